Source: an optimization exercise on an open RTL-to-GDS flow (aim: small area). Production flows keep margins and buffers that such runs may drop. Where RTL was checked, it was by simulation tests only, not by an equivalence proof against the original. The runs stand in the order in which they began. Some may have run side by side, so a run need not build on the results above it, and the first need not be the original design. Not every run is shown, and edits may drop behaviour that the tests do not exercise. No functional check of the RTL was part of runs 2 and 3. No driver is modelled on the clock port, so clocking that relies on it looks cheaper here than on a real chip.

===== design/flow/run.sh =====
#!/bin/bash
# synth_recipe.tcl (not shown) runs the flow's synth.tcl, then flattens the netlist and writes it again
# the make line also repeats each setting of config.mk as NAME=value (left out here)
make -C /OpenROAD-flow-scripts/flow DESIGN_CONFIG=/design/flow/config.mk WORK_HOME=/design/flow/orfs CLKGATE_MAP_FILE= SYNTH_SCRIPT=/design/flow/synth_recipe.tcl finish

===== design/flow/design.v =====
module life_core_param #(
    parameter int          LOG_W           = 5,
    parameter int          LOG_H           = 5,
    parameter int          UPDATE_INTERVAL = 3000,
    parameter logic [15:0] LFSR_SEED       = 16'h0001
) (
    input  logic                   clk,
    input  logic                   rst_n,
    input  logic                   run,
    input  logic                   step,
    input  logic                   randomize,
    input  logic                   clear,
    input  logic                   wrap_en,
    input  logic [8:0]             birth_mask,
    input  logic [8:0]             survive_mask,
    input  logic                   vsync_in,
    input  logic [LOG_W-1:0]       rd_x,
    input  logic [LOG_H-1:0]       rd_y,
    output logic                   rd_cell,
    output logic                   busy,
    output logic [15:0]            gen_count,
    output logic [LOG_W+LOG_H:0]   pop_count,
    output logic                   stable
);
    localparam int CELLS_W = LOG_W + LOG_H;
    localparam int CELLS   = 1 << CELLS_W;
    localparam int W       = 1 << LOG_W;
    localparam int POP_W   = CELLS_W + 1;
    localparam int TIMER_W = $clog2(UPDATE_INTERVAL + 1);
    localparam logic [TIMER_W-1:0] INTERVAL = TIMER_W'(UPDATE_INTERVAL);
    typedef enum logic [1:0] {
        IDLE,
        INIT,
        CLEAR,
        UPDATE
    } state_t;
    state_t               state_q, state_d;
    logic [CELLS_W-1:0]   idx_q, idx_d;
    logic [CELLS_W-1:0]   head_q;           
    logic [15:0]          lfsr_q, lfsr_d;
    logic                 bankSel_q, bankSel_d;
    logic [15:0]          genCount_q, genCount_d;
    logic [POP_W-1:0]     popCount_q, popCount_d;
    logic [POP_W-1:0]     popAcc_q, popAcc_d;
    logic [TIMER_W-1:0]   timer_q, timer_d;
    logic                 stepPending_q, stepPending_d;
    logic                 wrapLat_q;
    logic [8:0]           birthLat_q;
    logic [8:0]           survLat_q;
    logic                 startUpd;
    logic [CELLS-1:0]     ringA, ringB;
    logic [CELLS-1:0]     disp;
    logic                 wrEn;
    logic                 wrData;
    logic [LOG_W-1:0]     curX;
    logic [LOG_H-1:0]     curY;
    logic                 xmOk, xpOk, ymOk, ypOk;
    logic                 xLo, xHi;
    logic [7:0]           nb;
    logic [3:0]           nSum;
    logic                 curCell;
    logic                 nextCell;
    logic                 isLast;
    logic                 timerGo;
    logic                 stable_q, stable_d;
    logic                 allMatch_q, allMatch_d;
    assign busy      = (state_q != IDLE);
    assign gen_count = genCount_q;
    assign pop_count = popCount_q;
    assign stable    = stable_q;
    assign lfsr_d = {lfsr_q[14:0], lfsr_q[15] ^ lfsr_q[13] ^ lfsr_q[12] ^ lfsr_q[10]};
    logic [CELLS_W-1:0]   rdAddr;
    logic [CELLS_W:0]     newDiff;
    logic                 fromNew;
    logic [CELLS_W-1:0]   rdPos;
    logic [2*CELLS-1:0]   both;
    assign rdAddr  = {rd_y, rd_x};
    assign newDiff = {1'b0, rdAddr} - {1'b0, idx_q};
    assign fromNew = (state_q == INIT || state_q == CLEAR) && newDiff[CELLS_W];
    assign rdPos   = fromNew ? newDiff[CELLS_W-1:0] : (rdAddr - head_q);
    assign both    = {ringB, ringA};
    assign rd_cell = both[{bankSel_q ^ fromNew, rdPos}];
    assign disp = bankSel_q ? ringB : ringA;
    assign curX = head_q[LOG_W-1:0];
    assign curY = head_q[CELLS_W-1:LOG_W];
    assign xLo  = (curX == '0);
    assign xHi  = (curX == '1);
    assign xmOk = wrapLat_q | ~xLo;
    assign xpOk = wrapLat_q | ~xHi;
    assign ymOk = wrapLat_q | (curY != '0);
    assign ypOk = wrapLat_q | (curY != '1);
    assign nb[0] = (xLo ? disp[CELLS-1]       : disp[CELLS-W-1]) & ymOk & xmOk;
    assign nb[1] = disp[CELLS-W]                                  & ymOk;
    assign nb[2] = (xHi ? disp[CELLS-2*W+1]   : disp[CELLS-W+1])  & ymOk & xpOk;
    assign nb[3] = (xLo ? disp[W-1]           : disp[CELLS-1])    & xmOk;
    assign nb[4] = (xHi ? disp[CELLS-W+1]     : disp[1])          & xpOk;
    assign nb[5] = (xLo ? disp[2*W-1]         : disp[W-1])        & ypOk & xmOk;
    assign nb[6] = disp[W]                                        & ypOk;
    assign nb[7] = (xHi ? disp[1]             : disp[W+1])        & ypOk & xpOk;
    always_comb begin
        nSum = '0;
        for (int i = 0; i < 8; i++) begin
            nSum = nSum + 4'(nb[i]);
        end
    end
    assign curCell  = disp[0];
    assign nextCell = curCell ? survLat_q[nSum] : birthLat_q[nSum];
    assign isLast   = (idx_q == '1);
    assign timerGo  = run & (timer_q >= INTERVAL) & ~stable_q;
    always_comb begin
        state_d       = state_q;
        idx_d         = idx_q;
        bankSel_d     = bankSel_q;
        genCount_d    = genCount_q;
        popCount_d    = popCount_q;
        popAcc_d      = popAcc_q;
        timer_d       = timer_q;
        stepPending_d = stepPending_q;
        wrEn          = 1'b0;
        wrData        = 1'b0;
        stable_d      = stable_q;
        allMatch_d    = allMatch_q;
        startUpd      = 1'b0;
        unique case (state_q)
            IDLE: begin
                if (run && (timer_q < INTERVAL)) begin
                    timer_d = timer_q + 1'b1;
                end
                if (step) begin
                    stepPending_d = 1'b1;
                end
                if (clear) begin
                    state_d    = CLEAR;
                    idx_d      = '0;
                    genCount_d = '0;
                    popCount_d = '0;
                    stable_d   = 1'b0;
                end else if (randomize) begin
                    state_d    = INIT;
                    idx_d      = '0;
                    popAcc_d   = '0;
                    genCount_d = '0;
                    stable_d   = 1'b0;
                end else if ((stepPending_q || step || timerGo) && vsync_in) begin
                    state_d       = UPDATE;
                    idx_d         = '0;
                    popAcc_d      = '0;
                    timer_d       = '0;
                    stepPending_d = 1'b0;
                    startUpd      = 1'b1;
                    allMatch_d    = 1'b1;
                end
            end
            INIT: begin
                wrEn     = 1'b1;
                wrData   = lfsr_q[0];
                popAcc_d = popAcc_q + POP_W'(wrData);
                idx_d    = idx_q + 1'b1;
                if (isLast) begin
                    state_d    = IDLE;
                    bankSel_d  = ~bankSel_q;
                    popCount_d = popAcc_d;
                    genCount_d = '0;
                end
            end
            CLEAR: begin
                wrEn   = 1'b1;
                wrData = 1'b0;
                idx_d  = idx_q + 1'b1;
                if (isLast) begin
                    state_d    = IDLE;
                    bankSel_d  = ~bankSel_q;
                    popCount_d = '0;
                    genCount_d = '0;
                end
            end
            UPDATE: begin
                wrEn       = 1'b1;
                wrData     = nextCell;
                popAcc_d   = popAcc_q + POP_W'(wrData);
                idx_d      = idx_q + 1'b1;
                allMatch_d = allMatch_q & (nextCell == curCell);
                if (isLast) begin
                    state_d    = IDLE;
                    bankSel_d  = ~bankSel_q;
                    genCount_d = genCount_q + 16'd1;
                    popCount_d = popAcc_d;
                    stable_d   = allMatch_d;
                end
            end
            default: begin
                state_d = IDLE;
            end
        endcase
    end
    always_ff @(posedge clk or negedge rst_n) begin
        if (!rst_n) begin
            state_q       <= INIT;
            idx_q         <= '0;
            lfsr_q        <= LFSR_SEED;
            bankSel_q     <= 1'b0;
            genCount_q    <= '0;
            popCount_q    <= '0;
            popAcc_q      <= '0;
            timer_q       <= '0;
            stepPending_q <= 1'b0;
            stable_q      <= 1'b0;
        end else begin
            state_q       <= state_d;
            idx_q         <= idx_d;
            lfsr_q        <= lfsr_d;
            bankSel_q     <= bankSel_d;
            genCount_q    <= genCount_d;
            popCount_q    <= popCount_d;
            popAcc_q      <= popAcc_d;
            timer_q       <= timer_d;
            stepPending_q <= stepPending_d;
            stable_q      <= stable_d;
        end
    end
    always_ff @(posedge clk) begin
        if (startUpd) begin
            wrapLat_q  <= wrap_en;
            birthLat_q <= birth_mask;
            survLat_q  <= survive_mask;
        end
        allMatch_q <= allMatch_d;
    end
    always_ff @(posedge clk) begin
        if ((state_q == INIT || state_q == CLEAR) && isLast) begin
            head_q <= '0;
        end else begin
            head_q <= head_q + 1'b1;
        end
    end
    logic wrA, wrB;
    assign wrA = wrEn & bankSel_q;
    assign wrB = wrEn & ~bankSel_q;
    always_ff @(posedge clk) begin
        ringA <= {(wrA ? wrData : ringA[0]), ringA[CELLS-1:1]};
        ringB <= {(wrB ? wrData : ringB[0]), ringB[CELLS-1:1]};
    end
endmodule

===== design/flow/constraint.sdc =====
create_clock -name core_clock -period 20.0 [get_ports {clk}]
set_input_delay 4.0000 -clock core_clock [delete_from_list [all_inputs] [get_ports {clk}]]
set_output_delay 4.0000 -clock core_clock [all_outputs]
set_load 0.01 [all_outputs]

===== design/flow/config.mk =====
export PLATFORM = sky130hd
export DESIGN_NAME = life_core_param
export DESIGN_NICKNAME = life_core_param
export VERILOG_FILES = /design/flow/design.v
export SDC_FILE = /design/flow/constraint.sdc
export NUM_CORES = 8
export LEC_CHECK = 0
export CAP_MARGIN = 20
export CORE_MARGIN = 2
export CORE_UTILIZATION = 40
export SLEW_MARGIN = 20

==> results by group, run 1 <==
Global routing
  – Pin count of the biggest net entering global routing: 181
  – Layer with the highest usage after global routing: met2
  – Overall overflow remaining after global route: 0
  – Global routing met2 resource utilization: 0.282
  – Total global-route track usage: 0.176
  – Global-route wire length before repair: 238000 µm
  – Antenna violations before repair: 0
  – Global-route met1 utilization: 0.246
  – Global-route track usage on met3: 0.0262
  – Vias in the first global route: 42127

Clock network
  – Setup repair bufs after CTS: 0
  – Post-CTS Hold Fix Bufs: 0
  – Root Buffer: sky130_fd_sc_hd__clkbuf_16
  – Maximum clock path buffer count: 3
  – Clock Sink Count: 2159
  – Clock buffer count from CTS: 201
  – CTS tree: built
  – Post-cts repair resize count: 0
  – Post-CTS clock slew at the launch and capture registers of the worst setup and hold paths: 0.07 ns
  – Worst skew pair latency: 0.82 ns
  – Number of levels the H-tree was split into: 4

Drt
  – Count of routing violations after the opening detailed-route iteration: 2823
  – Post-detailed-route count of antenna-violating nets: 0
  – Final WL: 149000 µm
  – Via count of the routed design: 42079
  – Wirelength per Cell: 17.9 µm
  – 1st-pass router iterations: 5
  – Via/cell ratio: 5.08
  – Drc violations: 0

Cells and area
  – Non-filler instance count after layout: 8291
  – Area of combinational cells with multiple inputs: 19600 µm²
  – Number of filler cells placed in the layout: 14921
  – Number of nets in the final layout: 6022
  – Commonest cells after routing, fill and taps aside: sky130_fd_sc_hd__dfxtp_1 (2058), sky130_fd_sc_hd__nand2_1 (1492), sky130_fd_sc_hd__nand3_1 (493), sky130_fd_sc_hd__mux2i_1 (311), sky130_fd_sc_hd__a32oi_1 (273)
  – Area grow syn2layout: 14.1%
  – Commonest non-fill, non-tap cell in the layout: sky130_fd_sc_hd__dfxtp_1
  – Fraction of layout instances using a drive strength above 1: 0.0744
  – Area taken by flip-flops and latches: 43800 µm²

Placement
  – Placed Cells incl. Taps: 7917
  – RD Place Congestion: 0.800
  – Count of buffers inserted at the top-level ports: 65
  – HPWL after detailed placement: 84100 µm
  – Post-Place Setup Slack: 4.44 ns

Timing
  – Final worst setup slack: 4.39 ns
  – Clock Skew: 0.0332 ns
  – Final clock period utilization by the worst path: 0.781
  – Setup-failing EPs final: 0
  – Pin slew with the least headroom to its limit: 1.12 ns
  – Max Clock Freq: 0.0640 GHz
  – Headroom to the max-slew limit: 0.233
  – Unrepaired setup endpoints after global routing: no
  – Slew Viols, Final: 0
  – Final Critical Period: 15.61 ns
  – Final Hold Fails: 0
  – Accumulated negative setup slack: 0 ns

Setup path
  – Sort of element at the end of the critical path: output pin
  – Worst Setup Path Type: input port to output pin
  – Reg2Reg Setup Slack: 12.92 ns
  – Data arrival time of the worst path: 11.61 ns
  – Worst Path Required: 16.00 ns
  – Launching instance or port of the critical path: rd_x[0]
  – Worst Path Max Fanout: 134
  – Startpoint type of the worst setup path: input port
  – Source of the worst register-to-register timing path: head_q[1]

Synthesis
  – Synth warn: 1
  – Count of mapped cells out of synthesis: 5977
  – Distinct cells, synth: 80
  – EDFF count, synth: 20
  – Number of flip-flops and latches in the synthesized netlist: 2159
  – Post-synth design cell area: 65100 µm²
  – Fraction of registers with async set/reset: 0.0375
  – Part of the Yosys area used for sequential elements: 0.673
  – Synthesized Nets: 6054
  – Primary FF master, synth: sky130_fd_sc_hd__dfxtp_1
  – Mean area per synthesized cell: 10.9 µm²

Floorplanning
  – Floorplan core area: 162000 µm²
  – Die boundary height: 408 µm
  – Floorplan row count: 148
  – IO Count: 66
  – Horizontal die dimension: 408 µm
  – Initial Utilization: 0.401
  – Die area: 166000 µm²

Outcome
  – Status: complete, no violations

Worst hold path
  – Critical hold path startpoint: ringB[767]
  – HP Class: register to register

Flow run
  – Max-cap violations: 0
[cell usage after synthesis, types with 12 or more instances]
master / number / share of area
sky130_fd_sc_hd__edfxtp_1: 20 / 0.0092
sky130_fd_sc_hd__buf_4: 21 / 0.0024
sky130_fd_sc_hd__o31ai_1: 15 / 0.0017
sky130_fd_sc_hd__a22oi_1: 12 / 0.0014
sky130_fd_sc_hd__a32oi_1: 273 / 0.037
sky130_fd_sc_hd__a211oi_1: 15 / 0.0017
sky130_fd_sc_hd__nand3_1: 493 / 0.038
sky130_fd_sc_hd__ha_1: 35 / 0.0067
sky130_fd_sc_hd__and3_1: 27 / 0.0026
sky130_fd_sc_hd__mux2i_1: 316 / 0.049
sky130_fd_sc_hd__nor2_1: 112 / 0.0065
sky130_fd_sc_hd__clkbuf_1: 148 / 0.0085
sky130_fd_sc_hd__nand2_1: 1492 / 0.086
sky130_fd_sc_hd__buf_1: 27 / 0.0016
sky130_fd_sc_hd__dfrtp_1: 79 / 0.030
sky130_fd_sc_hd__o21ai_0: 50 / 0.0038
sky130_fd_sc_hd__nor3_1: 26 / 0.0020
sky130_fd_sc_hd__xnor2_1: 36 / 0.0048
sky130_fd_sc_hd__a21oi_1: 47 / 0.0036
sky130_fd_sc_hd__a31oi_1: 44 / 0.0042
sky130_fd_sc_hd__xor2_1: 26 / 0.0035
sky130_fd_sc_hd__mux2_2: 19 / 0.0033
sky130_fd_sc_hd__inv_1: 41 / 0.0024
sky130_fd_sc_hd__dfxtp_1: 2058 / 0.63
sky130_fd_sc_hd__nand4_1: 232 / 0.022
sky130_fd_sc_hd__buf_2: 151 / 0.012
[stage by stage]
stage	utilization	hold WS [ns]	instance area, µm²
global placement	0.416	0.331	67400
finish	0.458	0.323	74300
CTS	0.458	0.319	74300
floorplan	-	0.326	65100
detailed placement	0.416	0.334	67400
global route	0.458	0.327	74300
[worst max-delay path: stages]
cell and delay (ns):
sky130_fd_sc_hd__clkdlybuf4s50_1 0.40, sky130_fd_sc_hd__inv_1 0.09, sky130_fd_sc_hd__ha_1 0.18, sky130_fd_sc_hd__inv_1 0.06, sky130_fd_sc_hd__fa_1 0.44, sky130_fd_sc_hd__a21oi_2 0.22
sky130_fd_sc_hd__nor2_1 0.10, sky130_fd_sc_hd__o211ai_2 0.44, sky130_fd_sc_hd__and3_4 0.68, sky130_fd_sc_hd__buf_12 0.56, sky130_fd_sc_hd__buf_4 0.65, sky130_fd_sc_hd__buf_4 0.76
sky130_fd_sc_hd__mux2i_1 0.19, sky130_fd_sc_hd__a32oi_1 0.18, sky130_fd_sc_hd__nand4_1 0.15, sky130_fd_sc_hd__nand3_1 0.18, sky130_fd_sc_hd__o22ai_1 0.14, sky130_fd_sc_hd__o21ai_0 0.27
sky130_fd_sc_hd__o22ai_1 0.13, sky130_fd_sc_hd__a2111oi_0 0.67, sky130_fd_sc_hd__a211o_1 0.36, sky130_fd_sc_hd__clkdlybuf4s50_1 0.60
[kinds of logic after synthesis]
kind of cell    after synthesis  synth area share
compound gates              543            0.0657
xor+xnor                     62           0.00834
fa+ha+maj                    41           0.00857
buf+inv                     398            0.0281
flops                      2159             0.673
mux                         340            0.0536
simple gates               2434             0.163
[layout make-up]
cell class | count | share of cell area
tap | 2175 | 0.0366
inverter | 42 | 0.00212
multi-input combinational | 3420 | 0.263
timing repair buffer | 121 | 0.0154
sequential | 2159 | 0.590
clock buffer | 297 | 0.0806
clock inverter | 76 | 0.0119
antenna | 1 | 0.0000337
[registers in the layout, summed over array words and instances, names as in the netlist, 11 cells and up]
name / count
genCount_q: 16
popCount_q: 11
ringA: 1024
popAcc_q: 11
lfsr_q: 16
ringB: 1024
timer_q: 12
[path summary, 6_finish.rpt]
kind                                       end  cells past startpoint
worst min register to register      ringB[766]                      0
worst max register to register  popCount_q[10]                     24
worst min-delay path                ringB[766]                      0
max in group asynchronous           lfsr_q[10]                      1
min in group asynchronous        popCount_q[7]                      1
worst max-delay path                   rd_cell                     22
[routing by layer]
layer  up-vias  wire, µm
li1      20583         -
met5         -         0
met2       785     67600
met3       234      6070
met4         0      3450
met1     20477     71600
Power of run 1 is not shown: the default activity estimate is doubtful for this run.
==> inputs of run 2 (changes only) <==
--- a/design/flow/design.v
+++ b/design/flow/design.v
@@ -79,7 +79,27 @@
     assign fromNew = (state_q == INIT || state_q == CLEAR) && newDiff[CELLS_W];
     assign rdPos   = fromNew ? newDiff[CELLS_W-1:0] : (rdAddr - head_q);
     assign both    = {ringB, ringA};
-    assign rd_cell = both[{bankSel_q ^ fromNew, rdPos}];
+    logic [10:0]          rdSel;
+    logic [7:0]           hot0, hot1, hot2;
+    logic [3:0]           hot3;
+    logic [255:0]         lvl1;
+    logic [31:0]          lvl2;
+    logic [3:0]           lvl3;
+    assign rdSel = {bankSel_q ^ fromNew, rdPos};
+    assign hot0  = 8'b1 << rdSel[2:0];
+    assign hot1  = 8'b1 << rdSel[5:3];
+    assign hot2  = 8'b1 << rdSel[8:6];
+    assign hot3  = 4'b1 << rdSel[10:9];
+    for (genvar g = 0; g < 256; g++) begin : g_l1
+        life_sel8 u_sel (.d(both[8*g +: 8]), .h(hot0), .y(lvl1[g]));
+    end
+    for (genvar g = 0; g < 32; g++) begin : g_l2
+        life_sel8 u_sel (.d(lvl1[8*g +: 8]), .h(hot1), .y(lvl2[g]));
+    end
+    for (genvar g = 0; g < 4; g++) begin : g_l3
+        life_sel8 u_sel (.d(lvl2[8*g +: 8]), .h(hot2), .y(lvl3[g]));
+    end
+    life_sel4 u_sel4 (.d(lvl3), .h(hot3), .y(rd_cell));
     assign disp = bankSel_q ? ringB : ringA;
     assign curX = head_q[LOG_W-1:0];
     assign curY = head_q[CELLS_W-1:LOG_W];
@@ -241,3 +261,26 @@
         ringB <= {(wrB ? wrData : ringB[0]), ringB[CELLS-1:1]};
     end
 endmodule
+module life_sel8 (
+    input  logic [7:0] d,
+    input  logic [7:0] h,
+    output logic       y
+);
+    logic [1:0] n;
+    life_aoi222 u0 (.a1(d[0]), .a2(h[0]), .b1(d[1]), .b2(h[1]), .c1(d[2]), .c2(h[2]), .y(n[0]));
+    life_aoi222 u1 (.a1(d[3]), .a2(h[3]), .b1(d[4]), .b2(h[4]), .c1(d[5]), .c2(h[5]), .y(n[1]));
+    assign y = ~(n[0] & n[1] & ~((d[6] & h[6]) | (d[7] & h[7])));
+endmodule
+module life_sel4 (
+    input  logic [3:0] d,
+    input  logic [3:0] h,
+    output logic       y
+);
+    assign y = |(d & h);
+endmodule
+module life_aoi222 (
+    input  logic a1, a2, b1, b2, c1, c2,
+    output logic y
+);
+    assign y = ~((a1 & a2) | (b1 & b2) | (c1 & c2));
+endmodule
--- a/design/flow/config.mk
+++ b/design/flow/config.mk
@@ -7,5 +7,8 @@
 export LEC_CHECK = 0
 export CAP_MARGIN = 20
 export CORE_MARGIN = 2
-export CORE_UTILIZATION = 40
+export CORE_UTILIZATION = 65
+export CTS_CLUSTER_SIZE = 30
+export PLACE_DENSITY = 0.75
 export SLEW_MARGIN = 20
+export SYNTH_HIERARCHICAL = 1
==> results by group, run 2 <==
Outcome
  – Status: complete, no violations (unchanged)

Floorplanning
  – Floorplan row count: 108 (was 148)
  – IO Count: 66 (unchanged)
  – Die boundary height: 301 µm (was 408 µm)
  – Horizontal die dimension: 301 µm (was 408 µm)
  – Initial Utilization: 0.658 (was 0.401)
  – Floorplan core area: 87000 µm² (was 162000 µm²)
  – Die area: 90500 µm² (was 166000 µm²)

Placement
  – RD Place Congestion: 0.795 (was 0.800)
  – Count of buffers inserted at the top-level ports: 65 (unchanged)
  – Cell area after placement: 59900 µm² (was 67400 µm²)
  – HPWL after detailed placement: 67400 µm (was 84100 µm)

Setup path
  – Worst Path Max Fanout: 116 (was 134)
  – Startpoint type of the worst setup path: input port (unchanged)
  – Sort of element at the end of the critical path: output pin (unchanged)
  – Worst Setup Path Type: input port to output pin (unchanged)
  – Worst Path Required: 16.00 ns (about the same)
  – Data arrival time of the worst path: 11.46 ns (was 11.61 ns)

Cells and area
  – Number of antenna cells inserted: 0 (was 1)
  – Fin area: 66200 µm² (was 74300 µm²)
  – Fraction of layout instances using a drive strength above 1: 0.0913 (was 0.0744)
  – Commonest non-fill, non-tap cell in the layout: sky130_fd_sc_hd__dfxtp_1 (unchanged)
  – Area grow syn2layout: 15.6% (was 14.1%)
  – Registers with the most flip-flops: ringA (1024), ringB (1024) (unchanged)
  – Number of nets in the final layout: 4297 (was 6022)
  – Number of filler cells placed in the layout: 5318 (was 14921)
  – Commonest cells after routing, fill and taps aside: sky130_fd_sc_hd__dfxtp_1 (2058), sky130_fd_sc_hd__a222oi_1 (584), sky130_fd_sc_hd__nand3_1 (329), sky130_fd_sc_hd__a22oi_1 (299), sky130_fd_sc_hd__clkbuf_16 (191) (was sky130_fd_sc_hd__dfxtp_1 (2058), sky130_fd_sc_hd__nand2_1 (1492), sky130_fd_sc_hd__nand3_1 (493), sky130_fd_sc_hd__mux2i_1 (311), sky130_fd_sc_hd__a32oi_1 (273))

Clock network
  – Root Buffer: sky130_fd_sc_hd__clkbuf_16 (unchanged)
  – Clock buffer count from CTS: 187 (was 201)
  – Post-CTS clock slew at the launch and capture registers of the worst setup and hold paths: 0.06 ns (was 0.07 ns)
  – Maximum clock path buffer count: 3 (unchanged)
  – Setup repair bufs after CTS: 0 (unchanged)
  – Post-CTS Hold Fix Bufs: 0 (unchanged)
  – Number of levels the H-tree was split into: 4 (unchanged)
  – Post-cts repair resize count: 0 (unchanged)
  – Worst skew pair latency: 0.78 ns (was 0.82 ns)
  – Clock Sink Count: 2159 (unchanged)
  – CTS tree: built (unchanged)

Synthesis
  – Synth warn: 7 (was 1)
  – Part of the Yosys area used for sequential elements: 0.765 (was 0.673)
  – Commonest cells post-synth: sky130_fd_sc_hd__dfxtp_1 (2058), sky130_fd_sc_hd__a222oi_1 (584), sky130_fd_sc_hd__nand3_1 (329), sky130_fd_sc_hd__a22oi_1 (299), sky130_fd_sc_hd__nor2_1 (91) (was sky130_fd_sc_hd__dfxtp_1 (2058), sky130_fd_sc_hd__nand2_1 (1492), sky130_fd_sc_hd__nand3_1 (493), sky130_fd_sc_hd__mux2i_1 (316), sky130_fd_sc_hd__a32oi_1 (273))
  – Post-synth top area share: 0.719 (was 0.633)
  – Synth area leader: sky130_fd_sc_hd__dfxtp_1 (unchanged)
  – Count of mapped cells out of synthesis: 3940 (was 5977)
  – Post-synth design cell area: 57300 µm² (was 65100 µm²)
  – EDFF count, synth: 20 (unchanged)
  – Number of flip-flops and latches in the synthesized netlist: 2159 (unchanged)
  – Most frequent cell after synthesis: sky130_fd_sc_hd__dfxtp_1 (unchanged)
  – Distinct cells, synth: 70 (was 80)
  – Mean area per synthesized cell: 14.5 µm² (was 10.9 µm²)
  – Fraction of registers with async set/reset: 0.0375 (unchanged)
  – Cell types occupying the most area after synthesis: sky130_fd_sc_hd__dfxtp_1 (72%), sky130_fd_sc_hd__a222oi_1 (10%), sky130_fd_sc_hd__a22oi_1 (3.9%) (was sky130_fd_sc_hd__dfxtp_1 (63%), sky130_fd_sc_hd__nand2_1 (8.6%), sky130_fd_sc_hd__mux2i_1 (4.9%))
  – Primary FF master, synth: sky130_fd_sc_hd__dfxtp_1 (unchanged)
  – Synthesized Nets: 4017 (was 6054)

Timing
  – Final Critical Period: 15.46 ns (was 15.61 ns)
  – Clock Skew: 0.0308 ns (was 0.0332 ns)
  – Setup-failing EPs final: 0 (unchanged)
  – Final Hold Fails: 0 (unchanged)
  – Unrepaired setup endpoints after global routing: no (unchanged)
  – Pin slew with the least headroom to its limit: 1.06 ns (was 1.12 ns)
  – Final clock period utilization by the worst path: 0.773 (was 0.781)
  – Accumulated negative setup slack: 0 ns (unchanged)
  – Slew Viols, Final: 0 (unchanged)
  – Headroom to the max-slew limit: 0.288 (was 0.233)
  – Max Clock Freq: 0.0647 GHz (was 0.0640 GHz)

Drt
  – Uppermost layer routed: met5 (was met4)
  – Drc violations: 0 (unchanged)
  – Via/cell ratio: 6.49 (was 5.08)
  – Detailed-routed wire length on met2: 60500 µm (was 67600 µm)
  – Via count of the routed design: 35858 (was 42079)
  – Count of routing violations after the opening detailed-route iteration: 4907 (was 2823)
  – Final WL: 132000 µm (was 149000 µm)
  – Met1 Wirelength: 57000 µm (was 71600 µm)
  – Metal3 WL: 11000 µm (was 6070 µm)
  – Post-detailed-route count of antenna-violating nets: 0 (unchanged)
  – 1st-pass router iterations: 13 (was 5)
  – Wirelength per Cell: 23.9 µm (was 17.9 µm)

Global routing
  – Vias in the first global route: 36940 (was 42127)
  – Overall overflow remaining after global route: 0 (unchanged)
  – Global-route wire length before repair: 208000 µm (was 238000 µm)
  – Total global-route track usage: 0.290 (was 0.176)
  – Pin count of the biggest net entering global routing: 124 (was 181)
  – Antenna violations before repair: 2 (was 0)

Worst hold path
  – HP Class: register to register (unchanged)

Flow run
  – Max-cap violations: 0 (unchanged)
==> run 2: changes by cell type after synthesis, moves of 20 or more <==
cell                       before  now
sky130_fd_sc_hd__a21oi_1       47   21
sky130_fd_sc_hd__a222oi_1       1  584
sky130_fd_sc_hd__a22oi_1       12  299
sky130_fd_sc_hd__a31oi_1       44   14
sky130_fd_sc_hd__a32oi_1      273    0
sky130_fd_sc_hd__buf_1         27    1
sky130_fd_sc_hd__buf_2        151    2
sky130_fd_sc_hd__buf_4         21    1
sky130_fd_sc_hd__clkbuf_1     148   12
sky130_fd_sc_hd__mux2i_1      316   13
sky130_fd_sc_hd__nand2_1     1492   65
sky130_fd_sc_hd__nand3_1      493  329
sky130_fd_sc_hd__nand4_1      232    7
sky130_fd_sc_hd__nor2_1       112   91
==> run 2: cell families (layout without fill, tap and decap cells) <==
family                   Yosys count  count (layout)  synth area share
buffers and inverters             62             491           0.00443
flip-flops                      2159            2159             0.765
adder cells (fa/ha/maj)           41              41           0.00974
AO/OA/AOI/OAI                   1036            1036             0.159
AND/OR/NAND/NOR                  563             563            0.0481
XOR/XNOR                          53              53           0.00824
multiplexers                      26              26           0.00542
==> run 2: modules after synthesis, one instance, submodules excluded <==
module	area (µm²)	cells
life_aoi222	10.0	1
life_core_param	47800	2769
life_sel4	18.8	3
life_sel8	12.5	2
==> run 2: through the flow <==
stage          setup slack [ns]  hold slack [ns]   util  instances
5_1_grt                    4.16            0.336  0.761       5524
4_1_cts                    4.34            0.322  0.761       5524
3_3_place_gp               4.53            0.332  0.688       5186
6_report                   4.54            0.329  0.761       5524
2_1_floorplan             0.761            0.330      -       3940
3_5_place_dp               4.39            0.335  0.688       5186
==> run 2: layout make-up <==
type,instances,area (µm²),share of cell area
Clock buffer,270,5520,0.0833
Clock inverter,68,840,0.0127
Inverter,44,165,0.00249
Multi-Input combinational cell,1719,13300,0.201
Sequential cell,2159,43800,0.662
Tap cell,1155,1450,0.0218
Timing Repair Buffer,109,1110,0.0167
==> run 2: worst paths after layout <==
| kind | startpoint | endpoint | slack, ns | cells past startpoint |
|---|---|---|---|---|
| setup / recovery | rd_x[0] | rd_cell | 4.54 | 23 |
| max in group asynchronous | rst_n | genCount_q[12] | 16.20 | 1 |
| min in group asynchronous | rst_n | genCount_q[5] | 3.23 | 1 |
| setup reg to reg | head_q[1] | popCount_q[10] | 12.88 | 24 |
| hold reg to reg | ringA[860] | ringA[859] | 0.33 | 0 |
| hold / removal | ringA[860] | ringA[859] | 0.33 | 0 |
==> run 2: worst max-delay path, cell delays in order <==
cell                              delay, ns
sky130_fd_sc_hd__clkdlybuf4s50_1       0.39
sky130_fd_sc_hd__inv_1                 0.08
sky130_fd_sc_hd__ha_1                  0.16
sky130_fd_sc_hd__inv_1                 0.05
sky130_fd_sc_hd__fa_1                  0.39
sky130_fd_sc_hd__a21o_1                0.20
sky130_fd_sc_hd__a21oi_1               0.32
sky130_fd_sc_hd__o21bai_1              0.16
sky130_fd_sc_hd__a31o_2                0.41
sky130_fd_sc_hd__o21ai_1               0.64
sky130_fd_sc_hd__nor2_4                0.09
sky130_fd_sc_hd__buf_4                 0.38
sky130_fd_sc_hd__buf_4                 0.45
sky130_fd_sc_hd__buf_12                0.39
sky130_fd_sc_hd__a222oi_1              0.45
sky130_fd_sc_hd__nand3_1               0.13
sky130_fd_sc_hd__a222oi_1              0.39
sky130_fd_sc_hd__nand3_1               0.25
sky130_fd_sc_hd__a222oi_1              0.70
sky130_fd_sc_hd__nand3_1               0.20
sky130_fd_sc_hd__a22oi_1               0.27
sky130_fd_sc_hd__nand2_1               0.26
sky130_fd_sc_hd__clkdlybuf4s50_1       0.56
==> run 2: layer usage <==
| layer | track usage | vias up |
|---|---|---|
| met3 | 0.0587 | 264 |
| met4 | 0.107 | 4 |
| met2 | 0.453 | 1552 |
| met5 | 0 | - |
| met1 | 0.404 | 17761 |
| li1 | - | 16277 |
Power of run 2 is not shown: the default activity estimate is doubtful for this run.
==> inputs of run 3 (changes only) <==
--- a/design/flow/config.mk
+++ b/design/flow/config.mk
@@ -7,8 +7,6 @@
 export LEC_CHECK = 0
 export CAP_MARGIN = 20
 export CORE_MARGIN = 2
-export CORE_UTILIZATION = 65
-export CTS_CLUSTER_SIZE = 30
-export PLACE_DENSITY = 0.75
+export CORE_UTILIZATION = 40
 export SLEW_MARGIN = 20
 export SYNTH_HIERARCHICAL = 1
==> results by group, run 3 <==
Outcome
  – Status: complete, no violations (unchanged)

Clock network
  – Number of levels the H-tree was split into: 4 (unchanged)
  – Clock buffer count from CTS: 198 (was 187)
  – Clock Sink Count: 2159 (unchanged)
  – CTS tree: built (unchanged)
  – Post-CTS clock slew at the launch and capture registers of the worst setup and hold paths: 0.06 ns (about the same)
  – Setup repair bufs after CTS: 0 (unchanged)
  – Worst skew pair latency: 0.81 ns (was 0.78 ns)
  – Root Buffer: sky130_fd_sc_hd__clkbuf_16 (unchanged)
  – Maximum clock path buffer count: 3 (unchanged)
  – Post-cts repair resize count: 0 (unchanged)
  – Post-CTS Hold Fix Bufs: 0 (unchanged)

Floorplanning
  – Die boundary height: 382 µm (was 301 µm)
  – Initial Utilization: 0.404 (was 0.658)
  – Floorplan core area: 142000 µm² (was 87000 µm²)
  – Horizontal die dimension: 382 µm (was 301 µm)
  – Die area: 146000 µm² (was 90500 µm²)
  – Floorplan row count: 138 (was 108)
  – IO Count: 66 (unchanged)

Setup path
  – Chain of cells forming the critical path: clkdlybuf4s50_1, inv_1, ha_1, inv_1, fa_1, a21o_1, a21oi_1, o21bai_1, a31o_2, o21ai_1, nor2_4, buf_4, buf_12, a222oi_1, nand3_1, a222oi_1, nand3_1, a222oi_1, nand3_1, a22oi_1, nand2_1, clkdlybuf4s50_1 (was clkdlybuf4s50_1, inv_1, ha_1, inv_1, fa_1, a21o_1, a21oi_1, o21bai_1, a31o_2, o21ai_1, nor2_4, buf_4, buf_4, buf_12, a222oi_1, nand3_1, a222oi_1, nand3_1, a222oi_1, nand3_1, a22oi_1, nand2_1, clkdlybuf4s50_1)
  – Largest stage delay, worst path: 0.97 ns (was 0.70 ns)
  – Startpoint type of the worst setup path: input port (unchanged)
  – Worst Setup Path Type: input port to output pin (unchanged)
  – Worst Path Required: 16.00 ns (about the same)
  – Critical path's slowest cell: sky130_fd_sc_hd__a222oi_1 (unchanged)
  – Worst Path Max Fanout: 126 (was 116)
  – Data arrival time of the worst path: 11.17 ns (was 11.46 ns)
  – Sort of element at the end of the critical path: output pin (unchanged)
  – Buffering stage count on the worst path with inverters included: 6 (was 7)
  – Kind of cell adding the most delay to the critical path: compound AO/OA/AOI/OAI gates (unchanged)

Placement
  – RD Place Congestion: 0.762 (was 0.795)
  – Count of buffers inserted at the top-level ports: 65 (unchanged)
  – HPWL after detailed placement: 68700 µm (was 67400 µm)
  – Placed Cells incl. Taps: 5917 (was 5186)

Timing
  – Final clock period utilization by the worst path: 0.758 (was 0.773)
  – Final worst hold slack: 0.305 ns (was 0.329 ns)
  – Headroom to the max-slew limit: 0.233 (was 0.288)
  – Clock Skew: 0.0487 ns (was 0.0308 ns)
  – Max Clock Freq: 0.0659 GHz (was 0.0647 GHz)
  – Final Critical Period: 15.17 ns (was 15.46 ns)
  – Pin slew with the least headroom to its limit: 1.15 ns (was 1.06 ns)
  – Final Hold Fails: 0 (unchanged)
  – Unrepaired setup endpoints after global routing: no (unchanged)
  – Setup-failing EPs final: 0 (unchanged)
  – Accumulated negative setup slack: 0 ns (unchanged)
  – Slew Viols, Final: 0 (unchanged)

Drt
  – Count of routing violations after the opening detailed-route iteration: 4369 (was 4907)
  – 1st-pass router iterations: 9 (was 13)
  – Post-detailed-route count of antenna-violating nets: 0 (unchanged)
  – Final WL: 135000 µm (was 132000 µm)
  – Via/cell ratio: 5.65 (was 6.49)
  – Wirelength per Cell: 21.5 µm (was 23.9 µm)
  – Via count of the routed design: 35442 (was 35858)
  – Drc violations: 0 (unchanged)

Flow run
  – Max-cap violations: 0 (unchanged)

Synthesis
  – Mean area per synthesized cell: 14.5 µm² (unchanged)
  – Synthesized Nets: 4017 (unchanged)
  – Count of mapped cells out of synthesis: 3940 (unchanged)
  – Part of the Yosys area used for sequential elements: 0.765 (unchanged)
  – Post-synth design cell area: 57300 µm² (unchanged)
  – Primary FF master, synth: sky130_fd_sc_hd__dfxtp_1 (unchanged)
  – Synth warn: 7 (unchanged)
  – Commonest cells post-synth: sky130_fd_sc_hd__dfxtp_1 (2058), sky130_fd_sc_hd__a222oi_1 (584), sky130_fd_sc_hd__nand3_1 (329), sky130_fd_sc_hd__a22oi_1 (299), sky130_fd_sc_hd__nor2_1 (91) (unchanged)
  – Cell types occupying the most area after synthesis: sky130_fd_sc_hd__dfxtp_1 (72%), sky130_fd_sc_hd__a222oi_1 (10%), sky130_fd_sc_hd__a22oi_1 (3.9%) (unchanged)
  – Post-synth top area share: 0.719 (unchanged)
  – Most frequent cell after synthesis: sky130_fd_sc_hd__dfxtp_1 (unchanged)
  – Fraction of registers with async set/reset: 0.0375 (unchanged)
  – Synth area leader: sky130_fd_sc_hd__dfxtp_1 (unchanged)
  – Number of flip-flops and latches in the synthesized netlist: 2159 (unchanged)
  – EDFF count, synth: 20 (unchanged)
  – Distinct cells, synth: 70 (unchanged)

Cells and area
  – Non-filler instance count after layout: 6278 (was 5524)
  – Commonest cells after routing, fill and taps aside: sky130_fd_sc_hd__dfxtp_1 (2058), sky130_fd_sc_hd__a222oi_1 (584), sky130_fd_sc_hd__nand3_1 (329), sky130_fd_sc_hd__a22oi_1 (299), sky130_fd_sc_hd__clkbuf_16 (207) (was sky130_fd_sc_hd__dfxtp_1 (2058), sky130_fd_sc_hd__a222oi_1 (584), sky130_fd_sc_hd__nand3_1 (329), sky130_fd_sc_hd__a22oi_1 (299), sky130_fd_sc_hd__clkbuf_16 (191))
  – Registers with the most flip-flops: ringA (1024), ringB (1024) (unchanged)
  – Number of antenna cells inserted: 0 (unchanged)
  – Area of combinational cells with multiple inputs: 13300 µm² (unchanged)
  – Fraction of layout instances using a drive strength above 1: 0.0893 (was 0.0913)
  – Area taken by flip-flops and latches: 43800 µm² (unchanged)
  – Number of nets in the final layout: 4304 (was 4297)
  – Number of filler cells placed in the layout: 12223 (was 5318)
  – Area grow syn2layout: 17.6% (was 15.6%)
  – Commonest non-fill, non-tap cell in the layout: sky130_fd_sc_hd__dfxtp_1 (unchanged)

Global routing
  – Antenna violations before repair: 5 (was 2)
  – Layer with the highest usage after global routing: met2 (unchanged)
  – Vias in the first global route: 36332 (was 36940)
  – Global routing met2 resource utilization: 0.278 (was 0.453)
  – Total global-route track usage: 0.182 (was 0.290)
  – Global-route met1 utilization: 0.260 (was 0.404)
  – Global-route track usage on met3: 0.0344 (was 0.0587)
  – Overall overflow remaining after global route: 0 (unchanged)
  – Pin count of the biggest net entering global routing: 141 (was 124)
  – Global-route wire length before repair: 212000 µm (was 208000 µm)

Worst hold path
  – HP Class: register to register (unchanged)
-- run 3: cell type report --
cell class              count  share of cell area
clock buffers             304              0.0881
well taps                1890              0.0351
repair buffers            105              0.0164
flip-flops and latches   2159               0.651
inverters                  44             0.00245
clock inverters            57             0.00922
multi-input cells        1719               0.198
-- run 3: cell families after synthesis --
family,count (synthesis),share of synthesized area
and+or+nand+nor,563,0.0481
buffers and inverters,62,0.00443
muxes,26,0.00542
AOI/OAI and AO/OA,1036,0.159
DFF,2159,0.765
xor gates and xnor gates,53,0.00824
adders and majority gates,41,0.00974
-- run 3: final timing paths --
path	from	slack, ns	cells after the start	end
setup / recovery	rd_x[0]	4.83	22	rd_cell
hold / removal	ringB[569]	0.31	0	ringB[568]
setup reg to reg	head_q[1]	13.03	24	popCount_q[10]
hold reg to reg	ringB[569]	0.31	0	ringB[568]
max in group asynchronous	rst_n	16.25	1	idx_q[7]
min in group asynchronous	rst_n	3.25	1	popCount_q[9]
-- run 3: per-layer routing --
| metal | part of all wire | up-vias |
|---|---|---|
| met5 | 0.00022 | - |
| met4 | 0.021 | 4 |
| met3 | 0.070 | 216 |
| met2 | 0.44 | 1171 |
| met1 | 0.47 | 17740 |
| li1 | - | 16311 |
-- run 3: through the flow --
step                       util  area, µm²  setup WS [ns]
after floorplan               -      57300          0.761
after global placement    0.429      60800           4.57
after detailed placement  0.429      60800           4.52
after CTS                 0.475      67300           4.51
after global routing      0.475      67300           4.46
final                     0.475      67300           4.83
-- run 3: per-module statistics from Yosys (local to each module, per instance) --
module | flops+latches | cells
life_sel4 | 0 | 3
life_aoi222 | 0 | 1
life_sel8 | 0 | 2
life_core_param | 2159 | 2769
Power of run 3 is not shown: the default activity estimate is doubtful for this run.
==> inputs of run 4 (changes only) <==
--- a/design/flow/design.v
+++ b/design/flow/design.v
@@ -218,7 +218,6 @@
             state_q       <= INIT;
             idx_q         <= '0;
             lfsr_q        <= LFSR_SEED;
-            bankSel_q     <= 1'b0;
             genCount_q    <= '0;
             popCount_q    <= '0;
             popAcc_q      <= '0;
@@ -229,7 +228,6 @@
             state_q       <= state_d;
             idx_q         <= idx_d;
             lfsr_q        <= lfsr_d;
-            bankSel_q     <= bankSel_d;
             genCount_q    <= genCount_d;
             popCount_q    <= popCount_d;
             popAcc_q      <= popAcc_d;
@@ -239,6 +237,9 @@
         end
     end
     always_ff @(posedge clk) begin
+        bankSel_q <= bankSel_d;
+    end
+    always_ff @(posedge clk) begin
         if (startUpd) begin
             wrapLat_q  <= wrap_en;
             birthLat_q <= birth_mask;
==> design/flow/flow/run.sh (new file) <==
#!/bin/bash
# Standard ORFS layout with a leaner clock tree (no dummy loads, larger
# sink clusters) and minimum-size port buffers.
set -euo pipefail
cd "$(dirname "$0")/.."
bash standard.sh \
  "CTS_ARGS=-sink_clustering_enable -repair_clock_nets -dont_use_dummy_load -sink_clustering_size 25 -sink_clustering_max_diameter 80" \
  "BUFFER_PORTS_ARGS=-buffer_cell sky130_fd_sc_hd__buf_1" \
  finish > standard_flow.log 2>&1
==> design/flow/standard.sh (new file) <==
#!/bin/bash
# synth_recipe.tcl (not shown) runs the flow's synth.tcl, then flattens the netlist and writes it again
# the make line also repeats each setting of config.mk as NAME=value (left out here)
make -C /OpenROAD-flow-scripts/flow DESIGN_CONFIG=/design/flow/config.mk WORK_HOME=/design/flow/orfs CLKGATE_MAP_FILE= SYNTH_SCRIPT=/design/flow/synth_recipe.tcl "${@:-finish}"
--- a/design/flow/config.mk
+++ b/design/flow/config.mk
@@ -7,6 +7,6 @@
 export LEC_CHECK = 0
 export CAP_MARGIN = 20
 export CORE_MARGIN = 2
-export CORE_UTILIZATION = 40
+export CORE_UTILIZATION = 60
 export SLEW_MARGIN = 20
 export SYNTH_HIERARCHICAL = 1
removed: design/flow/run.sh
==> results by group, run 4 <==
Floorplanning
  – IO Count: 66 (unchanged)
  – Initial Utilization: 0.603 (was 0.404)
  – Die boundary height: 313 µm (was 382 µm)
  – Floorplan row count: 113 (was 138)
  – Horizontal die dimension: 313 µm (was 382 µm)
  – Die area: 97700 µm² (was 146000 µm²)
  – Floorplan core area: 94700 µm² (was 142000 µm²)

Clock network
  – Post-CTS Hold Fix Bufs: 0 (unchanged)
  – Post-cts repair resize count: 0 (unchanged)
  – Setup repair bufs after CTS: 0 (unchanged)
  – Worst skew pair latency: 0.70 ns (was 0.81 ns)
  – Root Buffer: sky130_fd_sc_hd__clkbuf_16 (unchanged)
  – Post-CTS clock slew at the launch and capture registers of the worst setup and hold paths: 0.09 ns (was 0.06 ns)
  – CTS tree: built (unchanged)
  – Maximum clock path buffer count: 3 (unchanged)
  – Clock Sink Count: 2159 (unchanged)
  – Number of levels the H-tree was split into: 3 (was 4)
  – Clock buffer count from CTS: 96 (was 198)

Global routing
  – Pin count of the biggest net entering global routing: 136 (was 141)
  – Overall overflow remaining after global route: 0 (unchanged)
  – Vias in the first global route: 36563 (was 36332)
  – Antenna violations before repair: 6 (was 5)
  – Global-route wire length before repair: 213000 µm (was 212000 µm)
  – Total global-route track usage: 0.274 (was 0.182)

Timing
  – Final Critical Period: 14.69 ns (was 15.17 ns)
  – Unrepaired setup endpoints after global routing: no (unchanged)
  – Max Clock Freq: 0.0681 GHz (was 0.0659 GHz)
  – Final clock period utilization by the worst path: 0.735 (was 0.758)
  – Slew Viols, Final: 0 (unchanged)
  – Final Hold Fails: 0 (unchanged)
  – Accumulated negative setup slack: 0 ns (unchanged)
  – Pin slew with the least headroom to its limit: 1.02 ns (was 1.15 ns)
  – Clock Skew: 0.0378 ns (was 0.0487 ns)
  – Setup-failing EPs final: 0 (unchanged)
  – Headroom to the max-slew limit: 0.311 (was 0.233)

Cells and area
  – Number of antenna cells inserted: 0 (unchanged)
  – Registers with the most flip-flops: ringA (1024), ringB (1024) (unchanged)
  – Area grow syn2layout: 8.31% (was 17.6%)
  – Fraction of layout instances using a drive strength above 1: 0.0444 (was 0.0893)
  – Commonest cells after routing, fill and taps aside: sky130_fd_sc_hd__dfxtp_1 (2058), sky130_fd_sc_hd__a222oi_1 (584), sky130_fd_sc_hd__nand3_1 (313), sky130_fd_sc_hd__a22oi_1 (295), sky130_fd_sc_hd__clkbuf_16 (96) (was sky130_fd_sc_hd__dfxtp_1 (2058), sky130_fd_sc_hd__a222oi_1 (584), sky130_fd_sc_hd__nand3_1 (329), sky130_fd_sc_hd__a22oi_1 (299), sky130_fd_sc_hd__clkbuf_16 (207))
  – Number of nets in the final layout: 4179 (was 4304)
  – Commonest non-fill, non-tap cell in the layout: sky130_fd_sc_hd__dfxtp_1 (unchanged)

Drt
  – Via/cell ratio: 6.53 (was 5.65)
  – Wirelength per Cell: 25.3 µm (was 21.5 µm)
  – 1st-pass router iterations: 13 (was 9)
  – Via count of the routed design: 35026 (was 35442)
  – Post-detailed-route count of antenna-violating nets: 0 (unchanged)
  – Count of routing violations after the opening detailed-route iteration: 5128 (was 4369)
  – Final WL: 136000 µm (was 135000 µm)
  – Drc violations: 0 (unchanged)

Setup path
  – Source of the worst register-to-register timing path: head_q[1] (unchanged)
  – Data arrival time of the worst path: 10.69 ns (was 11.17 ns)
  – Startpoint type of the worst setup path: input port (unchanged)
  – Worst Path Max Fanout: 45 (was 126)
  – Sort of element at the end of the critical path: output pin (unchanged)
  – Worst Path Required: 16.00 ns (about the same)
  – Launching instance or port of the critical path: rd_x[0] (unchanged)
  – Worst Setup Path Type: input port to output pin (unchanged)

Synthesis
  – Count of mapped cells out of synthesis: 3910 (was 3940)
  – Commonest cells post-synth: sky130_fd_sc_hd__dfxtp_1 (2058), sky130_fd_sc_hd__a222oi_1 (584), sky130_fd_sc_hd__nand3_1 (313), sky130_fd_sc_hd__a22oi_1 (295), sky130_fd_sc_hd__nor2_1 (85) (was sky130_fd_sc_hd__dfxtp_1 (2058), sky130_fd_sc_hd__a222oi_1 (584), sky130_fd_sc_hd__nand3_1 (329), sky130_fd_sc_hd__a22oi_1 (299), sky130_fd_sc_hd__nor2_1 (91))
  – Post-synth top area share: 0.721 (was 0.719)
  – Cell types occupying the most area after synthesis: sky130_fd_sc_hd__dfxtp_1 (72%), sky130_fd_sc_hd__a222oi_1 (10%), sky130_fd_sc_hd__a22oi_1 (3.9%) (unchanged)
  – Distinct cells, synth: 61 (was 70)
  – Part of the Yosys area used for sequential elements: 0.768 (was 0.765)
  – EDFF count, synth: 21 (was 20)
  – Fraction of registers with async set/reset: 0.0371 (was 0.0375)
  – Number of flip-flops and latches in the synthesized netlist: 2159 (unchanged)
  – Synth warn: 7 (unchanged)
  – Mean area per synthesized cell: 14.6 µm² (was 14.5 µm²)
  – Synth area leader: sky130_fd_sc_hd__dfxtp_1 (unchanged)
  – Synthesized Nets: 3987 (was 4017)
  – Most frequent cell after synthesis: sky130_fd_sc_hd__dfxtp_1 (unchanged)
  – Post-synth design cell area: 57100 µm² (was 57300 µm²)
  – Primary FF master, synth: sky130_fd_sc_hd__dfxtp_1 (unchanged)

Worst hold path
  – Critical hold path startpoint: ringA[990] (was ringB[569])
  – HP Class: register to register (unchanged)

Outcome
  – Status: complete, no violations (unchanged)

Placement
  – Count of buffers inserted at the top-level ports: 65 (unchanged)
  – HPWL after detailed placement: 74100 µm (was 68700 µm)
  – RD Place Congestion: 0.815 (was 0.762)

Flow run
  – Max-cap violations: 0 (unchanged)
[run 4: cell count changes after synthesis, moves of 5 or more]
cell,before,now
sky130_fd_sc_hd__a21oi_1,21,29
sky130_fd_sc_hd__nand3_1,329,313
sky130_fd_sc_hd__nor2_1,91,85
sky130_fd_sc_hd__nand2_1,65,57
sky130_fd_sc_hd__o31ai_1,23,13
sky130_fd_sc_hd__nor2b_1,13,8
sky130_fd_sc_hd__xor2_1,18,30
sky130_fd_sc_hd__o21ai_1,7,0
[run 4: worst paths after layout]
check,end,slack [ns],cells past startpoint
max,rd_cell,5.31,24
min,ringA[989],0.32,0
max in group asynchronous,popAcc_q[7],16.17,1
max reg2reg,popCount_q[9],12.62,24
min in group asynchronous,timer_q[8],3.33,1
min reg2reg,ringA[989],0.32,0
[run 4: metal layers]
layer | GRT usage | vias to the layer above | share of wire
met5 | 0 | - | 0.00030
met4 | 0.0861 | 6 | 0.026
met3 | 0.0397 | 196 | 0.074
li1 | - | 15820 | -
met2 | 0.444 | 1365 | 0.47
met1 | 0.383 | 17639 | 0.43
[run 4: Yosys stat by module, one instance, submodules excluded]
module	cells	times used	flip-flops and latches	cell area (µm²)
life_aoi222	1	584	0	10.0
life_core_param	2739	1	2159	47600
life_sel4	3	1	0	18.8
life_sel8	2	292	0	12.5
[run 4: layout make-up]
cell class                 count  area (µm²)
sequential                  2159       43800
tap                         1265        1580
timing repair buffer         112         704
inverter                      41         154
multi-input combinational   1692       13200
fill                        6834       32900
clock buffer                  96        2400
[run 4: cells by family after synthesis]
logic type                 share of synthesized area
AOI/OAI and AO/OA                              0.157
xor gates and xnor gates                      0.0101
adders and majority gates                    0.00977
buffers and inverters                        0.00390
DFF                                            0.768
muxes                                        0.00578
and+or+nand+nor                               0.0454
[run 4: worst max-delay path, stage by stage]
cell,delay (ns)
sky130_fd_sc_hd__buf_1,0.09
sky130_fd_sc_hd__inv_1,0.07
sky130_fd_sc_hd__ha_1,0.17
sky130_fd_sc_hd__inv_1,0.06
sky130_fd_sc_hd__fa_1,0.40
sky130_fd_sc_hd__a21o_1,0.20
sky130_fd_sc_hd__a21oi_1,0.34
sky130_fd_sc_hd__o21ai_0,0.13
sky130_fd_sc_hd__a21boi_1,0.14
sky130_fd_sc_hd__buf_4,0.26
sky130_fd_sc_hd__clkinv_1,0.27
sky130_fd_sc_hd__a31oi_1,0.51
sky130_fd_sc_hd__nor2_4,0.29
sky130_fd_sc_hd__buf_4,0.40
sky130_fd_sc_hd__buf_4,0.41
sky130_fd_sc_hd__a222oi_1,0.39
sky130_fd_sc_hd__nand3_1,0.15
sky130_fd_sc_hd__a222oi_1,0.41
sky130_fd_sc_hd__nand3_1,0.20
sky130_fd_sc_hd__a222oi_1,0.87
sky130_fd_sc_hd__nand3_1,0.21
sky130_fd_sc_hd__a22oi_1,0.20
sky130_fd_sc_hd__nand2_1,0.22
sky130_fd_sc_hd__buf_1,0.19
[run 4: stage by stage]
step / instances / hold WS (ns) / setup WS, ns / area, µm² / util
4_1_cts: 5365 / 0.315 / 5.24 / 61900 / 0.653
3_3_place_gp: 5269 / 0.333 / 5.32 / 59400 / 0.628
6_report: 5365 / 0.321 / 5.31 / 61900 / 0.653
2_1_floorplan: 3910 / 0.330 / 0.698 / 57100 / -
5_1_grt: 5365 / 0.318 / 4.93 / 61900 / 0.653
3_5_place_dp: 5269 / 0.335 / 5.24 / 59400 / 0.628
Power of run 4 is not shown: the default activity estimate is doubtful for this run.
==> inputs of run 5 (changes only) <==
--- a/design/flow/config.mk
+++ b/design/flow/config.mk
@@ -7,6 +7,7 @@
 export LEC_CHECK = 0
 export CAP_MARGIN = 20
 export CORE_MARGIN = 2
-export CORE_UTILIZATION = 60
+export CORE_UTILIZATION = 70
+export PLACE_DENSITY = 0.85
 export SLEW_MARGIN = 20
 export SYNTH_HIERARCHICAL = 1
==> results by group, run 5 <==
Outcome
  – Status: complete, no violations (unchanged)

Global routing
  – Antenna violations before repair: 2 (was 6)
  – Vias in the first global route: 36206 (was 36563)
  – Pin count of the biggest net entering global routing: 135 (was 136)
  – Global-route met1 utilization: 0.418 (was 0.383)
  – Global-route wire length before repair: 202000 µm (was 213000 µm)
  – Layer with the highest usage after global routing: met2 (unchanged)
  – Overall overflow remaining after global route: 0 (unchanged)
  – Global routing met2 resource utilization: 0.495 (was 0.444)
  – Global-route track usage on met3: 0.0505 (was 0.0397)
  – Total global-route track usage: 0.304 (was 0.274)

Drt
  – Final WL: 129000 µm (was 136000 µm)
  – Drc violations: 0 (unchanged)
  – Count of routing violations after the opening detailed-route iteration: 5458 (was 5128)
  – Via count of the routed design: 35581 (was 35026)
  – Post-detailed-route count of antenna-violating nets: 0 (unchanged)
  – 1st-pass router iterations: 11 (was 13)
  – Via/cell ratio: 6.90 (was 6.53)
  – Wirelength per Cell: 25.0 µm (was 25.3 µm)

Setup path
  – Worst Setup Path Type: input port to output pin (unchanged)
  – Startpoint type of the worst setup path: input port (unchanged)
  – Data arrival time of the worst path: 10.65 ns (was 10.69 ns)
  – Sort of element at the end of the critical path: output pin (unchanged)
  – Worst Path Required: 16.00 ns (about the same)
  – Worst r2r path cells: 22 (was 24)
  – Worst Path Max Fanout: 75 (was 45)

Timing
  – Final Hold Fails: 0 (unchanged)
  – Clock Skew: 0.0480 ns (was 0.0378 ns)
  – Final clock period utilization by the worst path: 0.732 (was 0.735)
  – Setup-failing EPs final: 0 (unchanged)
  – Max Clock Freq: 0.0683 GHz (was 0.0681 GHz)
  – Accumulated negative setup slack: 0 ns (unchanged)
  – Headroom to the max-slew limit: 0.233 (was 0.311)
  – Slew Viols, Final: 0 (unchanged)
  – Unrepaired setup endpoints after global routing: no (unchanged)
  – Final Critical Period: 14.65 ns (was 14.69 ns)
  – Pin slew with the least headroom to its limit: 1.14 ns (was 1.02 ns)

Synthesis
  – Synth warn: 7 (unchanged)
  – Post-synth top area share: 0.721 (unchanged)
  – Number of flip-flops and latches in the synthesized netlist: 2159 (unchanged)
  – Synthesized Nets: 3987 (unchanged)
  – Mean area per synthesized cell: 14.6 µm² (unchanged)
  – Post-synth design cell area: 57100 µm² (unchanged)
  – Part of the Yosys area used for sequential elements: 0.768 (unchanged)
  – Primary FF master, synth: sky130_fd_sc_hd__dfxtp_1 (unchanged)
  – Fraction of registers with async set/reset: 0.0371 (unchanged)
  – Cell types occupying the most area after synthesis: sky130_fd_sc_hd__dfxtp_1 (72%), sky130_fd_sc_hd__a222oi_1 (10%), sky130_fd_sc_hd__a22oi_1 (3.9%) (unchanged)
  – Most frequent cell after synthesis: sky130_fd_sc_hd__dfxtp_1 (unchanged)
  – Count of mapped cells out of synthesis: 3910 (unchanged)
  – EDFF count, synth: 21 (unchanged)
  – Synth area leader: sky130_fd_sc_hd__dfxtp_1 (unchanged)
  – Distinct cells, synth: 61 (unchanged)
  – Commonest cells post-synth: sky130_fd_sc_hd__dfxtp_1 (2058), sky130_fd_sc_hd__a222oi_1 (584), sky130_fd_sc_hd__nand3_1 (313), sky130_fd_sc_hd__a22oi_1 (295), sky130_fd_sc_hd__nor2_1 (85) (unchanged)

Clock network
  – Post-CTS clock slew at the launch and capture registers of the worst setup and hold paths: 0.09 ns (about the same)
  – CTS tree: built (unchanged)
  – Clock Sink Count: 2159 (unchanged)
  – Post-CTS Hold Fix Bufs: 0 (unchanged)
  – Maximum clock path buffer count: 3 (unchanged)
  – Clock buffer count from CTS: 96 (unchanged)
  – Setup repair bufs after CTS: 0 (unchanged)
  – Root Buffer: sky130_fd_sc_hd__clkbuf_16 (unchanged)
  – Number of levels the H-tree was split into: 3 (unchanged)
  – Worst skew pair latency: 0.69 ns (was 0.70 ns)
  – Post-cts repair resize count: 0 (unchanged)

Placement
  – HPWL after detailed placement: 70600 µm (was 74100 µm)
  – Count of buffers inserted at the top-level ports: 65 (unchanged)
  – RD Place Congestion: 0.830 (was 0.815)

Flow run
  – Max-cap violations: 0 (unchanged)

Worst hold path
  – HP Class: register to register (unchanged)
  – Number of stages on the worst hold path: 0 (unchanged)

Cells and area
  – Area grow syn2layout: 7.71% (was 8.31%)
  – Number of nets in the final layout: 4174 (was 4179)
  – Final Core Density: 0.762 (was 0.653)
  – Commonest non-fill, non-tap cell in the layout: sky130_fd_sc_hd__dfxtp_1 (unchanged)
  – Registers with the most flip-flops: ringA (1024), ringB (1024) (unchanged)
  – Fraction of layout instances using a drive strength above 1: 0.0432 (was 0.0444)
  – Commonest cells after routing, fill and taps aside: sky130_fd_sc_hd__dfxtp_1 (2058), sky130_fd_sc_hd__a222oi_1 (584), sky130_fd_sc_hd__nand3_1 (313), sky130_fd_sc_hd__a22oi_1 (295), sky130_fd_sc_hd__clkbuf_16 (96) (unchanged)

Floorplanning
  – Die area: 83900 µm² (was 97700 µm²)
  – Die boundary height: 290 µm (was 313 µm)
  – Floorplan core area: 80700 µm² (was 94700 µm²)
  – IO Count: 66 (unchanged)
  – Initial Utilization: 0.708 (was 0.603)
  – Horizontal die dimension: 290 µm (was 313 µm)
  – Floorplan row count: 104 (was 113)
## run 5: area by class of cell
cell class                 count  area [µm²]
fill                        4752       19200
inverter                      41         154
tap                         1060        1330
antenna                        1        2.50
timing repair buffer         107         617
clock buffer                  96        2400
multi-input combinational   1692       13200
sequential                  2159       43800
## run 5: metal layers
metal	routed length [µm]	up-vias
met4	4460	4
li1	-	15828
met3	11300	324
met2	60800	1805
met5	21	-
met1	52400	17620
## run 5: per-stage QoR
step                worst slack (ns)  instances  hold slack (ns)  area [µm²]
floorplan                      0.698       3910            0.330       57100
global placement                5.71       5059            0.332       59100
detailed placement              5.54       5059            0.335       59100
CTS                             5.47       5155            0.318       61500
global route                    4.95       5155            0.317       61500
finish                          5.35       5156            0.313       61500
## run 5: modules after synthesis (local to each module, per instance)
module	copies in the design	cells	flops+latches
life_sel8	292	2	0
life_core_param	1	2739	2159
life_aoi222	584	1	0
life_sel4	1	3	0
## run 5: kinds of logic (layout without fill, tap and decap cells)
family                   after synthesis  after routing  synth area share
other                                  0              1                 0
AND/OR/NAND/NOR                      533            533            0.0454
XOR/XNOR                              64             64            0.0101
flip-flops                          2159           2159             0.768
adder cells (fa/ha/maj)               41             41           0.00977
multiplexers                          26             26           0.00578
buffers and inverters                 59            244           0.00390
AO/OA/AOI/OAI                       1028           1028             0.157
## run 5: final timing paths
kind                            startpoint       endpoint  slack (ns)
min in group asynchronous            rst_n     timer_q[0]        3.47
worst min-delay path            ringB[975]     ringB[974]        0.31
worst max-delay path               rd_x[0]        rd_cell        5.35
worst min register to register  ringB[975]     ringB[974]        0.31
worst max register to register   bankSel_q  popCount_q[9]       12.90
max in group asynchronous            rst_n  genCount_q[6]       16.03
## run 5: critical path, stage by stage
cell and delay (ns):
sky130_fd_sc_hd__buf_1 0.11, sky130_fd_sc_hd__inv_1 0.09, sky130_fd_sc_hd__ha_1 0.18, sky130_fd_sc_hd__inv_1 0.06, sky130_fd_sc_hd__fa_1 0.40, sky130_fd_sc_hd__a21o_1 0.20
sky130_fd_sc_hd__a21oi_1 0.29, sky130_fd_sc_hd__o21ai_0 0.13, sky130_fd_sc_hd__a21boi_1 0.21, sky130_fd_sc_hd__buf_4 0.28, sky130_fd_sc_hd__clkinv_1 0.25, sky130_fd_sc_hd__a31oi_1 0.49
sky130_fd_sc_hd__nor2_4 0.24, sky130_fd_sc_hd__buf_4 0.48, sky130_fd_sc_hd__buf_4 0.55, sky130_fd_sc_hd__a222oi_1 0.43, sky130_fd_sc_hd__nand3_1 0.15, sky130_fd_sc_hd__a222oi_1 0.39
sky130_fd_sc_hd__nand3_1 0.22, sky130_fd_sc_hd__a222oi_1 0.66, sky130_fd_sc_hd__nand3_1 0.18, sky130_fd_sc_hd__a22oi_1 0.21, sky130_fd_sc_hd__nand2_1 0.20, sky130_fd_sc_hd__buf_1 0.18
Power of run 5 is not shown: the default activity estimate is doubtful for this run.
==> inputs of run 6 (changes only) <==
--- a/design/flow/design.v
+++ b/design/flow/design.v
@@ -26,8 +26,29 @@
     localparam int CELLS   = 1 << CELLS_W;
     localparam int W       = 1 << LOG_W;
     localparam int POP_W   = CELLS_W + 1;
-    localparam int TIMER_W = $clog2(UPDATE_INTERVAL + 1);
-    localparam logic [TIMER_W-1:0] INTERVAL = TIMER_W'(UPDATE_INTERVAL);
+    localparam bit TIMER_LFSR = (UPDATE_INTERVAL < 4095);
+    localparam int TIMER_W    = TIMER_LFSR ? 12 : $clog2(UPDATE_INTERVAL + 1);
+    function automatic logic [TIMER_W-1:0] timer_step(input logic [TIMER_W-1:0] t);
+        if (TIMER_LFSR) begin
+            timer_step = {t[TIMER_W-2:0], t[11] ^ t[10] ^ t[9] ^ t[3]};
+        end else begin
+            timer_step = t + 1'b1;
+        end
+    endfunction
+    function automatic logic [TIMER_W-1:0] timer_end();
+        logic [TIMER_W-1:0] t;
+        if (TIMER_LFSR) begin
+            t = TIMER_W'(1);
+            for (int k = 0; k < UPDATE_INTERVAL; k++) begin
+                t = timer_step(t);
+            end
+        end else begin
+            t = TIMER_W'(UPDATE_INTERVAL);
+        end
+        timer_end = t;
+    endfunction
+    localparam logic [TIMER_W-1:0] TIMER_START = TIMER_LFSR ? TIMER_W'(1) : '0;
+    localparam logic [TIMER_W-1:0] TIMER_END   = timer_end();
     typedef enum logic [1:0] {
         IDLE,
         INIT,
@@ -70,36 +91,40 @@
     assign stable    = stable_q;
     assign lfsr_d = {lfsr_q[14:0], lfsr_q[15] ^ lfsr_q[13] ^ lfsr_q[12] ^ lfsr_q[10]};
     logic [CELLS_W-1:0]   rdAddr;
-    logic [CELLS_W:0]     newDiff;
     logic                 fromNew;
+    logic [CELLS_W-1:0]   rdBase;
     logic [CELLS_W-1:0]   rdPos;
     logic [2*CELLS-1:0]   both;
     assign rdAddr  = {rd_y, rd_x};
-    assign newDiff = {1'b0, rdAddr} - {1'b0, idx_q};
-    assign fromNew = (state_q == INIT || state_q == CLEAR) && newDiff[CELLS_W];
-    assign rdPos   = fromNew ? newDiff[CELLS_W-1:0] : (rdAddr - head_q);
+    assign fromNew = (state_q == INIT || state_q == CLEAR) && (rdAddr < idx_q);
+    assign rdBase  = fromNew ? idx_q : head_q;
+    assign rdPos   = rdAddr - rdBase;
     assign both    = {ringB, ringA};
-    logic [10:0]          rdSel;
-    logic [7:0]           hot0, hot1, hot2;
+    logic [10:0]          rdSel;    
+    logic [7:0]           hot0, cold1, hot2;
     logic [3:0]           hot3;
-    logic [255:0]         lvl1;
+    logic [255:0]         term1;
     logic [31:0]          lvl2;
     logic [3:0]           lvl3;
-    assign rdSel = {bankSel_q ^ fromNew, rdPos};
+    assign rdSel = 11'({bankSel_q ^ fromNew, rdPos});
     assign hot0  = 8'b1 << rdSel[2:0];
-    assign hot1  = 8'b1 << rdSel[5:3];
+    assign cold1 = ~(8'b1 << rdSel[5:3]);
     assign hot2  = 8'b1 << rdSel[8:6];
     assign hot3  = 4'b1 << rdSel[10:9];
-    for (genvar g = 0; g < 256; g++) begin : g_l1
-        life_sel8 u_sel (.d(both[8*g +: 8]), .h(hot0), .y(lvl1[g]));
-    end
-    for (genvar g = 0; g < 32; g++) begin : g_l2
-        life_sel8 u_sel (.d(lvl1[8*g +: 8]), .h(hot1), .y(lvl2[g]));
-    end
-    for (genvar g = 0; g < 4; g++) begin : g_l3
-        life_sel8 u_sel (.d(lvl2[8*g +: 8]), .h(hot2), .y(lvl3[g]));
-    end
-    life_sel4 u_sel4 (.d(lvl3), .h(hot3), .y(rd_cell));
+    if (CELLS_W == 10) begin : g_tree
+        for (genvar g = 0; g < 256; g++) begin : g_l1
+            life_grp8 u_grp (.d(both[8*g +: 8]), .h(hot0), .gb(cold1[g % 8]), .t(term1[g]));
+        end
+        for (genvar g = 0; g < 32; g++) begin : g_l2
+            life_or8 u_or (.t(term1[8*g +: 8]), .y(lvl2[g]));
+        end
+        for (genvar g = 0; g < 4; g++) begin : g_l3
+            life_sel8 u_sel (.d(lvl2[8*g +: 8]), .h(hot2), .y(lvl3[g]));
+        end
+        life_sel4 u_sel4 (.d(lvl3), .h(hot3), .y(rd_cell));
+    end else begin : g_flat
+        assign rd_cell = both[{bankSel_q ^ fromNew, rdPos}];
+    end
     assign disp = bankSel_q ? ringB : ringA;
     assign curX = head_q[LOG_W-1:0];
     assign curY = head_q[CELLS_W-1:LOG_W];
@@ -126,92 +151,43 @@
     assign curCell  = disp[0];
     assign nextCell = curCell ? survLat_q[nSum] : birthLat_q[nSum];
     assign isLast   = (idx_q == '1);
-    assign timerGo  = run & (timer_q >= INTERVAL) & ~stable_q;
+    assign timerGo  = run & (timer_q == TIMER_END) & ~stable_q;
+    logic inIdle, goClear, goInit, goUpd, passEnd;
+    assign inIdle  = (state_q == IDLE);
+    assign goClear = inIdle & clear;
+    assign goInit  = inIdle & ~clear & randomize;
+    assign goUpd   = inIdle & ~clear & ~randomize & (stepPending_q | step | timerGo) & vsync_in;
+    assign passEnd = ~inIdle & isLast;
+    assign startUpd = goUpd;
     always_comb begin
-        state_d       = state_q;
-        idx_d         = idx_q;
-        bankSel_d     = bankSel_q;
-        genCount_d    = genCount_q;
-        popCount_d    = popCount_q;
-        popAcc_d      = popAcc_q;
-        timer_d       = timer_q;
+        wrEn   = ~inIdle;
+        wrData = 1'b0;
+        if (state_q == INIT)   wrData = lfsr_q[0];
+        if (state_q == UPDATE) wrData = nextCell;
+        state_d = state_q;
+        if (goClear)      state_d = CLEAR;
+        else if (goInit)  state_d = INIT;
+        else if (goUpd)   state_d = UPDATE;
+        else if (passEnd) state_d = IDLE;
+        idx_d     = inIdle ? idx_q : idx_q + 1'b1;
+        bankSel_d = bankSel_q ^ passEnd;
+        popAcc_d = inIdle ? '0 : popAcc_q + POP_W'(wrData);
+        genCount_d = genCount_q;
+        if (goClear | goInit)                     genCount_d = '0;
+        else if (passEnd && state_q == UPDATE)    genCount_d = genCount_q + 16'd1;
+        popCount_d = popCount_q;
+        if (goClear)                              popCount_d = '0;
+        else if (passEnd && state_q != CLEAR)     popCount_d = popAcc_d;
+        stable_d = stable_q;
+        if (goClear | goInit)                     stable_d = 1'b0;
+        else if (passEnd && state_q == UPDATE)    stable_d = allMatch_d;
+        allMatch_d = goUpd ? 1'b1 : (allMatch_q & (nextCell == curCell));
+        timer_d = timer_q;
+        if (goUpd)                                timer_d = TIMER_START;
+        else if (inIdle && run && timer_q != TIMER_END) timer_d = timer_step(timer_q);
         stepPending_d = stepPending_q;
-        wrEn          = 1'b0;
-        wrData        = 1'b0;
-        stable_d      = stable_q;
-        allMatch_d    = allMatch_q;
-        startUpd      = 1'b0;
-        unique case (state_q)
-            IDLE: begin
-                if (run && (timer_q < INTERVAL)) begin
-                    timer_d = timer_q + 1'b1;
-                end
-                if (step) begin
-                    stepPending_d = 1'b1;
-                end
-                if (clear) begin
-                    state_d    = CLEAR;
-                    idx_d      = '0;
-                    genCount_d = '0;
-                    popCount_d = '0;
-                    stable_d   = 1'b0;
-                end else if (randomize) begin
-                    state_d    = INIT;
-                    idx_d      = '0;
-                    popAcc_d   = '0;
-                    genCount_d = '0;
-                    stable_d   = 1'b0;
-                end else if ((stepPending_q || step || timerGo) && vsync_in) begin
-                    state_d       = UPDATE;
-                    idx_d         = '0;
-                    popAcc_d      = '0;
-                    timer_d       = '0;
-                    stepPending_d = 1'b0;
-                    startUpd      = 1'b1;
-                    allMatch_d    = 1'b1;
-                end
-            end
-            INIT: begin
-                wrEn     = 1'b1;
-                wrData   = lfsr_q[0];
-                popAcc_d = popAcc_q + POP_W'(wrData);
-                idx_d    = idx_q + 1'b1;
-                if (isLast) begin
-                    state_d    = IDLE;
-                    bankSel_d  = ~bankSel_q;
-                    popCount_d = popAcc_d;
-                    genCount_d = '0;
-                end
-            end
-            CLEAR: begin
-                wrEn   = 1'b1;
-                wrData = 1'b0;
-                idx_d  = idx_q + 1'b1;
-                if (isLast) begin
-                    state_d    = IDLE;
-                    bankSel_d  = ~bankSel_q;
-                    popCount_d = '0;
-                    genCount_d = '0;
-                end
-            end
-            UPDATE: begin
-                wrEn       = 1'b1;
-                wrData     = nextCell;
-                popAcc_d   = popAcc_q + POP_W'(wrData);
-                idx_d      = idx_q + 1'b1;
-                allMatch_d = allMatch_q & (nextCell == curCell);
-                if (isLast) begin
-                    state_d    = IDLE;
-                    bankSel_d  = ~bankSel_q;
-                    genCount_d = genCount_q + 16'd1;
-                    popCount_d = popAcc_d;
-                    stable_d   = allMatch_d;
-                end
-            end
-            default: begin
-                state_d = IDLE;
-            end
-        endcase
+        if (goUpd)                                stepPending_d = 1'b0;
+        else if (inIdle && step)                  stepPending_d = 1'b1;
     end
     always_ff @(posedge clk or negedge rst_n) begin
         if (!rst_n) begin
@@ -221,7 +197,7 @@
             genCount_q    <= '0;
             popCount_q    <= '0;
             popAcc_q      <= '0;
-            timer_q       <= '0;
+            timer_q       <= TIMER_START;
             stepPending_q <= 1'b0;
             stable_q      <= 1'b0;
         end else begin
@@ -248,7 +224,7 @@
         allMatch_q <= allMatch_d;
     end
     always_ff @(posedge clk) begin
-        if ((state_q == INIT || state_q == CLEAR) && isLast) begin
+        if (passEnd && state_q != UPDATE) begin
             head_q <= '0;
         end else begin
             head_q <= head_q + 1'b1;
@@ -261,6 +237,23 @@
         ringA <= {(wrA ? wrData : ringA[0]), ringA[CELLS-1:1]};
         ringB <= {(wrB ? wrData : ringB[0]), ringB[CELLS-1:1]};
     end
+endmodule
+module life_grp8 (
+    input  logic [7:0] d,
+    input  logic [7:0] h,
+    input  logic       gb,
+    output logic       t
+);
+    logic [1:0] n;
+    life_aoi222 u0 (.a1(d[0]), .a2(h[0]), .b1(d[1]), .b2(h[1]), .c1(d[2]), .c2(h[2]), .y(n[0]));
+    life_aoi222 u1 (.a1(d[3]), .a2(h[3]), .b1(d[4]), .b2(h[4]), .c1(d[5]), .c2(h[5]), .y(n[1]));
+    assign t = ~((n[0] & n[1] & ~((d[6] & h[6]) | (d[7] & h[7]))) | gb);
+endmodule
+module life_or8 (
+    input  logic [7:0] t,
+    output logic       y
+);
+    assign y = |t;
 endmodule
 module life_sel8 (
     input  logic [7:0] d,
==> design/flow/flow/run.sh (replaced) <==
#!/bin/bash
# Standard ORFS layout with a leaner clock tree (no dummy loads, larger
# sink clusters) and minimum-size port buffers.
set -euo pipefail
cd "$(dirname "$0")/.."
bash standard.sh \
  "CTS_ARGS=-sink_clustering_enable -repair_clock_nets -dont_use_dummy_load -sink_clustering_size 30 -sink_clustering_max_diameter 80" \
  "BUFFER_PORTS_ARGS=-buffer_cell sky130_fd_sc_hd__buf_1" \
  finish > standard_flow.log 2>&1
==> results by group, run 6 <==
Setup path
  – Worst Path Max Fanout: 148 (was 75)
  – Buffering stage count on the worst path with inverters included: 5 (was 8)
  – Startpoint type of the worst setup path: input port (unchanged)
  – Kind of cell adding the most delay to the critical path: compound AO/OA/AOI/OAI gates (unchanged)
  – Launching instance or port of the critical path: rd_x[3] (was rd_x[0])
  – Worst Setup Path Type: input port to output pin (unchanged)
  – Sort of element at the end of the critical path: output pin (unchanged)
  – Largest stage delay, worst path: 0.85 ns (was 0.66 ns)
  – Chain of cells forming the critical path: buf_1, ha_1, a211oi_1, o21ai_1, a21oi_1, o31a_1, mux2i_1, inv_1, fa_1, xnor2_1, nor2_4, buf_12, buf_12, a222oi_1, a31oi_1, nor4_1, nand2_1, a222oi_1, nand3_1, a22oi_1, nand2_1, buf_1 (was buf_1, inv_1, ha_1, inv_1, fa_1, a21o_1, a21oi_1, o21ai_0, a21boi_1, buf_4, clkinv_1, a31oi_1, nor2_4, buf_4, buf_4, a222oi_1, nand3_1, a222oi_1, nand3_1, a222oi_1, nand3_1, a22oi_1, nand2_1, buf_1)
  – Critical path's slowest cell: sky130_fd_sc_hd__a222oi_1 (unchanged)
  – Source of the worst register-to-register timing path: head_q[0] (was bankSel_q)
  – Worst Path Required: 16.00 ns (about the same)
  – Data arrival time of the worst path: 11.02 ns (was 10.65 ns)

Timing
  – Headroom to the max-slew limit: 0.387 (was 0.233)
  – Setup-failing EPs final: 0 (unchanged)
  – Accumulated negative setup slack: 0 ns (unchanged)
  – Final clock period utilization by the worst path: 0.751 (was 0.732)
  – Unrepaired setup endpoints after global routing: no (unchanged)
  – Slew Viols, Final: 0 (unchanged)
  – Final Hold Fails: 0 (unchanged)
  – Pin slew with the least headroom to its limit: 0.913 ns (was 1.14 ns)
  – Final Critical Period: 15.02 ns (was 14.65 ns)
  – Clock Skew: 0.0412 ns (was 0.0480 ns)
  – Max Clock Freq: 0.0666 GHz (was 0.0683 GHz)

Placement
  – Cell area after placement: 58300 µm² (was 59100 µm²)
  – Count of buffers inserted at the top-level ports: 65 (unchanged)
  – RD Place Congestion: 0.819 (was 0.830)
  – HPWL after detailed placement: 69300 µm (was 70600 µm)

Clock network
  – Worst skew pair latency: 0.66 ns (was 0.69 ns)
  – Number of levels the H-tree was split into: 3 (unchanged)
  – Root Buffer: sky130_fd_sc_hd__clkbuf_16 (unchanged)
  – Post-CTS Hold Fix Bufs: 0 (unchanged)
  – Maximum clock path buffer count: 3 (unchanged)
  – Clock Sink Count: 2159 (unchanged)
  – Post-cts repair resize count: 0 (unchanged)
  – Setup repair bufs after CTS: 0 (unchanged)
  – Post-CTS clock slew at the launch and capture registers of the worst setup and hold paths: 0.10 ns (was 0.09 ns)
  – CTS tree: built (unchanged)
  – Clock buffer count from CTS: 82 (was 96)

Global routing
  – Pin count of the biggest net entering global routing: 154 (was 135)
  – Global-route wire length before repair: 198000 µm (was 202000 µm)
  – Total global-route track usage: 0.302 (was 0.304)
  – Antenna violations before repair: 2 (unchanged)
  – Vias in the first global route: 34633 (was 36206)
  – Overall overflow remaining after global route: 0 (unchanged)

Cells and area
  – Commonest cells after routing, fill and taps aside: sky130_fd_sc_hd__dfxtp_1 (2060), sky130_fd_sc_hd__a222oi_1 (520), sky130_fd_sc_hd__a22oi_1 (263), sky130_fd_sc_hd__a31oi_1 (262), sky130_fd_sc_hd__clkbuf_16 (82) (was sky130_fd_sc_hd__dfxtp_1 (2058), sky130_fd_sc_hd__a222oi_1 (584), sky130_fd_sc_hd__nand3_1 (313), sky130_fd_sc_hd__a22oi_1 (295), sky130_fd_sc_hd__clkbuf_16 (96))
  – Registers with the most flip-flops: ringA (1024), ringB (1024) (unchanged)
  – Number of antenna cells inserted: 0 (was 1)
  – Commonest non-fill, non-tap cell in the layout: sky130_fd_sc_hd__dfxtp_1 (unchanged)
  – Fin area: 60400 µm² (was 61500 µm²)
  – Area taken by flip-flops and latches: 43800 µm² (about the same)
  – Number of filler cells placed in the layout: 4748 (was 4752)
  – Area of combinational cells with multiple inputs: 12400 µm² (was 13200 µm²)
  – Area grow syn2layout: 7.21% (was 7.71%)
  – Fraction of layout instances using a drive strength above 1: 0.0400 (was 0.0432)
  – Number of nets in the final layout: 4001 (was 4174)

Worst hold path
  – HP Class: register to register (unchanged)
  – Critical hold path startpoint: ringA[347] (was ringB[975])

Synthesis
  – Cell types occupying the most area after synthesis: sky130_fd_sc_hd__dfxtp_1 (73%), sky130_fd_sc_hd__a222oi_1 (9.2%), sky130_fd_sc_hd__a22oi_1 (3.5%) (was sky130_fd_sc_hd__dfxtp_1 (72%), sky130_fd_sc_hd__a222oi_1 (10%), sky130_fd_sc_hd__a22oi_1 (3.9%))
  – Distinct cells, synth: 64 (was 61)
  – Synthesized Nets: 3833 (was 3987)
  – Fraction of registers with async set/reset: 0.0371 (unchanged)
  – Most frequent cell after synthesis: sky130_fd_sc_hd__dfxtp_1 (unchanged)
  – Synth area leader: sky130_fd_sc_hd__dfxtp_1 (unchanged)
  – EDFF count, synth: 19 (was 21)
  – Part of the Yosys area used for sequential elements: 0.778 (was 0.768)
  – Commonest cells post-synth: sky130_fd_sc_hd__dfxtp_1 (2060), sky130_fd_sc_hd__a222oi_1 (520), sky130_fd_sc_hd__a22oi_1 (263), sky130_fd_sc_hd__a31oi_1 (262), sky130_fd_sc_hd__dfrtp_1 (77) (was sky130_fd_sc_hd__dfxtp_1 (2058), sky130_fd_sc_hd__a222oi_1 (584), sky130_fd_sc_hd__nand3_1 (313), sky130_fd_sc_hd__a22oi_1 (295), sky130_fd_sc_hd__nor2_1 (85))
  – Count of mapped cells out of synthesis: 3759 (was 3910)
  – Synth warn: 7 (unchanged)
  – Primary FF master, synth: sky130_fd_sc_hd__dfxtp_1 (unchanged)
  – Post-synth design cell area: 56300 µm² (was 57100 µm²)
  – Mean area per synthesized cell: 15.0 µm² (was 14.6 µm²)
  – Post-synth top area share: 0.732 (was 0.721)
  – Number of flip-flops and latches in the synthesized netlist: 2159 (unchanged)

Floorplanning
  – Initial Utilization: 0.703 (was 0.708)
  – Floorplan core area: 80200 µm² (was 80700 µm²)
  – Die area: 82800 µm² (was 83900 µm²)
  – Die boundary height: 288 µm (was 290 µm)
  – Horizontal die dimension: 288 µm (was 290 µm)
  – Floorplan row count: 104 (unchanged)
  – IO Count: 66 (unchanged)

Drt
  – Wirelength per Cell: 25.5 µm (was 25.0 µm)
  – Count of routing violations after the opening detailed-route iteration: 5522 (was 5458)
  – 1st-pass router iterations: 15 (was 11)
  – Via count of the routed design: 34342 (was 35581)
  – Via/cell ratio: 6.89 (was 6.90)
  – Final WL: 127000 µm (was 129000 µm)
  – Post-detailed-route count of antenna-violating nets: 0 (unchanged)
  – Drc violations: 0 (unchanged)

Outcome
  – Status: complete, no violations (unchanged)

Flow run
  – Max-cap violations: 0 (unchanged)
run 6: changes by cell type in the layout (fill, tap and decap cells not counted), sizes merged, moves of 9 or more:
| cell | previous run | this run |
|---|---|---|
| xor2 | 31 | 19 |
| buf | 106 | 97 |
| nor4 | 2 | 66 |
| a22oi | 295 | 263 |
| o31ai | 13 | 1 |
| o21ai | 45 | 21 |
| a21oi | 29 | 20 |
| a222oi | 584 | 520 |
| nand2 | 57 | 73 |
| nand3 | 313 | 24 |
| nor2 | 85 | 70 |
| mux2i | 13 | 29 |
| a31oi | 17 | 262 |
| clkbuf | 97 | 82 |
run 6: kinds of logic (layout without fill, tap and decap cells):
group | count (synthesis) | in the layout | share of synthesized area
AO/OA/AOI/OAI | 1116 | 1116 | 0.165
flip-flops | 2159 | 2159 | 0.778
buffers and inverters | 46 | 212 | 0.00320
adder cells (fa/ha/maj) | 38 | 38 | 0.00911
AND/OR/NAND/NOR | 302 | 302 | 0.0270
multiplexers | 49 | 49 | 0.00982
XOR/XNOR | 49 | 49 | 0.00835
run 6: final cells by class:
cell class,count,share of cell area
flip-flops and latches,2159,0.725
multi-input cells,1554,0.206
clock buffers,82,0.0340
well taps,1060,0.0220
repair buffers,97,0.0106
inverters,33,0.00205
run 6: routing by layer:
metal	track usage	vias to the layer above	routed length [µm]
li1	-	15292	-
met1	0.439	17023	53000
met2	0.473	1780	58300
met3	0.0446	243	12000
met4	0.0973	4	3700
met5	0	-	20
run 6: worst register-to-register path, stage by stage, from the launching register on:
cell	delay (ns)
sky130_fd_sc_hd__dfxtp_1	0.35
sky130_fd_sc_hd__inv_1	0.10
sky130_fd_sc_hd__ha_1	0.15
sky130_fd_sc_hd__nor4b_2	0.56
sky130_fd_sc_hd__o21ai_0	0.23
sky130_fd_sc_hd__o211ai_1	0.20
sky130_fd_sc_hd__fa_1	0.46
sky130_fd_sc_hd__fa_1	0.52
sky130_fd_sc_hd__fa_1	0.48
sky130_fd_sc_hd__inv_1	0.07
sky130_fd_sc_hd__ha_1	0.17
sky130_fd_sc_hd__inv_1	0.06
sky130_fd_sc_hd__fa_1	0.40
sky130_fd_sc_hd__xor2_1	0.36
sky130_fd_sc_hd__mux2_2	0.39
sky130_fd_sc_hd__o21ai_2	0.24
sky130_fd_sc_hd__o31a_1	0.23
sky130_fd_sc_hd__inv_1	0.06
sky130_fd_sc_hd__ha_1	0.21
sky130_fd_sc_hd__ha_1	0.25
sky130_fd_sc_hd__nand3_1	0.14
sky130_fd_sc_hd__nor2_1	0.07
sky130_fd_sc_hd__xnor2_1	0.13
sky130_fd_sc_hd__nor2_1	0.07
sky130_fd_sc_hd__mux2_2	0.27
run 6: modules after synthesis (local to each module, per instance):
module           area (µm²)  times used  cells inside  flip-flops and latches
life_core_param       47000           1          2620                    2159
life_sel4              18.8           1             3                       0
life_or8               16.3          32             3                       0
life_grp8              13.8         256             2                       0
life_sel8              12.5           4             2                       0
life_aoi222            10.0         520             1                       0
run 6: final timing paths:
check,end,slack [ns],cells past startpoint
min in group asynchronous,genCount_q[6],3.35,1
max reg2reg,popCount_q[10],13.70,24
max in group asynchronous,idx_q[7],16.09,1
max,rd_cell,4.98,22
min,ringA[346],0.32,0
min reg2reg,ringA[346],0.32,0
run 6: per-stage QoR:
step,instances,worst slack (ns),utilization,hold WS [ns]
3_5_place_dp,4903,5.23,0.728,0.334
4_1_cts,4985,5.12,0.753,0.318
2_1_floorplan,3759,0.602,-,0.330
6_report,4985,4.98,0.753,0.324
3_3_place_gp,4903,5.37,0.728,0.332
5_1_grt,4985,4.69,0.753,0.320
Power of run 6 is not shown: the default activity estimate is doubtful for this run.
==> inputs of run 7 (changes only) <==
==> design/flow/flow/run.sh (replaced) <==
#!/bin/bash
# Standard ORFS layout with a leaner clock tree (no dummy loads, larger
# sink clusters) and minimum-size port buffers.
set -euo pipefail
cd "$(dirname "$0")/.."
bash standard.sh \
  "CTS_ARGS=-sink_clustering_enable -repair_clock_nets -dont_use_dummy_load -sink_clustering_size 25 -sink_clustering_max_diameter 80" \
  "BUFFER_PORTS_ARGS=-buffer_cell sky130_fd_sc_hd__buf_1" \
  finish > standard_flow.log 2>&1
--- a/design/flow/config.mk
+++ b/design/flow/config.mk
@@ -7,7 +7,6 @@
 export LEC_CHECK = 0
 export CAP_MARGIN = 20
 export CORE_MARGIN = 2
-export CORE_UTILIZATION = 70
-export PLACE_DENSITY = 0.85
+export CORE_UTILIZATION = 60
 export SLEW_MARGIN = 20
 export SYNTH_HIERARCHICAL = 1
==> results by group, run 7 <==
Synthesis
  – Synthesized Nets: 3833 (unchanged)
  – Fraction of registers with async set/reset: 0.0371 (unchanged)
  – Cell types occupying the most area after synthesis: sky130_fd_sc_hd__dfxtp_1 (73%), sky130_fd_sc_hd__a222oi_1 (9.2%), sky130_fd_sc_hd__a22oi_1 (3.5%) (unchanged)
  – Synth warn: 7 (unchanged)
  – Post-synth top area share: 0.732 (unchanged)
  – Synth area leader: sky130_fd_sc_hd__dfxtp_1 (unchanged)
  – Commonest cells post-synth: sky130_fd_sc_hd__dfxtp_1 (2060), sky130_fd_sc_hd__a222oi_1 (520), sky130_fd_sc_hd__a22oi_1 (263), sky130_fd_sc_hd__a31oi_1 (262), sky130_fd_sc_hd__dfrtp_1 (77) (unchanged)
  – Number of flip-flops and latches in the synthesized netlist: 2159 (unchanged)
  – Mean area per synthesized cell: 15.0 µm² (unchanged)
  – Distinct cells, synth: 64 (unchanged)
  – EDFF count, synth: 19 (unchanged)
  – Post-synth design cell area: 56300 µm² (unchanged)
  – Primary FF master, synth: sky130_fd_sc_hd__dfxtp_1 (unchanged)
  – Count of mapped cells out of synthesis: 3759 (unchanged)
  – Most frequent cell after synthesis: sky130_fd_sc_hd__dfxtp_1 (unchanged)
  – Part of the Yosys area used for sequential elements: 0.778 (unchanged)

Worst hold path
  – HP Class: register to register (unchanged)
  – Critical hold path startpoint: ringA[819] (was ringA[347])

Setup path
  – Worst Path Max Fanout: 73 (was 148)
  – Source of the worst register-to-register timing path: head_q[0] (unchanged)
  – Data arrival time of the worst path: 11.38 ns (was 11.02 ns)
  – Launching instance or port of the critical path: rd_x[3] (unchanged)
  – Sort of element at the end of the critical path: output pin (unchanged)
  – Worst R2R End: popCount_q[10] (unchanged)
  – Worst Path Required: 16.00 ns (about the same)
  – Worst r2r path cells: 25 (was 24)
  – Startpoint type of the worst setup path: input port (unchanged)
  – Worst setup path endpoint: rd_cell (unchanged)
  – Worst Setup Path Type: input port to output pin (unchanged)
  – Reg2Reg Setup Slack: 13.56 ns (was 13.70 ns)

Floorplanning
  – Floorplan row count: 112 (was 104)
  – Die area: 96400 µm² (was 82800 µm²)
  – Horizontal die dimension: 310 µm (was 288 µm)
  – Die boundary height: 310 µm (was 288 µm)
  – Floorplan core area: 93200 µm² (was 80200 µm²)
  – Initial Utilization: 0.605 (was 0.703)
  – IO Count: 66 (unchanged)

Flow run
  – Max-cap violations: 0 (unchanged)

Timing
  – Headroom to the max-slew limit: 0.227 (was 0.387)
  – Final clock period utilization by the worst path: 0.769 (was 0.751)
  – Accumulated negative setup slack: 0 ns (unchanged)
  – Final Critical Period: 15.38 ns (was 15.02 ns)
  – Clock Skew: 0.0503 ns (was 0.0412 ns)
  – Max Clock Freq: 0.0650 GHz (was 0.0666 GHz)
  – Final Hold Fails: 0 (unchanged)
  – Pin slew with the least headroom to its limit: 1.16 ns (was 0.913 ns)
  – Unrepaired setup endpoints after global routing: no (unchanged)
  – Slew Viols, Final: 0 (unchanged)
  – Setup-failing EPs final: 0 (unchanged)

Global routing
  – Pin count of the biggest net entering global routing: 149 (was 154)
  – Overall overflow remaining after global route: 0 (unchanged)
  – Antenna violations before repair: 0 (was 2)
  – Vias in the first global route: 34809 (was 34633)
  – Total global-route track usage: 0.272 (was 0.302)
  – Global-route wire length before repair: 204000 µm (was 198000 µm)

Cells and area
  – Number of filler cells placed in the layout: 6730 (was 4748)
  – Area grow syn2layout: 8.29% (was 7.21%)
  – Fraction of layout instances using a drive strength above 1: 0.0451 (was 0.0400)
  – Number of nets in the final layout: 4023 (was 4001)
  – Registers with the most flip-flops: ringA (1024), ringB (1024) (unchanged)
  – Number of antenna cells inserted: 0 (unchanged)
  – Commonest non-fill, non-tap cell in the layout: sky130_fd_sc_hd__dfxtp_1 (unchanged)
  – Commonest cells after routing, fill and taps aside: sky130_fd_sc_hd__dfxtp_1 (2060), sky130_fd_sc_hd__a222oi_1 (520), sky130_fd_sc_hd__a22oi_1 (263), sky130_fd_sc_hd__a31oi_1 (262), sky130_fd_sc_hd__clkbuf_16 (96) (was sky130_fd_sc_hd__dfxtp_1 (2060), sky130_fd_sc_hd__a222oi_1 (520), sky130_fd_sc_hd__a22oi_1 (263), sky130_fd_sc_hd__a31oi_1 (262), sky130_fd_sc_hd__clkbuf_16 (82))

Clock network
  – Clock buffer count from CTS: 96 (was 82)
  – Clock Sink Count: 2159 (unchanged)
  – Worst skew pair latency: 0.71 ns (was 0.66 ns)
  – Root Buffer: sky130_fd_sc_hd__clkbuf_16 (unchanged)
  – Maximum clock path buffer count: 3 (unchanged)
  – Number of levels the H-tree was split into: 3 (unchanged)
  – Setup repair bufs after CTS: 0 (unchanged)
  – Post-CTS clock slew at the launch and capture registers of the worst setup and hold paths: 0.09 ns (was 0.10 ns)
  – Post-cts repair resize count: 0 (unchanged)
  – Post-CTS Hold Fix Bufs: 0 (unchanged)
  – CTS tree: built (unchanged)

Drt
  – 1st-pass router iterations: 12 (was 15)
  – Via/cell ratio: 6.49 (was 6.89)
  – Final WL: 133000 µm (was 127000 µm)
  – Count of routing violations after the opening detailed-route iteration: 4945 (was 5522)
  – Post-detailed-route count of antenna-violating nets: 0 (unchanged)
  – Drc violations: 0 (unchanged)
  – Via count of the routed design: 33767 (was 34342)
  – Wirelength per Cell: 25.5 µm (about the same)

Placement
  – HPWL after detailed placement: 72200 µm (was 69300 µm)
  – Count of buffers inserted at the top-level ports: 65 (unchanged)
  – RD Place Congestion: 0.799 (was 0.819)

Outcome
  – Status: complete, no violations (unchanged)
## run 7: cell types whose count changed in the layout (fill, tap and decap cells not counted), sizes merged
cell | before | now
buf | 97 | 105
clkbuf | 82 | 96
## run 7: worst min path at each step
stage	end	depth (start not counted)
finish	ringA[818]	0
global route	ringA[373]	0
CTS	ringA[373]	0
floorplan	ringA[1002]	0
detailed placement	ringA[749]	0
global placement	ringA[474]	0
## run 7: layer usage
layer	track usage	routed length, µm	share of wire	vias up
met5	0	0	0	-
met4	0.0698	3180	0.024	0
met3	0.0418	8360	0.063	202
met2	0.445	61900	0.47	1172
met1	0.381	59100	0.45	17067
li1	-	-	-	15326
## run 7: cells by family after synthesis
group	share of synthesized area
buf+inv	0.00320
simple gates	0.0270
compound gates	0.165
xor+xnor	0.00835
fa+ha+maj	0.00911
flops	0.778
mux	0.00982
## run 7: metrics by stage
stage | setup slack (ns) | instance area, µm² | util | cells | hold slack (ns)
global placement | 4.69 | 58600 | 0.629 | 5105 | 0.332
detailed placement | 4.58 | 58600 | 0.629 | 5105 | 0.335
finish | 4.62 | 61000 | 0.655 | 5201 | 0.318
floorplan | 0.602 | 56300 | - | 3759 | 0.330
CTS | 4.57 | 61000 | 0.655 | 5201 | 0.317
global route | 4.31 | 61000 | 0.655 | 5201 | 0.329
## run 7: critical path: stages
cell and delay (ns):
sky130_fd_sc_hd__buf_1 0.13, sky130_fd_sc_hd__ha_1 0.33, sky130_fd_sc_hd__a211oi_1 0.24, sky130_fd_sc_hd__o21ai_1 0.11, sky130_fd_sc_hd__a21oi_1 0.22, sky130_fd_sc_hd__o31a_1 0.65, sky130_fd_sc_hd__mux2i_1 0.32, sky130_fd_sc_hd__inv_1 0.09
sky130_fd_sc_hd__fa_1 0.46, sky130_fd_sc_hd__xnor2_1 0.72, sky130_fd_sc_hd__nor2_4 0.05, sky130_fd_sc_hd__buf_4 0.35, sky130_fd_sc_hd__buf_4 0.55, sky130_fd_sc_hd__a222oi_1 0.47, sky130_fd_sc_hd__a31oi_1 0.14, sky130_fd_sc_hd__nor4_1 0.52
sky130_fd_sc_hd__nand2_1 0.27, sky130_fd_sc_hd__a222oi_1 0.95, sky130_fd_sc_hd__nand3_1 0.18, sky130_fd_sc_hd__a22oi_1 0.23, sky130_fd_sc_hd__nand2_1 0.15, sky130_fd_sc_hd__buf_1 0.17
## run 7: layout make-up
class | count | area [µm²] | area share
sequential | 2159 | 43800 | 0.718
tap | 1254 | 1570 | 0.0257
multi-input combinational | 1554 | 12400 | 0.204
inverter | 33 | 124 | 0.00203
clock buffer | 96 | 2400 | 0.0394
timing repair buffer | 105 | 664 | 0.0109
## run 7: Yosys stat by module, one instance, submodules excluded
module           area, µm²  flip-flops and latches  times used  cells inside
life_aoi222           10.0                       0         520             1
life_core_param      47000                    2159           1          2620
life_grp8             13.8                       0         256             2
life_or8              16.3                       0          32             3
life_sel4             18.8                       0           1             3
life_sel8             12.5                       0           4             2
Power of run 7 is not shown: the default activity estimate is doubtful for this run.
==> inputs of run 8 (changes only) <==
==> design/flow/flow/run.sh (replaced) <==
#!/bin/bash
# Standard ORFS layout with a leaner clock tree (no dummy loads, larger
# sink clusters) and minimum-size port buffers.
set -euo pipefail
cd "$(dirname "$0")/.."
bash standard.sh \
  "CTS_ARGS=-sink_clustering_enable -repair_clock_nets -dont_use_dummy_load -sink_clustering_size 30 -sink_clustering_max_diameter 80" \
  "BUFFER_PORTS_ARGS=-buffer_cell sky130_fd_sc_hd__buf_1" \
  finish > standard_flow.log 2>&1
--- a/design/flow/config.mk
+++ b/design/flow/config.mk
@@ -5,8 +5,8 @@
 export SDC_FILE = /design/flow/constraint.sdc
 export NUM_CORES = 8
 export LEC_CHECK = 0
-export CAP_MARGIN = 20
+export CAP_MARGIN = 5
 export CORE_MARGIN = 2
 export CORE_UTILIZATION = 60
-export SLEW_MARGIN = 20
+export SLEW_MARGIN = 5
 export SYNTH_HIERARCHICAL = 1
==> results by group, run 8 <==
Synthesis
  – Commonest cells post-synth: sky130_fd_sc_hd__dfxtp_1 (2060), sky130_fd_sc_hd__a222oi_1 (520), sky130_fd_sc_hd__a22oi_1 (263), sky130_fd_sc_hd__a31oi_1 (262), sky130_fd_sc_hd__dfrtp_1 (77) (unchanged)
  – Post-synth top area share: 0.732 (unchanged)
  – Primary FF master, synth: sky130_fd_sc_hd__dfxtp_1 (unchanged)
  – Multiplexer share of the synthesized area: 0.00982 (unchanged)
  – Most frequent cell after synthesis: sky130_fd_sc_hd__dfxtp_1 (unchanged)
  – Count of mapped cells out of synthesis: 3759 (unchanged)
  – Synthesized Nets: 3833 (unchanged)
  – Distinct cells, synth: 64 (unchanged)
  – Combinational family with the most area after synthesis: compound AO/OA/AOI/OAI gates (unchanged)
  – Post-synthesis share of cell area spent on full adders, half adders and majority gates: 0.00911 (unchanged)
  – Part of the Yosys area used for sequential elements: 0.778 (unchanged)
  – Area fraction in compound gates after synthesis: 0.165 (unchanged)
  – Post-synth design cell area: 56300 µm² (unchanged)
  – Fraction of registers with async set/reset: 0.0371 (unchanged)
  – Number of flip-flops and latches in the synthesized netlist: 2159 (unchanged)
  – Xor and xnor area share after synthesis: 0.00835 (unchanged)
  – Area share of and/or/nand/nor cells after synthesis: 0.0270 (unchanged)
  – Mean area per synthesized cell: 15.0 µm² (unchanged)
  – EDFF count, synth: 19 (unchanged)
  – Synth area leader: sky130_fd_sc_hd__dfxtp_1 (unchanged)
  – Synth warn: 7 (unchanged)
  – Cell types occupying the most area after synthesis: sky130_fd_sc_hd__dfxtp_1 (73%), sky130_fd_sc_hd__a222oi_1 (9.2%), sky130_fd_sc_hd__a22oi_1 (3.5%) (unchanged)

Global routing
  – Antenna violations before repair: 1 (was 0)
  – Vias in the first global route: 34574 (was 34809)
  – Overall overflow remaining after global route: 0 (unchanged)
  – Global-route wire length before repair: 203000 µm (was 204000 µm)
  – Pin count of the biggest net entering global routing: 149 (unchanged)
  – Total global-route track usage: 0.271 (was 0.272)

Drt
  – Count of routing violations after the opening detailed-route iteration: 4859 (was 4945)
  – Final WL: 132000 µm (was 133000 µm)
  – Drc violations: 0 (unchanged)
  – Via/cell ratio: 6.51 (was 6.49)
  – Via count of the routed design: 33792 (was 33767)
  – Wirelength per Cell: 25.5 µm (about the same)
  – Post-detailed-route count of antenna-violating nets: 0 (unchanged)
  – 1st-pass router iterations: 11 (was 12)

Worst hold path
  – HP Class: register to register (unchanged)
  – Critical hold path startpoint: ringA[1021] (was ringA[819])
  – Number of stages on the worst hold path: 0 (unchanged)
  – Worst hold path endpoint: ringA[1020] (was ringA[818])

Clock network
  – CTS tree: built (unchanged)
  – Root Buffer: sky130_fd_sc_hd__clkbuf_16 (unchanged)
  – Clock Sink Count: 2159 (unchanged)
  – Post-cts repair resize count: 0 (unchanged)
  – Clock buffer count from CTS: 82 (was 96)
  – Setup repair bufs after CTS: 0 (unchanged)
  – Worst skew pair latency: 0.68 ns (was 0.71 ns)
  – Post-CTS Hold Fix Bufs: 0 (unchanged)
  – Number of levels the H-tree was split into: 3 (unchanged)
  – Maximum clock path buffer count: 3 (unchanged)
  – Post-CTS clock slew at the launch and capture registers of the worst setup and hold paths: 0.10 ns (was 0.09 ns)

Timing
  – Headroom to the max-slew limit: 0.251 (was 0.227)
  – Final Hold Fails: 0 (unchanged)
  – Max Clock Freq: 0.0650 GHz (about the same)
  – Slew Viols, Final: 0 (unchanged)
  – Final clock period utilization by the worst path: 0.769 (about the same)
  – Unrepaired setup endpoints after global routing: no (unchanged)
  – Pin slew with the least headroom to its limit: 1.12 ns (was 1.16 ns)
  – Accumulated negative setup slack: 0 ns (unchanged)
  – Clock Skew: 0.0482 ns (was 0.0503 ns)
  – Setup-failing EPs final: 0 (unchanged)
  – Final Critical Period: 15.39 ns (was 15.38 ns)
  – Final worst hold slack: 0.327 ns (was 0.318 ns)

Floorplanning
  – Die boundary height: 310 µm (unchanged)
  – Floorplan row count: 112 (unchanged)
  – Die area: 96400 µm² (unchanged)
  – Horizontal die dimension: 310 µm (unchanged)
  – Initial Utilization: 0.605 (unchanged)
  – IO Count: 66 (unchanged)
  – Floorplan core area: 93200 µm² (unchanged)

Cells and area
  – Registers with the most flip-flops: ringA (1024), ringB (1024) (unchanged)
  – Fraction of layout instances using a drive strength above 1: 0.0417 (was 0.0451)
  – Number of antenna cells inserted: 0 (unchanged)
  – Number of nets in the final layout: 4009 (was 4023)
  – Area taken by flip-flops and latches: 43800 µm² (unchanged)
  – Area grow syn2layout: 7.66% (was 8.29%)
  – Area of combinational cells with multiple inputs: 12400 µm² (unchanged)
  – Number of filler cells placed in the layout: 6762 (was 6730)
  – Commonest cells after routing, fill and taps aside: sky130_fd_sc_hd__dfxtp_1 (2060), sky130_fd_sc_hd__a222oi_1 (520), sky130_fd_sc_hd__a22oi_1 (263), sky130_fd_sc_hd__a31oi_1 (262), sky130_fd_sc_hd__clkbuf_16 (82) (was sky130_fd_sc_hd__dfxtp_1 (2060), sky130_fd_sc_hd__a222oi_1 (520), sky130_fd_sc_hd__a22oi_1 (263), sky130_fd_sc_hd__a31oi_1 (262), sky130_fd_sc_hd__clkbuf_16 (96))
  – Commonest non-fill, non-tap cell in the layout: sky130_fd_sc_hd__dfxtp_1 (unchanged)

Placement
  – HPWL after detailed placement: 72200 µm (unchanged)
  – Count of buffers inserted at the top-level ports: 65 (unchanged)
  – RD Place Congestion: 0.799 (unchanged)

Setup path
  – Data arrival time of the worst path: 11.39 ns (was 11.38 ns)
  – Worst R2R End: popCount_q[10] (unchanged)
  – Worst r2r path cells: 25 (unchanged)
  – Startpoint type of the worst setup path: input port (unchanged)
  – Worst Setup Path Type: input port to output pin (unchanged)
  – Worst Path Max Fanout: 73 (unchanged)
  – Sort of element at the end of the critical path: output pin (unchanged)
  – Worst Path Required: 16.00 ns (about the same)
  – Reg2Reg Setup Slack: 13.60 ns (was 13.56 ns)
  – Source of the worst register-to-register timing path: head_q[0] (unchanged)

Flow run
  – Max-cap violations: 0 (unchanged)

Outcome
  – Status: complete, no violations (unchanged)
## run 8: worst max path at each step
stage                       start      end  slack, ns
final                     rd_x[3]  rd_cell       4.61
after detailed placement  rd_x[3]  rd_cell       4.58
after floorplan           rd_x[3]  rd_cell       0.60
after global placement    rd_x[3]  rd_cell       4.69
after CTS                 rd_x[3]  rd_cell       4.57
after global routing      rd_x[3]  rd_cell       4.31
## run 8: cell type report
type	instances	share of cell area
Timing Repair Buffer	105	0.0109
Multi-Input combinational cell	1554	0.205
Clock buffer	82	0.0338
Sequential cell	2159	0.722
Inverter	33	0.00204
Tap cell	1254	0.0259
## run 8: kinds of logic after synthesis
group                      Yosys count
DFF                               2159
AOI/OAI and AO/OA                 1116
and+or+nand+nor                    302
xor gates and xnor gates            49
muxes                               49
buffers and inverters               46
adders and majority gates           38
## run 8: critical path, stage by stage
cell and delay (ns):
sky130_fd_sc_hd__buf_1 0.13, sky130_fd_sc_hd__ha_1 0.33, sky130_fd_sc_hd__a211oi_1 0.24, sky130_fd_sc_hd__o21ai_1 0.11
sky130_fd_sc_hd__a21oi_1 0.21, sky130_fd_sc_hd__o31a_1 0.66, sky130_fd_sc_hd__mux2i_1 0.33, sky130_fd_sc_hd__inv_1 0.09
sky130_fd_sc_hd__fa_1 0.46, sky130_fd_sc_hd__xnor2_1 0.72, sky130_fd_sc_hd__nor2_4 0.05, sky130_fd_sc_hd__buf_4 0.36
sky130_fd_sc_hd__buf_4 0.54, sky130_fd_sc_hd__a222oi_1 0.46, sky130_fd_sc_hd__a31oi_1 0.13, sky130_fd_sc_hd__nor4_1 0.43
sky130_fd_sc_hd__nand2_1 0.24, sky130_fd_sc_hd__a222oi_1 1.00, sky130_fd_sc_hd__nand3_1 0.22, sky130_fd_sc_hd__a22oi_1 0.25
sky130_fd_sc_hd__nand2_1 0.18, sky130_fd_sc_hd__buf_1 0.17
## run 8: per-module statistics from Yosys, one instance, submodules excluded
module / copies in the design / cells inside
life_grp8: 256 / 2
life_core_param: 1 / 2620
life_or8: 32 / 3
life_aoi222: 520 / 1
life_sel8: 4 / 2
life_sel4: 1 / 3
## run 8: metal layers
metal / share of wire / routed length (µm) / track usage
met1: 0.45 / 59100 / 0.379
met2: 0.47 / 61900 / 0.444
met3: 0.061 / 8010 / 0.0381
met4: 0.025 / 3300 / 0.0722
met5: 0.000098 / 13 / 0
## run 8: stage by stage
stage / instance area, µm² / std cells / utilization / setup WS, ns
floorplan: 56300 / 3759 / - / 0.602
global placement: 58600 / 5105 / 0.629 / 4.69
detailed placement: 58600 / 5105 / 0.629 / 4.58
CTS: 60700 / 5187 / 0.651 / 4.57
global route: 60700 / 5187 / 0.651 / 4.31
finish: 60700 / 5187 / 0.651 / 4.61
Power of run 8 is not shown: the default activity estimate is doubtful for this run.
==> inputs of run 9 (changes only) <==
==> design/flow/flow/run.sh (replaced) <==
#!/bin/bash
# Standard ORFS layout with a leaner clock tree (no dummy loads, larger
# sink clusters) and minimum-size port buffers.
set -euo pipefail
cd "$(dirname "$0")/.."
bash standard.sh \
  "CTS_ARGS=-sink_clustering_enable -repair_clock_nets -dont_use_dummy_load -buf_list sky130_fd_sc_hd__clkbuf_4 -sink_clustering_size 10 -sink_clustering_max_diameter 40" \
  "BUFFER_PORTS_ARGS=-buffer_cell sky130_fd_sc_hd__buf_1" \
  finish > standard_flow.log 2>&1
--- a/design/flow/config.mk
+++ b/design/flow/config.mk
@@ -5,8 +5,8 @@
 export SDC_FILE = /design/flow/constraint.sdc
 export NUM_CORES = 8
 export LEC_CHECK = 0
-export CAP_MARGIN = 5
+export CAP_MARGIN = 20
 export CORE_MARGIN = 2
 export CORE_UTILIZATION = 60
-export SLEW_MARGIN = 5
+export SLEW_MARGIN = 20
 export SYNTH_HIERARCHICAL = 1
==> results by group, run 9 <==
Timing
  – Final Critical Period: 15.44 ns (was 15.39 ns)
  – Final clock period utilization by the worst path: 0.772 (was 0.769)
  – Final Hold Fails: 0 (unchanged)
  – Pin slew with the least headroom to its limit: 1.17 ns (was 1.12 ns)
  – Max Clock Freq: 0.0648 GHz (was 0.0650 GHz)
  – Unrepaired setup endpoints after global routing: no (unchanged)
  – Accumulated negative setup slack: 0 ns (unchanged)
  – Clock Skew: 0.0794 ns (was 0.0482 ns)
  – Headroom to the max-slew limit: 0.219 (was 0.251)
  – Slew Viols, Final: 0 (unchanged)
  – Setup-failing EPs final: 0 (unchanged)

Floorplanning
  – Die boundary height: 310 µm (unchanged)
  – IO Count: 66 (unchanged)
  – Horizontal die dimension: 310 µm (unchanged)
  – Initial Utilization: 0.605 (unchanged)
  – Floorplan row count: 112 (unchanged)
  – Floorplan core area: 93200 µm² (unchanged)
  – Die area: 96400 µm² (unchanged)

Synthesis
  – Cell types occupying the most area after synthesis: sky130_fd_sc_hd__dfxtp_1 (73%), sky130_fd_sc_hd__a222oi_1 (9.2%), sky130_fd_sc_hd__a22oi_1 (3.5%) (unchanged)
  – Distinct cells, synth: 64 (unchanged)
  – Commonest cells post-synth: sky130_fd_sc_hd__dfxtp_1 (2060), sky130_fd_sc_hd__a222oi_1 (520), sky130_fd_sc_hd__a22oi_1 (263), sky130_fd_sc_hd__a31oi_1 (262), sky130_fd_sc_hd__dfrtp_1 (77) (unchanged)
  – Post-synth design cell area: 56300 µm² (unchanged)
  – Mean area per synthesized cell: 15.0 µm² (unchanged)
  – Count of mapped cells out of synthesis: 3759 (unchanged)
  – Fraction of registers with async set/reset: 0.0371 (unchanged)
  – Synth area leader: sky130_fd_sc_hd__dfxtp_1 (unchanged)
  – Synth warn: 7 (unchanged)
  – EDFF count, synth: 19 (unchanged)
  – Primary FF master, synth: sky130_fd_sc_hd__dfxtp_1 (unchanged)
  – Most frequent cell after synthesis: sky130_fd_sc_hd__dfxtp_1 (unchanged)
  – Number of flip-flops and latches in the synthesized netlist: 2159 (unchanged)
  – Part of the Yosys area used for sequential elements: 0.778 (unchanged)
  – Post-synth top area share: 0.732 (unchanged)
  – Synthesized Nets: 3833 (unchanged)

Flow run
  – Max-cap violations: 0 (unchanged)

Cells and area
  – Fraction of layout instances using a drive strength above 1: 0.0785 (was 0.0417)
  – Commonest non-fill, non-tap cell in the layout: sky130_fd_sc_hd__dfxtp_1 (unchanged)
  – Commonest cells after routing, fill and taps aside: sky130_fd_sc_hd__dfxtp_1 (2060), sky130_fd_sc_hd__a222oi_1 (520), sky130_fd_sc_hd__a22oi_1 (263), sky130_fd_sc_hd__a31oi_1 (262), sky130_fd_sc_hd__clkbuf_4 (238) (was sky130_fd_sc_hd__dfxtp_1 (2060), sky130_fd_sc_hd__a222oi_1 (520), sky130_fd_sc_hd__a22oi_1 (263), sky130_fd_sc_hd__a31oi_1 (262), sky130_fd_sc_hd__clkbuf_16 (82))
  – Area grow syn2layout: 7.25% (was 7.66%)
  – Number of nets in the final layout: 4166 (was 4009)
  – Registers with the most flip-flops: ringA (1024), ringB (1024) (unchanged)

Setup path
  – Critical path's slowest cell: sky130_fd_sc_hd__a222oi_1 (unchanged)
  – Worst Path Max Fanout: 73 (unchanged)
  – Largest stage delay, worst path: 1.04 ns (was 1.00 ns)
  – Data arrival time of the worst path: 11.44 ns (was 11.39 ns)
  – Worst Path Required: 16.00 ns (about the same)
  – Worst Setup Path Type: input port to output pin (unchanged)
  – Sort of element at the end of the critical path: output pin (unchanged)
  – Startpoint type of the worst setup path: input port (unchanged)
  – Chain of cells forming the critical path: buf_1, ha_1, a211oi_1, o21ai_1, a21oi_1, o31a_1, mux2i_1, inv_1, fa_1, xnor2_1, nor2_4, buf_4, buf_4, a222oi_1, a31oi_1, nor4_1, nand2_1, a222oi_1, nand3_1, a22oi_1, nand2_1, buf_1 (unchanged)
  – Worst r2r path cells: 25 (unchanged)

Clock network
  – Maximum clock path buffer count: 3 (unchanged)
  – Worst skew pair latency: 1.18 ns (was 0.68 ns)
  – Root Buffer: sky130_fd_sc_hd__clkbuf_4 (was sky130_fd_sc_hd__clkbuf_16)
  – Clock buffer count from CTS: 238 (was 82)
  – Post-CTS Hold Fix Bufs: 0 (unchanged)
  – Setup repair bufs after CTS: 0 (unchanged)
  – Clock Sink Count: 2159 (unchanged)
  – Number of levels the H-tree was split into: 4 (was 3)
  – Post-cts repair resize count: 0 (unchanged)
  – Post-CTS clock slew at the launch and capture registers of the worst setup and hold paths: 0.11 ns (was 0.10 ns)
  – CTS tree: built (unchanged)

Drt
  – Via count of the routed design: 34585 (was 33792)
  – Post-detailed-route count of antenna-violating nets: 0 (unchanged)
  – Final WL: 134000 µm (was 132000 µm)
  – Wirelength per Cell: 25.1 µm (was 25.5 µm)
  – 1st-pass router iterations: 13 (was 11)
  – Count of routing violations after the opening detailed-route iteration: 4913 (was 4859)
  – Drc violations: 0 (unchanged)
  – Via/cell ratio: 6.46 (was 6.51)

Global routing
  – Global-route wire length before repair: 208000 µm (was 203000 µm)
  – Vias in the first global route: 36112 (was 34574)
  – Total global-route track usage: 0.278 (was 0.271)
  – Antenna violations before repair: 3 (was 1)
  – Overall overflow remaining after global route: 0 (unchanged)
  – Pin count of the biggest net entering global routing: 149 (unchanged)

Worst hold path
  – Number of stages on the worst hold path: 0 (unchanged)
  – HP Class: register to register (unchanged)

Placement
  – RD Place Congestion: 0.799 (unchanged)
  – Count of buffers inserted at the top-level ports: 65 (unchanged)
  – HPWL after detailed placement: 72200 µm (unchanged)

Outcome
  – Status: complete, no violations (unchanged)
[run 9: cell counts after synthesis]
No cell type changed its count.
[run 9: Yosys stat by module (local to each module, per instance)]
module / cells / flip-flops and latches / cell area (µm²)
life_core_param: 2620 / 2159 / 47000
life_or8: 3 / 0 / 16.3
life_sel8: 2 / 0 / 12.5
life_sel4: 3 / 0 / 18.8
life_aoi222: 1 / 0 / 10.0
life_grp8: 2 / 0 / 13.8
[run 9: worst paths after layout]
| path | to | start | slack (ns) |
|---|---|---|---|
| setup reg to reg | popCount_q[10] | head_q[0] | 13.57 |
| setup / recovery | rd_cell | rd_x[3] | 4.56 |
| min in group asynchronous | stepPending_q | rst_n | 2.87 |
| hold reg to reg | ringA[310] | ringA[311] | 0.28 |
| max in group asynchronous | genCount_q[10] | rst_n | 16.64 |
| hold / removal | ringA[310] | ringA[311] | 0.28 |
[run 9: layout make-up]
cell class | instances | area, µm²
flip-flops and latches | 2159 | 43800
fillers | 6873 | 32800
multi-input cells | 1554 | 12400
clock buffers | 238 | 1790
well taps | 1254 | 1570
repair buffers | 106 | 669
inverters | 33 | 124
diodes | 9 | 22.5
[run 9: per-stage QoR]
stage                     std cells  utilization  setup WS, ns  hold WS [ns]  instance area (µm²)
after global routing           5353        0.648          4.23         0.298                60400
after detailed placement       5105        0.629          4.58         0.335                58600
after CTS                      5343        0.648          4.57         0.279                60400
final                          5353        0.648          4.56         0.283                60400
after global placement         5105        0.629          4.69         0.332                58600
after floorplan                3759            -         0.602         0.330                56300
[run 9: metal layers]
metal | track usage | share of wire | vias to the layer above | wire (µm)
met5 | 0 | 0.000067 | - | 9
met3 | 0.0527 | 0.073 | 236 | 9740
met2 | 0.449 | 0.47 | 1389 | 62800
li1 | - | - | 15691 | -
met4 | 0.0915 | 0.024 | 2 | 3180
met1 | 0.378 | 0.44 | 17267 | 58500
[run 9: cell families (layout without fill, tap and decap cells)]
logic type,count (synthesis),in the layout,synth area share
DFF,2159,2159,0.778
AOI/OAI and AO/OA,1116,1116,0.165
and+or+nand+nor,302,302,0.0270
xor gates and xnor gates,49,49,0.00835
muxes,49,49,0.00982
buffers and inverters,46,377,0.00320
adders and majority gates,38,38,0.00911
other,0,9,0
[run 9: critical path: cells and delay by family]
kind	cells	cell delay (ns)
muxes	1	0.32
and+or+nand+nor	5	1.09
adders and majority gates	2	0.74
buffers and inverters	5	1.33
AOI/OAI and AO/OA	8	3.13
xor gates and xnor gates	1	0.72
Power of run 9 is not shown: the default activity estimate is doubtful for this run.
==> inputs of run 10 (changes only) <==
==> design/flow/flow/run.sh (replaced) <==
#!/bin/bash
# Standard ORFS layout with a leaner clock tree (no dummy loads, larger
# sink clusters) and minimum-size port buffers.
set -euo pipefail
cd "$(dirname "$0")/.."
bash standard.sh \
  "CTS_ARGS=-sink_clustering_enable -repair_clock_nets -dont_use_dummy_load -buf_list sky130_fd_sc_hd__clkbuf_4 -sink_clustering_size 11 -sink_clustering_max_diameter 40" \
  "BUFFER_PORTS_ARGS=-buffer_cell sky130_fd_sc_hd__buf_1" \
  finish > standard_flow.log 2>&1
--- a/design/flow/config.mk
+++ b/design/flow/config.mk
@@ -7,6 +7,7 @@
 export LEC_CHECK = 0
 export CAP_MARGIN = 20
 export CORE_MARGIN = 2
-export CORE_UTILIZATION = 60
+export CORE_UTILIZATION = 70
+export PLACE_DENSITY = 0.8
 export SLEW_MARGIN = 20
 export SYNTH_HIERARCHICAL = 1
==> results by group, run 10 <==
Synthesis
  – Number of flip-flops and latches in the synthesized netlist: 2159 (unchanged)
  – EDFF count, synth: 19 (unchanged)
  – Post-synth design cell area: 56300 µm² (unchanged)
  – Distinct cells, synth: 64 (unchanged)
  – Fraction of registers with async set/reset: 0.0371 (unchanged)
  – Count of mapped cells out of synthesis: 3759 (unchanged)
  – Part of the Yosys area used for sequential elements: 0.778 (unchanged)
  – Cell types occupying the most area after synthesis: sky130_fd_sc_hd__dfxtp_1 (73%), sky130_fd_sc_hd__a222oi_1 (9.2%), sky130_fd_sc_hd__a22oi_1 (3.5%) (unchanged)
  – Synthesized Nets: 3833 (unchanged)
  – Primary FF master, synth: sky130_fd_sc_hd__dfxtp_1 (unchanged)
  – Most frequent cell after synthesis: sky130_fd_sc_hd__dfxtp_1 (unchanged)
  – Synth area leader: sky130_fd_sc_hd__dfxtp_1 (unchanged)
  – Synth warn: 7 (unchanged)
  – Mean area per synthesized cell: 15.0 µm² (unchanged)
  – Post-synth top area share: 0.732 (unchanged)
  – Commonest cells post-synth: sky130_fd_sc_hd__dfxtp_1 (2060), sky130_fd_sc_hd__a222oi_1 (520), sky130_fd_sc_hd__a22oi_1 (263), sky130_fd_sc_hd__a31oi_1 (262), sky130_fd_sc_hd__dfrtp_1 (77) (unchanged)

Cells and area
  – Fraction of layout instances using a drive strength above 1: 0.0776 (was 0.0785)
  – Non-filler instance count after layout: 5155 (was 5353)
  – Area grow syn2layout: 6.63% (was 7.25%)
  – Commonest non-fill, non-tap cell in the layout: sky130_fd_sc_hd__dfxtp_1 (unchanged)
  – Number of filler cells placed in the layout: 5100 (was 6873)
  – Area taken by flip-flops and latches: 43800 µm² (unchanged)
  – Registers with the most flip-flops: ringA (1024), ringB (1024) (unchanged)
  – Number of nets in the final layout: 4161 (was 4166)
  – Commonest cells after routing, fill and taps aside: sky130_fd_sc_hd__dfxtp_1 (2060), sky130_fd_sc_hd__a222oi_1 (520), sky130_fd_sc_hd__a22oi_1 (263), sky130_fd_sc_hd__a31oi_1 (262), sky130_fd_sc_hd__clkbuf_4 (221) (was sky130_fd_sc_hd__dfxtp_1 (2060), sky130_fd_sc_hd__a222oi_1 (520), sky130_fd_sc_hd__a22oi_1 (263), sky130_fd_sc_hd__a31oi_1 (262), sky130_fd_sc_hd__clkbuf_4 (238))
  – Area of combinational cells with multiple inputs: 12400 µm² (about the same)

Timing
  – Final Hold Fails: 0 (unchanged)
  – Unrepaired setup endpoints after global routing: no (unchanged)
  – Accumulated negative setup slack: 0 ns (unchanged)
  – Final Critical Period: 15.70 ns (was 15.44 ns)
  – Headroom to the max-slew limit: 0.174 (was 0.219)
  – Setup-failing EPs final: 0 (unchanged)
  – Slew Viols, Final: 0 (unchanged)
  – Final worst hold slack: 0.217 ns (was 0.283 ns)
  – Pin slew with the least headroom to its limit: 1.24 ns (was 1.17 ns)
  – Max Clock Freq: 0.0637 GHz (was 0.0648 GHz)
  – Clock Skew: 0.124 ns (was 0.0794 ns)
  – Final clock period utilization by the worst path: 0.785 (was 0.772)

Placement
  – Placed Cells incl. Taps: 4923 (was 5105)
  – HPWL after detailed placement: 70900 µm (was 72200 µm)
  – RD Place Congestion: 0.827 (was 0.799)
  – Count of buffers inserted at the top-level ports: 65 (unchanged)

Floorplanning
  – Horizontal die dimension: 288 µm (was 310 µm)
  – IO Count: 66 (unchanged)
  – Die area: 82800 µm² (was 96400 µm²)
  – Initial Utilization: 0.703 (was 0.605)
  – Die boundary height: 288 µm (was 310 µm)
  – Floorplan row count: 104 (was 112)
  – Floorplan core area: 80200 µm² (was 93200 µm²)

Global routing
  – Global-route wire length before repair: 195000 µm (was 208000 µm)
  – Overall overflow remaining after global route: 0 (unchanged)
  – Global routing met2 resource utilization: 0.453 (was 0.449)
  – Vias in the first global route: 35090 (was 36112)
  – Total global-route track usage: 0.300 (was 0.278)
  – Global-route track usage on met3: 0.0629 (was 0.0527)
  – Antenna violations before repair: 2 (was 3)
  – Layer with the highest usage after global routing: met2 (unchanged)
  – Global-route met1 utilization: 0.434 (was 0.378)
  – Pin count of the biggest net entering global routing: 137 (was 149)

Clock network
  – Maximum clock path buffer count: 3 (unchanged)
  – Number of levels the H-tree was split into: 4 (unchanged)
  – Clock buffer count from CTS: 221 (was 238)
  – Root Buffer: sky130_fd_sc_hd__clkbuf_4 (unchanged)
  – CTS tree: built (unchanged)
  – Clock Sink Count: 2159 (unchanged)
  – Post-CTS Hold Fix Bufs: 0 (unchanged)
  – Setup repair bufs after CTS: 0 (unchanged)
  – Worst skew pair latency: 1.17 ns (was 1.18 ns)
  – Post-CTS clock slew at the launch and capture registers of the worst setup and hold paths: 0.11 ns (about the same)
  – Post-cts repair resize count: 0 (unchanged)

Drt
  – Wirelength per Cell: 24.3 µm (was 25.1 µm)
  – Count of routing violations after the opening detailed-route iteration: 4684 (was 4913)
  – Via count of the routed design: 34739 (was 34585)
  – Post-detailed-route count of antenna-violating nets: 0 (unchanged)
  – 1st-pass router iterations: 14 (was 13)
  – Via/cell ratio: 6.74 (was 6.46)
  – Final WL: 125000 µm (was 134000 µm)
  – Drc violations: 0 (unchanged)

Setup path
  – Data arrival time of the worst path: 11.70 ns (was 11.44 ns)
  – Worst Setup Path Type: input port to output pin (unchanged)
  – Worst Path Max Fanout: 64 (was 73)
  – Worst Path Required: 16.00 ns (about the same)
  – Reg2Reg Setup Slack: 13.57 ns (about the same)
  – Sort of element at the end of the critical path: output pin (unchanged)
  – Startpoint type of the worst setup path: input port (unchanged)

Outcome
  – Status: complete, no violations (unchanged)

Worst hold path
  – HP Class: register to register (unchanged)

Flow run
  – Max-cap violations: 0 (unchanged)
-- run 10: cell counts after synthesis --
Identical to the previous run, type by type.
-- run 10: cell type report --
| type | count | share of cell area |
|---|---|---|
| antenna | 10 | 0.000417 |
| sequential | 2159 | 0.729 |
| timing repair buffer | 118 | 0.0114 |
| tap | 1060 | 0.0221 |
| clock buffer | 221 | 0.0276 |
| inverter | 33 | 0.00206 |
| multi-input combinational | 1554 | 0.207 |
-- run 10: cell families after synthesis --
kind of cell,Yosys count,synth area share
AO/OA/AOI/OAI,1116,0.165
buffers and inverters,46,0.00320
AND/OR/NAND/NOR,302,0.0270
adder cells (fa/ha/maj),38,0.00911
XOR/XNOR,49,0.00835
multiplexers,49,0.00982
flip-flops,2159,0.778
-- run 10: metal layers --
metal  vias to the layer above  part of all wire
met2                      1646              0.45
met1                     17166              0.44
met3                       230             0.092
li1                      15697                 -
met5                         -                 0
met4                         0             0.024
-- run 10: modules after synthesis, one instance, submodules excluded --
module           times used  cells inside  area, µm²
life_aoi222             520             1       10.0
life_sel4                 1             3       18.8
life_grp8               256             2       13.8
life_core_param           1          2620      47000
life_sel8                 4             2       12.5
life_or8                 32             3       16.3
-- run 10: final timing paths --
path	from	endpoint	cells past startpoint
min reg2reg	ringA[809]	ringA[808]	0
max in group asynchronous	rst_n	lfsr_q[0]	2
min in group asynchronous	rst_n	genCount_q[5]	1
max reg2reg	head_q[0]	popCount_q[10]	25
max	rd_x[3]	rd_cell	22
min	ringA[809]	ringA[808]	0
-- run 10: per-stage QoR --
step                setup WS (ns)   util  area [µm²]
finish                       4.30  0.749       60100
global route                 4.14  0.749       60100
CTS                          4.66  0.749       60000
detailed placement           4.64  0.728       58400
global placement             4.89  0.728       58400
floorplan                   0.602      -       56300
-- run 10: critical path, cell delays in order --
cell and delay [ns]:
sky130_fd_sc_hd__buf_1 0.10, sky130_fd_sc_hd__ha_1 0.31, sky130_fd_sc_hd__a211oi_1 0.23, sky130_fd_sc_hd__o21ai_1 0.09, sky130_fd_sc_hd__a21oi_1 0.30, sky130_fd_sc_hd__o31a_1 0.65, sky130_fd_sc_hd__mux2i_1 0.35, sky130_fd_sc_hd__inv_1 0.09
sky130_fd_sc_hd__fa_1 0.46, sky130_fd_sc_hd__xnor2_1 0.88, sky130_fd_sc_hd__nor2_4 0.27, sky130_fd_sc_hd__buf_4 0.44, sky130_fd_sc_hd__buf_4 0.43, sky130_fd_sc_hd__a222oi_1 0.40, sky130_fd_sc_hd__a31oi_1 0.14, sky130_fd_sc_hd__nor4_1 0.45
sky130_fd_sc_hd__nand2_1 0.16, sky130_fd_sc_hd__a222oi_1 1.05, sky130_fd_sc_hd__nand3_1 0.24, sky130_fd_sc_hd__a22oi_1 0.24, sky130_fd_sc_hd__nand2_1 0.13, sky130_fd_sc_hd__buf_1 0.15
Power of run 10 is not shown: the default activity estimate is doubtful for this run.
==> inputs of run 11 (changes only) <==
--- a/design/flow/config.mk
+++ b/design/flow/config.mk
@@ -7,7 +7,6 @@
 export LEC_CHECK = 0
 export CAP_MARGIN = 20
 export CORE_MARGIN = 2
-export CORE_UTILIZATION = 70
-export PLACE_DENSITY = 0.8
+export CORE_UTILIZATION = 60
 export SLEW_MARGIN = 20
 export SYNTH_HIERARCHICAL = 1
==> results by group, run 11 <==
Cells and area
  – Commonest non-fill, non-tap cell in the layout: sky130_fd_sc_hd__dfxtp_1 (unchanged)
  – Fin area: 60300 µm² (was 60100 µm²)
  – Area taken by flip-flops and latches: 43800 µm² (unchanged)
  – Fraction of layout instances using a drive strength above 1: 0.0740 (was 0.0776)
  – Registers with the most flip-flops: ringA (1024), ringB (1024) (unchanged)
  – Number of filler cells placed in the layout: 6882 (was 5100)
  – Area grow syn2layout: 6.99% (was 6.63%)
  – Commonest cells after routing, fill and taps aside: sky130_fd_sc_hd__dfxtp_1 (2060), sky130_fd_sc_hd__a222oi_1 (520), sky130_fd_sc_hd__a22oi_1 (263), sky130_fd_sc_hd__a31oi_1 (262), sky130_fd_sc_hd__clkbuf_4 (219) (was sky130_fd_sc_hd__dfxtp_1 (2060), sky130_fd_sc_hd__a222oi_1 (520), sky130_fd_sc_hd__a22oi_1 (263), sky130_fd_sc_hd__a31oi_1 (262), sky130_fd_sc_hd__clkbuf_4 (221))
  – Number of nets in the final layout: 4146 (was 4161)
  – Area of combinational cells with multiple inputs: 12400 µm² (about the same)

Setup path
  – Worst Setup Path Type: input port to output pin (unchanged)
  – Sort of element at the end of the critical path: output pin (unchanged)
  – Data arrival time of the worst path: 11.36 ns (was 11.70 ns)
  – Worst Path Max Fanout: 73 (was 64)
  – Startpoint type of the worst setup path: input port (unchanged)
  – Worst Path Required: 16.00 ns (about the same)

Floorplanning
  – Die boundary height: 310 µm (was 288 µm)
  – Initial Utilization: 0.605 (was 0.703)
  – Die area: 96400 µm² (was 82800 µm²)
  – Floorplan core area: 93200 µm² (was 80200 µm²)
  – IO Count: 66 (unchanged)
  – Floorplan row count: 112 (was 104)
  – Horizontal die dimension: 310 µm (was 288 µm)

Synthesis
  – Most frequent cell after synthesis: sky130_fd_sc_hd__dfxtp_1 (unchanged)
  – Commonest cells post-synth: sky130_fd_sc_hd__dfxtp_1 (2060), sky130_fd_sc_hd__a222oi_1 (520), sky130_fd_sc_hd__a22oi_1 (263), sky130_fd_sc_hd__a31oi_1 (262), sky130_fd_sc_hd__dfrtp_1 (77) (unchanged)
  – Synth warn: 7 (unchanged)
  – Synth area leader: sky130_fd_sc_hd__dfxtp_1 (unchanged)
  – EDFF count, synth: 19 (unchanged)
  – Mean area per synthesized cell: 15.0 µm² (unchanged)
  – Cell types occupying the most area after synthesis: sky130_fd_sc_hd__dfxtp_1 (73%), sky130_fd_sc_hd__a222oi_1 (9.2%), sky130_fd_sc_hd__a22oi_1 (3.5%) (unchanged)
  – Primary FF master, synth: sky130_fd_sc_hd__dfxtp_1 (unchanged)
  – Distinct cells, synth: 64 (unchanged)
  – Number of flip-flops and latches in the synthesized netlist: 2159 (unchanged)
  – Post-synth top area share: 0.732 (unchanged)
  – Synthesized Nets: 3833 (unchanged)
  – Part of the Yosys area used for sequential elements: 0.778 (unchanged)
  – Fraction of registers with async set/reset: 0.0371 (unchanged)
  – Count of mapped cells out of synthesis: 3759 (unchanged)
  – Post-synth design cell area: 56300 µm² (unchanged)

Clock network
  – Number of levels the H-tree was split into: 4 (unchanged)
  – Root Buffer: sky130_fd_sc_hd__clkbuf_4 (unchanged)
  – Post-cts repair resize count: 0 (unchanged)
  – Clock buffer count from CTS: 219 (was 221)
  – Post-CTS Hold Fix Bufs: 0 (unchanged)
  – Worst skew pair latency: 1.16 ns (was 1.17 ns)
  – Clock Sink Count: 2159 (unchanged)
  – Maximum clock path buffer count: 3 (unchanged)
  – Post-CTS clock slew at the launch and capture registers of the worst setup and hold paths: 0.12 ns (was 0.11 ns)
  – CTS tree: built (unchanged)
  – Setup repair bufs after CTS: 0 (unchanged)

Timing
  – Unrepaired setup endpoints after global routing: no (unchanged)
  – Clock Skew: 0.0761 ns (was 0.124 ns)
  – Pin slew with the least headroom to its limit: 1.04 ns (was 1.24 ns)
  – Slew Viols, Final: 0 (unchanged)
  – Max Clock Freq: 0.0651 GHz (was 0.0637 GHz)
  – Setup-failing EPs final: 0 (unchanged)
  – Final Hold Fails: 0 (unchanged)
  – Accumulated negative setup slack: 0 ns (unchanged)
  – Final Critical Period: 15.36 ns (was 15.70 ns)
  – Headroom to the max-slew limit: 0.305 (was 0.174)
  – Final clock period utilization by the worst path: 0.768 (was 0.785)

Global routing
  – Vias in the first global route: 35912 (was 35090)
  – Total global-route track usage: 0.277 (was 0.300)
  – Pin count of the biggest net entering global routing: 149 (was 137)
  – Antenna violations before repair: 3 (was 2)
  – Global-route wire length before repair: 207000 µm (was 195000 µm)
  – Overall overflow remaining after global route: 0 (unchanged)

Worst hold path
  – HP Class: register to register (unchanged)

Flow run
  – Max-cap violations: 0 (unchanged)

Placement
  – Cell area after placement: 58600 µm² (was 58400 µm²)
  – Count of buffers inserted at the top-level ports: 65 (unchanged)
  – RD Place Congestion: 0.799 (was 0.827)
  – HPWL after detailed placement: 72200 µm (was 70900 µm)

Outcome
  – Status: complete, no violations (unchanged)

Drt
  – Via count of the routed design: 34510 (was 34739)
  – Final WL: 134000 µm (was 125000 µm)
  – Post-detailed-route count of antenna-violating nets: 0 (unchanged)
  – Drc violations: 0 (unchanged)
  – Wirelength per Cell: 25.1 µm (was 24.3 µm)
  – Via/cell ratio: 6.47 (was 6.74)
  – 1st-pass router iterations: 12 (was 14)
  – Count of routing violations after the opening detailed-route iteration: 4756 (was 4684)
[run 11: cell counts after synthesis]
No cell type changed its count.
[run 11: cell families (layout without fill, tap and decap cells)]
family,after synthesis,in the layout,synth area share
AOI/OAI and AO/OA,1116,1116,0.165
xor gates and xnor gates,49,49,0.00835
adders and majority gates,38,38,0.00911
buffers and inverters,46,357,0.00320
DFF,2159,2159,0.778
muxes,49,49,0.00982
other,0,9,0
and+or+nand+nor,302,302,0.0270
[run 11: layout make-up]
type                       count  area share
antenna                        9    0.000374
clock buffer                 219      0.0273
inverter                      33     0.00206
multi-input combinational   1554       0.206
sequential                  2159       0.727
tap                         1254      0.0260
timing repair buffer         105      0.0110
[run 11: worst max-delay path: stages]
cell and delay (ns):
sky130_fd_sc_hd__buf_1 0.13, sky130_fd_sc_hd__ha_1 0.33, sky130_fd_sc_hd__a211oi_1 0.24, sky130_fd_sc_hd__o21ai_1 0.11
sky130_fd_sc_hd__a21oi_1 0.21, sky130_fd_sc_hd__o31a_1 0.65, sky130_fd_sc_hd__mux2i_1 0.32, sky130_fd_sc_hd__inv_1 0.09
sky130_fd_sc_hd__fa_1 0.46, sky130_fd_sc_hd__xnor2_1 0.72, sky130_fd_sc_hd__nor2_4 0.05, sky130_fd_sc_hd__buf_4 0.35
sky130_fd_sc_hd__buf_4 0.55, sky130_fd_sc_hd__a222oi_1 0.46, sky130_fd_sc_hd__a31oi_1 0.14, sky130_fd_sc_hd__nor4_1 0.53
sky130_fd_sc_hd__nand2_1 0.27, sky130_fd_sc_hd__a222oi_1 0.94, sky130_fd_sc_hd__nand3_1 0.16, sky130_fd_sc_hd__a22oi_1 0.22
sky130_fd_sc_hd__nand2_1 0.18, sky130_fd_sc_hd__buf_1 0.18
[run 11: worst paths after layout]
path	endpoint	slack, ns	from	depth (start not counted)
hold reg to reg	ringA[971]	0.30	ringA[972]	0
hold / removal	ringA[971]	0.30	ringA[972]	0
max in group asynchronous	idx_q[2]	16.59	rst_n	1
setup / recovery	rd_cell	4.64	rd_x[3]	22
min in group asynchronous	genCount_q[3]	2.88	rst_n	1
setup reg to reg	popCount_q[10]	13.55	head_q[0]	25
[run 11: per-stage QoR]
| step | instances | worst slack [ns] | util | hold slack (ns) |
|---|---|---|---|---|
| 6_report | 5333 | 4.64 | 0.647 | 0.295 |
| 5_1_grt | 5332 | 4.31 | 0.647 | 0.295 |
| 4_1_cts | 5324 | 4.57 | 0.646 | 0.292 |
| 3_5_place_dp | 5105 | 4.58 | 0.629 | 0.335 |
| 3_3_place_gp | 5105 | 4.69 | 0.629 | 0.332 |
| 2_1_floorplan | 3759 | 0.602 | - | 0.330 |
[run 11: per-layer routing]
layer | vias to the layer above | track usage | share of wire
li1 | 15636 | - | -
met4 | 2 | 0.0894 | 0.022
met3 | 227 | 0.0504 | 0.073
met1 | 17297 | 0.379 | 0.44
met5 | - | 0 | 0.000097
met2 | 1348 | 0.447 | 0.47
[run 11: Yosys stat by module, one instance, submodules excluded]
module / cell area [µm²] / flops+latches
life_sel8: 12.5 / 0
life_aoi222: 10.0 / 0
life_or8: 16.3 / 0
life_grp8: 13.8 / 0
life_core_param: 47000 / 2159
life_sel4: 18.8 / 0
Power of run 11 is not shown: the default activity estimate is doubtful for this run.
==> inputs of run 12 (changes only) <==
--- a/design/flow/design.v
+++ b/design/flow/design.v
@@ -55,6 +55,43 @@
         CLEAR,
         UPDATE
     } state_t;
+    function automatic logic [15:0] inc16(input logic [15:0] v, input logic ci);
+        logic c;
+        c = ci;
+        for (int i = 0; i < 16; i++) begin
+            inc16[i] = v[i] ^ c;
+            c        = c & v[i];
+        end
+    endfunction
+    function automatic logic [CELLS_W:0] sub_rb(input logic [CELLS_W-1:0] a,
+                                                input logic [CELLS_W-1:0] b);
+        logic bw;
+        bw = 1'b0;
+        for (int i = 0; i < CELLS_W; i++) begin
+            sub_rb[i] = a[i] ^ b[i] ^ bw;
+            bw        = (~a[i] & b[i]) | (~(a[i] ^ b[i]) & bw);
+        end
+        sub_rb[CELLS_W] = bw;
+    endfunction
+    function automatic logic less_rb(input logic [CELLS_W-1:0] a,
+                                     input logic [CELLS_W-1:0] b);
+        logic bw;
+        bw = 1'b0;
+        for (int i = 0; i < CELLS_W; i++) begin
+            bw = (~a[i] & b[i]) | (~(a[i] ^ b[i]) & bw);
+        end
+        less_rb = bw;
+    endfunction
+    function automatic logic [3:0] pop8(input logic [7:0] v);
+        logic s1, c1, s2, c2, s3, c3, b0, c4, s5, c5, b1, c6;
+        s1 = v[0] ^ v[1] ^ v[2];  c1 = (v[0] & v[1]) | (v[2] & (v[0] ^ v[1]));
+        s2 = v[3] ^ v[4] ^ v[5];  c2 = (v[3] & v[4]) | (v[5] & (v[3] ^ v[4]));
+        s3 = v[6] ^ v[7];         c3 = v[6] & v[7];
+        b0 = s1 ^ s2 ^ s3;        c4 = (s1 & s2) | (s3 & (s1 ^ s2));
+        s5 = c1 ^ c2 ^ c3;        c5 = (c1 & c2) | (c3 & (c1 ^ c2));
+        b1 = s5 ^ c4;             c6 = s5 & c4;
+        pop8 = {c5 & c6, c5 ^ c6, b1, b0};
+    endfunction
     state_t               state_q, state_d;
     logic [CELLS_W-1:0]   idx_q, idx_d;
     logic [CELLS_W-1:0]   head_q;           
@@ -94,11 +131,13 @@
     logic                 fromNew;
     logic [CELLS_W-1:0]   rdBase;
     logic [CELLS_W-1:0]   rdPos;
+    logic [CELLS_W:0]     rdDiff;
     logic [2*CELLS-1:0]   both;
     assign rdAddr  = {rd_y, rd_x};
-    assign fromNew = (state_q == INIT || state_q == CLEAR) && (rdAddr < idx_q);
+    assign fromNew = (state_q == INIT || state_q == CLEAR) && less_rb(rdAddr, idx_q);
     assign rdBase  = fromNew ? idx_q : head_q;
-    assign rdPos   = rdAddr - rdBase;
+    assign rdDiff  = sub_rb(rdAddr, rdBase);
+    assign rdPos   = rdDiff[CELLS_W-1:0];
     assign both    = {ringB, ringA};
     logic [10:0]          rdSel;    
     logic [7:0]           hot0, cold1, hot2;
@@ -142,17 +181,16 @@
     assign nb[5] = (xLo ? disp[2*W-1]         : disp[W-1])        & ypOk & xmOk;
     assign nb[6] = disp[W]                                        & ypOk;
     assign nb[7] = (xHi ? disp[1]             : disp[W+1])        & ypOk & xpOk;
-    always_comb begin
-        nSum = '0;
-        for (int i = 0; i < 8; i++) begin
-            nSum = nSum + 4'(nb[i]);
-        end
-    end
+    assign nSum = pop8(nb);
     assign curCell  = disp[0];
     assign nextCell = curCell ? survLat_q[nSum] : birthLat_q[nSum];
     assign isLast   = (idx_q == '1);
     assign timerGo  = run & (timer_q == TIMER_END) & ~stable_q;
     logic inIdle, goClear, goInit, goUpd, passEnd;
+    logic [15:0] idxInc, popInc, headInc;
+    assign idxInc  = inc16(16'(idx_q), ~inIdle);
+    assign popInc  = inc16(16'(popAcc_q), wrData);
+    assign headInc = inc16(16'(head_q), 1'b1);
     assign inIdle  = (state_q == IDLE);
     assign goClear = inIdle & clear;
     assign goInit  = inIdle & ~clear & randomize;
@@ -169,12 +207,12 @@
         else if (goInit)  state_d = INIT;
         else if (goUpd)   state_d = UPDATE;
         else if (passEnd) state_d = IDLE;
-        idx_d     = inIdle ? idx_q : idx_q + 1'b1;
+        idx_d     = idxInc[CELLS_W-1:0];
         bankSel_d = bankSel_q ^ passEnd;
-        popAcc_d = inIdle ? '0 : popAcc_q + POP_W'(wrData);
+        popAcc_d = inIdle ? '0 : popInc[POP_W-1:0];
         genCount_d = genCount_q;
         if (goClear | goInit)                     genCount_d = '0;
-        else if (passEnd && state_q == UPDATE)    genCount_d = genCount_q + 16'd1;
+        else if (passEnd && state_q == UPDATE)    genCount_d = inc16(genCount_q, 1'b1);
         popCount_d = popCount_q;
         if (goClear)                              popCount_d = '0;
         else if (passEnd && state_q != CLEAR)     popCount_d = popAcc_d;
@@ -227,7 +265,7 @@
         if (passEnd && state_q != UPDATE) begin
             head_q <= '0;
         end else begin
-            head_q <= head_q + 1'b1;
+            head_q <= headInc[CELLS_W-1:0];
         end
     end
     logic wrA, wrB;
==> results by group, run 12 <==
Placement
  – Count of buffers inserted at the top-level ports: 65 (unchanged)
  – RD Place Congestion: 0.792 (was 0.799)
  – HPWL after detailed placement: 70300 µm (was 72200 µm)

Timing
  – Unrepaired setup endpoints after global routing: no (unchanged)
  – Clock Skew: 0.111 ns (was 0.0761 ns)
  – Setup-failing EPs final: 0 (unchanged)
  – Slew Viols, Final: 0 (unchanged)
  – Final Critical Period: 15.63 ns (was 15.36 ns)
  – Accumulated negative setup slack: 0 ns (unchanged)
  – Final clock period utilization by the worst path: 0.782 (was 0.768)
  – Max Clock Freq: 0.0640 GHz (was 0.0651 GHz)
  – Final Hold Fails: 0 (unchanged)
  – Headroom to the max-slew limit: 0.250 (was 0.305)
  – Pin slew with the least headroom to its limit: 1.13 ns (was 1.04 ns)

Synthesis
  – Post-synth top area share: 0.735 (was 0.732)
  – Part of the Yosys area used for sequential elements: 0.781 (was 0.778)
  – EDFF count, synth: 19 (unchanged)
  – Mean area per synthesized cell: 15.2 µm² (was 15.0 µm²)
  – Commonest cells post-synth: sky130_fd_sc_hd__dfxtp_1 (2060), sky130_fd_sc_hd__a222oi_1 (520), sky130_fd_sc_hd__a22oi_1 (262), sky130_fd_sc_hd__a31oi_1 (260), sky130_fd_sc_hd__nand2_1 (88) (was sky130_fd_sc_hd__dfxtp_1 (2060), sky130_fd_sc_hd__a222oi_1 (520), sky130_fd_sc_hd__a22oi_1 (263), sky130_fd_sc_hd__a31oi_1 (262), sky130_fd_sc_hd__dfrtp_1 (77))
  – Synth area leader: sky130_fd_sc_hd__dfxtp_1 (unchanged)
  – Synth warn: 7 (unchanged)
  – Post-synth design cell area: 56100 µm² (was 56300 µm²)
  – Fraction of registers with async set/reset: 0.0371 (unchanged)
  – Distinct cells, synth: 58 (was 64)
  – Number of flip-flops and latches in the synthesized netlist: 2159 (unchanged)
  – Cell types occupying the most area after synthesis: sky130_fd_sc_hd__dfxtp_1 (73%), sky130_fd_sc_hd__a222oi_1 (9.3%), sky130_fd_sc_hd__a22oi_1 (3.5%) (was sky130_fd_sc_hd__dfxtp_1 (73%), sky130_fd_sc_hd__a222oi_1 (9.2%), sky130_fd_sc_hd__a22oi_1 (3.5%))
  – Count of mapped cells out of synthesis: 3693 (was 3759)
  – Synthesized Nets: 3801 (was 3833)
  – Primary FF master, synth: sky130_fd_sc_hd__dfxtp_1 (unchanged)
  – Most frequent cell after synthesis: sky130_fd_sc_hd__dfxtp_1 (unchanged)

Global routing
  – Global-route wire length before repair: 206000 µm (was 207000 µm)
  – Overall overflow remaining after global route: 0 (unchanged)
  – Pin count of the biggest net entering global routing: 149 (unchanged)
  – Antenna violations before repair: 3 (unchanged)
  – Total global-route track usage: 0.275 (was 0.277)
  – Vias in the first global route: 35592 (was 35912)

Worst hold path
  – Critical hold path startpoint: ringA[799] (was ringA[972])
  – HP Class: register to register (unchanged)
  – Worst hold path endpoint: ringA[798] (was ringA[971])
  – Number of stages on the worst hold path: 0 (unchanged)

Drt
  – 1st-pass router iterations: 13 (was 12)
  – Post-detailed-route count of antenna-violating nets: 0 (unchanged)
  – Via count of the routed design: 34194 (was 34510)
  – Final WL: 133000 µm (was 134000 µm)
  – Drc violations: 0 (unchanged)
  – Wirelength per Cell: 25.2 µm (was 25.1 µm)
  – Via/cell ratio: 6.49 (was 6.47)
  – Count of routing violations after the opening detailed-route iteration: 4466 (was 4756)

Setup path
  – Worst Path Required: 16.00 ns (about the same)
  – Critical path's slowest cell: sky130_fd_sc_hd__a222oi_1 (unchanged)
  – Source of the worst register-to-register timing path: head_q[0] (unchanged)
  – Buffering stage count on the worst path with inverters included: 6 (was 5)
  – Worst Setup Path Type: input port to output pin (unchanged)
  – Data arrival time of the worst path: 11.63 ns (was 11.36 ns)
  – Worst R2R End: popCount_q[10] (unchanged)
  – Worst Path Max Fanout: 18 (was 73)
  – Most common cell type on the critical path: sky130_fd_sc_hd__fa_1
  – Reg2Reg Setup Slack: 13.18 ns (was 13.55 ns)
  – Kind of cell adding the most delay to the critical path: adder cells (was compound AO/OA/AOI/OAI gates)
  – Startpoint type of the worst setup path: input port (unchanged)
  – Sort of element at the end of the critical path: output pin (unchanged)
  – Worst r2r path cells: 26 (was 25)
  – Largest stage delay, worst path: 0.88 ns (was 0.94 ns)

Clock network
  – Worst skew pair latency: 1.15 ns (was 1.16 ns)
  – Clock buffer count from CTS: 225 (was 219)
  – Post-CTS Hold Fix Bufs: 0 (unchanged)
  – CTS tree: built (unchanged)
  – Post-cts repair resize count: 0 (unchanged)
  – Number of levels the H-tree was split into: 4 (unchanged)
  – Post-CTS clock slew at the launch and capture registers of the worst setup and hold paths: 0.10 ns (was 0.12 ns)
  – Setup repair bufs after CTS: 0 (unchanged)
  – Root Buffer: sky130_fd_sc_hd__clkbuf_4 (unchanged)
  – Maximum clock path buffer count: 3 (unchanged)
  – Clock Sink Count: 2159 (unchanged)

Floorplanning
  – Initial Utilization: 0.603 (was 0.605)
  – IO Count: 66 (unchanged)
  – Die boundary height: 310 µm (about the same)
  – Floorplan row count: 112 (unchanged)
  – Horizontal die dimension: 310 µm (about the same)
  – Die area: 96000 µm² (was 96400 µm²)
  – Floorplan core area: 93000 µm² (was 93200 µm²)

Cells and area
  – Commonest cells after routing, fill and taps aside: sky130_fd_sc_hd__dfxtp_1 (2060), sky130_fd_sc_hd__a222oi_1 (520), sky130_fd_sc_hd__a22oi_1 (262), sky130_fd_sc_hd__a31oi_1 (260), sky130_fd_sc_hd__clkbuf_4 (225) (was sky130_fd_sc_hd__dfxtp_1 (2060), sky130_fd_sc_hd__a222oi_1 (520), sky130_fd_sc_hd__a22oi_1 (263), sky130_fd_sc_hd__a31oi_1 (262), sky130_fd_sc_hd__clkbuf_4 (219))
  – Registers with the most flip-flops: ringA (1024), ringB (1024) (unchanged)
  – Number of nets in the final layout: 4115 (was 4146)
  – Fraction of layout instances using a drive strength above 1: 0.0742 (was 0.0740)
  – Area grow syn2layout: 7.02% (was 6.99%)
  – Commonest non-fill, non-tap cell in the layout: sky130_fd_sc_hd__dfxtp_1 (unchanged)

Flow run
  – Max-cap violations: 0 (unchanged)

Outcome
  – Status: complete, no violations (unchanged)
-- run 12: cell count changes after synthesis, moves of 7 or more --
cell / change
sky130_fd_sc_hd__and3_1: -12
sky130_fd_sc_hd__o21ai_0: +16
sky130_fd_sc_hd__a21oi_1: -14
sky130_fd_sc_hd__nor2_1: -42
sky130_fd_sc_hd__xnor2_1: -17
sky130_fd_sc_hd__fa_1: +7
sky130_fd_sc_hd__nand2_1: +15
sky130_fd_sc_hd__ha_1: +27
sky130_fd_sc_hd__xor2_1: -15
sky130_fd_sc_hd__mux2_2: -7
-- run 12: worst reg2reg max path, cell delays in order, from the launching register on --
cell and delay [ns]:
sky130_fd_sc_hd__dfxtp_1 0.32, sky130_fd_sc_hd__inv_1 0.08, sky130_fd_sc_hd__ha_1 0.16, sky130_fd_sc_hd__nor4b_1 0.79
sky130_fd_sc_hd__o21ai_0 0.21, sky130_fd_sc_hd__or2_2 0.34, sky130_fd_sc_hd__fa_1 0.36, sky130_fd_sc_hd__inv_1 0.08
sky130_fd_sc_hd__fa_1 0.46, sky130_fd_sc_hd__ha_1 0.45, sky130_fd_sc_hd__mux4_2 0.55, sky130_fd_sc_hd__mux2i_2 0.24
sky130_fd_sc_hd__a2111oi_4 0.15, sky130_fd_sc_hd__a21oi_1 0.30, sky130_fd_sc_hd__inv_1 0.08, sky130_fd_sc_hd__ha_1 0.19
sky130_fd_sc_hd__ha_1 0.18, sky130_fd_sc_hd__ha_1 0.18, sky130_fd_sc_hd__ha_1 0.18, sky130_fd_sc_hd__ha_1 0.18
sky130_fd_sc_hd__ha_1 0.18, sky130_fd_sc_hd__ha_1 0.18, sky130_fd_sc_hd__ha_1 0.18, sky130_fd_sc_hd__ha_1 0.18
sky130_fd_sc_hd__ha_1 0.19, sky130_fd_sc_hd__xnor2_1 0.14, sky130_fd_sc_hd__o31ai_1 0.22
-- run 12: cell families (layout without fill, tap and decap cells) --
group | after synthesis | in the layout | share of synthesized area
adders and majority gates | 72 | 72 | 0.0177
and+or+nand+nor | 261 | 261 | 0.0244
other | 0 | 9 | 0
xor gates and xnor gates | 14 | 14 | 0.00218
muxes | 40 | 40 | 0.00856
buffers and inverters | 50 | 362 | 0.00350
DFF | 2159 | 2159 | 0.781
AOI/OAI and AO/OA | 1097 | 1097 | 0.163
-- run 12: final cells by class --
class | instances | area (µm²)
antenna | 9 | 22.5
clock buffer | 225 | 1690
fill | 7031 | 33000
inverter | 35 | 131
multi-input combinational | 1484 | 12200
sequential | 2159 | 43800
tap | 1254 | 1570
timing repair buffer | 102 | 638
-- run 12: worst max path at each step --
stage / startpoint / end / slack [ns] / cells after the start
2_1_floorplan: rd_y[0] / rd_cell / 0.60 / 21
3_3_place_gp: rd_y[0] / rd_cell / 4.52 / 25
3_5_place_dp: rd_y[0] / rd_cell / 4.52 / 25
4_1_cts: rd_x[1] / rd_cell / 4.51 / 27
5_1_grt: rd_y[0] / rd_cell / 4.04 / 25
6_report: rd_y[0] / rd_cell / 4.37 / 25
-- run 12: Yosys stat by module, one instance, submodules excluded --
module           area (µm²)  cells inside
life_or8               16.3             3
life_sel4              18.8             3
life_grp8              13.8             2
life_sel8              12.5             2
life_aoi222            10.0             1
life_core_param       46800          2554
-- run 12: per-stage QoR --
step	instances	utilization	setup slack [ns]	instance area [µm²]	hold WS, ns
after floorplan	3693	-	0.599	56100	0.330
after global placement	5034	0.627	4.52	58300	0.333
after detailed placement	5034	0.627	4.52	58300	0.335
after CTS	5259	0.645	4.51	60000	0.257
after global routing	5267	0.645	4.04	60100	0.254
final	5268	0.645	4.37	60100	0.241
-- run 12: layer usage --
| layer | share of wire | GRT usage | vias to the layer above |
|---|---|---|---|
| li1 | - | - | 15419 |
| met1 | 0.44 | 0.385 | 17140 |
| met2 | 0.46 | 0.437 | 1373 |
| met3 | 0.071 | 0.0488 | 260 |
| met4 | 0.025 | 0.0908 | 2 |
| met5 | 0.000098 | 0 | - |
Power of run 12 is not shown: the default activity estimate is doubtful for this run.
==> inputs of run 13 (changes only) <==
--- a/design/flow/design.v
+++ b/design/flow/design.v
@@ -35,20 +35,20 @@
             timer_step = t + 1'b1;
         end
     endfunction
-    function automatic logic [TIMER_W-1:0] timer_end();
+    function automatic logic [TIMER_W-1:0] timer_end(input int n);
         logic [TIMER_W-1:0] t;
         if (TIMER_LFSR) begin
             t = TIMER_W'(1);
-            for (int k = 0; k < UPDATE_INTERVAL; k++) begin
-                t = timer_step(t);
+            for (int k = 0; k < n; k++) begin
+                t = {t[TIMER_W-2:0], t[11] ^ t[10] ^ t[9] ^ t[3]};
             end
         end else begin
-            t = TIMER_W'(UPDATE_INTERVAL);
+            t = TIMER_W'(n);
         end
         timer_end = t;
     endfunction
     localparam logic [TIMER_W-1:0] TIMER_START = TIMER_LFSR ? TIMER_W'(1) : '0;
-    localparam logic [TIMER_W-1:0] TIMER_END   = timer_end();
+    localparam logic [TIMER_W-1:0] TIMER_END   = timer_end(UPDATE_INTERVAL);
     typedef enum logic [1:0] {
         IDLE,
         INIT,
@@ -232,6 +232,7 @@
             state_q       <= INIT;
             idx_q         <= '0;
             lfsr_q        <= LFSR_SEED;
+            bankSel_q     <= 1'b0;
             genCount_q    <= '0;
             popCount_q    <= '0;
             popAcc_q      <= '0;
@@ -242,6 +243,7 @@
             state_q       <= state_d;
             idx_q         <= idx_d;
             lfsr_q        <= lfsr_d;
+            bankSel_q     <= bankSel_d;
             genCount_q    <= genCount_d;
             popCount_q    <= popCount_d;
             popAcc_q      <= popAcc_d;
@@ -251,9 +253,6 @@
         end
     end
     always_ff @(posedge clk) begin
-        bankSel_q <= bankSel_d;
-    end
-    always_ff @(posedge clk) begin
         if (startUpd) begin
             wrapLat_q  <= wrap_en;
             birthLat_q <= birth_mask;
==> results by group, run 13 <==
Synthesis
  – Post-synth design cell area: 56100 µm² (about the same)
  – Synth area leader: sky130_fd_sc_hd__dfxtp_1 (unchanged)
  – Most frequent cell after synthesis: sky130_fd_sc_hd__dfxtp_1 (unchanged)
  – Mean area per synthesized cell: 15.2 µm² (about the same)
  – Distinct cells, synth: 58 (unchanged)
  – Commonest cells post-synth: sky130_fd_sc_hd__dfxtp_1 (2059), sky130_fd_sc_hd__a222oi_1 (520), sky130_fd_sc_hd__a22oi_1 (262), sky130_fd_sc_hd__a31oi_1 (260), sky130_fd_sc_hd__nand2_1 (88) (was sky130_fd_sc_hd__dfxtp_1 (2060), sky130_fd_sc_hd__a222oi_1 (520), sky130_fd_sc_hd__a22oi_1 (262), sky130_fd_sc_hd__a31oi_1 (260), sky130_fd_sc_hd__nand2_1 (88))
  – Count of mapped cells out of synthesis: 3693 (unchanged)
  – Primary FF master, synth: sky130_fd_sc_hd__dfxtp_1 (unchanged)
  – Fraction of registers with async set/reset: 0.0375 (was 0.0371)
  – EDFF count, synth: 19 (unchanged)
  – Synth warn: 7 (unchanged)
  – Synthesized Nets: 3801 (unchanged)
  – Cell types occupying the most area after synthesis: sky130_fd_sc_hd__dfxtp_1 (73%), sky130_fd_sc_hd__a222oi_1 (9.3%), sky130_fd_sc_hd__a22oi_1 (3.5%) (unchanged)
  – Number of flip-flops and latches in the synthesized netlist: 2159 (unchanged)
  – Part of the Yosys area used for sequential elements: 0.781 (about the same)
  – Post-synth top area share: 0.734 (was 0.735)

Clock network
  – Maximum clock path buffer count: 3 (unchanged)
  – Post-CTS Hold Fix Bufs: 0 (unchanged)
  – Setup repair bufs after CTS: 0 (unchanged)
  – Clock buffer count from CTS: 223 (was 225)
  – Clock Sink Count: 2159 (unchanged)
  – Post-cts repair resize count: 0 (unchanged)
  – Worst skew pair latency: 1.13 ns (was 1.15 ns)
  – CTS tree: built (unchanged)
  – Number of levels the H-tree was split into: 4 (unchanged)
  – Root Buffer: sky130_fd_sc_hd__clkbuf_4 (unchanged)
  – Post-CTS clock slew at the launch and capture registers of the worst setup and hold paths: 0.10 ns (about the same)

Timing
  – Accumulated negative setup slack: 0 ns (unchanged)
  – Clock Skew: 0.105 ns (was 0.111 ns)
  – Unrepaired setup endpoints after global routing: no (unchanged)
  – Final Critical Period: 15.59 ns (was 15.63 ns)
  – Pin slew with the least headroom to its limit: 1.17 ns (was 1.13 ns)
  – Setup-failing EPs final: 0 (unchanged)
  – Slew Viols, Final: 0 (unchanged)
  – Final Hold Fails: 0 (unchanged)
  – Headroom to the max-slew limit: 0.215 (was 0.250)
  – Max Clock Freq: 0.0641 GHz (was 0.0640 GHz)
  – Final clock period utilization by the worst path: 0.780 (was 0.782)
  – Final worst setup slack: 4.41 ns (was 4.37 ns)

Floorplanning
  – Horizontal die dimension: 310 µm (about the same)
  – Initial Utilization: 0.603 (about the same)
  – Die area: 96000 µm² (about the same)
  – Die boundary height: 310 µm (about the same)
  – Floorplan core area: 93000 µm² (unchanged)
  – Floorplan row count: 112 (unchanged)
  – IO Count: 66 (unchanged)

Global routing
  – Total global-route track usage: 0.276 (was 0.275)
  – Antenna violations before repair: 4 (was 3)
  – Overall overflow remaining after global route: 0 (unchanged)
  – Global-route wire length before repair: 206000 µm (about the same)
  – Vias in the first global route: 35616 (was 35592)
  – Pin count of the biggest net entering global routing: 135 (was 149)

Setup path
  – Data arrival time of the worst path: 11.59 ns (was 11.63 ns)
  – Startpoint type of the worst setup path: input port (unchanged)
  – Sort of element at the end of the critical path: output pin (unchanged)
  – Worst Path Required: 16.00 ns (about the same)
  – Worst Path Max Fanout: 18 (unchanged)
  – Worst Setup Path Type: input port to output pin (unchanged)

Placement
  – RD Place Congestion: 0.835 (was 0.792)
  – HPWL after detailed placement: 71400 µm (was 70300 µm)
  – Count of buffers inserted at the top-level ports: 65 (unchanged)
  – Post-Place Setup Slack: 4.53 ns (was 4.52 ns)

Drt
  – Wirelength per Cell: 25.3 µm (was 25.2 µm)
  – Via count of the routed design: 34084 (was 34194)
  – Via/cell ratio: 6.47 (was 6.49)
  – 1st-pass router iterations: 12 (was 13)
  – Count of routing violations after the opening detailed-route iteration: 4800 (was 4466)
  – Drc violations: 0 (unchanged)
  – Post-detailed-route count of antenna-violating nets: 0 (unchanged)
  – Final WL: 133000 µm (about the same)

Worst hold path
  – HP Class: register to register (unchanged)

Cells and area
  – Commonest cells after routing, fill and taps aside: sky130_fd_sc_hd__dfxtp_1 (2059), sky130_fd_sc_hd__a222oi_1 (520), sky130_fd_sc_hd__a22oi_1 (262), sky130_fd_sc_hd__a31oi_1 (260), sky130_fd_sc_hd__clkbuf_4 (223) (was sky130_fd_sc_hd__dfxtp_1 (2060), sky130_fd_sc_hd__a222oi_1 (520), sky130_fd_sc_hd__a22oi_1 (262), sky130_fd_sc_hd__a31oi_1 (260), sky130_fd_sc_hd__clkbuf_4 (225))
  – Commonest non-fill, non-tap cell in the layout: sky130_fd_sc_hd__dfxtp_1 (unchanged)
  – Number of nets in the final layout: 4115 (unchanged)
  – Area grow syn2layout: 7.08% (was 7.02%)
  – Fraction of layout instances using a drive strength above 1: 0.0739 (was 0.0742)
  – Registers with the most flip-flops: ringA (1024), ringB (1024) (unchanged)

Flow run
  – Max-cap violations: 0 (unchanged)

Outcome
  – Status: complete, no violations (unchanged)
run 13: cell count changes after synthesis, sizes merged:
| cell | previous run | this run |
|---|---|---|
| dfxtp | 2060 | 2059 |
| dfrtp | 77 | 78 |
run 13: metal layers:
metal	vias to the layer above	track usage	routed length, µm	part of all wire
met5	-	0	0	0
met4	0	0.0932	3280	0.025
met3	238	0.0471	9420	0.071
met2	1361	0.438	61600	0.46
met1	17070	0.385	58900	0.44
li1	15415	-	-	-
run 13: final timing paths:
| kind | from | to | slack [ns] | cells after the start |
|---|---|---|---|---|
| min | ringA[845] | ringA[844] | 0.24 | 0 |
| max | rd_y[0] | rd_cell | 4.41 | 25 |
| max in group asynchronous | rst_n | popCount_q[7] | 16.51 | 1 |
| max reg2reg | head_q[0] | popCount_q[10] | 13.15 | 26 |
| min in group asynchronous | rst_n | timer_q[8] | 2.93 | 1 |
| min reg2reg | ringA[845] | ringA[844] | 0.24 | 0 |
run 13: cells by family after synthesis:
| group | Yosys count | synth area share |
|---|---|---|
| buffers and inverters | 50 | 0.00350 |
| XOR/XNOR | 14 | 0.00218 |
| AO/OA/AOI/OAI | 1097 | 0.163 |
| flip-flops | 2159 | 0.781 |
| multiplexers | 40 | 0.00856 |
| adder cells (fa/ha/maj) | 72 | 0.0177 |
| AND/OR/NAND/NOR | 261 | 0.0244 |
run 13: stage by stage:
stage               hold slack [ns]  instances   util  instance area, µm²
finish                        0.237       5269  0.646               60100
CTS                           0.235       5259  0.646               60100
floorplan                     0.330       3693      -               56100
global placement              0.332       5035  0.627               58400
detailed placement            0.335       5036  0.628               58400
global route                  0.246       5266  0.646               60100
run 13: worst max-delay path: stages:
cell	delay, ns
sky130_fd_sc_hd__buf_1	0.08
sky130_fd_sc_hd__inv_1	0.08
sky130_fd_sc_hd__ha_1	0.33
sky130_fd_sc_hd__a2111oi_0	0.57
sky130_fd_sc_hd__a31oi_1	0.25
sky130_fd_sc_hd__o21ai_0	0.22
sky130_fd_sc_hd__o21ai_0	0.11
sky130_fd_sc_hd__ha_1	0.19
sky130_fd_sc_hd__inv_1	0.06
sky130_fd_sc_hd__fa_1	0.16
sky130_fd_sc_hd__inv_1	0.05
sky130_fd_sc_hd__fa_1	0.39
sky130_fd_sc_hd__fa_1	0.41
sky130_fd_sc_hd__fa_1	0.41
sky130_fd_sc_hd__fa_1	0.71
sky130_fd_sc_hd__or3_2	0.61
sky130_fd_sc_hd__buf_4	0.52
sky130_fd_sc_hd__a31oi_1	0.08
sky130_fd_sc_hd__nor4_1	0.48
sky130_fd_sc_hd__nand2_1	0.18
sky130_fd_sc_hd__a222oi_1	0.89
sky130_fd_sc_hd__nand3_1	0.17
sky130_fd_sc_hd__a22oi_1	0.20
sky130_fd_sc_hd__nand2_1	0.21
sky130_fd_sc_hd__buf_1	0.19
run 13: cell type report:
class | instances | area, µm²
flip-flops and latches | 2159 | 43800
fillers | 6947 | 32900
multi-input cells | 1484 | 12200
clock buffers | 223 | 1670
well taps | 1254 | 1570
repair buffers | 104 | 689
inverters | 35 | 131
diodes | 10 | 25.0
run 13: Yosys stat by module (local to each module, per instance):
module	area, µm²	times used	flip-flops and latches	cells
life_sel4	18.8	1	0	3
life_sel8	12.5	4	0	2
life_grp8	13.8	256	0	2
life_aoi222	10.0	520	0	1
life_core_param	46800	1	2159	2554
life_or8	16.3	32	0	3
Power of run 13 is not shown: the default activity estimate is doubtful for this run.
==> inputs of run 14 (changes only) <==
--- a/design/flow/config.mk
+++ b/design/flow/config.mk
@@ -8,5 +8,7 @@
 export CAP_MARGIN = 20
 export CORE_MARGIN = 2
 export CORE_UTILIZATION = 60
+export GPL_ROUTABILITY_DRIVEN = 0
+export GPL_TIMING_DRIVEN = 0
 export SLEW_MARGIN = 20
 export SYNTH_HIERARCHICAL = 1
==> results by group, run 14 <==
Setup path
  – Sort of element at the end of the critical path: output pin (unchanged)
  – Source of the worst register-to-register timing path: head_q[0] (unchanged)
  – Data arrival time of the worst path: 11.74 ns (was 11.59 ns)
  – Worst Path Max Fanout: 9 (was 18)
  – Startpoint type of the worst setup path: input port (unchanged)
  – Launching instance or port of the critical path: rd_x[1] (was rd_y[0])
  – Worst Setup Path Type: input port to output pin (unchanged)
  – Critical path's slowest cell: sky130_fd_sc_hd__a222oi_1 (unchanged)
  – Worst Path Required: 16.00 ns (about the same)
  – Largest stage delay, worst path: 0.72 ns (was 0.89 ns)
  – Most common cell type on the critical path: sky130_fd_sc_hd__fa_1 (unchanged)

Drt
  – Via count of the routed design: 34827 (was 34084)
  – Final WL: 135000 µm (was 133000 µm)
  – Post-detailed-route count of antenna-violating nets: 0 (unchanged)
  – Via/cell ratio: 6.47 (about the same)
  – Drc violations: 0 (unchanged)
  – Count of routing violations after the opening detailed-route iteration: 4617 (was 4800)
  – Wirelength per Cell: 25.1 µm (was 25.3 µm)
  – 1st-pass router iterations: 7 (was 12)

Clock network
  – Maximum clock path buffer count: 3 (unchanged)
  – Clock Sink Count: 2159 (unchanged)
  – CTS tree: built (unchanged)
  – Post-cts repair resize count: 0 (unchanged)
  – Setup repair bufs after CTS: 0 (unchanged)
  – Post-CTS Hold Fix Bufs: 0 (unchanged)
  – Post-CTS clock slew at the launch and capture registers of the worst setup and hold paths: 0.10 ns (about the same)
  – Worst skew pair latency: 1.16 ns (was 1.13 ns)
  – Root Buffer: sky130_fd_sc_hd__clkbuf_4 (unchanged)
  – Clock buffer count from CTS: 222 (was 223)
  – Number of levels the H-tree was split into: 4 (unchanged)

Worst hold path
  – Critical hold path startpoint: ringB[990] (was ringA[845])
  – HP Class: register to register (unchanged)

Floorplanning
  – Floorplan row count: 112 (unchanged)
  – Floorplan core area: 93000 µm² (unchanged)
  – Initial Utilization: 0.603 (unchanged)
  – IO Count: 66 (unchanged)
  – Horizontal die dimension: 310 µm (unchanged)
  – Die boundary height: 310 µm (unchanged)
  – Die area: 96000 µm² (unchanged)

Timing
  – Clock Skew: 0.113 ns (was 0.105 ns)
  – Final worst setup slack: 4.26 ns (was 4.41 ns)
  – Max Clock Freq: 0.0635 GHz (was 0.0641 GHz)
  – Pin slew with the least headroom to its limit: 1.07 ns (was 1.17 ns)
  – Accumulated negative setup slack: 0 ns (unchanged)
  – Slew Viols, Final: 0 (unchanged)
  – Final Critical Period: 15.74 ns (was 15.59 ns)
  – Headroom to the max-slew limit: 0.277 (was 0.215)
  – Final Hold Fails: 0 (unchanged)
  – Final worst hold slack: 0.270 ns (was 0.237 ns)
  – Final clock period utilization by the worst path: 0.787 (was 0.780)
  – Unrepaired setup endpoints after global routing: no (unchanged)
  – Setup-failing EPs final: 0 (unchanged)

Placement
  – Count of buffers inserted at the top-level ports: 65 (unchanged)
  – HPWL after detailed placement: 85800 µm (was 71400 µm)
  – Post-Place Setup Slack: 4.50 ns (was 4.53 ns)

Cells and area
  – Commonest non-fill, non-tap cell in the layout: sky130_fd_sc_hd__dfxtp_1 (unchanged)
  – Number of nets in the final layout: 4232 (was 4115)
  – Area grow syn2layout: 10.6% (was 7.08%)
  – Number of filler cells placed in the layout: 6684 (was 6947)
  – Fraction of layout instances using a drive strength above 1: 0.0968 (was 0.0739)
  – Registers with the most flip-flops: ringA (1024), ringB (1024) (unchanged)
  – Commonest cells after routing, fill and taps aside: sky130_fd_sc_hd__dfxtp_1 (2059), sky130_fd_sc_hd__a222oi_1 (520), sky130_fd_sc_hd__a22oi_1 (262), sky130_fd_sc_hd__a31oi_1 (260), sky130_fd_sc_hd__clkbuf_4 (222) (was sky130_fd_sc_hd__dfxtp_1 (2059), sky130_fd_sc_hd__a222oi_1 (520), sky130_fd_sc_hd__a22oi_1 (262), sky130_fd_sc_hd__a31oi_1 (260), sky130_fd_sc_hd__clkbuf_4 (223))

Synthesis
  – Post-synth top area share: 0.734 (unchanged)
  – Synthesized Nets: 3801 (unchanged)
  – Distinct cells, synth: 58 (unchanged)
  – Synth area leader: sky130_fd_sc_hd__dfxtp_1 (unchanged)
  – EDFF count, synth: 19 (unchanged)
  – Synth warn: 7 (unchanged)
  – Post-synth design cell area: 56100 µm² (unchanged)
  – Mean area per synthesized cell: 15.2 µm² (unchanged)
  – Commonest cells post-synth: sky130_fd_sc_hd__dfxtp_1 (2059), sky130_fd_sc_hd__a222oi_1 (520), sky130_fd_sc_hd__a22oi_1 (262), sky130_fd_sc_hd__a31oi_1 (260), sky130_fd_sc_hd__nand2_1 (88) (unchanged)
  – Cell types occupying the most area after synthesis: sky130_fd_sc_hd__dfxtp_1 (73%), sky130_fd_sc_hd__a222oi_1 (9.3%), sky130_fd_sc_hd__a22oi_1 (3.5%) (unchanged)
  – Fraction of registers with async set/reset: 0.0375 (unchanged)
  – Number of flip-flops and latches in the synthesized netlist: 2159 (unchanged)
  – Part of the Yosys area used for sequential elements: 0.781 (unchanged)
  – Most frequent cell after synthesis: sky130_fd_sc_hd__dfxtp_1 (unchanged)
  – Count of mapped cells out of synthesis: 3693 (unchanged)
  – Primary FF master, synth: sky130_fd_sc_hd__dfxtp_1 (unchanged)

Global routing
  – Pin count of the biggest net entering global routing: 49 (was 135)
  – Global-route wire length before repair: 210000 µm (was 206000 µm)
  – Overall overflow remaining after global route: 0 (unchanged)
  – Antenna violations before repair: 4 (unchanged)
  – Total global-route track usage: 0.281 (was 0.276)
  – Vias in the first global route: 36941 (was 35616)

Flow run
  – Max-cap violations: 0 (unchanged)

Outcome
  – Status: complete, no violations (unchanged)
run 14: cell counts after synthesis:
Identical to the previous run, type by type.
run 14: worst paths after layout:
path | to | slack, ns | depth (start not counted)
hold reg to reg | ringB[989] | 0.27 | 0
setup reg to reg | popCount_q[10] | 13.05 | 26
hold / removal | ringB[989] | 0.27 | 0
max in group asynchronous | popCount_q[5] | 16.32 | 3
min in group asynchronous | timer_q[6] | 2.83 | 1
setup / recovery | rd_cell | 4.26 | 30
run 14: stage by stage:
| stage | instances | instance area (µm²) | util |
|---|---|---|---|
| floorplan | 3693 | 56100 | - |
| global placement | 5012 | 58000 | 0.623 |
| detailed placement | 5154 | 60400 | 0.649 |
| CTS | 5376 | 62000 | 0.667 |
| global route | 5384 | 62000 | 0.667 |
| finish | 5384 | 62000 | 0.667 |
run 14: routing by layer:
metal | wire [µm] | track usage | vias up | share of wire
met5 | 13 | 0 | - | 0.000096
met4 | 3980 | 0.105 | 2 | 0.029
met3 | 9780 | 0.0507 | 281 | 0.072
met2 | 62900 | 0.449 | 1460 | 0.47
met1 | 58400 | 0.384 | 17420 | 0.43
li1 | - | - | 15664 | -
run 14: final cells by class:
class / count / area [µm²] / share of cell area
Sequential cell: 2159 / 43800 / 0.706
Multi-Input combinational cell: 1484 / 12200 / 0.197
Timing Repair Buffer: 207 / 2570 / 0.0414
Clock buffer: 222 / 1670 / 0.0269
Tap cell: 1254 / 1570 / 0.0253
Inverter: 35 / 131 / 0.00212
Buffer: 15 / 66.3 / 0.00107
Antenna cell: 8 / 20.0 / 0.000323
run 14: per-module statistics from Yosys, one instance, submodules excluded:
| module | area (µm²) | times used |
|---|---|---|
| life_sel8 | 12.5 | 4 |
| life_core_param | 46800 | 1 |
| life_sel4 | 18.8 | 1 |
| life_grp8 | 13.8 | 256 |
| life_or8 | 16.3 | 32 |
| life_aoi222 | 10.0 | 520 |
run 14: kinds of logic (layout without fill, tap and decap cells):
| kind of cell | after synthesis | after routing | synth area share |
|---|---|---|---|
| xor+xnor | 14 | 14 | 0.00218 |
| buf+inv | 50 | 479 | 0.00350 |
| other cells | 0 | 8 | 0 |
| fa+ha+maj | 72 | 72 | 0.0177 |
| simple gates | 261 | 261 | 0.0244 |
| compound gates | 1097 | 1097 | 0.163 |
| mux | 40 | 40 | 0.00856 |
| flops | 2159 | 2159 | 0.781 |
run 14: critical path, delay by kind of cell:
| family | cells | cell delay (ns) |
|---|---|---|
| AOI/OAI and AO/OA | 7 | 1.80 |
| and+or+nand+nor | 7 | 2.13 |
| buffers and inverters | 9 | 1.29 |
| adders and majority gates | 7 | 2.49 |
Power of run 14 is not shown: the default activity estimate is doubtful for this run.
==> inputs of run 15 (changes only) <==
--- a/design/flow/config.mk
+++ b/design/flow/config.mk
@@ -7,8 +7,7 @@
 export LEC_CHECK = 0
 export CAP_MARGIN = 20
 export CORE_MARGIN = 2
-export CORE_UTILIZATION = 60
-export GPL_ROUTABILITY_DRIVEN = 0
-export GPL_TIMING_DRIVEN = 0
+export CORE_UTILIZATION = 65
+export PLACE_DENSITY = 0.7
 export SLEW_MARGIN = 20
 export SYNTH_HIERARCHICAL = 1
==> results by group, run 15 <==
Setup path
  – Sort of element at the end of the critical path: output pin (unchanged)
  – Worst r2r path cells: 26 (unchanged)
  – Source of the worst register-to-register timing path: head_q[0] (unchanged)
  – Reg2Reg Setup Slack: 13.29 ns (was 13.05 ns)
  – Worst Path Required: 16.00 ns (about the same)
  – Startpoint type of the worst setup path: input port (unchanged)
  – Worst Setup Path Type: input port to output pin (unchanged)
  – Buffering stage count on the worst path with inverters included: 6 (was 9)
  – Largest stage delay, worst path: 0.75 ns (was 0.72 ns)
  – Number of cells on the critical path: 25 (was 30)
  – Worst setup path endpoint: rd_cell (unchanged)
  – Worst Path Max Fanout: 23 (was 9)
  – Data arrival time of the worst path: 11.42 ns (was 11.74 ns)
  – Kind of cell adding the most delay to the critical path: adder cells (unchanged)
  – Worst R2R End: popCount_q[10] (unchanged)
  – Launching instance or port of the critical path: rd_y[0] (was rd_x[1])
  – Critical path's slowest cell: sky130_fd_sc_hd__nand3b_1 (was sky130_fd_sc_hd__a222oi_1)
  – Most common cell type on the critical path: sky130_fd_sc_hd__fa_1 (unchanged)

Cells and area
  – Commonest non-fill, non-tap cell in the layout: sky130_fd_sc_hd__dfxtp_1 (unchanged)
  – Number of nets in the final layout: 4114 (was 4232)
  – Number of filler cells placed in the layout: 5910 (was 6684)
  – Commonest cells after routing, fill and taps aside: sky130_fd_sc_hd__dfxtp_1 (2059), sky130_fd_sc_hd__a222oi_1 (520), sky130_fd_sc_hd__a22oi_1 (262), sky130_fd_sc_hd__a31oi_1 (260), sky130_fd_sc_hd__clkbuf_4 (221) (was sky130_fd_sc_hd__dfxtp_1 (2059), sky130_fd_sc_hd__a222oi_1 (520), sky130_fd_sc_hd__a22oi_1 (262), sky130_fd_sc_hd__a31oi_1 (260), sky130_fd_sc_hd__clkbuf_4 (222))
  – Fraction of layout instances using a drive strength above 1: 0.0734 (was 0.0968)
  – Area grow syn2layout: 6.77% (was 10.6%)
  – Registers with the most flip-flops: ringA (1024), ringB (1024) (unchanged)

Synthesis
  – Distinct cells, synth: 58 (unchanged)
  – Post-synthesis share of cell area spent on full adders, half adders and majority gates: 0.0177 (unchanged)
  – Multiplexer share of the synthesized area: 0.00856 (unchanged)
  – Synth warn: 7 (unchanged)
  – Combinational family with the most area after synthesis: compound AO/OA/AOI/OAI gates (unchanged)
  – Primary FF master, synth: sky130_fd_sc_hd__dfxtp_1 (unchanged)
  – Mean area per synthesized cell: 15.2 µm² (unchanged)
  – Area fraction in compound gates after synthesis: 0.163 (unchanged)
  – EDFF count, synth: 19 (unchanged)
  – Count of mapped cells out of synthesis: 3693 (unchanged)
  – Fraction of registers with async set/reset: 0.0375 (unchanged)
  – Post-synth design cell area: 56100 µm² (unchanged)
  – Most frequent cell after synthesis: sky130_fd_sc_hd__dfxtp_1 (unchanged)
  – Post-synth top area share: 0.734 (unchanged)
  – Number of flip-flops and latches in the synthesized netlist: 2159 (unchanged)
  – Xor and xnor area share after synthesis: 0.00218 (unchanged)
  – Synth area leader: sky130_fd_sc_hd__dfxtp_1 (unchanged)
  – Area share of and/or/nand/nor cells after synthesis: 0.0244 (unchanged)
  – Part of the Yosys area used for sequential elements: 0.781 (unchanged)
  – Synthesized Nets: 3801 (unchanged)
  – Commonest cells post-synth: sky130_fd_sc_hd__dfxtp_1 (2059), sky130_fd_sc_hd__a222oi_1 (520), sky130_fd_sc_hd__a22oi_1 (262), sky130_fd_sc_hd__a31oi_1 (260), sky130_fd_sc_hd__nand2_1 (88) (unchanged)
  – Cell types occupying the most area after synthesis: sky130_fd_sc_hd__dfxtp_1 (73%), sky130_fd_sc_hd__a222oi_1 (9.3%), sky130_fd_sc_hd__a22oi_1 (3.5%) (unchanged)

Clock network
  – Setup repair bufs after CTS: 0 (unchanged)
  – Worst skew pair latency: 1.21 ns (was 1.16 ns)
  – Root Buffer: sky130_fd_sc_hd__clkbuf_4 (unchanged)
  – Post-cts repair resize count: 0 (unchanged)
  – Post-CTS clock slew at the launch and capture registers of the worst setup and hold paths: 0.10 ns (about the same)
  – Post-CTS Hold Fix Bufs: 0 (unchanged)
  – Number of levels the H-tree was split into: 4 (unchanged)
  – Clock buffer count from CTS: 220 (was 222)
  – Maximum clock path buffer count: 3 (unchanged)
  – Clock Sink Count: 2159 (unchanged)
  – CTS tree: built (unchanged)

Global routing
  – Antenna violations before repair: 4 (unchanged)
  – Pin count of the biggest net entering global routing: 144 (was 49)
  – Total global-route track usage: 0.292 (was 0.281)
  – Vias in the first global route: 35917 (was 36941)
  – Global-route wire length before repair: 205000 µm (was 210000 µm)
  – Overall overflow remaining after global route: 0 (unchanged)

Timing
  – Clock Skew: 0.140 ns (was 0.113 ns)
  – Max Clock Freq: 0.0649 GHz (was 0.0635 GHz)
  – Accumulated negative setup slack: 0 ns (unchanged)
  – Headroom to the max-slew limit: 0.333 (was 0.277)
  – Final Hold Fails: 0 (unchanged)
  – Setup-failing EPs final: 0 (unchanged)
  – Final Critical Period: 15.42 ns (was 15.74 ns)
  – Slew Viols, Final: 0 (unchanged)
  – Final clock period utilization by the worst path: 0.771 (was 0.787)
  – Pin slew with the least headroom to its limit: 1.00 ns (was 1.07 ns)
  – Unrepaired setup endpoints after global routing: no (unchanged)

Floorplanning
  – IO Count: 66 (unchanged)
  – Floorplan core area: 85400 µm² (was 93000 µm²)
  – Die area: 88700 µm² (was 96000 µm²)
  – Initial Utilization: 0.657 (was 0.603)
  – Floorplan row count: 107 (was 112)
  – Horizontal die dimension: 298 µm (was 310 µm)
  – Die boundary height: 298 µm (was 310 µm)

Worst hold path
  – HP Class: register to register (unchanged)

Drt
  – Via/cell ratio: 6.61 (was 6.47)
  – 1st-pass router iterations: 11 (was 7)
  – Wirelength per Cell: 25.3 µm (was 25.1 µm)
  – Drc violations: 0 (unchanged)
  – Post-detailed-route count of antenna-violating nets: 0 (unchanged)
  – Final WL: 130000 µm (was 135000 µm)
  – Via count of the routed design: 34072 (was 34827)
  – Count of routing violations after the opening detailed-route iteration: 4504 (was 4617)

Outcome
  – Status: complete, no violations (unchanged)

Placement
  – RD Place Congestion: 0.827
  – HPWL after detailed placement: 71700 µm (was 85800 µm)
  – Count of buffers inserted at the top-level ports: 65 (unchanged)

Flow run
  – Max-cap violations: 0 (unchanged)
==> run 15: cell counts after synthesis <==
No cell type changed its count.
==> run 15: final cells by class <==
class / count / area (µm²) / share of cell area
sequential: 2159 / 43800 / 0.731
timing repair buffer: 106 / 684 / 0.0114
tap: 1144 / 1430 / 0.0239
inverter: 35 / 131 / 0.00219
multi-input combinational: 1484 / 12200 / 0.203
antenna: 8 / 20.0 / 0.000334
clock buffer: 220 / 1650 / 0.0276
==> run 15: cells by family (layout without fill, tap and decap cells) <==
group           Yosys count  count (layout)
buf+inv                  50             361
flops                  2159            2159
xor+xnor                 14              14
compound gates         1097            1097
mux                      40              40
simple gates            261             261
other cells               0               8
fa+ha+maj                72              72
==> run 15: per-stage QoR <==
| stage | cell area [µm²] | hold slack [ns] | worst slack, ns | std cells | utilization |
|---|---|---|---|---|---|
| floorplan | 56100 | 0.330 | 0.599 | 3693 | - |
| global placement | 58200 | 0.332 | 4.78 | 4928 | 0.682 |
| detailed placement | 58200 | 0.335 | 4.70 | 4928 | 0.682 |
| CTS | 59900 | 0.227 | 4.71 | 5148 | 0.701 |
| global route | 59900 | 0.229 | 4.13 | 5152 | 0.701 |
| finish | 59900 | 0.228 | 4.58 | 5156 | 0.702 |
==> run 15: routing by layer <==
metal  global-route usage  share of wire  wire, µm  up-vias
met5                    0              0         0        -
met4                0.108          0.028      3600        0
met3               0.0518          0.079     10400      252
met2                0.461           0.46     60500     1435
met1                0.405           0.43     55900    16998
li1                     -              -         -    15387
==> run 15: worst min path at each step <==
stage | slack, ns | end | depth (start not counted) | from
finish | 0.23 | ringA[1017] | 0 | ringA[1018]
floorplan | 0.33 | ringA[1002] | 0 | ringA[1003]
global route | 0.23 | ringA[1017] | 0 | ringA[1018]
CTS | 0.23 | ringA[1017] | 0 | ringA[1018]
global placement | 0.33 | ringA[858] | 0 | ringA[859]
detailed placement | 0.34 | ringB[325] | 0 | ringB[326]
==> run 15: per-module statistics from Yosys (local to each module, per instance) <==
module	copies in the design	flops+latches
life_aoi222	520	0
life_sel8	4	0
life_grp8	256	0
life_or8	32	0
life_core_param	1	2159
life_sel4	1	0
Power of run 15 is not shown: the default activity estimate is doubtful for this run.
==> inputs of run 16 (changes only) <==
==> design/flow/run.sh (new file) <==
#!/bin/bash
# synth_recipe.tcl (not shown) runs the flow's synth.tcl, then flattens the netlist and writes it again
# the make line also repeats each setting of config.mk as NAME=value (left out here)
make -C /OpenROAD-flow-scripts/flow DESIGN_CONFIG=/design/flow/config.mk WORK_HOME=/design/flow/orfs CLKGATE_MAP_FILE= SYNTH_SCRIPT=/design/flow/synth_recipe.tcl finish
--- a/design/flow/config.mk
+++ b/design/flow/config.mk
@@ -7,7 +7,6 @@
 export LEC_CHECK = 0
 export CAP_MARGIN = 20
 export CORE_MARGIN = 2
-export CORE_UTILIZATION = 65
-export PLACE_DENSITY = 0.7
+export CORE_UTILIZATION = 60
 export SLEW_MARGIN = 20
 export SYNTH_HIERARCHICAL = 1
removed: design/flow/flow/run.sh
removed: design/flow/standard.sh
==> results by group, run 16 <==
Global routing
  – Antenna violations before repair: 1 (was 4)
  – Global routing met2 resource utilization: 0.449 (was 0.461)
  – Total global-route track usage: 0.280 (was 0.292)
  – Vias in the first global route: 35869 (was 35917)
  – Global-route wire length before repair: 209000 µm (was 205000 µm)
  – Pin count of the biggest net entering global routing: 157 (was 144)
  – Layer with the highest usage after global routing: met2 (unchanged)
  – Overall overflow remaining after global route: 0 (unchanged)
  – Global-route track usage on met3: 0.0450 (was 0.0518)
  – Global-route met1 utilization: 0.393 (was 0.405)

Synthesis
  – Distinct cells, synth: 58 (unchanged)
  – EDFF count, synth: 19 (unchanged)
  – Cell types occupying the most area after synthesis: sky130_fd_sc_hd__dfxtp_1 (73%), sky130_fd_sc_hd__a222oi_1 (9.3%), sky130_fd_sc_hd__a22oi_1 (3.5%) (unchanged)
  – Mean area per synthesized cell: 15.2 µm² (unchanged)
  – Synth area leader: sky130_fd_sc_hd__dfxtp_1 (unchanged)
  – Primary FF master, synth: sky130_fd_sc_hd__dfxtp_1 (unchanged)
  – Post-synth design cell area: 56100 µm² (unchanged)
  – Count of mapped cells out of synthesis: 3693 (unchanged)
  – Part of the Yosys area used for sequential elements: 0.781 (unchanged)
  – Synth warn: 7 (unchanged)
  – Commonest cells post-synth: sky130_fd_sc_hd__dfxtp_1 (2059), sky130_fd_sc_hd__a222oi_1 (520), sky130_fd_sc_hd__a22oi_1 (262), sky130_fd_sc_hd__a31oi_1 (260), sky130_fd_sc_hd__nand2_1 (88) (unchanged)
  – Fraction of registers with async set/reset: 0.0375 (unchanged)
  – Number of flip-flops and latches in the synthesized netlist: 2159 (unchanged)
  – Post-synth top area share: 0.734 (unchanged)
  – Synthesized Nets: 3801 (unchanged)
  – Most frequent cell after synthesis: sky130_fd_sc_hd__dfxtp_1 (unchanged)

Clock network
  – Clock Sink Count: 2159 (unchanged)
  – Number of levels the H-tree was split into: 4 (unchanged)
  – Post-cts repair resize count: 0 (unchanged)
  – Clock buffer count from CTS: 191 (was 220)
  – Root Buffer: sky130_fd_sc_hd__clkbuf_16 (was sky130_fd_sc_hd__clkbuf_4)
  – Post-CTS Hold Fix Bufs: 0 (unchanged)
  – Setup repair bufs after CTS: 0 (unchanged)
  – Maximum clock path buffer count: 3 (unchanged)
  – Worst skew pair latency: 0.79 ns (was 1.21 ns)
  – Post-CTS clock slew at the launch and capture registers of the worst setup and hold paths: 0.06 ns (was 0.10 ns)
  – CTS tree: built (unchanged)

Timing
  – Accumulated negative setup slack: 0 ns (unchanged)
  – Final worst setup slack: 3.46 ns (was 4.58 ns)
  – Pin slew with the least headroom to its limit: 1.30 ns (was 1.00 ns)
  – Final clock period utilization by the worst path: 0.827 (was 0.771)
  – Slew Viols, Final: 0 (unchanged)
  – Headroom to the max-slew limit: 0.134 (was 0.333)
  – Final Critical Period: 16.54 ns (was 15.42 ns)
  – Unrepaired setup endpoints after global routing: no (unchanged)
  – Setup-failing EPs final: 0 (unchanged)
  – Final Hold Fails: 0 (unchanged)
  – Max Clock Freq: 0.0605 GHz (was 0.0649 GHz)
  – Clock Skew: 0.0458 ns (was 0.140 ns)

Cells and area
  – Number of nets in the final layout: 4088 (was 4114)
  – Fraction of layout instances using a drive strength above 1: 0.0915 (was 0.0734)
  – Commonest non-fill, non-tap cell in the layout: sky130_fd_sc_hd__dfxtp_1 (unchanged)
  – Commonest cells after routing, fill and taps aside: sky130_fd_sc_hd__dfxtp_1 (2059), sky130_fd_sc_hd__a222oi_1 (520), sky130_fd_sc_hd__a22oi_1 (262), sky130_fd_sc_hd__a31oi_1 (260), sky130_fd_sc_hd__clkbuf_16 (193) (was sky130_fd_sc_hd__dfxtp_1 (2059), sky130_fd_sc_hd__a222oi_1 (520), sky130_fd_sc_hd__a22oi_1 (262), sky130_fd_sc_hd__a31oi_1 (260), sky130_fd_sc_hd__clkbuf_4 (221))
  – Registers with the most flip-flops: ringA (1024), ringB (1024) (unchanged)
  – Final Core Density: 0.701 (was 0.702)
  – Area grow syn2layout: 16.3% (was 6.77%)

Placement
  – RD Place Congestion: 0.792 (was 0.827)
  – Count of buffers inserted at the top-level ports: 65 (unchanged)
  – Post-Place Setup Slack: 3.72 ns (was 4.70 ns)
  – HPWL after detailed placement: 71600 µm (was 71700 µm)

Drt
  – Wirelength per Cell: 25.0 µm (was 25.3 µm)
  – Count of routing violations after the opening detailed-route iteration: 4829 (was 4504)
  – Final WL: 135000 µm (was 130000 µm)
  – Post-detailed-route count of antenna-violating nets: 0 (unchanged)
  – 1st-pass router iterations: 10 (was 11)
  – Drc violations: 0 (unchanged)
  – Via/cell ratio: 6.37 (was 6.61)
  – Via count of the routed design: 34335 (was 34072)

Setup path
  – Worst Setup Path Type: input port to output pin (unchanged)
  – Startpoint type of the worst setup path: input port (unchanged)
  – Sort of element at the end of the critical path: output pin (unchanged)
  – Most common cell type on the critical path: sky130_fd_sc_hd__fa_1 (unchanged)
  – Reg2Reg Setup Slack: 13.09 ns (was 13.29 ns)
  – Worst setup path endpoint: rd_cell (unchanged)
  – Worst r2r path cells: 26 (unchanged)
  – Worst R2R End: popCount_q[10] (unchanged)
  – Source of the worst register-to-register timing path: head_q[0] (unchanged)
  – Worst Path Required: 16.00 ns (about the same)
  – Largest stage delay, worst path: 1.15 ns (was 0.75 ns)
  – Launching instance or port of the critical path: rd_y[0] (unchanged)
  – Critical path's slowest cell: sky130_fd_sc_hd__a222oi_1 (was sky130_fd_sc_hd__nand3b_1)
  – Worst Path Max Fanout: 17 (was 23)
  – Data arrival time of the worst path: 12.54 ns (was 11.42 ns)

Floorplanning
  – Initial Utilization: 0.603 (was 0.657)
  – Floorplan row count: 112 (was 107)
  – IO Count: 66 (unchanged)
  – Die boundary height: 310 µm (was 298 µm)
  – Horizontal die dimension: 310 µm (was 298 µm)
  – Die area: 96000 µm² (was 88700 µm²)
  – Floorplan core area: 93000 µm² (was 85400 µm²)

Outcome
  – Status: complete, no violations (unchanged)

Worst hold path
  – HP Class: register to register (unchanged)

Flow run
  – Max-cap violations: 0 (unchanged)
-- run 16: per-stage QoR --
| step | hold slack, ns | cells | area (µm²) |
|---|---|---|---|
| finish | 0.322 | 5387 | 65300 |
| global route | 0.327 | 5386 | 65300 |
| CTS | 0.320 | 5385 | 65200 |
| detailed placement | 0.335 | 5040 | 58800 |
| global placement | 0.333 | 5040 | 58800 |
| floorplan | 0.330 | 3693 | 56100 |
-- run 16: cell type report --
| cell class | instances | area, µm² |
|---|---|---|
| Inverter | 35 | 131 |
| Antenna cell | 1 | 2.50 |
| Clock buffer | 279 | 5600 |
| Fill cell | 6342 | 27800 |
| Tap cell | 1254 | 1570 |
| Clock inverter | 66 | 861 |
| Multi-Input combinational cell | 1484 | 12200 |
| Sequential cell | 2159 | 43800 |
| Timing Repair Buffer | 109 | 1090 |
-- run 16: worst max-delay path: cells and delay by family --
family | cells | cell delay [ns]
fa+ha+maj | 7 | 2.50
buf+inv | 6 | 1.76
compound gates | 7 | 2.63
simple gates | 5 | 1.60
-- run 16: cell families after synthesis --
family / synth area share
flip-flops: 0.781
adder cells (fa/ha/maj): 0.0177
multiplexers: 0.00856
buffers and inverters: 0.00350
AO/OA/AOI/OAI: 0.163
AND/OR/NAND/NOR: 0.0244
XOR/XNOR: 0.00218
-- run 16: how the worst min path moves through the flow --
stage	start	to	slack, ns	cells after the start
2_1_floorplan	ringA[1003]	ringA[1002]	0.33	0
3_3_place_gp	ringA[859]	ringA[858]	0.33	0
3_5_place_dp	ringB[326]	ringB[325]	0.34	0
4_1_cts	ringA[775]	ringA[774]	0.32	0
5_1_grt	ringA[772]	ringA[771]	0.33	0
6_report	ringA[775]	ringA[774]	0.32	0
-- run 16: Yosys stat by module (local to each module, per instance) --
module	cells	cell area, µm²	flip-flops and latches
life_aoi222	1	10.0	0
life_core_param	2554	46800	2159
life_sel4	3	18.8	0
life_or8	3	16.3	0
life_sel8	2	12.5	0
life_grp8	2	13.8	0
-- run 16: per-layer routing --
metal | vias to the layer above | part of all wire
li1 | 15466 | -
met1 | 17284 | 0.44
met2 | 1393 | 0.47
met3 | 192 | 0.074
met4 | 0 | 0.022
met5 | - | 0
Power of run 16 is not shown: the default activity estimate is doubtful for this run.
==> inputs of run 17 (changes only) <==
--- a/design/flow/config.mk
+++ b/design/flow/config.mk
@@ -8,5 +8,8 @@
 export CAP_MARGIN = 20
 export CORE_MARGIN = 2
 export CORE_UTILIZATION = 60
+export CTS_BUF_LIST = sky130_fd_sc_hd__clkbuf_8
+export CTS_CLUSTER_DIAMETER = 60
+export CTS_CLUSTER_SIZE = 15
 export SLEW_MARGIN = 20
 export SYNTH_HIERARCHICAL = 1
==> results by group, run 17 <==
Clock network
  – Clock buffer count from CTS: 165 (was 191)
  – Post-CTS Hold Fix Bufs: 0 (unchanged)
  – Maximum clock path buffer count: 3 (unchanged)
  – Clock Sink Count: 2159 (unchanged)
  – Root Buffer: sky130_fd_sc_hd__clkbuf_8 (was sky130_fd_sc_hd__clkbuf_16)
  – Worst skew pair latency: 0.87 ns (was 0.79 ns)
  – Post-cts repair resize count: 0 (unchanged)
  – Number of levels the H-tree was split into: 4 (unchanged)
  – CTS tree: built (unchanged)
  – Setup repair bufs after CTS: 0 (unchanged)
  – Post-CTS clock slew at the launch and capture registers of the worst setup and hold paths: 0.08 ns (was 0.06 ns)

Placement
  – HPWL after detailed placement: 71600 µm (unchanged)
  – RD Place Congestion: 0.792 (unchanged)
  – Placed Cells incl. Taps: 5040 (unchanged)
  – Cell area after placement: 58800 µm² (unchanged)
  – Count of buffers inserted at the top-level ports: 65 (unchanged)

Cells and area
  – Number of filler cells placed in the layout: 6775 (was 6342)
  – Area grow syn2layout: 9.36% (was 16.3%)
  – Registers with the most flip-flops: ringA (1024), ringB (1024) (unchanged)
  – Fraction of layout instances using a drive strength above 1: 0.0666 (was 0.0915)
  – Commonest cells after routing, fill and taps aside: sky130_fd_sc_hd__dfxtp_1 (2059), sky130_fd_sc_hd__a222oi_1 (520), sky130_fd_sc_hd__a22oi_1 (262), sky130_fd_sc_hd__a31oi_1 (260), sky130_fd_sc_hd__clkbuf_8 (174) (was sky130_fd_sc_hd__dfxtp_1 (2059), sky130_fd_sc_hd__a222oi_1 (520), sky130_fd_sc_hd__a22oi_1 (262), sky130_fd_sc_hd__a31oi_1 (260), sky130_fd_sc_hd__clkbuf_16 (193))
  – Non-filler instance count after layout: 5237 (was 5387)
  – Number of nets in the final layout: 4061 (was 4088)
  – Fin area: 61400 µm² (was 65300 µm²)
  – Commonest non-fill, non-tap cell in the layout: sky130_fd_sc_hd__dfxtp_1 (unchanged)

Timing
  – Slew Viols, Final: 49 (was 0)
  – Final Critical Period: 16.48 ns (was 16.54 ns)
  – Final clock period utilization by the worst path: 0.824 (was 0.827)
  – Headroom to the max-slew limit: -0.0475 (was 0.134)
  – Accumulated negative setup slack: 0 ns (unchanged)
  – Unrepaired setup endpoints after global routing: no (unchanged)
  – Clock Skew: 0.0427 ns (was 0.0458 ns)
  – Pin slew with the least headroom to its limit: 1.57 ns (was 1.30 ns)
  – Final worst hold slack: 0.315 ns (was 0.322 ns)
  – Max Clock Freq: 0.0607 GHz (was 0.0605 GHz)
  – Final Hold Fails: 0 (unchanged)
  – Setup-failing EPs final: 0 (unchanged)

Synthesis
  – Synthesized Nets: 3801 (unchanged)
  – Commonest cells post-synth: sky130_fd_sc_hd__dfxtp_1 (2059), sky130_fd_sc_hd__a222oi_1 (520), sky130_fd_sc_hd__a22oi_1 (262), sky130_fd_sc_hd__a31oi_1 (260), sky130_fd_sc_hd__nand2_1 (88) (unchanged)
  – Synth area leader: sky130_fd_sc_hd__dfxtp_1 (unchanged)
  – Synth warn: 7 (unchanged)
  – Primary FF master, synth: sky130_fd_sc_hd__dfxtp_1 (unchanged)
  – Distinct cells, synth: 58 (unchanged)
  – Mean area per synthesized cell: 15.2 µm² (unchanged)
  – Count of mapped cells out of synthesis: 3693 (unchanged)
  – Post-synth top area share: 0.734 (unchanged)
  – Post-synth design cell area: 56100 µm² (unchanged)
  – Most frequent cell after synthesis: sky130_fd_sc_hd__dfxtp_1 (unchanged)
  – Part of the Yosys area used for sequential elements: 0.781 (unchanged)
  – EDFF count, synth: 19 (unchanged)
  – Cell types occupying the most area after synthesis: sky130_fd_sc_hd__dfxtp_1 (73%), sky130_fd_sc_hd__a222oi_1 (9.3%), sky130_fd_sc_hd__a22oi_1 (3.5%) (unchanged)
  – Fraction of registers with async set/reset: 0.0375 (unchanged)
  – Number of flip-flops and latches in the synthesized netlist: 2159 (unchanged)

Setup path
  – Critical path's slowest cell: sky130_fd_sc_hd__a222oi_1 (unchanged)
  – Worst Setup Path Type: input port to output pin (unchanged)
  – Data arrival time of the worst path: 12.48 ns (was 12.54 ns)
  – Launching instance or port of the critical path: rd_y[0] (unchanged)
  – Most common cell type on the critical path: sky130_fd_sc_hd__fa_1 (unchanged)
  – Worst Path Max Fanout: 17 (unchanged)
  – Startpoint type of the worst setup path: input port (unchanged)
  – Reg2Reg Setup Slack: 13.08 ns (was 13.09 ns)
  – Worst Path Required: 16.00 ns (about the same)
  – Sort of element at the end of the critical path: output pin (unchanged)
  – Worst r2r path cells: 26 (unchanged)
  – Source of the worst register-to-register timing path: head_q[0] (unchanged)
  – Largest stage delay, worst path: 1.08 ns (was 1.15 ns)
  – Worst R2R End: popCount_q[10] (unchanged)

Drt
  – 1st-pass router iterations: 13 (was 10)
  – Final WL: 133000 µm (was 135000 µm)
  – Post-detailed-route count of antenna-violating nets: 0 (unchanged)
  – Via count of the routed design: 33800 (was 34335)
  – Wirelength per Cell: 25.3 µm (was 25.0 µm)
  – Via/cell ratio: 6.45 (was 6.37)
  – Drc violations: 0 (unchanged)
  – Count of routing violations after the opening detailed-route iteration: 4696 (was 4829)

Global routing
  – Antenna violations before repair: 2 (was 1)
  – Total global-route track usage: 0.275 (was 0.280)
  – Pin count of the biggest net entering global routing: 157 (unchanged)
  – Overall overflow remaining after global route: 0 (unchanged)
  – Global-route wire length before repair: 206000 µm (was 209000 µm)
  – Vias in the first global route: 35363 (was 35869)

Floorplanning
  – Die boundary height: 310 µm (unchanged)
  – Die area: 96000 µm² (unchanged)
  – IO Count: 66 (unchanged)
  – Floorplan core area: 93000 µm² (unchanged)
  – Floorplan row count: 112 (unchanged)
  – Initial Utilization: 0.603 (unchanged)
  – Horizontal die dimension: 310 µm (unchanged)

Worst hold path
  – Number of stages on the worst hold path: 0 (unchanged)
  – Critical hold path startpoint: ringA[795] (was ringA[775])
  – HP Class: register to register (unchanged)
  – Worst hold path endpoint: ringA[794] (was ringA[774])

Outcome
  – Status: complete, but fails checks (was complete, no violations)
  – Layout Check Fails: slew limit

Flow run
  – Max-cap violations: 0 (unchanged)
run 17: cell counts after synthesis:
Identical to the previous run, type by type.
run 17: layer usage:
metal,vias to the layer above,GRT usage,routed length [µm],part of all wire
met2,1256,0.435,61200,0.46
met1,17082,0.389,59000,0.44
li1,15239,-,-,-
met4,0,0.0884,3190,0.024
met5,-,0,0,0
met3,223,0.0463,9210,0.069
run 17: cells by family after synthesis:
logic type,after synthesis,share of synthesized area
AO/OA/AOI/OAI,1097,0.163
multiplexers,40,0.00856
flip-flops,2159,0.781
adder cells (fa/ha/maj),72,0.0177
AND/OR/NAND/NOR,261,0.0244
buffers and inverters,50,0.00350
XOR/XNOR,14,0.00218
run 17: modules after synthesis (local to each module, per instance):
module,cells,flip-flops and latches,area [µm²],times used
life_core_param,2554,2159,46800,1
life_sel4,3,0,18.8,1
life_or8,3,0,16.3,32
life_grp8,2,0,13.8,256
life_sel8,2,0,12.5,4
life_aoi222,1,0,10.0,520
run 17: worst max-delay path by stage:
stage	slack, ns	cells past startpoint	end
after floorplan	0.60	21	rd_cell
after global placement	3.73	27	rd_cell
after detailed placement	3.72	27	rd_cell
after CTS	3.68	27	rd_cell
after global routing	3.24	25	rd_cell
final	3.52	25	rd_cell
run 17: area by class of cell:
type / instances / area [µm²] / share of cell area
Inverter: 35 / 131 / 0.00214
Timing Repair Buffer: 108 / 1090 / 0.0177
Antenna cell: 2 / 5.00 / 0.0000815
Clock inverter: 21 / 186 / 0.00304
Sequential cell: 2159 / 43800 / 0.714
Tap cell: 1254 / 1570 / 0.0256
Clock buffer: 174 / 2390 / 0.0390
Multi-Input combinational cell: 1484 / 12200 / 0.198
run 17: through the flow:
stage	worst slack (ns)	util
CTS	3.68	0.660
detailed placement	3.72	0.632
global placement	3.73	0.632
floorplan	0.599	-
finish	3.52	0.660
global route	3.24	0.660
run 17: critical path: cells and delay by family:
family / cells / cell delay [ns]
compound gates: 7 / 2.56
fa+ha+maj: 7 / 2.50
simple gates: 5 / 1.60
buf+inv: 6 / 1.77
Power of run 17 is not shown: the default activity estimate is doubtful for this run.
==> inputs of run 18 (changes only) <==
==> design/flow/flow/run.sh (new file) <==
#!/bin/bash
# Standard ORFS layout with a leaner clock tree (no dummy loads, larger
# sink clusters) and minimum-size port buffers.
set -euo pipefail
cd "$(dirname "$0")/.."
bash standard.sh \
  "CTS_ARGS=-sink_clustering_enable -repair_clock_nets -dont_use_dummy_load -buf_list sky130_fd_sc_hd__clkbuf_4 -sink_clustering_size 11 -sink_clustering_max_diameter 40" \
  "BUFFER_PORTS_ARGS=-buffer_cell sky130_fd_sc_hd__buf_1" \
  finish > standard_flow.log 2>&1
==> design/flow/standard.sh (new file) <==
#!/bin/bash
# synth_recipe.tcl (not shown) runs the flow's synth.tcl, then flattens the netlist and writes it again
# the make line also repeats each setting of config.mk as NAME=value (left out here)
make -C /OpenROAD-flow-scripts/flow DESIGN_CONFIG=/design/flow/config.mk WORK_HOME=/design/flow/orfs CLKGATE_MAP_FILE= SYNTH_SCRIPT=/design/flow/synth_recipe.tcl "${@:-finish}"
--- a/design/flow/config.mk
+++ b/design/flow/config.mk
@@ -8,8 +8,6 @@
 export CAP_MARGIN = 20
 export CORE_MARGIN = 2
 export CORE_UTILIZATION = 60
-export CTS_BUF_LIST = sky130_fd_sc_hd__clkbuf_8
-export CTS_CLUSTER_DIAMETER = 60
-export CTS_CLUSTER_SIZE = 15
+export PLACE_DENSITY = 0.65
 export SLEW_MARGIN = 20
 export SYNTH_HIERARCHICAL = 1
removed: design/flow/run.sh
==> results by group, run 18 <==
Outcome
  – Status: complete, no violations (was complete, but fails checks)

Setup path
  – Worst Setup Path Type: input port to output pin (unchanged)
  – Source of the worst register-to-register timing path: bankSel_q (was head_q[0])
  – Worst r2r path cells: 25 (was 26)
  – Data arrival time of the worst path: 11.77 ns (was 12.48 ns)
  – Worst R2R End: popCount_q[10] (unchanged)
  – Startpoint type of the worst setup path: input port (unchanged)
  – Reg2Reg Setup Slack: 13.10 ns (was 13.08 ns)
  – Worst Path Max Fanout: 21 (was 17)
  – Worst Path Required: 16.00 ns (about the same)
  – Sort of element at the end of the critical path: output pin (unchanged)

Synthesis
  – Post-synth top area share: 0.734 (unchanged)
  – Area fraction in compound gates after synthesis: 0.163 (unchanged)
  – Synthesized Nets: 3801 (unchanged)
  – Post-synthesis share of cell area spent on full adders, half adders and majority gates: 0.0177 (unchanged)
  – Primary FF master, synth: sky130_fd_sc_hd__dfxtp_1 (unchanged)
  – EDFF count, synth: 19 (unchanged)
  – Mean area per synthesized cell: 15.2 µm² (unchanged)
  – Most frequent cell after synthesis: sky130_fd_sc_hd__dfxtp_1 (unchanged)
  – Area share of and/or/nand/nor cells after synthesis: 0.0244 (unchanged)
  – Post-synth design cell area: 56100 µm² (unchanged)
  – Synth warn: 7 (unchanged)
  – Commonest cells post-synth: sky130_fd_sc_hd__dfxtp_1 (2059), sky130_fd_sc_hd__a222oi_1 (520), sky130_fd_sc_hd__a22oi_1 (262), sky130_fd_sc_hd__a31oi_1 (260), sky130_fd_sc_hd__nand2_1 (88) (unchanged)
  – Cell types occupying the most area after synthesis: sky130_fd_sc_hd__dfxtp_1 (73%), sky130_fd_sc_hd__a222oi_1 (9.3%), sky130_fd_sc_hd__a22oi_1 (3.5%) (unchanged)
  – Part of the Yosys area used for sequential elements: 0.781 (unchanged)
  – Combinational family with the most area after synthesis: compound AO/OA/AOI/OAI gates (unchanged)
  – Distinct cells, synth: 58 (unchanged)
  – Xor and xnor area share after synthesis: 0.00218 (unchanged)
  – Synth area leader: sky130_fd_sc_hd__dfxtp_1 (unchanged)
  – Number of flip-flops and latches in the synthesized netlist: 2159 (unchanged)
  – Multiplexer share of the synthesized area: 0.00856 (unchanged)
  – Count of mapped cells out of synthesis: 3693 (unchanged)
  – Fraction of registers with async set/reset: 0.0375 (unchanged)

Clock network
  – Clock buffer count from CTS: 221 (was 165)
  – Setup repair bufs after CTS: 0 (unchanged)
  – Worst skew pair latency: 1.19 ns (was 0.87 ns)
  – Post-CTS Hold Fix Bufs: 0 (unchanged)
  – Number of levels the H-tree was split into: 4 (unchanged)
  – CTS tree: built (unchanged)
  – Clock Sink Count: 2159 (unchanged)
  – Maximum clock path buffer count: 3 (unchanged)
  – Post-CTS clock slew at the launch and capture registers of the worst setup and hold paths: 0.11 ns (was 0.08 ns)
  – Root Buffer: sky130_fd_sc_hd__clkbuf_4 (was sky130_fd_sc_hd__clkbuf_8)
  – Post-cts repair resize count: 0 (unchanged)

Drt
  – Via/cell ratio: 6.45 (about the same)
  – Drc violations: 0 (unchanged)
  – Post-detailed-route count of antenna-violating nets: 0 (unchanged)
  – 1st-pass router iterations: 12 (was 13)
  – Final WL: 132000 µm (was 133000 µm)
  – Wirelength per Cell: 25.0 µm (was 25.3 µm)
  – Via count of the routed design: 34014 (was 33800)
  – Count of routing violations after the opening detailed-route iteration: 4637 (was 4696)

Floorplanning
  – Initial Utilization: 0.603 (unchanged)
  – Floorplan row count: 112 (unchanged)
  – Die boundary height: 310 µm (unchanged)
  – IO Count: 66 (unchanged)
  – Floorplan core area: 93000 µm² (unchanged)
  – Die area: 96000 µm² (unchanged)
  – Horizontal die dimension: 310 µm (unchanged)

Global routing
  – Total global-route track usage: 0.274 (was 0.275)
  – Global-route wire length before repair: 205000 µm (was 206000 µm)
  – Pin count of the biggest net entering global routing: 127 (was 157)
  – Vias in the first global route: 35860 (was 35363)
  – Antenna violations before repair: 5 (was 2)
  – Overall overflow remaining after global route: 0 (unchanged)

Cells and area
  – Commonest non-fill, non-tap cell in the layout: sky130_fd_sc_hd__dfxtp_1 (unchanged)
  – Number of nets in the final layout: 4119 (was 4061)
  – Area grow syn2layout: 6.99% (was 9.36%)
  – Number of filler cells placed in the layout: 6869 (was 6775)
  – Final Core Density: 0.645 (was 0.660)
  – Registers with the most flip-flops: ringA (1024), ringB (1024) (unchanged)
  – Commonest cells after routing, fill and taps aside: sky130_fd_sc_hd__dfxtp_1 (2059), sky130_fd_sc_hd__a222oi_1 (520), sky130_fd_sc_hd__a22oi_1 (262), sky130_fd_sc_hd__a31oi_1 (260), sky130_fd_sc_hd__clkbuf_4 (221) (was sky130_fd_sc_hd__dfxtp_1 (2059), sky130_fd_sc_hd__a222oi_1 (520), sky130_fd_sc_hd__a22oi_1 (262), sky130_fd_sc_hd__a31oi_1 (260), sky130_fd_sc_hd__clkbuf_8 (174))
  – Fraction of layout instances using a drive strength above 1: 0.0743 (was 0.0666)

Placement
  – HPWL after detailed placement: 71800 µm (was 71600 µm)
  – RD Place Congestion: 0.820 (was 0.792)
  – Count of buffers inserted at the top-level ports: 65 (unchanged)

Worst hold path
  – Worst hold path endpoint: ringB[744] (was ringA[794])
  – HP Class: register to register (unchanged)
  – Critical hold path startpoint: ringB[745] (was ringA[795])
  – Number of stages on the worst hold path: 0 (unchanged)

Timing
  – Setup-failing EPs final: 0 (unchanged)
  – Clock Skew: 0.102 ns (was 0.0427 ns)
  – Final Hold Fails: 0 (unchanged)
  – Max Clock Freq: 0.0634 GHz (was 0.0607 GHz)
  – Final clock period utilization by the worst path: 0.788 (was 0.824)
  – Headroom to the max-slew limit: 0.274 (was -0.0475)
  – Accumulated negative setup slack: 0 ns (unchanged)
  – Slew Viols, Final: 0 (was 49)
  – Pin slew with the least headroom to its limit: 1.09 ns (was 1.57 ns)
  – Final Critical Period: 15.77 ns (was 16.48 ns)
  – Unrepaired setup endpoints after global routing: no (unchanged)

Flow run
  – Max-cap violations: 0 (unchanged)
[run 18: cell counts after synthesis]
No cell type changed its count.
[run 18: through the flow]
step / hold slack [ns] / cell area (µm²) / std cells / worst slack [ns]
detailed placement: 0.335 / 58400 / 5042 / 4.47
CTS: 0.270 / 60000 / 5263 / 4.40
floorplan: 0.330 / 56100 / 3693 / 0.599
finish: 0.279 / 60000 / 5271 / 4.23
global placement: 0.333 / 58400 / 5042 / 4.50
global route: 0.282 / 60000 / 5270 / 3.84
[run 18: cells by family (layout without fill, tap and decap cells)]
kind of cell             Yosys count  after routing
flip-flops                      2159           2159
adder cells (fa/ha/maj)           72             72
XOR/XNOR                          14             14
AND/OR/NAND/NOR                  261            261
other                              0              8
buffers and inverters             50            366
AO/OA/AOI/OAI                   1097           1097
multiplexers                      40             40
[run 18: metal layers]
metal  track usage  part of all wire  wire length (µm)  up-vias
met3        0.0476             0.070              9180      244
met2         0.444              0.47             61800     1327
met1         0.369              0.43             57000    17048
met4         0.103             0.028              3690        0
met5             0                 0                 0        -
li1              -                 -                 -    15395
[run 18: critical path, stage by stage]
cell and delay [ns]:
sky130_fd_sc_hd__buf_1 0.14, sky130_fd_sc_hd__inv_1 0.10, sky130_fd_sc_hd__ha_1 0.33, sky130_fd_sc_hd__a2111oi_0 0.62, sky130_fd_sc_hd__a31oi_1 0.29, sky130_fd_sc_hd__o21ai_0 0.21, sky130_fd_sc_hd__o21ai_0 0.11, sky130_fd_sc_hd__ha_1 0.20
sky130_fd_sc_hd__inv_1 0.06, sky130_fd_sc_hd__fa_1 0.15, sky130_fd_sc_hd__inv_1 0.05, sky130_fd_sc_hd__fa_1 0.39, sky130_fd_sc_hd__fa_1 0.40, sky130_fd_sc_hd__fa_1 0.39, sky130_fd_sc_hd__fa_1 0.59, sky130_fd_sc_hd__nand3b_1 0.83
sky130_fd_sc_hd__buf_4 0.63, sky130_fd_sc_hd__a31oi_1 0.10, sky130_fd_sc_hd__nor4_1 0.20, sky130_fd_sc_hd__nand2_1 0.20, sky130_fd_sc_hd__a222oi_1 0.76, sky130_fd_sc_hd__nand3_1 0.25, sky130_fd_sc_hd__a22oi_1 0.24, sky130_fd_sc_hd__nand2_1 0.25
sky130_fd_sc_hd__buf_1 0.21
[run 18: area by class of cell]
class | instances | area (µm²) | share of cell area
flip-flops and latches | 2159 | 43800 | 0.730
multi-input cells | 1484 | 12200 | 0.203
repair buffers | 110 | 664 | 0.0111
clock buffers | 221 | 1660 | 0.0276
well taps | 1254 | 1570 | 0.0261
diodes | 8 | 20.0 | 0.000333
inverters | 35 | 131 | 0.00219
[run 18: Yosys stat by module, one instance, submodules excluded]
module	cell area [µm²]	flops+latches	cells inside	copies in the design
life_or8	16.3	0	3	32
life_sel8	12.5	0	2	4
life_sel4	18.8	0	3	1
life_aoi222	10.0	0	1	520
life_grp8	13.8	0	2	256
life_core_param	46800	2159	2554	1
[run 18: how the worst max path moves through the flow]
| stage | start | end | slack [ns] | cells past startpoint |
|---|---|---|---|---|
| 6_report | rd_y[0] | rd_cell | 4.23 | 25 |
| 5_1_grt | rd_y[0] | rd_cell | 3.84 | 25 |
| 4_1_cts | rd_y[0] | rd_cell | 4.40 | 25 |
| 3_5_place_dp | rd_y[0] | rd_cell | 4.47 | 25 |
| 3_3_place_gp | rd_y[0] | rd_cell | 4.50 | 25 |
| 2_1_floorplan | rd_y[0] | rd_cell | 0.60 | 21 |
Power of run 18 is not shown: the default activity estimate is doubtful for this run.

-- static timing again, ports no longer ideal --
Ports are ideal in the flow. The routed layouts listed here were re-timed in OpenROAD. Step 1 sets driving cells, clkbuf_16 on the clock port and buf_2 on the other inputs (assumed; they add their load-dependent delay and slew). Step 2 moves the port delays by t, midway between the first and last clock arrival at a register: inputs arrive t later, outputs are due t later. That takes back most of the time a late clock gives input paths. Slacks: ideal / step 1 / step 2; pairs: ideal / step 1.
| run | shift t [ns] | slack for setup (ns) | worst register clock-pin slew, ns |
|---|---|---|---|
| run 1 | 0.885 | 4.386 / 4.366 / 4.366 | 0.07 / 0.07 |
| run 2 | 0.841 | 4.545 / 4.524 / 4.524 | 0.07 / 0.07 |
| run 3 | 0.861 | 4.834 / 4.803 / 4.803 | 0.07 / 0.07 |
| run 4 | 0.750 | 5.309 / 5.279 / 5.279 | 0.11 / 0.11 |
| run 5 | 0.736 | 5.351 / 5.329 / 5.329 | 0.10 / 0.10 |
| run 6 | 0.728 | 4.978 / 4.865 / 4.865 | 0.11 / 0.11 |
| run 7 | 0.756 | 4.623 / 4.599 / 4.599 | 0.10 / 0.10 |
| run 8 | 0.725 | 4.612 / 4.587 / 4.587 | 0.11 / 0.11 |
| run 9 | 1.202 | 4.564 / 4.538 / 4.538 | 0.11 / 0.11 |
| run 10 | 1.169 | 4.300 / 4.266 / 4.266 | 0.12 / 0.12 |
| run 11 | 1.195 | 4.635 / 4.594 / 4.594 | 0.12 / 0.12 |
| run 12 | 1.175 | 4.365 / 4.333 / 4.333 | 0.12 / 0.12 |
| run 13 | 1.146 | 4.409 / 4.382 / 4.382 | 0.12 / 0.12 |
| run 14 | 1.173 | 4.256 / 4.233 / 4.233 | 0.12 / 0.12 |
| run 15 | 1.192 | 4.580 / 4.546 / 4.546 | 0.12 / 0.12 |
| run 16 | 0.836 | 3.458 / 3.433 / 3.433 | 0.07 / 0.07 |
| run 17 | 0.919 | 3.516 / 3.491 / 3.491 | 0.10 / 0.10 |
| run 18 | 1.203 | 4.232 / 4.206 / 4.206 | 0.12 / 0.12 |
The setup slack of run 6, which loses most, moves by -0.113 ns with the drivers and by -0.113 ns with both steps.
